What follows belongs to an exercise in optimizing a design on an open flow for small area and a short achievable clock period; a production flow would make more cautious choices. The RTL was checked by simulation tests, not by an equivalence proof against the original design. Runs are listed by start time; runs that overlapped did not see each other's results, and the first one shown may already differ from the original design. The series may have gaps, and a smaller design here may also do less where the tests do not look. Power and IR drop assume default switching activity.

## flow/run.sh

```bash
#!/bin/bash
# synth_recipe.tcl (not shown) runs the flow's synth.tcl, then flattens the netlist and writes it again
# the make line also repeats each setting of config.mk as NAME=value (left out here)
make -C /OpenROAD-flow-scripts/flow DESIGN_CONFIG=/design/flow/config.mk WORK_HOME=/design/flow/orfs CLKGATE_MAP_FILE= SYNTH_SCRIPT=/design/flow/synth_recipe.tcl finish
```

## flow/config.mk

```make
export PLATFORM = sky130hd
export DESIGN_NAME = rv_pipe
export DESIGN_NICKNAME = rv_pipe
export VERILOG_FILES = /design/flow/design.v
export SDC_FILE = /design/flow/constraint.sdc
export NUM_CORES = 4
export LEC_CHECK = 0
export CAP_MARGIN = 20
export CORE_MARGIN = 2
export CORE_UTILIZATION = 40
export SLEW_MARGIN = 20
```

## flow/constraint.sdc

```tcl
create_clock -name core_clock -period 7.0 [get_ports {i_clk}]
set_input_delay 1.4000 -clock core_clock [delete_from_list [all_inputs] [get_ports {i_clk}]]
set_output_delay 1.4000 -clock core_clock [all_outputs]
set_load 0.01 [all_outputs]
```

## flow/design.v

```verilog
package rv_pipe_pkg;
  localparam int XLEN = 32;
  localparam int REG_AW = 5;
  typedef enum logic [6:0] {
    OP_REG   = 7'b0110011,
    OP_IMM   = 7'b0010011,
    OP_LUI   = 7'b0110111,
    OP_AUIPC = 7'b0010111
  } opcode_e;
  typedef enum logic [3:0] {
    ADD,
    SUB,
    SLL,
    SLT,
    SLTU,
    XOR,
    SRL,
    SRA,
    OR,
    AND,
    PASS_B
  } alu_op_e;
  typedef enum logic {RS1, PC} opa_sel_e;
  typedef enum logic {RS2, IMM} opb_sel_e;
  typedef enum logic [1:0] {
    FWD_NONE = 2'b00,
    FWD_MEM  = 2'b01,
    FWD_WB   = 2'b10
  } fwd_sel_e;
endpackage
`timescale 1ns/100ps
import rv_pipe_pkg::*;
module rv_decoder (
  input  logic [rv_pipe_pkg::XLEN-1:0] i_instr,
  output logic                         o_insn_vld,
  output logic                         o_rd_wren,
  output rv_pipe_pkg::opa_sel_e        o_opa_sel,
  output rv_pipe_pkg::opb_sel_e        o_opb_sel,
  output rv_pipe_pkg::alu_op_e         o_alu_op,
  output logic [rv_pipe_pkg::XLEN-1:0] o_imm
);
  rv_pipe_pkg::opcode_e           opcode;
  logic [2:0]        funct3;
  logic [6:0]        funct7;
  logic [REG_AW-1:0] rd;
  logic              alt;
  logic              f7_ok;
  rv_pipe_pkg::alu_op_e           f3_op;
  logic [XLEN-1:0]   imm_i;
  logic [XLEN-1:0]   imm_u;
  assign opcode = rv_pipe_pkg::opcode_e'(i_instr[6:0]);
  assign rd     = i_instr[11:7];
  assign funct3 = i_instr[14:12];
  assign funct7 = i_instr[31:25];
  assign alt    = (funct7 == 7'b0100000);
  assign imm_i = {{(XLEN-12){i_instr[31]}}, i_instr[31:20]};
  assign imm_u = {i_instr[31:12], 12'b0};
  always_comb begin
    case (funct3)
      3'b000:  f3_op = (opcode == OP_REG && alt) ? SUB : ADD;
      3'b001:  f3_op = SLL;
      3'b010:  f3_op = SLT;
      3'b011:  f3_op = SLTU;
      3'b100:  f3_op = XOR;
      3'b101:  f3_op = alt ? SRA : SRL;
      3'b110:  f3_op = OR;
      default: f3_op = AND;
    endcase
  end
  always_comb begin
    if (opcode == OP_REG) begin
      f7_ok = (funct7 == 7'b0) || (alt && (funct3 == 3'b000 || funct3 == 3'b101));
    end else if (funct3 == 3'b001) begin
      f7_ok = (funct7 == 7'b0);
    end else if (funct3 == 3'b101) begin
      f7_ok = (funct7 == 7'b0) || alt;
    end else begin
      f7_ok = 1'b1;
    end
  end
  always_comb begin
    o_insn_vld = 1'b0;
    o_opa_sel  = RS1;
    o_opb_sel  = RS2;
    o_alu_op   = ADD;
    o_imm      = imm_i;
    case (opcode)
      OP_REG: begin
        o_insn_vld = f7_ok;
        o_alu_op   = f3_op;
      end
      OP_IMM: begin
        o_insn_vld = f7_ok;
        o_opb_sel  = IMM;
        o_alu_op   = f3_op;
      end
      OP_LUI: begin
        o_insn_vld = 1'b1;
        o_opb_sel  = IMM;
        o_alu_op   = PASS_B;
        o_imm      = imm_u;
      end
      OP_AUIPC: begin
        o_insn_vld = 1'b1;
        o_opa_sel  = PC;
        o_opb_sel  = IMM;
        o_imm      = imm_u;
      end
      default: ;
    endcase
  end
  assign o_rd_wren = o_insn_vld && (rd != '0);
endmodule
`timescale 1ns/100ps
import rv_pipe_pkg::*;
module rv_regfile (
  input  logic                           i_clk,
  input  logic                           i_rst_n,
  input  logic                           i_rd_wren,
  input  logic [rv_pipe_pkg::REG_AW-1:0] i_rd_addr,
  input  logic [rv_pipe_pkg::XLEN-1:0]   i_rd_data,
  input  logic [rv_pipe_pkg::REG_AW-1:0] i_rs1_addr,
  input  logic [rv_pipe_pkg::REG_AW-1:0] i_rs2_addr,
  output logic [rv_pipe_pkg::XLEN-1:0]   o_rs1_data,
  output logic [rv_pipe_pkg::XLEN-1:0]   o_rs2_data
);
  logic [XLEN-1:0] regs [1:2**REG_AW-1];
  always_ff @(posedge i_clk) begin
    if (!i_rst_n) begin
      for (int i = 1; i < 2**REG_AW; i++) begin
        regs[i] <= '0;
      end
    end else if (i_rd_wren && i_rd_addr != '0) begin
      regs[i_rd_addr] <= i_rd_data;
    end
  end
  function automatic logic [XLEN-1:0] read_port(input logic [REG_AW-1:0] addr);
    if (addr == '0) read_port = '0;
    else if (i_rd_wren && addr == i_rd_addr) read_port = i_rd_data;
    else read_port = regs[addr];
  endfunction
  always_comb o_rs1_data = read_port(i_rs1_addr);
  always_comb o_rs2_data = read_port(i_rs2_addr);
endmodule
`timescale 1ns/100ps
import rv_pipe_pkg::*;
module rv_alu (
  input  logic [rv_pipe_pkg::XLEN-1:0] i_pc,
  input  logic [rv_pipe_pkg::XLEN-1:0] i_rs1_data,
  input  logic [rv_pipe_pkg::XLEN-1:0] i_rs2_data,
  input  logic [rv_pipe_pkg::XLEN-1:0] i_imm,
  input  logic [rv_pipe_pkg::XLEN-1:0] i_mem_data,
  input  logic [rv_pipe_pkg::XLEN-1:0] i_wb_data,
  input  rv_pipe_pkg::fwd_sel_e        i_fwd_a,
  input  rv_pipe_pkg::fwd_sel_e        i_fwd_b,
  input  rv_pipe_pkg::opa_sel_e        i_opa_sel,
  input  rv_pipe_pkg::opb_sel_e        i_opb_sel,
  input  rv_pipe_pkg::alu_op_e         i_alu_op,
  output logic [rv_pipe_pkg::XLEN-1:0] o_alu_data
);
  logic [XLEN-1:0]         rs1_val;
  logic [XLEN-1:0]         rs2_val;
  logic [XLEN-1:0]         opa;
  logic [XLEN-1:0]         opb;
  logic [$clog2(XLEN)-1:0] shamt;
  function automatic logic [XLEN-1:0] fwd_mux(
    input rv_pipe_pkg::fwd_sel_e        sel,
    input logic [XLEN-1:0] reg_val,
    input logic [XLEN-1:0] mem_val,
    input logic [XLEN-1:0] wb_val
  );
    case (sel)
      FWD_MEM: fwd_mux = mem_val;
      FWD_WB:  fwd_mux = wb_val;
      default: fwd_mux = reg_val;
    endcase
  endfunction
  assign rs1_val = fwd_mux(i_fwd_a, i_rs1_data, i_mem_data, i_wb_data);
  assign rs2_val = fwd_mux(i_fwd_b, i_rs2_data, i_mem_data, i_wb_data);
  assign opa   = (i_opa_sel == PC)  ? i_pc  : rs1_val;
  assign opb   = (i_opb_sel == IMM) ? i_imm : rs2_val;
  assign shamt = opb[$clog2(XLEN)-1:0];
  always_comb begin
    case (i_alu_op)
      SUB:     o_alu_data = opa - opb;
      SLL:     o_alu_data = opa << shamt;
      SLT:     o_alu_data = {{(XLEN-1){1'b0}}, $signed(opa) < $signed(opb)};
      SLTU:    o_alu_data = {{(XLEN-1){1'b0}}, opa < opb};
      XOR:     o_alu_data = opa ^ opb;
      SRL:     o_alu_data = opa >> shamt;
      SRA:     o_alu_data = $unsigned($signed(opa) >>> shamt);
      OR:      o_alu_data = opa | opb;
      AND:     o_alu_data = opa & opb;
      PASS_B:  o_alu_data = opb;
      default: o_alu_data = opa + opb;
    endcase
  end
endmodule
`timescale 1ns/100ps
import rv_pipe_pkg::*;
module rv_forward_unit (
  input  logic [rv_pipe_pkg::REG_AW-1:0] i_ex_rs1,
  input  logic [rv_pipe_pkg::REG_AW-1:0] i_ex_rs2,
  input  logic [rv_pipe_pkg::REG_AW-1:0] i_mem_rd,
  input  logic                           i_mem_rd_wren,
  input  logic [rv_pipe_pkg::REG_AW-1:0] i_wb_rd,
  input  logic                           i_wb_rd_wren,
  output rv_pipe_pkg::fwd_sel_e          o_fwd_a,
  output rv_pipe_pkg::fwd_sel_e          o_fwd_b
);
  function automatic rv_pipe_pkg::fwd_sel_e pick(input logic [REG_AW-1:0] rs);
    if (rs == '0) pick = FWD_NONE;
    else if (i_mem_rd_wren && i_mem_rd == rs) pick = FWD_MEM;
    else if (i_wb_rd_wren && i_wb_rd == rs) pick = FWD_WB;
    else pick = FWD_NONE;
  endfunction
  always_comb o_fwd_a = pick(i_ex_rs1);
  always_comb o_fwd_b = pick(i_ex_rs2);
endmodule
`timescale 1ns/100ps
import rv_pipe_pkg::*;
module rv_pipe (
  input  logic                           i_clk,
  input  logic                           i_rst_n,
  input  logic                           i_instr_vld,
  input  logic [rv_pipe_pkg::XLEN-1:0]   i_instr,
  input  logic [rv_pipe_pkg::XLEN-1:0]   i_pc,
  output logic                           o_wb_vld,
  output logic [rv_pipe_pkg::REG_AW-1:0] o_wb_addr,
  output logic [rv_pipe_pkg::XLEN-1:0]   o_wb_data
);
  logic            vld_id;
  logic [XLEN-1:0] pc_id;
  logic [XLEN-1:0] instr_id;
  logic            insn_vld_id;
  logic            rd_wren_id;
  rv_pipe_pkg::opa_sel_e        opa_sel_id;
  rv_pipe_pkg::opb_sel_e        opb_sel_id;
  rv_pipe_pkg::alu_op_e         alu_op_id;
  logic [XLEN-1:0] imm_id;
  logic [XLEN-1:0] rs1_data_id;
  logic [XLEN-1:0] rs2_data_id;
  logic            vld_ex;
  logic [XLEN-1:0] pc_ex;
  logic [XLEN-1:0] instr_ex;
  logic            rd_wren_ex;
  rv_pipe_pkg::opa_sel_e        opa_sel_ex;
  rv_pipe_pkg::opb_sel_e        opb_sel_ex;
  rv_pipe_pkg::alu_op_e         alu_op_ex;
  logic [XLEN-1:0] imm_ex;
  logic [XLEN-1:0] rs1_data_ex;
  logic [XLEN-1:0] rs2_data_ex;
  rv_pipe_pkg::fwd_sel_e        fwd_a;
  rv_pipe_pkg::fwd_sel_e        fwd_b;
  logic [XLEN-1:0] alu_data_ex;
  logic            vld_mem;
  logic [XLEN-1:0] instr_mem;
  logic            rd_wren_mem;
  logic [XLEN-1:0] alu_data_mem;
  logic            mem_wren;
  logic            vld_wb;
  logic [XLEN-1:0] instr_wb;
  logic            rd_wren_wb;
  logic [XLEN-1:0] alu_data_wb;
  logic            wb_wren;
  logic [XLEN-1:0] wb_data;
  always_ff @(posedge i_clk) begin
    if (!i_rst_n) begin
      vld_id  <= 1'b0;
      vld_ex  <= 1'b0;
      vld_mem <= 1'b0;
      vld_wb  <= 1'b0;
    end else begin
      vld_id  <= i_instr_vld;
      vld_ex  <= vld_id & insn_vld_id;
      vld_mem <= vld_ex;
      vld_wb  <= vld_mem;
    end
  end
  always_ff @(posedge i_clk) begin
    pc_id        <= i_pc;
    instr_id     <= i_instr;
    pc_ex        <= pc_id;
    instr_ex     <= instr_id;
    rd_wren_ex   <= rd_wren_id;
    opa_sel_ex   <= opa_sel_id;
    opb_sel_ex   <= opb_sel_id;
    alu_op_ex    <= alu_op_id;
    imm_ex       <= imm_id;
    rs1_data_ex  <= rs1_data_id;
    rs2_data_ex  <= rs2_data_id;
    instr_mem    <= instr_ex;
    rd_wren_mem  <= rd_wren_ex;
    alu_data_mem <= alu_data_ex;
    instr_wb     <= instr_mem;
    rd_wren_wb   <= rd_wren_mem;
    alu_data_wb  <= alu_data_mem;
  end
  rv_decoder u_decoder (
    .i_instr    (instr_id),
    .o_insn_vld (insn_vld_id),
    .o_rd_wren  (rd_wren_id),
    .o_opa_sel  (opa_sel_id),
    .o_opb_sel  (opb_sel_id),
    .o_alu_op   (alu_op_id),
    .o_imm      (imm_id)
  );
  rv_regfile u_regfile (
    .i_clk      (i_clk),
    .i_rst_n    (i_rst_n),
    .i_rd_wren  (wb_wren),
    .i_rd_addr  (instr_wb[11:7]),
    .i_rd_data  (wb_data),
    .i_rs1_addr (instr_id[19:15]),
    .i_rs2_addr (instr_id[24:20]),
    .o_rs1_data (rs1_data_id),
    .o_rs2_data (rs2_data_id)
  );
  assign mem_wren = vld_mem & rd_wren_mem;
  assign wb_wren  = vld_wb & rd_wren_wb;
  rv_forward_unit u_forward (
    .i_ex_rs1      (instr_ex[19:15]),
    .i_ex_rs2      (instr_ex[24:20]),
    .i_mem_rd      (instr_mem[11:7]),
    .i_mem_rd_wren (mem_wren),
    .i_wb_rd       (instr_wb[11:7]),
    .i_wb_rd_wren  (wb_wren),
    .o_fwd_a       (fwd_a),
    .o_fwd_b       (fwd_b)
  );
  rv_alu u_alu (
    .i_pc       (pc_ex),
    .i_rs1_data (rs1_data_ex),
    .i_rs2_data (rs2_data_ex),
    .i_imm      (imm_ex),
    .i_mem_data (alu_data_mem),
    .i_wb_data  (wb_data),
    .i_fwd_a    (fwd_a),
    .i_fwd_b    (fwd_b),
    .i_opa_sel  (opa_sel_ex),
    .i_opb_sel  (opb_sel_ex),
    .i_alu_op   (alu_op_ex),
    .o_alu_data (alu_data_ex)
  );
  assign wb_data = alu_data_wb;
  assign o_wb_vld  = wb_wren;
  assign o_wb_addr = instr_wb[11:7];
  assign o_wb_data = wb_data;
endmodule
```

==> results.ini, run 1 <==
[status]
status=timing/DRC/antenna clean

[worst_setup_path]
start_kind=flip-flop
cpPeakStageDelay_ps=570
regToRegSetupSlack_ps=630
cp_max_fo=10
path_cells=xor2_1, nor3_1, nand3_1, or3_1, ha_1, or2_1, o221ai_1, inv_1, ha_1, nor3b_1, o21ai_0, a31oi_1, a31oi_1, nor4_1, o221ai_1, o21ai_0, a21oi_1, nor4_1, o221ai_1
cp-end-kind=flip-flop
cpMostUsedCell=o221ai_1
cp_data_arrival_time_ps=7020
cp_slowest_cell=dfxtp_1
criticalPathCategory=reg -> reg
crit_required_ps=7640

[global_route]
gr-usage-met1_pct=36.5
grt_first_pass_wirelength_um=377000
use_met2_pct=46.2
grt_use_total_pct=28.7
antenna_found_initial=8
gr-max-usage-layer=met2
met3_usage_pct=6.08
grt_max_degree=78
overflow=0
grt_pass1_vias=49800

[power_and_ir_drop]
ir_drop_mv=0.256
power_density_nw_per_um2=277
leakage_uw=0.0295

[logic_synthesis]
avgSynthCellArea_um2=12.9
synth-seq-area-share_pct=50.9
async_flop_share_pct=0
yosysMostFrequentCell=edfxtp_1
synth_commonest_cells=1024 x edfxtp_1, 1002 x and2_1, 554 x mux4_2
synth.distinct_cells=88
synth_top_area_share_pct=42.8
synth_edf_count=1024
synth_top_cell_by_area=edfxtp_1
syn-instance-count=5574
syn-cell-area_um2=71900
ys_ff_latch=1318
yosysWarnings=5
synthTopCellsByArea=edfxtp_1 43%, mux4_2 17%, and2_1 8.7%
ys.flop_type=edfxtp_1

[placed_design]
place_congestion=1.02
place_hpwl_um=171000
io_buffers=104

[floorplan]
num_io_pins=105
die_h_um=428
core_area_um2=179000
dieArea_um2=183000
rows=155
die_w_um=428
initial_core_util_pct=40.3

[cts]
cts_buffers=147
cts_max_path_buffers=3
cts_tree=done
htreeDepth=4
cts-root-buf=clkbuf_16
postCtsResizedCells=0
path_clk_slew_ps=60
cts_setup_buffers=0
cts_hold_buf=0
clock_latency_ps=810
cts_sinks=1318

[timing]
fin_skew_ps=36.4
max_freq_ghz=0.157
hold_viol=0
max_slew_margin_pct=24.2
worst_slew_pin_slew_ps=1140
final.min_clock_period_ps=6370
fin_hold_ws_ps=325
final_max_slew_viol_count=0
post-route-period-util_pct=91.1
setup_viol=0
rsz0062_at_grt=no
setup_tns_ps=0

[cells_and_area]
fin_nets=5683
layout-drive-gt1-share_pct=20.3
multiInputGateArea_um2=33500
nFillCells=15700
post-route-util_pct=45.5
syn_to_final_growth_pct=13.0
regArea_um2=36700

[route]
drtIter0Drc=6602
viasPerCell=6.27
ant_nets=0
first_pass_iters=6
drc_errors=0
totalWireLength_um=267000
vias=50100
wire_per_inst_um=33.4

[job]
maxCapViolations=0

[hold_path]
hold_class=reg -> reg

registers in the layout (all words and copies together) (netlist names), 32 cells and up:
register and flops:
rs1_data_ex 32, rs2_data_ex 32, pc_id 32, u_regfile.regs 1024, alu_data_wb 32, instr_id 32, imm_ex 32, pc_ex 32
alu_data_mem 32
per-layer routing:
| metal | vias up | routed length [µm] | part of all wire (%) |
|---|---|---|---|
| li1 | 21000 | - | - |
| met1 | 25700 | 101000 | 38 |
| met2 | 2803 | 126000 | 47 |
| met3 | 599 | 24600 | 9.2 |
| met4 | 2 | 15600 | 5.8 |
| met5 | - | 13 | 0.0049 |
cell type report:
class / instances / area share (%)
inverters: 112 / 0.521
well taps: 2355 / 3.63
repair buffers: 295 / 3.29
clock inverters: 80 / 1.19
diodes: 4 / 0.0123
flip-flops and latches: 1318 / 45.1
multi-input cells: 3639 / 41.3
clock buffers: 190 / 4.96
worst max-delay path, delay by kind of cell (launching register included):
family / cells / cell delay (ps)
and+or+nand+nor: 7 / 1950
xor gates and xnor gates: 1 / 120
DFF: 1 / 570
adders and majority gates: 2 / 910
buffers and inverters: 1 / 210
AOI/OAI and AO/OA: 8 / 2430
path summary, 6_finish.rpt:
path	from	endpoint	depth (start not counted)
hold / removal	pc_id[14]	pc_ex[14]	0
hold reg to reg	pc_id[14]	pc_ex[14]	0
setup / recovery	instr_wb[8]	alu_data_mem[0]	19
setup reg to reg	instr_wb[8]	alu_data_mem[0]	19
logic make-up after synthesis:
family                   Yosys count  synth area share (%)
multiplexers                     820                  21.1
buffers and inverters            648                  3.53
AO/OA/AOI/OAI                    922                  8.92
AND/OR/NAND/NOR                 1724                  13.2
other                              1               0.00521
XOR/XNOR                          38                 0.463
flip-flops                      1318                  50.9
adder cells (fa/ha/maj)          103                  1.81
through the flow:
step                area (µm²)  instances  total power (µW)  setup WS, ps
detailed placement       76200       7718             14400           794
finish                   81200       7993             22500           626
global route             81200       7990             23200           201
global placement         76200       7716             14400           819
floorplan                72000       5605             12200          1260
CTS                      81200       7988             22400           760
report_power, final:
group / leakage [µW] / switching [µW] / total [µW] / internal (µW)
Combinational: 0.0140 / 3380 / 5000 / 1620
Clock: 0.00243 / 3310 / 8120 / 4810
Sequential: 0.0130 / 428 / 9390 / 8960
Total: 0.0295 / 7110 / 22500 / 15400
cells in the final DEF (no fill, tap or decap), types with 33 or more instances in the layout:
cell	Yosys	final
a221oi_1	68	68
o221ai_1	33	33
mux2_2	37	37
o211ai_1	43	43
o21ai_0	159	128
a211oi_1	78	78
ha_1	101	100
inv_1	105	105
nor2_1	336	302
o22ai_1	56	56
clkbuf_16	0	152
mux4_2	554	554
a22oi_1	54	53
mux2i_1	229	229
edfxtp_1	1024	1024
dfxtp_1	294	283
nand2_1	159	156
nor2b_1	44	43
a21oi_1	201	201
nand2b_1	54	54
clkdlybuf4s50_1	0	103
buf_4	10	176
and2_1	1002	1002
a21o_1	37	37
==> run 2, diff against run 1 <==
==> flow/design.v (replaced) <==
package rv_pipe_pkg;
  localparam int XLEN = 32;
  localparam int REG_AW = 5;
endpackage
`timescale 1ns/100ps
module rv_regfile (
  input  logic        i_clk,
  input  logic        i_rst_n,
  input  logic        i_wren,
  input  logic [4:0]  i_waddr,
  input  logic [31:0] i_wdata,
  input  logic [31:1] i_rs1_oh,
  input  logic [31:1] i_rs2_oh,
  output logic [31:0] o_rs1_data,
  output logic [31:0] o_rs2_data
);
  logic [31:0] wd;
  logic [31:0] q [1:31];
  assign wd = i_wdata & {32{i_rst_n}};
  for (genvar i = 1; i < 32; i++) begin : g_r
    logic we;
    assign we = !i_rst_n || (i_wren && i_waddr == 5'(i));
    always_ff @(posedge i_clk) begin
      if (we) q[i] <= wd;
    end
  end
  always_comb begin
    o_rs1_data = '0;
    o_rs2_data = '0;
    for (int i = 1; i < 32; i++) begin
      o_rs1_data = o_rs1_data | (q[i] & {32{i_rs1_oh[i]}});
      o_rs2_data = o_rs2_data | (q[i] & {32{i_rs2_oh[i]}});
    end
  end
endmodule
`timescale 1ns/100ps
module rv_alu (
  input  logic [31:0] i_a,
  input  logic [31:0] i_b,
  input  logic        i_sub,
  input  logic        i_xor,
  input  logic        i_or,
  input  logic        i_and,
  input  logic        i_slt,
  input  logic        i_sltu,
  input  logic        i_sll,
  input  logic        i_sra,
  output logic [31:0] o_add,
  output logic [31:0] o_sh,
  output logic [31:0] o_lg
);
  logic [32:0] sum;
  logic        ltu, lt;
  assign sum = {1'b0, i_a} + {1'b0, i_b ^ {32{i_sub}}} + {32'd0, i_sub};
  assign o_add = sum[31:0];
  assign ltu = ~sum[32];
  assign lt  = (i_a[31] ^ i_b[31]) ? i_a[31] : ltu;
  logic [31:0] sh_in, sh_out;
  logic [4:0]  shamt;
  assign shamt = i_b[4:0];
  always_comb begin
    for (int i = 0; i < 32; i++) sh_in[i] = i_sll ? i_a[31-i] : i_a[i];
  end
  assign sh_out = 32'($signed({i_sra & ~i_sll & i_a[31], sh_in}) >>> shamt);
  always_comb begin
    for (int i = 0; i < 32; i++) o_sh[i] = i_sll ? sh_out[31-i] : sh_out[i];
  end
  assign o_lg = ({32{i_xor}} & (i_a ^ i_b)) |
                ({32{i_or}}  & (i_a | i_b)) |
                ({32{i_and}} & (i_a & i_b)) |
                {31'd0, (i_slt & lt) | (i_sltu & ltu)};
endmodule
`timescale 1ns/100ps
module rv_pipe (
  input  logic                           i_clk,
  input  logic                           i_rst_n,
  input  logic                           i_instr_vld,
  input  logic [rv_pipe_pkg::XLEN-1:0]   i_instr,
  input  logic [rv_pipe_pkg::XLEN-1:0]   i_pc,
  output logic                           o_wb_vld,
  output logic [rv_pipe_pkg::REG_AW-1:0] o_wb_addr,
  output logic [rv_pipe_pkg::XLEN-1:0]   o_wb_data
);
  logic        f_vld;
  logic [31:0] f_ins;
  logic [31:0] f_pc;
  always_ff @(posedge i_clk) begin
    f_vld <= i_rst_n & i_instr_vld;
    f_ins <= i_instr;
    f_pc  <= i_pc;
  end
  logic [6:0] opc;
  logic [2:0] f3;
  logic [6:0] f7;
  logic [4:0] rd, rs1, rs2;
  logic       is_reg, is_imm, is_lui, is_auipc, is_alu;
  logic       alt, ok, d_wen;
  logic       use_rs1, use_rs2;
  assign opc = f_ins[6:0];
  assign rd  = f_ins[11:7];
  assign f3  = f_ins[14:12];
  assign rs1 = f_ins[19:15];
  assign rs2 = f_ins[24:20];
  assign f7  = f_ins[31:25];
  assign is_reg   = (opc == 7'b0110011);
  assign is_imm   = (opc == 7'b0010011);
  assign is_lui   = (opc == 7'b0110111);
  assign is_auipc = (opc == 7'b0010111);
  assign is_alu   = is_reg | is_imm;
  assign alt      = (f7 == 7'b0100000);
  always_comb begin
    if (is_reg)
      ok = (f7 == 7'b0) || (alt && (f3 == 3'b000 || f3 == 3'b101));
    else if (is_imm)
      ok = (f3 == 3'b001) ? (f7 == 7'b0) :
           (f3 == 3'b101) ? (f7 == 7'b0 || alt) : 1'b1;
    else
      ok = is_lui | is_auipc;
  end
  assign d_wen   = f_vld & ok & (rd != 5'd0);
  assign use_rs1 = is_alu;
  assign use_rs2 = is_reg;
  logic d_sub, d_cadd, d_csh, d_clg;
  logic d_xor, d_or, d_and, d_slt, d_sltu, d_sll, d_sra;
  assign d_cadd = ~is_alu | (f3 == 3'b000);
  assign d_csh  = is_alu & (f3 == 3'b001 || f3 == 3'b101);
  assign d_clg  = is_alu & (f3 == 3'b010 || f3 == 3'b011 || f3 == 3'b100 ||
                            f3 == 3'b110 || f3 == 3'b111);
  assign d_sub  = is_alu & ((is_reg & (f3 == 3'b000) & f_ins[30]) ||
                            f3 == 3'b010 || f3 == 3'b011);
  assign d_slt  = (f3 == 3'b010);
  assign d_sltu = (f3 == 3'b011);
  assign d_xor  = (f3 == 3'b100);
  assign d_or   = (f3 == 3'b110);
  assign d_and  = (f3 == 3'b111);
  assign d_sll  = ~f3[2];
  assign d_sra  = f_ins[30];
  logic [31:0] imm_i, imm_u;
  assign imm_i = {{20{f_ins[31]}}, f_ins[31:20]};
  assign imm_u = {f_ins[31:12], 12'b0};
  logic        w_wen;
  logic [4:0]  w_rd;
  logic [31:0] w_res;
  logic [31:1] rs1_oh, rs2_oh;
  logic [31:0] rf_rs1, rf_rs2;
  always_comb begin
    for (int i = 1; i < 32; i++) begin
      rs1_oh[i] = (rs1 == 5'(i));
      rs2_oh[i] = (rs2 == 5'(i));
    end
  end
  rv_regfile u_rf (
    .i_clk      (i_clk),
    .i_rst_n    (i_rst_n),
    .i_wren     (w_wen),
    .i_waddr    (w_rd),
    .i_wdata    (w_res),
    .i_rs1_oh   (rs1_oh),
    .i_rs2_oh   (rs2_oh),
    .o_rs1_data (rf_rs1),
    .o_rs2_data (rf_rs2)
  );
  logic [31:0] rs1_val, rs2_val;
  assign rs1_val = (w_wen && w_rd == rs1) ? w_res : rf_rs1;
  assign rs2_val = (w_wen && w_rd == rs2) ? w_res : rf_rs2;
  logic [31:0] d_a, d_b;
  assign d_a = is_auipc ? f_pc : is_lui ? 32'd0 : rs1_val;
  assign d_b = is_reg ? rs2_val : is_alu ? imm_i : imm_u;
  logic       e_wen;
  logic [4:0] e_rd;
  logic       e_cadd, e_csh, e_clg;
  logic       fw_a, fw_b;
  assign fw_a = use_rs1 & e_wen & (e_rd == rs1);
  assign fw_b = use_rs2 & e_wen & (e_rd == rs2);
  logic [31:0] e_a, e_b;
  logic [3:0]  e_sa, e_sb;    
  logic        e_sub, e_xor, e_or, e_and, e_slt, e_sltu, e_sll, e_sra;
  always_ff @(posedge i_clk) begin
    if (!i_rst_n) e_wen <= 1'b0;
    else          e_wen <= d_wen;
    e_rd   <= rd;
    e_a    <= d_a;
    e_b    <= d_b;
    e_sa   <= {fw_a & e_clg, fw_a & e_csh, fw_a & e_cadd, ~fw_a};
    e_sb   <= {fw_b & e_clg, fw_b & e_csh, fw_b & e_cadd, ~fw_b};
    e_cadd <= d_cadd;
    e_csh  <= d_csh;
    e_clg  <= d_clg;
    e_sub  <= d_sub;
    e_xor  <= d_xor;
    e_or   <= d_or;
    e_and  <= d_and;
    e_slt  <= d_slt;
    e_sltu <= d_sltu;
    e_sll  <= d_sll;
    e_sra  <= d_sra;
  end
  logic [31:0] w_add, w_sh, w_lg;
  logic        w_cadd, w_csh, w_clg;
  logic [31:0] a, b;
  assign a = ({32{e_sa[0]}} & e_a) | ({32{e_sa[1]}} & w_add) |
             ({32{e_sa[2]}} & w_sh) | ({32{e_sa[3]}} & w_lg);
  assign b = ({32{e_sb[0]}} & e_b) | ({32{e_sb[1]}} & w_add) |
             ({32{e_sb[2]}} & w_sh) | ({32{e_sb[3]}} & w_lg);
  logic [31:0] x_add, x_sh, x_lg;
  rv_alu u_alu (
    .i_a    (a),
    .i_b    (b),
    .i_sub  (e_sub),
    .i_xor  (e_xor),
    .i_or   (e_or),
    .i_and  (e_and),
    .i_slt  (e_slt),
    .i_sltu (e_sltu),
    .i_sll  (e_sll),
    .i_sra  (e_sra),
    .o_add  (x_add),
    .o_sh   (x_sh),
    .o_lg   (x_lg)
  );
  always_ff @(posedge i_clk) begin
    if (!i_rst_n) w_wen <= 1'b0;
    else          w_wen <= e_wen;
    w_rd   <= e_rd;
    w_add  <= x_add;
    w_sh   <= x_sh;
    w_lg   <= x_lg;
    w_cadd <= e_cadd;
    w_csh  <= e_csh;
    w_clg  <= e_clg;
  end
  assign w_res = ({32{w_cadd}} & w_add) | ({32{w_csh}} & w_sh) | ({32{w_clg}} & w_lg);
  assign o_wb_vld  = w_wen;
  assign o_wb_addr = w_rd;
  assign o_wb_data = w_res;
endmodule
==> results.ini, run 2 <==
[floorplan]
core_area_um2=139000  ; was 179000 µm²
initial_core_util_pct=40.2  ; was 40.3%
rows=137  ; was 155
num_io_pins=105  ; unchanged
die_w_um=378  ; was 428 µm
die_h_um=378  ; was 428 µm
dieArea_um2=143000  ; was 183000 µm²

[logic_synthesis]
syn-cell-area_um2=55800  ; was 71900 µm²
syn-instance-count=4340  ; was 5574
synthMuxAreaShare_pct=2.71  ; was 21.1%
synth_top_cell_by_area=edfxtp_1  ; unchanged
yosys.area_share.simple_pct=7.16  ; was 13.2%
synth_commonest_cells=992 x edfxtp_1, 613 x a22oi_1, 274 x clkbuf_1  ; was 1024 x edfxtp_1, 1002 x and2_1, 554 x mux4_2
synth-seq-area-share_pct=62.6  ; was 50.9%
yosysWarnings=4  ; was 5
yosysMostFrequentCell=edfxtp_1  ; unchanged
avgSynthCellArea_um2=12.9  ; about the same
synth_comb_area_leader=compound AO/OA/AOI/OAI gates  ; was multiplexers
synth_top_area_share_pct=53.4  ; was 42.8%
synth_edf_count=992  ; was 1024
synth_xor_area_share_pct=1.29  ; was 0.463%
synthTopCellsByArea=edfxtp_1 53%, dfxtp_1 9.3%, a22oi_1 8.2%  ; was edfxtp_1 43%, mux4_2 17%, and2_1 8.7%
synth_compound_area_share_pct=21.1  ; was 8.92%
async_flop_share_pct=0  ; unchanged
ys.flop_type=edfxtp_1  ; unchanged
synth.distinct_cells=71  ; was 88
synthAdderAreaFrac_pct=2.17  ; was 1.81%
ys_ff_latch=1251  ; was 1318

[cells_and_area]
layout_commonest_cell=edfxtp_1  ; unchanged
largest_reg_flops=992  ; was 1024
nFillCells=12300  ; was 15700
final_cell_mix=992 x edfxtp_1, 613 x a22oi_1, 258 x dfxtp_1  ; was 1024 x edfxtp_1, 1002 x and2_1, 554 x mux4_2
syn_to_final_growth_pct=15.4  ; was 13.0%
layout-drive-gt1-share_pct=11.3  ; was 20.3%
multiInputGateArea_um2=20100  ; was 33500 µm²
largest_register=u_rf.q  ; was u_regfile.regs
post-route-util_pct=46.4  ; was 45.5%
regArea_um2=35000  ; was 36700 µm²
fin_nets=4559  ; was 5683

[global_route]
antenna_found_initial=25  ; was 8
gr-max-usage-layer=met2  ; unchanged
overflow=0  ; unchanged
grt_pass1_vias=44500  ; was 49800
gr-usage-met1_pct=43.8  ; was 36.5%
grt_max_degree=67  ; was 78
use_met2_pct=53.5  ; was 46.2%
grt_use_total_pct=37.5  ; was 28.7%
met3_usage_pct=17.5  ; was 6.08%
grt_first_pass_wirelength_um=366000  ; was 377000 µm

[timing]
fin_skew_ps=31.9  ; was 36.4 ps
max_freq_ghz=0.207  ; was 0.157 GHz
max_slew_margin_pct=7.48  ; was 24.2%
worst_slew_pin_slew_ps=1380  ; was 1140 ps
rsz0062_at_grt=no  ; unchanged
hold_viol=0  ; unchanged
setup_ws_ps=2180  ; was 626 ps
final.min_clock_period_ps=4820  ; was 6370 ps
setup_tns_ps=0  ; unchanged
setup_viol=0  ; unchanged
fin_hold_ws_ps=340  ; was 325 ps
post-route-period-util_pct=68.9  ; was 91.1%
final_max_slew_viol_count=0  ; unchanged

[cts]
cts_max_path_buffers=3  ; unchanged
cts_setup_buffers=0  ; unchanged
htreeDepth=4  ; unchanged
cts_buffers=132  ; was 147
clock_latency_ps=800  ; was 810 ps
cts-root-buf=clkbuf_16  ; unchanged
cts_hold_buf=0  ; unchanged
cts_sinks=1251  ; was 1318
path_clk_slew_ps=60  ; about the same
cts_tree=done  ; unchanged
postCtsResizedCells=0  ; unchanged

[power_and_ir_drop]
leakage_uw=0.0226  ; was 0.0295 µW
ir_drop_mv=0.239  ; was 0.256 mV
power_density_nw_per_um2=323  ; was 277 nW/µm²
finalPower_uw=20800  ; was 22500 µW

[route]
wire_per_inst_um=43.1  ; was 33.4 µm
drc_errors=0  ; unchanged
ant_nets=0  ; unchanged
totalWireLength_um=276000  ; was 267000 µm
viasPerCell=7.52  ; was 6.27
first_pass_iters=13  ; was 6
drtIter0Drc=12100  ; was 6602
vias=48100  ; was 50100

[worst_setup_path]
criticalPathCategory=reg -> reg  ; unchanged
regToRegSetupSlack_ps=2180  ; was 630 ps
cp_data_arrival_time_ps=5550  ; was 7020 ps
reg2reg_depth=17  ; was 19
r2r-end=w_add[28]  ; was alu_data_mem[0]
crit_required_ps=7730  ; was 7640 ps
cp_max_fo=38  ; was 10
start_kind=flip-flop  ; unchanged
cp-end-kind=flip-flop  ; unchanged
r2r-start=e_sb[2]  ; was instr_wb[8]

[hold_path]
hold_class=reg -> reg  ; unchanged
holdPathEnd=e_rd[0]  ; was pc_ex[14]
min_from=f_ins[7]  ; was pc_id[14]
hold_depth=0  ; unchanged

[job]
maxCapViolations=0  ; unchanged

[placed_design]
preCtsSetupSlack_ps=2240  ; was 794 ps
place_congestion=0.958  ; was 1.02
place_hpwl_um=157000  ; was 171000 µm
io_buffers=104  ; unchanged

[status]
status=timing/DRC/antenna clean  ; unchanged

run 2: logic make-up after synthesis:
logic type	after synthesis
AOI/OAI and AO/OA	1558
xor gates and xnor gates	82
adders and majority gates	96
buffers and inverters	415
DFF	1251
muxes	111
and+or+nand+nor	827
run 2: power by group:
group          internal [µW]  total, µW  switching (µW)
registers               9520      10400             843
clock network           4250       7320            3080
logic                    878       3120            2250
run 2: metrics by stage:
step,instances,instance area (µm²)
floorplan,4340,55800
global placement,6137,60000
detailed placement,6137,60000
CTS,6378,64400
global route,6385,64400
finish,6395,64400
run 2: final cells by class:
class,instances,area share (%)
Timing Repair Buffer,259,3.51
Antenna cell,16,0.0621
Sequential cell,1251,54.3
Clock inverter,78,1.32
Clock buffer,163,5.56
Inverter,78,0.456
Multi-Input combinational cell,2674,31.2
Tap cell,1876,3.64
run 2: how the worst max path moves through the flow:
stage                     startpoint   endpoint  slack, ps
after floorplan              e_sb[2]  w_add[28]       3070
after global placement       e_sb[2]  w_add[28]       2190
after detailed placement     e_sb[2]  w_add[28]       2240
after CTS                    e_sb[2]  w_add[28]       2250
after global routing         e_sb[2]  w_add[28]       1960
final                        e_sb[2]  w_add[28]       2180
run 2: critical path, stage by stage (launching register included):
cell and delay (ps):
dfxtp_1 310, buf_4 390, a22oi_1 160, nand2_1 110, buf_4 390, inv_1 80, buf_4 250, xnor2_1 160
ha_1 370, a21oi_1 250, o21ai_1 140, a2111oi_2 740, o211ai_1 240, a31o_1 260, a21o_1 250, a21o_1 220
a221oi_2 270, xnor2_1 140
run 2: per-layer routing:
metal  vias up  wire (µm)  part of all wire [%]
met5         -        111                 0.040
met2      5385     113000                    41
met3      1682      47600                    17
met4        18      26700                   9.7
met1     23100      88800                    32
li1      17900          -                     -
==> run 3, diff against run 2 <==
--- a/flow/config.mk
+++ b/flow/config.mk
@@ -10,2 +10,3 @@
 export CORE_UTILIZATION = 40
+export SETUP_SLACK_MARGIN = 4.0
 export SLEW_MARGIN = 20
==> results.ini, run 3 <==
[status]
status=timing/DRC/antenna clean  ; unchanged

[job]
maxCapViolations=0  ; unchanged

[cells_and_area]
final_cell_mix=992 x edfxtp_1, 568 x a22oi_1, 322 x buf_4  ; was 992 x edfxtp_1, 613 x a22oi_1, 258 x dfxtp_1
fin_cells=6670  ; was 6395
layout_commonest_cell=edfxtp_1  ; unchanged
layout-drive-gt1-share_pct=23.0  ; was 11.3%
largest_reg_flops=992  ; unchanged
fin_nets=4832  ; was 4559
syn_to_final_growth_pct=24.1  ; was 15.4%
largest_register=u_rf.q  ; unchanged

[timing]
post-route-period-util_pct=53.1  ; was 68.9%
final.min_clock_period_ps=3720  ; was 4820 ps
max_freq_ghz=0.269  ; was 0.207 GHz
hold_viol=0  ; unchanged
max_slew_margin_pct=17.4  ; was 7.48%
worst_slew_pin_slew_ps=1240  ; was 1380 ps
final_max_slew_viol_count=0  ; unchanged
setup_viol=0  ; unchanged
fin_skew_ps=32.6  ; was 31.9 ps
setup_tns_ps=0  ; unchanged
rsz0062_at_grt=yes  ; was no

[logic_synthesis]
yosysMostFrequentCell=edfxtp_1  ; unchanged
synthTopCellsByArea=edfxtp_1 53%, dfxtp_1 9.3%, a22oi_1 8.2%  ; unchanged
ys_ff_latch=1251  ; unchanged
avgSynthCellArea_um2=12.9  ; unchanged
synth_commonest_cells=992 x edfxtp_1, 613 x a22oi_1, 274 x clkbuf_1  ; unchanged
synth_top_cell_by_area=edfxtp_1  ; unchanged
synth-seq-area-share_pct=62.6  ; unchanged
syn-instance-count=4340  ; unchanged
synth.distinct_cells=71  ; unchanged
ys.flop_type=edfxtp_1  ; unchanged
syn-cell-area_um2=55800  ; unchanged
synth_edf_count=992  ; unchanged
synth_top_area_share_pct=53.4  ; unchanged
yosysWarnings=4  ; unchanged
async_flop_share_pct=0  ; unchanged

[worst_setup_path]
r2r-start=e_sb[1]  ; was e_sb[2]
path_buf_inv=3  ; was 4
cp_max_fo=16  ; was 38
critPathTopFamily=compound AO/OA/AOI/OAI gates  ; unchanged
criticalPathCategory=reg -> reg  ; unchanged
cpPeakStageDelay_ps=390  ; was 740 ps
cp-startpoint=e_sb[1]  ; was e_sb[2]
reg2reg_depth=15  ; was 17
cp_data_arrival_time_ps=4390  ; was 5550 ps
start_kind=flip-flop  ; unchanged
cp-end-kind=flip-flop  ; unchanged
r2r-end=w_add[28]  ; unchanged
regToRegSetupSlack_ps=3280  ; was 2180 ps
crit_path_end=w_add[28]  ; unchanged
cp_slowest_cell=dfxtp_4  ; was a2111oi_2
worst-path-stages=15  ; was 17
crit_required_ps=7670  ; was 7730 ps
cpMostUsedCell=xnor2_1  ; was buf_4
path_cells=buf_6, buf_4, buf_16, a22oi_1, nand2_1, xnor2_1, ha_2, o21a_1, o2111ai_1, o211ai_1, a31o_1, a21o_4, a21o_1, a221oi_2, xnor2_1  ; was buf_4, a22oi_1, nand2_1, buf_4, inv_1, buf_4, xnor2_1, ha_1, a21oi_1, o21ai_1, a2111oi_2, o211ai_1, a31o_1, a21o_1, a21o_1, a221oi_2, xnor2_1

[hold_path]
hold_class=reg -> reg  ; unchanged
hold_depth=0  ; unchanged

[power_and_ir_drop]
p_switching_uw=6620  ; was 6170 µW
internal-power_uw=15000  ; was 14600 µW
switching_share_pct=30.6  ; was 29.6%
clkPwrFrac_pct=34.3  ; was 35.2%
ir_drop_mv=0.233  ; was 0.239 mV
leakage_uw=0.0247  ; was 0.0226 µW
power_density_nw_per_um2=312  ; was 323 nW/µm²
power_frac_comb_pct=17.7  ; was 15.0%
power_frac_seq_pct=48.0  ; was 49.8%

[global_route]
grt_max_degree=66  ; was 67
antenna_found_initial=26  ; was 25
overflow=0  ; unchanged
grt_pass1_vias=47000  ; was 44500
grt_use_total_pct=39.4  ; was 37.5%
grt_first_pass_wirelength_um=385000  ; was 366000 µm

[route]
first_pass_iters=13  ; unchanged
vias=51200  ; was 48100
drc_errors=0  ; unchanged
totalWireLength_um=294000  ; was 276000 µm
viasPerCell=7.67  ; was 7.52
wire_per_inst_um=44.1  ; was 43.1 µm
ant_nets=0  ; unchanged
drtIter0Drc=12300  ; was 12100

[cts]
cts_sinks=1251  ; unchanged
cts_hold_buf=0  ; unchanged
clock_latency_ps=820  ; was 800 ps
cts_max_path_buffers=3  ; unchanged
cts_tree=done  ; unchanged
path_clk_slew_ps=60  ; about the same
cts_buffers=135  ; was 132
htreeDepth=4  ; unchanged
cts-root-buf=clkbuf_16  ; unchanged

[placed_design]
placed_cells=6130  ; was 6137
place_hpwl_um=156000  ; was 157000 µm
io_buffers=104  ; unchanged
place_congestion=0.948  ; was 0.958

[floorplan]
dieArea_um2=143000  ; unchanged
initial_core_util_pct=40.2  ; unchanged
die_w_um=378  ; unchanged
rows=137  ; unchanged
die_h_um=378  ; unchanged
core_area_um2=139000  ; unchanged
num_io_pins=105  ; unchanged

run 3: changes by cell type in the layout (fill, tap and decap cells not counted), sizes merged, moves of 6 or more:
cell           change
clkbuf             +9
clkdlybuf4s50     -38
dlygate4sd2        +6
bufbuf             +7
clkinvlp           +8
buf              +285
run 3: how the worst min path moves through the flow:
stage	startpoint	end	slack [ps]
4_1_cts	f_ins[10]	e_rd[3]	340
3_3_place_gp	f_ins[11]	e_rd[4]	330
2_1_floorplan	f_ins[11]	e_rd[4]	320
3_5_place_dp	f_ins[10]	e_rd[3]	340
5_1_grt	f_ins[8]	e_rd[1]	360
6_report	f_ins[10]	e_rd[3]	340
run 3: final cells by class:
type | count | area [µm²]
diodes | 14 | 35.0
clock buffers | 168 | 3570
clock inverters | 80 | 937
fillers | 11800 | 69800
inverters | 78 | 358
multi-input cells | 2677 | 21600
flip-flops and latches | 1251 | 35100
well taps | 1876 | 2350
repair buffers | 523 | 5280
repair inverters | 3 | 37.5
run 3: worst register-to-register path, delay by kind of cell, from the launching register on:
kind	cells	cell delay (ps)
compound gates	8	1920
xor+xnor	2	340
fa+ha+maj	1	340
buf+inv	3	430
flops	1	390
simple gates	1	170
run 3: cell families (layout without fill, tap and decap cells):
group                    Yosys count  count (layout)  synth area share [%]
other                              0              14                     0
buffers and inverters            415             852                  2.90
adder cells (fa/ha/maj)           96              96                  2.17
multiplexers                     111             111                  2.71
XOR/XNOR                          82              82                  1.29
AO/OA/AOI/OAI                   1558            1558                  21.1
flip-flops                      1251            1251                  62.6
AND/OR/NAND/NOR                  827             830                  7.16
run 3: layer usage:
metal  vias to the layer above  track usage, %  share of wire, %
li1                      18500               -                 -
met1                     24500            45.1                31
met2                      6136            55.6                40
met3                      1979            20.1                18
met4                        38            29.9                10
met5                         -            1.48              0.26
run 3: power groups by stage:
stage	logic (µW)	clock network, µW	registers, µW
floorplan	1570	0	10000
global placement	2970	0	10400
detailed placement	2990	0	10400
CTS	3330	7390	10300
global route	3860	7710	10400
finish	3820	7430	10400
run 3: stage by stage:
step | power [µW] | util, % | setup slack (ps) | hold slack, ps | cell area (µm²)
final | 21600 | 49.8 | 3280 | 342 | 69300
after global routing | 22000 | 49.8 | 3250 | 360 | 69200
after CTS | 21000 | 48.6 | 3380 | 342 | 67600
after detailed placement | 13400 | 43.1 | 2500 | 336 | 60000
after global placement | 13400 | 43.1 | 2490 | 331 | 60000
after floorplan | 11600 | - | 3380 | 323 | 56100
run 3: repair_timing:
action / 4_1_cts / 5_1_grt
pin swaps: 130 / 101
gates cloned: 17 / 7
setup buffers: 181 / 73
setup endpoints to repair: 162 / 188
gates resized for setup: 447 / 198
==> run 4, diff against run 3 <==
==> flow/design.v (replaced) <==
package rv_pipe_pkg;
  localparam int XLEN = 32;
  localparam int REG_AW = 5;
endpackage
module rv_c_aoi222 (
  input  logic i_a1, input logic i_b1,
  input  logic i_a2, input logic i_b2,
  input  logic i_a3, input logic i_b3,
  output logic o_y
);
  assign o_y = ~((i_a1 & i_b1) | (i_a2 & i_b2) | (i_a3 & i_b3));
endmodule
module rv_c_aoi22 (
  input  logic i_a1, input logic i_b1,
  input  logic i_a2, input logic i_b2,
  output logic o_y
);
  assign o_y = ~((i_a1 & i_b1) | (i_a2 & i_b2));
endmodule
module rv_c_nand2 (input logic i_a, input logic i_b, output logic o_y);
  assign o_y = ~(i_a & i_b);
endmodule
module rv_c_nand3 (input logic i_a, input logic i_b, input logic i_c, output logic o_y);
  assign o_y = ~(i_a & i_b & i_c);
endmodule
module rv_c_nand4 (input logic i_a, input logic i_b, input logic i_c, input logic i_d,
                   output logic o_y);
  assign o_y = ~(i_a & i_b & i_c & i_d);
endmodule
module rv_c_or3 (input logic i_a, input logic i_b, input logic i_c, output logic o_y);
  assign o_y = i_a | i_b | i_c;
endmodule
`timescale 1ns/100ps
module rv_regfile (
  input  logic [32*31-1:0] i_q,
  input  logic [4:0]       i_addr,
  output logic [31:0]      o_data
);
  logic [31:0] sel;    
  always_comb begin
    for (int i = 0; i < 32; i++) sel[i] = (i_addr == 5'(i));
  end
  for (genvar j = 0; j < 32; j++) begin : g_bit
    logic [10:0] y;
    logic [2:0]  z;
    for (genvar k = 0; k < 10; k++) begin : g_aoi
      rv_c_aoi222 u_aoi (
        .i_a1(sel[3*k+1]), .i_b1(i_q[32*(3*k)   + j]),
        .i_a2(sel[3*k+2]), .i_b2(i_q[32*(3*k+1) + j]),
        .i_a3(sel[3*k+3]), .i_b3(i_q[32*(3*k+2) + j]),
        .o_y (y[k])
      );
    end
    rv_c_nand2 u_n31 (.i_a(sel[31]), .i_b(i_q[32*30 + j]), .o_y(y[10]));
    rv_c_nand4 u_z0 (.i_a(y[0]), .i_b(y[1]), .i_c(y[2]), .i_d(y[3]), .o_y(z[0]));
    rv_c_nand4 u_z1 (.i_a(y[4]), .i_b(y[5]), .i_c(y[6]), .i_d(y[7]), .o_y(z[1]));
    rv_c_nand3 u_z2 (.i_a(y[8]), .i_b(y[9]), .i_c(y[10]), .o_y(z[2]));
    rv_c_or3   u_o  (.i_a(z[0]), .i_b(z[1]), .i_c(z[2]), .o_y(o_data[j]));
  end
endmodule
`timescale 1ns/100ps
module rv_alu (
  input  logic [31:0] i_a,
  input  logic [31:0] i_b,
  input  logic [31:0] i_sh,
  input  logic        i_sub,
  input  logic        i_xor,
  input  logic        i_or,
  input  logic        i_and,
  input  logic        i_slt,
  input  logic        i_sltu,
  input  logic        i_sra,
  output logic [31:0] o_add,
  output logic [31:0] o_sh,
  output logic [31:0] o_lg
);
  logic [31:0] sum;
  logic        cout;
  logic        ltu, lt;
  rv_add32 u_add (
    .i_a   (i_a),
    .i_b   (i_b),
    .i_sub (i_sub),
    .o_sum (sum),
    .o_cout(cout)
  );
  assign o_add = sum;
  assign ltu = ~cout;
  assign lt  = (i_a[31] ^ i_b[31]) ? i_a[31] : ltu;
  assign o_sh = 32'($signed({i_sra & i_a[31], i_sh}) >>> i_b[4:0]);
  assign o_lg = ({32{i_xor}} & (i_a ^ i_b)) |
                ({32{i_or}}  & (i_a | i_b)) |
                ({32{i_and}} & (i_a & i_b)) |
                {31'd0, (i_slt & lt) | (i_sltu & ltu)};
endmodule
module rv_add32 (
  input  logic [31:0] i_a,
  input  logic [31:0] i_b,
  input  logic        i_sub,
  output logic [31:0] o_sum,
  output logic        o_cout
);
  logic [31:0] gg [0:5];
  logic [31:0] tt [0:5];
  logic [31:0] x;
  rv_ks_g0 u_g0 (.i_a(i_a[0]), .i_b(i_b[0]), .i_sub(i_sub), .o_gn(gg[0][0]));
  assign tt[0][0] = 1'b0;
  for (genvar j = 1; j < 32; j++) begin : g_pg
    rv_ks_g u_g (.i_a(i_a[j]), .i_b(i_b[j]), .i_sub(i_sub), .o_gn(gg[0][j]), .o_tn(tt[0][j]));
  end
  for (genvar j = 0; j < 32; j++) begin : g_x
    rv_ks_x u_x (.i_a(i_a[j]), .i_b(i_b[j]), .i_sub(i_sub), .o_x(x[j]));
  end
  for (genvar l = 0; l < 5; l++) begin : g_lvl
    for (genvar j = 0; j < 32; j++) begin : g_node
      if (j < (1 << l)) begin : g_pass
        rv_ks_inv u_i (.i_a(gg[l][j]), .o_y(gg[l+1][j]));
        assign tt[l+1][j] = 1'b0;
      end else if (l % 2 == 0) begin : g_np
        rv_ks_np u_c (.i_gh(gg[l][j]), .i_th(tt[l][j]), .i_gl(gg[l][j-(1<<l)]),
                      .i_tl(tt[l][j-(1<<l)]), .o_g(gg[l+1][j]), .o_t(tt[l+1][j]));
      end else begin : g_pn
        rv_ks_pn u_c (.i_gh(gg[l][j]), .i_th(tt[l][j]), .i_gl(gg[l][j-(1<<l)]),
                      .i_tl(tt[l][j-(1<<l)]), .o_g(gg[l+1][j]), .o_t(tt[l+1][j]));
      end
    end
  end
  for (genvar j = 0; j < 32; j++) begin : g_s
    rv_ks_x2 u_s (.i_a(x[j]), .i_b(j == 0 ? i_sub : gg[5][j-1]), .o_y(o_sum[j]));
  end
  assign o_cout = gg[5][31];
endmodule
module rv_ks_g0 (input logic i_a, input logic i_b, input logic i_sub, output logic o_gn);
  logic b;
  assign b = i_b ^ i_sub;
  assign o_gn = ~((i_a & b) | ((i_a | b) & i_sub));
endmodule
module rv_ks_g (input logic i_a, input logic i_b, input logic i_sub,
                output logic o_gn, output logic o_tn);
  logic b;
  assign b = i_b ^ i_sub;
  assign o_gn = ~(i_a & b);
  assign o_tn = ~(i_a | b);
endmodule
module rv_ks_x (input logic i_a, input logic i_b, input logic i_sub, output logic o_x);
  assign o_x = i_a ^ i_b ^ i_sub;
endmodule
module rv_ks_x2 (input logic i_a, input logic i_b, output logic o_y);
  assign o_y = i_a ^ i_b;
endmodule
module rv_ks_inv (input logic i_a, output logic o_y);
  assign o_y = ~i_a;
endmodule
module rv_ks_np (input logic i_gh, input logic i_th, input logic i_gl, input logic i_tl,
                 output logic o_g, output logic o_t);
  assign o_g = ~(i_gh & (i_th | i_gl));
  assign o_t = ~(i_th | i_tl);
endmodule
module rv_ks_pn (input logic i_gh, input logic i_th, input logic i_gl, input logic i_tl,
                 output logic o_g, output logic o_t);
  assign o_g = ~(i_gh | (i_th & i_gl));
  assign o_t = ~(i_th & i_tl);
endmodule
`timescale 1ns/100ps
module rv_forward_unit (
  input  logic [5:0]  i_sa,    
  input  logic [5:0]  i_sb,
  input  logic [8:0]  i_ss,    
  input  logic [31:0] i_a,
  input  logic [31:0] i_b,
  input  logic [31:0] i_add,
  input  logic [31:0] i_sh,
  input  logic [31:0] i_lg,
  input  logic [31:0] i_x,
  output logic [31:0] o_a,
  output logic [31:0] o_b,
  output logic [31:0] o_sh
);
  for (genvar j = 0; j < 32; j++) begin : g_bit
    logic ya0, ya1, yb0, yb1, ys0, ys1, ys2;
    rv_c_aoi222 u_a0 (.i_a1(i_sa[0]), .i_b1(i_a[j]), .i_a2(i_sa[1]), .i_b2(i_add[j]),
                      .i_a3(i_sa[2]), .i_b3(i_sh[j]), .o_y(ya0));
    rv_c_aoi222 u_a1 (.i_a1(i_sa[3]), .i_b1(i_sh[31-j]), .i_a2(i_sa[4]), .i_b2(i_lg[j]),
                      .i_a3(i_sa[5]), .i_b3(i_x[j]), .o_y(ya1));
    rv_c_nand2  u_a  (.i_a(ya0), .i_b(ya1), .o_y(o_a[j]));
    rv_c_aoi222 u_b0 (.i_a1(i_sb[0]), .i_b1(i_b[j]), .i_a2(i_sb[1]), .i_b2(i_add[j]),
                      .i_a3(i_sb[2]), .i_b3(i_sh[j]), .o_y(yb0));
    rv_c_aoi222 u_b1 (.i_a1(i_sb[3]), .i_b1(i_sh[31-j]), .i_a2(i_sb[4]), .i_b2(i_lg[j]),
                      .i_a3(i_sb[5]), .i_b3(i_x[j]), .o_y(yb1));
    rv_c_nand2  u_b  (.i_a(yb0), .i_b(yb1), .o_y(o_b[j]));
    rv_c_aoi222 u_s0 (.i_a1(i_ss[0]), .i_b1(i_a[j]), .i_a2(i_ss[1]), .i_b2(i_add[j]),
                      .i_a3(i_ss[2]), .i_b3(i_add[31-j]), .o_y(ys0));
    rv_c_aoi222 u_s1 (.i_a1(i_ss[3]), .i_b1(i_sh[j]), .i_a2(i_ss[4]), .i_b2(i_sh[31-j]),
                      .i_a3(i_ss[5]), .i_b3(i_lg[j]), .o_y(ys1));
    rv_c_aoi222 u_s2 (.i_a1(i_ss[6]), .i_b1(i_lg[31-j]), .i_a2(i_ss[7]), .i_b2(i_x[j]),
                      .i_a3(i_ss[8]), .i_b3(i_x[31-j]), .o_y(ys2));
    rv_c_nand3  u_s  (.i_a(ys0), .i_b(ys1), .i_c(ys2), .o_y(o_sh[j]));
  end
endmodule
`timescale 1ns/100ps
module rv_pipe (
  input  logic                           i_clk,
  input  logic                           i_rst_n,
  input  logic                           i_instr_vld,
  input  logic [rv_pipe_pkg::XLEN-1:0]   i_instr,
  input  logic [rv_pipe_pkg::XLEN-1:0]   i_pc,
  output logic                           o_wb_vld,
  output logic [rv_pipe_pkg::REG_AW-1:0] o_wb_addr,
  output logic [rv_pipe_pkg::XLEN-1:0]   o_wb_data
);
  function automatic logic [31:0] rev(input logic [31:0] v);
    for (int i = 0; i < 32; i++) rev[i] = v[31-i];
  endfunction
  logic        f_vld;
  logic [31:0] f_ins;
  logic [31:0] f_pc;
  always_ff @(posedge i_clk) begin
    f_vld <= i_rst_n & i_instr_vld;
    f_ins <= i_instr;
    f_pc  <= i_pc;
  end
  logic [6:0] opc;
  logic [2:0] f3;
  logic [6:0] f7;
  logic [4:0] rd, rs1, rs2;
  logic       is_reg, is_imm, is_lui, is_auipc, is_alu;
  logic       alt, ok, d_wen;
  logic       use_rs1, use_rs2;
  assign opc = f_ins[6:0];
  assign rd  = f_ins[11:7];
  assign f3  = f_ins[14:12];
  assign rs1 = f_ins[19:15];
  assign rs2 = f_ins[24:20];
  assign f7  = f_ins[31:25];
  assign is_reg   = (opc == 7'b0110011);
  assign is_imm   = (opc == 7'b0010011);
  assign is_lui   = (opc == 7'b0110111);
  assign is_auipc = (opc == 7'b0010111);
  assign is_alu   = is_reg | is_imm;
  assign alt      = (f7 == 7'b0100000);
  always_comb begin
    if (is_reg)
      ok = (f7 == 7'b0) || (alt && (f3 == 3'b000 || f3 == 3'b101));
    else if (is_imm)
      ok = (f3 == 3'b001) ? (f7 == 7'b0) :
           (f3 == 3'b101) ? (f7 == 7'b0 || alt) : 1'b1;
    else
      ok = is_lui | is_auipc;
  end
  assign d_wen   = f_vld & ok & (rd != 5'd0);
  assign use_rs1 = is_alu;
  assign use_rs2 = is_reg;
  logic d_sub, d_cadd, d_csh, d_clg, d_sll;
  logic d_xor, d_or, d_and, d_slt, d_sltu, d_sra;
  assign d_cadd = ~is_alu | (f3 == 3'b000);
  assign d_csh  = is_alu & (f3 == 3'b001 || f3 == 3'b101);
  assign d_clg  = is_alu & (f3 == 3'b010 || f3 == 3'b011 || f3 == 3'b100 ||
                            f3 == 3'b110 || f3 == 3'b111);
  assign d_sub  = is_alu & ((is_reg & (f3 == 3'b000) & f_ins[30]) ||
                            f3 == 3'b010 || f3 == 3'b011);
  assign d_sll  = d_csh & ~f3[2];
  assign d_slt  = (f3 == 3'b010);
  assign d_sltu = (f3 == 3'b011);
  assign d_xor  = (f3 == 3'b100);
  assign d_or   = (f3 == 3'b110);
  assign d_and  = (f3 == 3'b111);
  assign d_sra  = f_ins[30];
  logic [31:0] imm_i, imm_u;
  assign imm_i = {{20{f_ins[31]}}, f_ins[31:20]};
  assign imm_u = {f_ins[31:12], 12'b0};
  logic        w_wen;
  logic [4:0]  w_rd;
  logic [31:0] w_res;
  logic [31:0] rf_wd;
  logic [31:0] rf_q [1:31];
  logic [31:0] rf_rs1, rf_rs2;
  assign rf_wd = w_res & {32{i_rst_n}};
  for (genvar i = 1; i < 32; i++) begin : g_rf
    always_ff @(posedge i_clk) begin
      if (!i_rst_n || (w_wen && w_rd == 5'(i))) rf_q[i] <= rf_wd;
    end
  end
  logic [32*31-1:0] rf_all;
  for (genvar i = 1; i < 32; i++) begin : g_rfa
    assign rf_all[32*(i-1) +: 32] = rf_q[i];
  end
  rv_regfile u_rd1 (.i_q(rf_all), .i_addr(rs1), .o_data(rf_rs1));
  rv_regfile u_rd2 (.i_q(rf_all), .i_addr(rs2), .o_data(rf_rs2));
  logic [31:0] d_a, d_b;
  assign d_a = is_auipc ? f_pc : is_lui ? 32'd0 : d_sll ? rev(rf_rs1) : rf_rs1;
  assign d_b = is_reg ? rf_rs2 : is_alu ? imm_i : imm_u;
  logic       e_wen;
  logic [4:0] e_rd;
  logic       e_cadd, e_csh, e_clg, e_sll;
  logic       fa1, fa2, fb1, fb2;
  assign fa1 = use_rs1 & e_wen & (e_rd == rs1);
  assign fb1 = use_rs2 & e_wen & (e_rd == rs2);
  assign fa2 = use_rs1 & w_wen & (w_rd == rs1) & ~fa1;
  assign fb2 = use_rs2 & w_wen & (w_rd == rs2) & ~fb1;
  logic [31:0] e_a, e_b;
  logic [5:0]  e_sa, e_sb;
  logic [8:0]  e_ss;
  logic        e_sub, e_xor, e_or, e_and, e_slt, e_sltu, e_sra;
  always_ff @(posedge i_clk) begin
    if (!i_rst_n) e_wen <= 1'b0;
    else          e_wen <= d_wen;
    e_rd   <= rd;
    e_a    <= d_a;
    e_b    <= d_b;
    e_sa   <= {fa2, fa1 & e_clg, fa1 & e_csh & e_sll, fa1 & e_csh & ~e_sll,
               fa1 & e_cadd, ~fa1 & ~fa2};
    e_sb   <= {fb2, fb1 & e_clg, fb1 & e_csh & e_sll, fb1 & e_csh & ~e_sll,
               fb1 & e_cadd, ~fb1 & ~fb2};
    e_ss   <= {fa2 & d_sll, fa2 & ~d_sll,
               fa1 & e_clg & d_sll, fa1 & e_clg & ~d_sll,
               fa1 & e_csh & (e_sll ^ d_sll), fa1 & e_csh & ~(e_sll ^ d_sll),
               fa1 & e_cadd & d_sll, fa1 & e_cadd & ~d_sll,
               ~fa1 & ~fa2};
    e_cadd <= d_cadd;
    e_csh  <= d_csh;
    e_clg  <= d_clg;
    e_sll  <= d_sll;
    e_sub  <= d_sub;
    e_xor  <= d_xor;
    e_or   <= d_or;
    e_and  <= d_and;
    e_slt  <= d_slt;
    e_sltu <= d_sltu;
    e_sra  <= d_sra;
  end
  logic [31:0] w_add, w_sh, w_lg;
  logic        w_cadd, w_csh, w_clg, w_sll;
  logic [31:0] a, b, sh;
  rv_forward_unit u_fwd (
    .i_sa  (e_sa),
    .i_sb  (e_sb),
    .i_ss  (e_ss),
    .i_a   (e_a),
    .i_b   (e_b),
    .i_add (w_add),
    .i_sh  (w_sh),
    .i_lg  (w_lg),
    .i_x   (o_wb_data),
    .o_a   (a),
    .o_b   (b),
    .o_sh  (sh)
  );
  logic [31:0] x_add, x_sh, x_lg;
  rv_alu u_alu (
    .i_a    (a),
    .i_b    (b),
    .i_sh   (sh),
    .i_sub  (e_sub),
    .i_xor  (e_xor),
    .i_or   (e_or),
    .i_and  (e_and),
    .i_slt  (e_slt),
    .i_sltu (e_sltu),
    .i_sra  (e_sra),
    .o_add  (x_add),
    .o_sh   (x_sh),
    .o_lg   (x_lg)
  );
  always_ff @(posedge i_clk) begin
    if (!i_rst_n) w_wen <= 1'b0;
    else          w_wen <= e_wen;
    w_rd   <= e_rd;
    w_add  <= x_add;
    w_sh   <= x_sh;
    w_lg   <= x_lg;
    w_cadd <= e_cadd;
    w_csh  <= e_csh;
    w_clg  <= e_clg;
    w_sll  <= e_sll;
  end
  logic w_sshn, w_sshr;
  assign w_sshn = w_csh & ~w_sll;
  assign w_sshr = w_csh & w_sll;
  for (genvar j = 0; j < 32; j++) begin : g_wres
    logic y0, y1;
    rv_c_aoi22 u_y0 (.i_a1(w_cadd), .i_b1(w_add[j]), .i_a2(w_sshn), .i_b2(w_sh[j]), .o_y(y0));
    rv_c_aoi22 u_y1 (.i_a1(w_sshr), .i_b1(w_sh[31-j]), .i_a2(w_clg), .i_b2(w_lg[j]), .o_y(y1));
    rv_c_nand2 u_r  (.i_a(y0), .i_b(y1), .o_y(w_res[j]));
  end
  always_ff @(posedge i_clk) begin
    if (!i_rst_n) o_wb_vld <= 1'b0;
    else          o_wb_vld <= w_wen;
    o_wb_addr <= w_rd;
    o_wb_data <= w_res;
  end
endmodule
--- a/flow/config.mk
+++ b/flow/config.mk
@@ -12 +12,2 @@
 export SLEW_MARGIN = 20
+export SYNTH_HIERARCHICAL = 1
==> results.ini, run 4 <==
[timing]
max_slew_margin_pct=17.4  ; about the same
post-route-period-util_pct=44.5  ; was 53.1%
setup_viol=0  ; unchanged
rsz0062_at_grt=yes  ; unchanged
final_max_slew_viol_count=0  ; unchanged
fin_skew_ps=49.7  ; was 32.6 ps
setup_ws_ps=3880  ; was 3280 ps
hold_viol=0  ; unchanged
worst_slew_pin_slew_ps=1240  ; about the same
max_freq_ghz=0.321  ; was 0.269 GHz
final.min_clock_period_ps=3120  ; was 3720 ps
setup_tns_ps=0  ; unchanged

[route]
vias=47800  ; was 51200
ant_nets=0  ; unchanged
wire_per_inst_um=38.2  ; was 44.1 µm
drtIter0Drc=14200  ; was 12300
first_pass_iters=20  ; was 13
viasPerCell=7.43  ; was 7.67
totalWireLength_um=246000  ; was 294000 µm
drc_errors=0  ; unchanged

[cts]
path_clk_slew_ps=60  ; about the same
htreeDepth=4  ; unchanged
clock_latency_ps=830  ; was 820 ps
cts_hold_buf=0  ; unchanged
cts_sinks=1302  ; was 1251
cts_tree=done  ; unchanged
cts_buffers=137  ; was 135
cts-root-buf=clkbuf_16  ; unchanged
cts_max_path_buffers=3  ; unchanged

[floorplan]
num_io_pins=105  ; unchanged
die_w_um=382  ; was 378 µm
dieArea_um2=146000  ; was 143000 µm²
initial_core_util_pct=40.4  ; was 40.2%
core_area_um2=142000  ; was 139000 µm²
die_h_um=382  ; was 378 µm
rows=138  ; was 137

[cells_and_area]
final_cell_mix=992 x edfxtp_1, 865 x a222oi_1, 318 x nand2_1  ; was 992 x edfxtp_1, 568 x a22oi_1, 322 x buf_4
layout_commonest_cell=edfxtp_1  ; unchanged
post-route-util_pct=48.0  ; was 49.8%
final_area_um2=68000  ; was 69300 µm²
largest_reg_flops=992  ; unchanged
fin_cells=6426  ; was 6670
regArea_um2=36100  ; was 35100 µm²
nFillCells=12200  ; was 11800
syn_to_final_growth_pct=18.8  ; was 24.1%
layout-drive-gt1-share_pct=20.6  ; was 23.0%
fin_nets=4553  ; was 4832
largest_register=rf_q  ; was u_rf.q
multiInputGateArea_um2=21700  ; was 21600 µm²

[worst_setup_path]
path_cells=buf_4, nand2b_4, buf_4, nor2_4, buf_4, a222oi_1, nand4_1, or3_1, a21oi_1, o21ai_0  ; was buf_6, buf_4, buf_16, a22oi_1, nand2_1, xnor2_1, ha_2, o21a_1, o2111ai_1, o211ai_1, a31o_1, a21o_4, a21o_1, a221oi_2, xnor2_1
critPathTopFamily=simple AND/OR/NAND/NOR gates  ; was compound AO/OA/AOI/OAI gates
start_kind=flip-flop  ; unchanged
worst-path-stages=10  ; was 15
reg2reg_depth=10  ; was 15
cp-end-kind=flip-flop  ; unchanged
cpMostUsedCell=buf_4  ; was xnor2_1
r2r-end=e_b[14]  ; was w_add[28]
criticalPathCategory=reg -> reg  ; unchanged
crit_path_end=e_b[14]  ; was w_add[28]
cp-startpoint=f_ins[24]  ; was e_sb[1]
r2r-start=f_ins[24]  ; was e_sb[1]
cpPeakStageDelay_ps=570  ; was 390 ps
path_buf_inv=3  ; unchanged
cp_data_arrival_time_ps=3730  ; was 4390 ps
cp_max_fo=32  ; was 16
crit_required_ps=7610  ; was 7670 ps
cp_slowest_cell=or3_1  ; was dfxtp_4
regToRegSetupSlack_ps=3880  ; was 3280 ps

[logic_synthesis]
syn-instance-count=4045  ; was 4340
syn-cell-area_um2=57300  ; was 55800 µm²
yosysWarnings=13  ; was 4
avgSynthCellArea_um2=14.2  ; was 12.9 µm²

[power_and_ir_drop]
clkPwrFrac_pct=33.8  ; was 34.3%
ir_drop_mv=0.285  ; was 0.233 mV
power_frac_comb_pct=15.2  ; was 17.7%
leakage_uw=0.0239  ; was 0.0247 µW
p_switching_uw=6680  ; was 6620 µW
internal-power_uw=15200  ; was 15000 µW
power_density_nw_per_um2=321  ; was 312 nW/µm²
power_frac_seq_pct=51.0  ; was 48.0%
switching_share_pct=30.6  ; about the same

[status]
status=timing/DRC/antenna clean  ; unchanged

[global_route]
grt_first_pass_wirelength_um=333000  ; was 385000 µm
grt_use_total_pct=32.0  ; was 39.4%
overflow=0  ; unchanged
antenna_found_initial=16  ; was 26
grt_pass1_vias=43400  ; was 47000
grt_max_degree=65  ; was 66

[placed_design]
placed_cells=6103  ; was 6130
io_buffers=104  ; unchanged
place_hpwl_um=152000  ; was 156000 µm
place_area_um2=62200  ; was 60000 µm²
preCtsSetupSlack_ps=3270  ; was 2500 ps
place_congestion=0.988  ; was 0.948

[hold_path]
hold_depth=0  ; unchanged
hold_class=reg -> reg  ; unchanged

[job]
maxCapViolations=0  ; unchanged

## run 4: how the worst min path moves through the flow
stage	from	to
floorplan	f_ins[11]	e_rd[4]
global placement	f_ins[10]	e_rd[3]
detailed placement	f_ins[10]	e_rd[3]
CTS	f_ins[10]	e_rd[3]
global route	f_ins[10]	e_rd[3]
finish	f_ins[10]	e_rd[3]
## run 4: final cells by class
class | count | share of cell area, %
clock buffers | 187 | 5.52
inverters | 103 | 0.583
multi-input cells | 2561 | 31.8
flip-flops and latches | 1302 | 53.1
well taps | 1890 | 3.48
clock inverters | 58 | 1.16
repair buffers | 316 | 4.29
diodes | 8 | 0.0294
repair inverters | 1 | 0.00736
## run 4: timing repair
item                                   CTS  global route
resized for setup                      157            98
setup endpoints to repair              142            75
gates cloned                             3             1
pin swaps                               25            64
endpoints found under the hold margin    0             0
setup buffers                           31            35
## run 4: routing by layer
metal / vias to the layer above / share of wire (%) / track usage [%]
met4: 14 / 7.0 / 17.9
li1: 18800 / - / -
met3: 843 / 16 / 9.46
met1: 23400 / 35 / 41.9
met2: 4726 / 42 / 47.5
met5: - / 0.053 / 0
## run 4: through the flow
step	power (µW)	hold WS (ps)
2_1_floorplan	12400	323
3_3_place_gp	14200	378
3_5_place_dp	14300	360
4_1_cts	21600	365
5_1_grt	22300	374
6_report	21800	362
## run 4: power groups by stage
stage               Combinational, µW  Sequential (µW)  Clock (µW)
floorplan                        1720            10600           0
global placement                 3110            11100           0
detailed placement               3140            11100           0
CTS                              3140            11000        7420
global route                     3420            11200        7710
finish                           3330            11100        7380
==> run 5, diff against run 4 <==
--- a/flow/design.v
+++ b/flow/design.v
@@ -29,4 +29,12 @@
 endmodule
-module rv_c_or3 (input logic i_a, input logic i_b, input logic i_c, output logic o_y);
-  assign o_y = i_a | i_b | i_c;
+module rv_c_nor3 (input logic i_a, input logic i_b, input logic i_c, output logic o_y);
+  assign o_y = ~(i_a | i_b | i_c);
+endmodule
+module rv_c_ao222nn (
+  input  logic i_a1, input logic i_b1_n,
+  input  logic i_a2, input logic i_b2_n,
+  input  logic i_a3, input logic i_b3,
+  output logic o_y
+);
+  assign o_y = (i_a1 & ~i_b1_n) | (i_a2 & ~i_b2_n) | (i_a3 & i_b3);
 endmodule
@@ -36,3 +44,3 @@
   input  logic [4:0]       i_addr,
-  output logic [31:0]      o_data
+  output logic [31:0]      o_data_n
 );
@@ -57,3 +65,3 @@
     rv_c_nand3 u_z2 (.i_a(y[8]), .i_b(y[9]), .i_c(y[10]), .o_y(z[2]));
-    rv_c_or3   u_o  (.i_a(z[0]), .i_b(z[1]), .i_c(z[2]), .o_y(o_data[j]));
+    rv_c_nor3  u_o  (.i_a(z[0]), .i_b(z[1]), .i_c(z[2]), .o_y(o_data_n[j]));
   end
@@ -64,4 +72,6 @@
   input  logic [31:0] i_b,
+  input  logic [4:0]  i_shamt,
   input  logic [31:0] i_sh,
   input  logic        i_sub,
+  input  logic        i_csh,
   input  logic        i_xor,
@@ -73,4 +83,3 @@
   output logic [31:0] o_add,
-  output logic [31:0] o_sh,
-  output logic [31:0] o_lg
+  output logic [31:0] o_shlg
 );
@@ -78,3 +87,2 @@
   logic        cout;
-  logic        ltu, lt;
   rv_add32 u_add (
@@ -83,2 +91,3 @@
     .i_sub (i_sub),
+    .i_zero(i_slt | i_sltu),
     .o_sum (sum),
@@ -86,10 +95,17 @@
   );
-  assign o_add = sum;
-  assign ltu = ~cout;
-  assign lt  = (i_a[31] ^ i_b[31]) ? i_a[31] : ltu;
-  assign o_sh = 32'($signed({i_sra & i_a[31], i_sh}) >>> i_b[4:0]);
-  assign o_lg = ({32{i_xor}} & (i_a ^ i_b)) |
-                ({32{i_or}}  & (i_a | i_b)) |
-                ({32{i_and}} & (i_a & i_b)) |
-                {31'd0, (i_slt & lt) | (i_sltu & ltu)};
+  logic sgn_d, k1, k2;
+  assign sgn_d = i_a[31] ^ i_b[31];
+  assign k1 = (i_slt & ~sgn_d) | i_sltu;
+  assign k2 = sum[0] | (i_slt & sgn_d & i_a[31]);
+  rv_c_lt u_lt (.i_c(cout), .i_k1(k1), .i_k2(k2), .o_y(o_add[0]));
+  assign o_add[31:1] = sum[31:1];
+  logic [31:0] sh, lg;
+  assign sh = 32'($signed({i_sra & i_a[31], i_sh}) >>> i_shamt);
+  assign lg = ({32{i_xor}} & (i_a ^ i_b)) |
+              ({32{i_or}}  & (i_a | i_b)) |
+              ({32{i_and}} & (i_a & i_b));
+  assign o_shlg = i_csh ? sh : lg;
+endmodule
+module rv_c_lt (input logic i_c, input logic i_k1, input logic i_k2, output logic o_y);
+  assign o_y = i_k2 | (i_k1 & ~i_c);
 endmodule
@@ -99,2 +115,3 @@
   input  logic        i_sub,
+  input  logic        i_zero,
   output logic [31:0] o_sum,
@@ -104,3 +121,3 @@
   logic [31:0] tt [0:5];
-  logic [31:0] x;
+  logic [31:0] xp, xn;
   rv_ks_g0 u_g0 (.i_a(i_a[0]), .i_b(i_b[0]), .i_sub(i_sub), .o_gn(gg[0][0]));
@@ -111,3 +128,4 @@
   for (genvar j = 0; j < 32; j++) begin : g_x
-    rv_ks_x u_x (.i_a(i_a[j]), .i_b(i_b[j]), .i_sub(i_sub), .o_x(x[j]));
+    rv_ks_x u_x (.i_a(i_a[j]), .i_b(i_b[j]), .i_sub(i_sub), .i_zero(i_zero),
+                 .o_xp(xp[j]), .o_xn(xn[j]));
   end
@@ -128,3 +146,3 @@
   for (genvar j = 0; j < 32; j++) begin : g_s
-    rv_ks_x2 u_s (.i_a(x[j]), .i_b(j == 0 ? i_sub : gg[5][j-1]), .o_y(o_sum[j]));
+    rv_ks_x2 u_s (.i_xp(xp[j]), .i_xn(xn[j]), .i_c(j == 0 ? i_sub : gg[5][j-1]), .o_y(o_sum[j]));
   end
@@ -144,7 +162,11 @@
 endmodule
-module rv_ks_x (input logic i_a, input logic i_b, input logic i_sub, output logic o_x);
-  assign o_x = i_a ^ i_b ^ i_sub;
+module rv_ks_x (input logic i_a, input logic i_b, input logic i_sub, input logic i_zero,
+                output logic o_xp, output logic o_xn);
+  logic x;
+  assign x = i_a ^ i_b ^ i_sub;
+  assign o_xp = x & ~i_zero;
+  assign o_xn = ~x & ~i_zero;
 endmodule
-module rv_ks_x2 (input logic i_a, input logic i_b, output logic o_y);
-  assign o_y = i_a ^ i_b;
+module rv_ks_x2 (input logic i_xp, input logic i_xn, input logic i_c, output logic o_y);
+  assign o_y = i_c ? i_xn : i_xp;
 endmodule
@@ -165,5 +187,5 @@
 module rv_forward_unit (
-  input  logic [5:0]  i_sa,    
-  input  logic [5:0]  i_sb,
-  input  logic [8:0]  i_ss,    
+  input  logic [4:0]  i_sa,    
+  input  logic [4:0]  i_sb,
+  input  logic [6:0]  i_ss,    
   input  logic [31:0] i_a,
@@ -171,4 +193,3 @@
   input  logic [31:0] i_add,
-  input  logic [31:0] i_sh,
-  input  logic [31:0] i_lg,
+  input  logic [31:0] i_shlg,
   input  logic [31:0] i_x,
@@ -176,2 +197,3 @@
   output logic [31:0] o_b,
+  output logic [4:0]  o_shamt,
   output logic [31:0] o_sh
@@ -179,20 +201,24 @@
   for (genvar j = 0; j < 32; j++) begin : g_bit
-    logic ya0, ya1, yb0, yb1, ys0, ys1, ys2;
-    rv_c_aoi222 u_a0 (.i_a1(i_sa[0]), .i_b1(i_a[j]), .i_a2(i_sa[1]), .i_b2(i_add[j]),
-                      .i_a3(i_sa[2]), .i_b3(i_sh[j]), .o_y(ya0));
-    rv_c_aoi222 u_a1 (.i_a1(i_sa[3]), .i_b1(i_sh[31-j]), .i_a2(i_sa[4]), .i_b2(i_lg[j]),
-                      .i_a3(i_sa[5]), .i_b3(i_x[j]), .o_y(ya1));
-    rv_c_nand2  u_a  (.i_a(ya0), .i_b(ya1), .o_y(o_a[j]));
-    rv_c_aoi222 u_b0 (.i_a1(i_sb[0]), .i_b1(i_b[j]), .i_a2(i_sb[1]), .i_b2(i_add[j]),
-                      .i_a3(i_sb[2]), .i_b3(i_sh[j]), .o_y(yb0));
-    rv_c_aoi222 u_b1 (.i_a1(i_sb[3]), .i_b1(i_sh[31-j]), .i_a2(i_sb[4]), .i_b2(i_lg[j]),
-                      .i_a3(i_sb[5]), .i_b3(i_x[j]), .o_y(yb1));
-    rv_c_nand2  u_b  (.i_a(yb0), .i_b(yb1), .o_y(o_b[j]));
-    rv_c_aoi222 u_s0 (.i_a1(i_ss[0]), .i_b1(i_a[j]), .i_a2(i_ss[1]), .i_b2(i_add[j]),
-                      .i_a3(i_ss[2]), .i_b3(i_add[31-j]), .o_y(ys0));
-    rv_c_aoi222 u_s1 (.i_a1(i_ss[3]), .i_b1(i_sh[j]), .i_a2(i_ss[4]), .i_b2(i_sh[31-j]),
-                      .i_a3(i_ss[5]), .i_b3(i_lg[j]), .o_y(ys1));
-    rv_c_aoi222 u_s2 (.i_a1(i_ss[6]), .i_b1(i_lg[31-j]), .i_a2(i_ss[7]), .i_b2(i_x[j]),
-                      .i_a3(i_ss[8]), .i_b3(i_x[31-j]), .o_y(ys2));
-    rv_c_nand3  u_s  (.i_a(ys0), .i_b(ys1), .i_c(ys2), .o_y(o_sh[j]));
+    logic [2:0] ya, yb;
+    logic [3:0] ys;
+    rv_c_aoi22 u_a0 (.i_a1(i_sa[0]), .i_b1(i_a[j]), .i_a2(i_sa[1]), .i_b2(i_add[j]), .o_y(ya[0]));
+    rv_c_aoi22 u_a1 (.i_a1(i_sa[2]), .i_b1(i_shlg[j]), .i_a2(i_sa[3]), .i_b2(i_shlg[31-j]), .o_y(ya[1]));
+    rv_c_nand2 u_a2 (.i_a(i_sa[4]), .i_b(i_x[j]), .o_y(ya[2]));
+    rv_c_nand3 u_a  (.i_a(ya[0]), .i_b(ya[1]), .i_c(ya[2]), .o_y(o_a[j]));
+    rv_c_aoi22 u_b0 (.i_a1(i_sb[0]), .i_b1(i_b[j]), .i_a2(i_sb[1]), .i_b2(i_add[j]), .o_y(yb[0]));
+    rv_c_aoi22 u_b1 (.i_a1(i_sb[2]), .i_b1(i_shlg[j]), .i_a2(i_sb[3]), .i_b2(i_shlg[31-j]), .o_y(yb[1]));
+    rv_c_nand2 u_b2 (.i_a(i_sb[4]), .i_b(i_x[j]), .o_y(yb[2]));
+    rv_c_nand3 u_b  (.i_a(yb[0]), .i_b(yb[1]), .i_c(yb[2]), .o_y(o_b[j]));
+    if (j < 5) begin : g_shamt
+      logic [2:0] yt;
+      rv_c_aoi22 u_t0 (.i_a1(i_sb[0]), .i_b1(i_b[j]), .i_a2(i_sb[1]), .i_b2(i_add[j]), .o_y(yt[0]));
+      rv_c_aoi22 u_t1 (.i_a1(i_sb[2]), .i_b1(i_shlg[j]), .i_a2(i_sb[3]), .i_b2(i_shlg[31-j]), .o_y(yt[1]));
+      rv_c_nand2 u_t2 (.i_a(i_sb[4]), .i_b(i_x[j]), .o_y(yt[2]));
+      rv_c_nand3 u_t  (.i_a(yt[0]), .i_b(yt[1]), .i_c(yt[2]), .o_y(o_shamt[j]));
+    end
+    rv_c_aoi22 u_s0 (.i_a1(i_ss[0]), .i_b1(i_a[j]), .i_a2(i_ss[1]), .i_b2(i_add[j]), .o_y(ys[0]));
+    rv_c_aoi22 u_s1 (.i_a1(i_ss[2]), .i_b1(i_add[31-j]), .i_a2(i_ss[3]), .i_b2(i_shlg[j]), .o_y(ys[1]));
+    rv_c_aoi22 u_s2 (.i_a1(i_ss[4]), .i_b1(i_shlg[31-j]), .i_a2(i_ss[5]), .i_b2(i_x[j]), .o_y(ys[2]));
+    rv_c_nand2 u_s3 (.i_a(i_ss[6]), .i_b(i_x[31-j]), .o_y(ys[3]));
+    rv_c_nand4 u_s  (.i_a(ys[0]), .i_b(ys[1]), .i_c(ys[2]), .i_d(ys[3]), .o_y(o_sh[j]));
   end
@@ -252,8 +278,7 @@
   assign use_rs2 = is_reg;
-  logic d_sub, d_cadd, d_csh, d_clg, d_sll;
+  logic d_sub, d_cadd, d_csh, d_cshlg, d_sll;
   logic d_xor, d_or, d_and, d_slt, d_sltu, d_sra;
-  assign d_cadd = ~is_alu | (f3 == 3'b000);
-  assign d_csh  = is_alu & (f3 == 3'b001 || f3 == 3'b101);
-  assign d_clg  = is_alu & (f3 == 3'b010 || f3 == 3'b011 || f3 == 3'b100 ||
-                            f3 == 3'b110 || f3 == 3'b111);
+  assign d_cadd  = ~is_alu | (f3 == 3'b000) | (f3 == 3'b010) | (f3 == 3'b011);
+  assign d_cshlg = ~d_cadd;
+  assign d_csh   = is_alu & (f3 == 3'b001 || f3 == 3'b101);
   assign d_sub  = is_alu & ((is_reg & (f3 == 3'b000) & f_ins[30]) ||
@@ -261,4 +286,4 @@
   assign d_sll  = d_csh & ~f3[2];
-  assign d_slt  = (f3 == 3'b010);
-  assign d_sltu = (f3 == 3'b011);
+  assign d_slt  = is_alu & (f3 == 3'b010);
+  assign d_sltu = is_alu & (f3 == 3'b011);
   assign d_xor  = (f3 == 3'b100);
@@ -275,3 +300,3 @@
   logic [31:0] rf_q [1:31];
-  logic [31:0] rf_rs1, rf_rs2;
+  logic [31:0] rf_rs1_n, rf_rs2_n;
   assign rf_wd = w_res & {32{i_rst_n}};
@@ -286,10 +311,21 @@
   end
-  rv_regfile u_rd1 (.i_q(rf_all), .i_addr(rs1), .o_data(rf_rs1));
-  rv_regfile u_rd2 (.i_q(rf_all), .i_addr(rs2), .o_data(rf_rs2));
+  rv_regfile u_rd1 (.i_q(rf_all), .i_addr(rs1), .o_data_n(rf_rs1_n));
+  rv_regfile u_rd2 (.i_q(rf_all), .i_addr(rs2), .o_data_n(rf_rs2_n));
   logic [31:0] d_a, d_b;
-  assign d_a = is_auipc ? f_pc : is_lui ? 32'd0 : d_sll ? rev(rf_rs1) : rf_rs1;
-  assign d_b = is_reg ? rf_rs2 : is_alu ? imm_i : imm_u;
+  logic        sa_rf, sa_rev, sa_pc, sb_rf, sb_immi, sb_immu;
+  assign sa_rf   = is_alu & ~d_sll;
+  assign sa_rev  = d_sll;
+  assign sa_pc   = is_auipc;
+  assign sb_rf   = is_reg;
+  assign sb_immi = is_imm;
+  assign sb_immu = ~is_alu;
+  for (genvar j = 0; j < 32; j++) begin : g_dop
+    rv_c_ao222nn u_a (.i_a1(sa_rf), .i_b1_n(rf_rs1_n[j]), .i_a2(sa_rev), .i_b2_n(rf_rs1_n[31-j]),
+                      .i_a3(sa_pc), .i_b3(f_pc[j]), .o_y(d_a[j]));
+    rv_c_ao222nn u_b (.i_a1(sb_rf), .i_b1_n(rf_rs2_n[j]), .i_a2(sb_immi), .i_b2_n(~imm_i[j]),
+                      .i_a3(sb_immu), .i_b3(imm_u[j]), .o_y(d_b[j]));
+  end
   logic       e_wen;
   logic [4:0] e_rd;
-  logic       e_cadd, e_csh, e_clg, e_sll;
+  logic       e_cadd, e_cshlg, e_sll;
   logic       fa1, fa2, fb1, fb2;
@@ -300,5 +336,5 @@
   logic [31:0] e_a, e_b;
-  logic [5:0]  e_sa, e_sb;
-  logic [8:0]  e_ss;
-  logic        e_sub, e_xor, e_or, e_and, e_slt, e_sltu, e_sra;
+  logic [4:0]  e_sa, e_sb;
+  logic [6:0]  e_ss;
+  logic        e_sub, e_csh, e_xor, e_or, e_and, e_slt, e_sltu, e_sra;
   always_ff @(posedge i_clk) begin
@@ -309,14 +345,11 @@
     e_b    <= d_b;
-    e_sa   <= {fa2, fa1 & e_clg, fa1 & e_csh & e_sll, fa1 & e_csh & ~e_sll,
-               fa1 & e_cadd, ~fa1 & ~fa2};
-    e_sb   <= {fb2, fb1 & e_clg, fb1 & e_csh & e_sll, fb1 & e_csh & ~e_sll,
-               fb1 & e_cadd, ~fb1 & ~fb2};
+    e_sa   <= {fa2, fa1 & e_sll, fa1 & e_cshlg & ~e_sll, fa1 & e_cadd, ~fa1 & ~fa2};
+    e_sb   <= {fb2, fb1 & e_sll, fb1 & e_cshlg & ~e_sll, fb1 & e_cadd, ~fb1 & ~fb2};
     e_ss   <= {fa2 & d_sll, fa2 & ~d_sll,
-               fa1 & e_clg & d_sll, fa1 & e_clg & ~d_sll,
-               fa1 & e_csh & (e_sll ^ d_sll), fa1 & e_csh & ~(e_sll ^ d_sll),
+               fa1 & e_cshlg & (e_sll ^ d_sll), fa1 & e_cshlg & ~(e_sll ^ d_sll),
                fa1 & e_cadd & d_sll, fa1 & e_cadd & ~d_sll,
                ~fa1 & ~fa2};
-    e_cadd <= d_cadd;
-    e_csh  <= d_csh;
-    e_clg  <= d_clg;
+    e_cadd  <= d_cadd;
+    e_cshlg <= d_cshlg;
+    e_csh   <= d_csh;
     e_sll  <= d_sll;
@@ -330,34 +363,36 @@
   end
-  logic [31:0] w_add, w_sh, w_lg;
-  logic        w_cadd, w_csh, w_clg, w_sll;
+  logic [31:0] w_add, w_shlg;
+  logic        w_cadd, w_cshlg, w_sll;
   logic [31:0] a, b, sh;
+  logic [4:0]  shamt;
   rv_forward_unit u_fwd (
-    .i_sa  (e_sa),
-    .i_sb  (e_sb),
-    .i_ss  (e_ss),
-    .i_a   (e_a),
-    .i_b   (e_b),
-    .i_add (w_add),
-    .i_sh  (w_sh),
-    .i_lg  (w_lg),
-    .i_x   (o_wb_data),
-    .o_a   (a),
-    .o_b   (b),
-    .o_sh  (sh)
+    .i_sa    (e_sa),
+    .i_sb    (e_sb),
+    .i_ss    (e_ss),
+    .i_a     (e_a),
+    .i_b     (e_b),
+    .i_add   (w_add),
+    .i_shlg  (w_shlg),
+    .i_x     (o_wb_data),
+    .o_a     (a),
+    .o_b     (b),
+    .o_shamt (shamt),
+    .o_sh    (sh)
   );
-  logic [31:0] x_add, x_sh, x_lg;
+  logic [31:0] x_add, x_shlg;
   rv_alu u_alu (
-    .i_a    (a),
-    .i_b    (b),
-    .i_sh   (sh),
-    .i_sub  (e_sub),
-    .i_xor  (e_xor),
-    .i_or   (e_or),
-    .i_and  (e_and),
-    .i_slt  (e_slt),
-    .i_sltu (e_sltu),
-    .i_sra  (e_sra),
-    .o_add  (x_add),
-    .o_sh   (x_sh),
-    .o_lg   (x_lg)
+    .i_a     (a),
+    .i_b     (b),
+    .i_shamt (shamt),
+    .i_sh    (sh),
+    .i_sub   (e_sub),
+    .i_csh   (e_csh),
+    .i_xor   (e_xor),
+    .i_or    (e_or),
+    .i_and   (e_and),
+    .i_slt   (e_slt),
+    .i_sltu  (e_sltu),
+    .i_sra   (e_sra),
+    .o_add   (x_add),
+    .o_shlg  (x_shlg)
   );
@@ -367,17 +402,14 @@
     w_rd   <= e_rd;
-    w_add  <= x_add;
-    w_sh   <= x_sh;
-    w_lg   <= x_lg;
-    w_cadd <= e_cadd;
-    w_csh  <= e_csh;
-    w_clg  <= e_clg;
-    w_sll  <= e_sll;
-  end
-  logic w_sshn, w_sshr;
-  assign w_sshn = w_csh & ~w_sll;
-  assign w_sshr = w_csh & w_sll;
+    w_add   <= x_add;
+    w_shlg  <= x_shlg;
+    w_cadd  <= e_cadd;
+    w_cshlg <= e_cshlg;
+    w_sll   <= e_sll;
+  end
+  logic w_sn;
+  assign w_sn = w_cshlg & ~w_sll;
   for (genvar j = 0; j < 32; j++) begin : g_wres
     logic y0, y1;
-    rv_c_aoi22 u_y0 (.i_a1(w_cadd), .i_b1(w_add[j]), .i_a2(w_sshn), .i_b2(w_sh[j]), .o_y(y0));
-    rv_c_aoi22 u_y1 (.i_a1(w_sshr), .i_b1(w_sh[31-j]), .i_a2(w_clg), .i_b2(w_lg[j]), .o_y(y1));
+    rv_c_aoi22 u_y0 (.i_a1(w_cadd), .i_b1(w_add[j]), .i_a2(w_sn), .i_b2(w_shlg[j]), .o_y(y0));
+    rv_c_nand2 u_y1 (.i_a(w_sll), .i_b(w_shlg[31-j]), .o_y(y1));
     rv_c_nand2 u_r  (.i_a(y0), .i_b(y1), .o_y(w_res[j]));
--- a/flow/config.mk
+++ b/flow/config.mk
@@ -9,4 +9,6 @@
 export CORE_MARGIN = 2
-export CORE_UTILIZATION = 40
-export SETUP_SLACK_MARGIN = 4.0
+export CORE_UTILIZATION = 50
+export CTS_CLUSTER_DIAMETER = 80
+export CTS_CLUSTER_SIZE = 24
+export SETUP_SLACK_MARGIN = 4.2
 export SLEW_MARGIN = 20
==> results.ini, run 5 <==
[global_route]
grt_pass1_vias=45100  ; was 43400
grt_max_degree=45  ; was 65
grt_use_total_pct=40.8  ; was 32.0%
overflow=0  ; unchanged
antenna_found_initial=6  ; was 16
grt_first_pass_wirelength_um=347000  ; was 333000 µm

[worst_setup_path]
cpPeakStageDelay_ps=440  ; was 570 ps
start_kind=flip-flop  ; unchanged
path_cells=clkbuf_16, a22oi_2, nand3_2, xor2_2, nor2_4, nor2_4, nand2_2, o21ai_4, inv_1, inv_1, mux2_4  ; was buf_4, nand2b_4, buf_4, nor2_4, buf_4, a222oi_1, nand4_1, or3_1, a21oi_1, o21ai_0
cp-startpoint=e_sb[0]  ; was f_ins[24]
cp_max_fo=9  ; was 32
critPathTopFamily=simple AND/OR/NAND/NOR gates  ; unchanged
r2r-start=e_sb[0]  ; was f_ins[24]
cp_data_arrival_time_ps=3530  ; was 3730 ps
regToRegSetupSlack_ps=4050  ; was 3880 ps
r2r-end=w_add[8]  ; was e_b[14]
crit_required_ps=7580  ; was 7610 ps
cp_slowest_cell=dfxtp_4  ; was or3_1
criticalPathCategory=reg -> reg  ; unchanged
cp-end-kind=flip-flop  ; unchanged
reg2reg_depth=11  ; was 10
worst-path-stages=11  ; was 10
path_buf_inv=3  ; unchanged
crit_path_end=w_add[8]  ; was e_b[14]

[hold_path]
hold_depth=0  ; unchanged
hold_class=reg -> reg  ; unchanged

[logic_synthesis]
yosysWarnings=13  ; unchanged
avgSynthCellArea_um2=13.8  ; was 14.2 µm²
syn-instance-count=4301  ; was 4045
syn-cell-area_um2=59200  ; was 57300 µm²

[floorplan]
initial_core_util_pct=50.3  ; was 40.4%
core_area_um2=118000  ; was 142000 µm²
die_h_um=348  ; was 382 µm
num_io_pins=105  ; unchanged
dieArea_um2=121000  ; was 146000 µm²
die_w_um=348  ; was 382 µm
rows=126  ; was 138

[cts]
cts_buffers=74  ; was 137
cts_hold_buf=0  ; unchanged
cts-root-buf=clkbuf_16  ; unchanged
htreeDepth=3  ; was 4
cts_max_path_buffers=3  ; unchanged
clock_latency_ps=710  ; was 830 ps
path_clk_slew_ps=100  ; was 60 ps
cts_sinks=1265  ; was 1302
cts_tree=done  ; unchanged

[timing]
fin_skew_ps=45.4  ; was 49.7 ps
hold_viol=0  ; unchanged
final.min_clock_period_ps=2950  ; was 3120 ps
setup_tns_ps=0  ; unchanged
rsz0062_at_grt=yes  ; unchanged
max_freq_ghz=0.339  ; was 0.321 GHz
max_slew_margin_pct=29.6  ; was 17.4%
post-route-period-util_pct=42.1  ; was 44.5%
worst_slew_pin_slew_ps=1050  ; was 1240 ps
setup_viol=0  ; unchanged
final_max_slew_viol_count=0  ; unchanged

[cells_and_area]
final_cell_mix=992 x edfxtp_1, 644 x a222oi_1, 399 x nand2_1  ; was 992 x edfxtp_1, 865 x a222oi_1, 318 x nand2_1
regArea_um2=35400  ; was 36100 µm²
syn_to_final_growth_pct=18.6  ; was 18.8%
largest_reg_flops=992  ; unchanged
layout-drive-gt1-share_pct=30.7  ; was 20.6%
fin_cells=6336  ; was 6426
largest_register=rf_q  ; unchanged
post-route-util_pct=59.6  ; was 48.0%
nFillCells=9190  ; was 12200
multiInputGateArea_um2=25300  ; was 21700 µm²
layout_commonest_cell=edfxtp_1  ; unchanged
fin_nets=4878  ; was 4553

[route]
ant_nets=0  ; unchanged
totalWireLength_um=259000  ; was 246000 µm
drtIter0Drc=11900  ; was 14200
drc_errors=0  ; unchanged
wire_per_inst_um=40.9  ; was 38.2 µm
vias=48800  ; was 47800
viasPerCell=7.69  ; was 7.43
first_pass_iters=11  ; was 20

[job]
maxCapViolations=0  ; unchanged

[power_and_ir_drop]
leakage_uw=0.0238  ; was 0.0239 µW
power_density_nw_per_um2=223  ; was 321 nW/µm²
ir_drop_mv=0.187  ; was 0.285 mV
finalPower_uw=15700  ; was 21800 µW

[placed_design]
placed_cells=6035  ; was 6103
place_hpwl_um=159000  ; was 152000 µm
io_buffers=104  ; unchanged
place_congestion=0.970  ; was 0.988

[status]
status=timing/DRC/antenna clean  ; unchanged

-- run 5: through the flow --
step / instance area, µm² / worst slack (ps) / hold slack (ps)
final: 70200 / 4050 / 354
after floorplan: 59300 / 3450 / 323
after global routing: 70200 / 4000 / 362
after detailed placement: 63800 / 3200 / 333
after CTS: 68200 / 4100 / 354
after global placement: 63800 / 3220 / 332
-- run 5: how the worst min path moves through the flow --
stage / startpoint / end / slack (ps)
6_report: f_ins[11] / e_rd[4] / 350
5_1_grt: f_ins[8] / e_rd[1] / 360
4_1_cts: f_ins[11] / e_rd[4] / 350
3_5_place_dp: f_ins[11] / e_rd[4] / 330
3_3_place_gp: f_ins[11] / e_rd[4] / 330
2_1_floorplan: f_ins[11] / e_rd[4] / 320
-- run 5: power by group --
| part | total, µW | internal, µW | leakage (µW) | switching [µW] |
|---|---|---|---|---|
| sequential | 9040 | 8650 | 0.0124 | 385 |
| combinational | 1700 | 555 | 0.0103 | 1140 |
| clock | 4930 | 2220 | 0.00117 | 2710 |
| total | 15700 | 11400 | 0.0238 | 4240 |
-- run 5: final cells by class --
type | instances | share of cell area, %
tap | 1536 | 2.74
sequential | 1265 | 50.4
clock buffer | 97 | 2.87
clock inverter | 29 | 0.554
timing repair buffer | 417 | 5.91
multi-input combinational | 2736 | 36.1
inverter | 253 | 1.39
antenna | 3 | 0.0107
-- run 5: repair_timing --
item | CTS | global route
endpoints found under the setup margin | 711 | 507
pin swaps | 78 | 90
gates resized for setup | 389 | 240
gates cloned | 6 | 13
setup buffers | 84 | 69
-- run 5: worst register-to-register path, delay by kind of cell, from the launching register on --
| kind | cells | cell delay, ps |
|---|---|---|
| AO/OA/AOI/OAI | 2 | 440 |
| XOR/XNOR | 1 | 290 |
| buffers and inverters | 3 | 620 |
| flip-flops | 1 | 440 |
| multiplexers | 1 | 340 |
| AND/OR/NAND/NOR | 4 | 720 |
-- run 5: metal layers --
layer	track usage [%]	vias to the layer above	part of all wire [%]
li1	-	19200	-
met5	0	-	0.016
met1	55.8	24200	37
met4	21.7	6	6.2
met3	13.6	796	16
met2	57.5	4593	41
==> run 6, diff against run 5 <==
--- a/flow/design.v
+++ b/flow/design.v
@@ -43,9 +43,7 @@
   input  logic [32*31-1:0] i_q,
-  input  logic [4:0]       i_addr,
+  input  logic [31:1]      i_sel,
   output logic [31:0]      o_data_n
 );
-  logic [31:0] sel;    
-  always_comb begin
-    for (int i = 0; i < 32; i++) sel[i] = (i_addr == 5'(i));
-  end
+  logic [31:0] sel;
+  assign sel = {i_sel, 1'b0};
   for (genvar j = 0; j < 32; j++) begin : g_bit
@@ -242,2 +240,3 @@
   logic [31:0] f_pc;
+  logic [31:1] f_rs1_oh, f_rs2_oh;    
   always_ff @(posedge i_clk) begin
@@ -246,2 +245,6 @@
     f_pc  <= i_pc;
+    for (int i = 1; i < 32; i++) begin
+      f_rs1_oh[i] <= (i_instr[19:15] == 5'(i));
+      f_rs2_oh[i] <= (i_instr[24:20] == 5'(i));
+    end
   end
@@ -311,4 +314,4 @@
   end
-  rv_regfile u_rd1 (.i_q(rf_all), .i_addr(rs1), .o_data_n(rf_rs1_n));
-  rv_regfile u_rd2 (.i_q(rf_all), .i_addr(rs2), .o_data_n(rf_rs2_n));
+  rv_regfile u_rd1 (.i_q(rf_all), .i_sel(f_rs1_oh), .o_data_n(rf_rs1_n));
+  rv_regfile u_rd2 (.i_q(rf_all), .i_sel(f_rs2_oh), .o_data_n(rf_rs2_n));
   logic [31:0] d_a, d_b;
--- a/flow/config.mk
+++ b/flow/config.mk
@@ -9,3 +9,3 @@
 export CORE_MARGIN = 2
-export CORE_UTILIZATION = 50
+export CORE_UTILIZATION = 45
 export CTS_CLUSTER_DIAMETER = 80
==> results.ini, run 6 <==
[cts]
cts-root-buf=clkbuf_16  ; unchanged
path_clk_slew_ps=90  ; was 100 ps
clock_latency_ps=740  ; was 710 ps
cts_buffers=77  ; was 74
cts_sinks=1327  ; was 1265
cts_tree=done  ; unchanged
htreeDepth=3  ; unchanged
cts_max_path_buffers=3  ; unchanged
cts_hold_buf=0  ; unchanged

[global_route]
grt_pass1_vias=44600  ; was 45100
grt_use_total_pct=35.3  ; was 40.8%
overflow=0  ; unchanged
grt_max_degree=50  ; was 45
grt_first_pass_wirelength_um=340000  ; was 347000 µm
antenna_found_initial=5  ; was 6

[power_and_ir_drop]
power_frac_seq_pct=58.6  ; was 57.7%
finalPower_uw=16000  ; was 15700 µW
leakage_uw=0.0233  ; was 0.0238 µW
power_density_nw_per_um2=232  ; was 223 nW/µm²
switching_share_pct=26.4  ; was 27.1%
ir_drop_mv=0.168  ; was 0.187 mV
internal-power_uw=11800  ; was 11400 µW
clkPwrFrac_pct=31.8  ; was 31.5%
p_switching_uw=4240  ; about the same
power_frac_comb_pct=9.6  ; was 10.8%

[route]
first_pass_iters=14  ; was 11
viasPerCell=7.37  ; was 7.69
vias=48100  ; was 48800
ant_nets=0  ; unchanged
wire_per_inst_um=38.9  ; was 40.9 µm
drtIter0Drc=11200  ; was 11900
totalWireLength_um=253000  ; was 259000 µm
drc_errors=0  ; unchanged

[floorplan]
die_w_um=371  ; was 348 µm
initial_core_util_pct=45.3  ; was 50.3%
core_area_um2=133000  ; was 118000 µm²
die_h_um=371  ; was 348 µm
rows=134  ; was 126
num_io_pins=105  ; unchanged
dieArea_um2=137000  ; was 121000 µm²

[placed_design]
io_buffers=104  ; unchanged
place_area_um2=64800  ; was 63800 µm²
place_congestion=0.992  ; was 0.970
place_hpwl_um=146000  ; was 159000 µm

[timing]
fin_skew_ps=55.1  ; was 45.4 ps
setup_tns_ps=0  ; unchanged
hold_viol=0  ; unchanged
rsz0062_at_grt=yes  ; unchanged
final_max_slew_viol_count=0  ; unchanged
final.min_clock_period_ps=2860  ; was 2950 ps
setup_viol=0  ; unchanged
max_freq_ghz=0.349  ; was 0.339 GHz
worst_slew_pin_slew_ps=1240  ; was 1050 ps
post-route-period-util_pct=40.9  ; was 42.1%
max_slew_margin_pct=17.3  ; was 29.6%

[logic_synthesis]
yosysWarnings=12  ; was 13
syn-instance-count=4374  ; was 4301
syn-cell-area_um2=60500  ; was 59200 µm²
avgSynthCellArea_um2=13.8  ; about the same

[hold_path]
hold_class=reg -> reg  ; unchanged
min_from=f_ins[10]  ; was f_ins[11]

[worst_setup_path]
start_kind=flip-flop  ; unchanged
criticalPathCategory=reg -> reg  ; unchanged
cp-end-kind=flip-flop  ; unchanged
cp_max_fo=22  ; was 9
r2r-start=e_ss[0]  ; was e_sb[0]
cp_data_arrival_time_ps=3380  ; was 3530 ps
crit_required_ps=7520  ; was 7580 ps
cp-startpoint=e_ss[0]  ; was e_sb[0]

[cells_and_area]
largest_register=rf_q  ; unchanged
nFillCells=11300  ; was 9190
syn_to_final_growth_pct=14.4  ; was 18.6%
fin_nets=4819  ; was 4878
layout-drive-gt1-share_pct=25.9  ; was 30.7%
layout_commonest_cell=edfxtp_1  ; unchanged
final_cell_mix=992 x edfxtp_1, 644 x a222oi_1, 427 x nand2_1  ; was 992 x edfxtp_1, 644 x a222oi_1, 399 x nand2_1
largest_reg_flops=992  ; unchanged
final_area_um2=69100  ; was 70200 µm²

[status]
status=timing/DRC/antenna clean  ; unchanged

[job]
maxCapViolations=0  ; unchanged

run 6: worst max-delay path, stage by stage, from the launching register on:
cell	delay [ps]
dfxtp_4	430
buf_16	220
a22oi_2	230
nand4_1	340
mux4_2	640
buf_4	190
mux2i_2	180
a221o_1	240
o221ai_1	200
run 6: final cells by class:
type                            instances  area (µm²)  share of cell area, %
Sequential cell                      1327       36700                   53.0
Multi-Input combinational cell       2741       24000                   34.8
Timing Repair Buffer                  287        2730                   3.94
Tap cell                             1768        2210                   3.20
Clock buffer                           98        2070                   2.99
Inverter                              254         961                   1.39
Clock inverter                         37         452                  0.653
Antenna cell                            6        15.0                 0.0217
run 6: per-layer routing:
metal  GRT usage (%)  wire length [µm]  vias to the layer above
li1                -                 -                    19100
met1            47.1             93200                    23900
met2            50.0            105000                     4210
met3            11.6             38400                      826
met4            21.1             17000                        6
met5           0.594               132                        -
run 6: path summary, 6_finish.rpt:
kind / to / slack, ps / cells after the start
setup / recovery: w_shlg[10] / 4140 / 8
hold / removal: e_rd[3] / 360 / 0
setup reg to reg: w_shlg[10] / 4140 / 8
hold reg to reg: e_rd[3] / 360 / 0
run 6: power by group through the flow:
stage	logic [µW]	registers, µW	clock network (µW)
detailed placement	1400	9560	0
finish	1540	9400	5100
global route	1560	9430	5370
floorplan	730	9460	0
CTS	1440	9370	5120
global placement	1380	9540	0
run 6: timing repair:
action                                  CTS  global route
setup buffers                            31            19
endpoints found under the setup margin  673            57
resized for setup                       272           152
pin swaps                                 9            27
cloned                                    1             4
run 6: through the flow:
stage / utilization, % / hold slack, ps / std cells / setup slack, ps
after global routing: 51.8 / 357 / 6512 / 4100
after detailed placement: 48.6 / 338 / 6322 / 3070
after floorplan: - / 323 / 4385 / 3450
after global placement: 48.6 / 335 / 6322 / 3130
after CTS: 51.1 / 355 / 6489 / 4170
final: 51.8 / 358 / 6518 / 4140
==> run 7, diff against run 6 <==
--- a/flow/design.v
+++ b/flow/design.v
@@ -40,2 +40,12 @@
 endmodule
+module rv_c_nand2b (input logic i_a, input logic i_b_n, output logic o_y);
+  assign o_y = ~(i_a & ~i_b_n);
+endmodule
+module rv_c_aoi22b (
+  input  logic i_a1, input logic i_b1,
+  input  logic i_a2, input logic i_b2_n,
+  output logic o_y
+);
+  assign o_y = ~((i_a1 & i_b1) | (i_a2 & ~i_b2_n));
+endmodule
 `timescale 1ns/100ps
@@ -89,3 +99,2 @@
     .i_sub (i_sub),
-    .i_zero(i_slt | i_sltu),
     .o_sum (sum),
@@ -96,7 +105,21 @@
   assign k1 = (i_slt & ~sgn_d) | i_sltu;
-  assign k2 = sum[0] | (i_slt & sgn_d & i_a[31]);
+  assign k2 = (~(i_slt | i_sltu) & sum[0]) | (i_slt & sgn_d & i_a[31]);
   rv_c_lt u_lt (.i_c(cout), .i_k1(k1), .i_k2(k2), .o_y(o_add[0]));
   assign o_add[31:1] = sum[31:1];
-  logic [31:0] sh, lg;
-  assign sh = 32'($signed({i_sra & i_a[31], i_sh}) >>> i_shamt);
+  logic        fill;
+  logic [31:0] lv [0:5];
+  assign fill  = i_sra & i_a[31];
+  assign lv[0] = i_sh;
+  for (genvar k = 0; k < 5; k++) begin : g_lvl
+    for (genvar j = 0; j < 32; j++) begin : g_bit
+      logic hi;
+      if (j + (1 << k) < 32) begin : g_in
+        assign hi = lv[k][j + (1 << k)];
+      end else begin : g_fill
+        assign hi = (k % 2 == 0) ? fill : ~fill;
+      end
+      rv_c_mux2i u_m (.i_a0(lv[k][j]), .i_a1(hi), .i_s(i_shamt[k]), .o_y(lv[k+1][j]));
+    end
+  end
+  logic [31:0] lg;
   assign lg = ({32{i_xor}} & (i_a ^ i_b)) |
@@ -104,3 +127,11 @@
               ({32{i_and}} & (i_a & i_b));
-  assign o_shlg = i_csh ? sh : lg;
+  for (genvar j = 0; j < 32; j++) begin : g_out
+    rv_c_selnl u_o (.i_s(i_csh), .i_a_n(lv[5][j]), .i_b(lg[j]), .o_y(o_shlg[j]));
+  end
+endmodule
+module rv_c_mux2i (input logic i_a0, input logic i_a1, input logic i_s, output logic o_y);
+  assign o_y = ~(i_s ? i_a1 : i_a0);
+endmodule
+module rv_c_selnl (input logic i_s, input logic i_a_n, input logic i_b, output logic o_y);
+  assign o_y = i_s ? ~i_a_n : i_b;
 endmodule
@@ -113,3 +144,2 @@
   input  logic        i_sub,
-  input  logic        i_zero,
   output logic [31:0] o_sum,
@@ -119,3 +149,3 @@
   logic [31:0] tt [0:5];
-  logic [31:0] xp, xn;
+  logic [31:0] x;
   rv_ks_g0 u_g0 (.i_a(i_a[0]), .i_b(i_b[0]), .i_sub(i_sub), .o_gn(gg[0][0]));
@@ -126,4 +156,3 @@
   for (genvar j = 0; j < 32; j++) begin : g_x
-    rv_ks_x u_x (.i_a(i_a[j]), .i_b(i_b[j]), .i_sub(i_sub), .i_zero(i_zero),
-                 .o_xp(xp[j]), .o_xn(xn[j]));
+    rv_ks_x u_x (.i_a(i_a[j]), .i_b(i_b[j]), .i_sub(i_sub), .o_x(x[j]));
   end
@@ -144,3 +173,3 @@
   for (genvar j = 0; j < 32; j++) begin : g_s
-    rv_ks_x2 u_s (.i_xp(xp[j]), .i_xn(xn[j]), .i_c(j == 0 ? i_sub : gg[5][j-1]), .o_y(o_sum[j]));
+    rv_ks_x2 u_s (.i_a(x[j]), .i_b(j == 0 ? i_sub : gg[5][j-1]), .o_y(o_sum[j]));
   end
@@ -160,11 +189,7 @@
 endmodule
-module rv_ks_x (input logic i_a, input logic i_b, input logic i_sub, input logic i_zero,
-                output logic o_xp, output logic o_xn);
-  logic x;
-  assign x = i_a ^ i_b ^ i_sub;
-  assign o_xp = x & ~i_zero;
-  assign o_xn = ~x & ~i_zero;
+module rv_ks_x (input logic i_a, input logic i_b, input logic i_sub, output logic o_x);
+  assign o_x = i_a ^ i_b ^ i_sub;
 endmodule
-module rv_ks_x2 (input logic i_xp, input logic i_xn, input logic i_c, output logic o_y);
-  assign o_y = i_c ? i_xn : i_xp;
+module rv_ks_x2 (input logic i_a, input logic i_b, output logic o_y);
+  assign o_y = i_a ^ i_b;
 endmodule
@@ -184,6 +209,33 @@
 `timescale 1ns/100ps
+module rv_bypass_sel (
+  input  logic       i_fa1,
+  input  logic       i_fa2,
+  input  logic       i_fb1,
+  input  logic       i_fb2,
+  input  logic       i_cadd,     
+  input  logic       i_cshlg,    
+  input  logic       i_sll,      
+  input  logic       i_slt,      
+  input  logic       i_dsll,     
+  output logic [5:0] o_sa,
+  output logic [5:0] o_sb,
+  output logic [8:0] o_ss
+);
+  assign o_sa = {i_fa2, i_fa1 & i_sll, i_fa1 & i_cshlg & ~i_sll,
+                 i_fa1 & i_cadd & ~i_slt, i_fa1 & i_cadd, ~i_fa1 & ~i_fa2};
+  assign o_sb = {i_fb2, i_fb1 & i_sll, i_fb1 & i_cshlg & ~i_sll,
+                 i_fb1 & i_cadd & ~i_slt, i_fb1 & i_cadd, ~i_fb1 & ~i_fb2};
+  assign o_ss = {i_fa2 & i_dsll, i_fa2 & ~i_dsll,
+                 i_fa1 & i_cshlg & (i_sll ^ i_dsll), i_fa1 & i_cshlg & ~(i_sll ^ i_dsll),
+                 i_fa1 & i_cadd & ~i_slt & i_dsll, i_fa1 & i_cadd & i_dsll,
+                 i_fa1 & i_cadd & ~i_slt & ~i_dsll, i_fa1 & i_cadd & ~i_dsll,
+                 ~i_fa1 & ~i_fa2};
+endmodule
 module rv_forward_unit (
-  input  logic [4:0]  i_sa,    
-  input  logic [4:0]  i_sb,
-  input  logic [6:0]  i_ss,    
+  input  logic [5:0]  i_sa0,   
+  input  logic [5:0]  i_sa1,
+  input  logic [5:0]  i_sb0,
+  input  logic [5:0]  i_sb1,
+  input  logic [8:0]  i_ss0,   
+  input  logic [8:0]  i_ss1,   
   input  logic [31:0] i_a,
@@ -192,3 +244,3 @@
   input  logic [31:0] i_shlg,
-  input  logic [31:0] i_x,
+  input  logic [31:0] i_x_n,
   output logic [31:0] o_a,
@@ -199,24 +251,34 @@
   for (genvar j = 0; j < 32; j++) begin : g_bit
+    logic [5:0] sa, sb;
+    logic [8:0] ss;
+    logic       sa_add, sb_add, ss_add, ss_addr;
     logic [2:0] ya, yb;
     logic [3:0] ys;
-    rv_c_aoi22 u_a0 (.i_a1(i_sa[0]), .i_b1(i_a[j]), .i_a2(i_sa[1]), .i_b2(i_add[j]), .o_y(ya[0]));
-    rv_c_aoi22 u_a1 (.i_a1(i_sa[2]), .i_b1(i_shlg[j]), .i_a2(i_sa[3]), .i_b2(i_shlg[31-j]), .o_y(ya[1]));
-    rv_c_nand2 u_a2 (.i_a(i_sa[4]), .i_b(i_x[j]), .o_y(ya[2]));
-    rv_c_nand3 u_a  (.i_a(ya[0]), .i_b(ya[1]), .i_c(ya[2]), .o_y(o_a[j]));
-    rv_c_aoi22 u_b0 (.i_a1(i_sb[0]), .i_b1(i_b[j]), .i_a2(i_sb[1]), .i_b2(i_add[j]), .o_y(yb[0]));
-    rv_c_aoi22 u_b1 (.i_a1(i_sb[2]), .i_b1(i_shlg[j]), .i_a2(i_sb[3]), .i_b2(i_shlg[31-j]), .o_y(yb[1]));
-    rv_c_nand2 u_b2 (.i_a(i_sb[4]), .i_b(i_x[j]), .o_y(yb[2]));
-    rv_c_nand3 u_b  (.i_a(yb[0]), .i_b(yb[1]), .i_c(yb[2]), .o_y(o_b[j]));
+    assign sa = (j < 16) ? i_sa0 : i_sa1;
+    assign sb = (j < 16) ? i_sb0 : i_sb1;
+    assign ss = (j < 16) ? i_ss0 : i_ss1;
+    assign sa_add  = (j == 0)  ? sa[1] : sa[2];
+    assign sb_add  = (j == 0)  ? sb[1] : sb[2];
+    assign ss_add  = (j == 0)  ? ss[1] : ss[2];
+    assign ss_addr = (j == 31) ? ss[3] : ss[4];
+    rv_c_aoi22  u_a0 (.i_a1(sa[0]), .i_b1(i_a[j]), .i_a2(sa_add), .i_b2(i_add[j]), .o_y(ya[0]));
+    rv_c_aoi22  u_a1 (.i_a1(sa[3]), .i_b1(i_shlg[j]), .i_a2(sa[4]), .i_b2(i_shlg[31-j]), .o_y(ya[1]));
+    rv_c_nand2b u_a2 (.i_a(sa[5]), .i_b_n(i_x_n[j]), .o_y(ya[2]));
+    rv_c_nand3  u_a  (.i_a(ya[0]), .i_b(ya[1]), .i_c(ya[2]), .o_y(o_a[j]));
+    rv_c_aoi22  u_b0 (.i_a1(sb[0]), .i_b1(i_b[j]), .i_a2(sb_add), .i_b2(i_add[j]), .o_y(yb[0]));
+    rv_c_aoi22  u_b1 (.i_a1(sb[3]), .i_b1(i_shlg[j]), .i_a2(sb[4]), .i_b2(i_shlg[31-j]), .o_y(yb[1]));
+    rv_c_nand2b u_b2 (.i_a(sb[5]), .i_b_n(i_x_n[j]), .o_y(yb[2]));
+    rv_c_nand3  u_b  (.i_a(yb[0]), .i_b(yb[1]), .i_c(yb[2]), .o_y(o_b[j]));
     if (j < 5) begin : g_shamt
       logic [2:0] yt;
-      rv_c_aoi22 u_t0 (.i_a1(i_sb[0]), .i_b1(i_b[j]), .i_a2(i_sb[1]), .i_b2(i_add[j]), .o_y(yt[0]));
-      rv_c_aoi22 u_t1 (.i_a1(i_sb[2]), .i_b1(i_shlg[j]), .i_a2(i_sb[3]), .i_b2(i_shlg[31-j]), .o_y(yt[1]));
-      rv_c_nand2 u_t2 (.i_a(i_sb[4]), .i_b(i_x[j]), .o_y(yt[2]));
-      rv_c_nand3 u_t  (.i_a(yt[0]), .i_b(yt[1]), .i_c(yt[2]), .o_y(o_shamt[j]));
+      rv_c_aoi22  u_t0 (.i_a1(sb[0]), .i_b1(i_b[j]), .i_a2(sb_add), .i_b2(i_add[j]), .o_y(yt[0]));
+      rv_c_aoi22  u_t1 (.i_a1(sb[3]), .i_b1(i_shlg[j]), .i_a2(sb[4]), .i_b2(i_shlg[31-j]), .o_y(yt[1]));
+      rv_c_nand2b u_t2 (.i_a(sb[5]), .i_b_n(i_x_n[j]), .o_y(yt[2]));
+      rv_c_nand3  u_t  (.i_a(yt[0]), .i_b(yt[1]), .i_c(yt[2]), .o_y(o_shamt[j]));
     end
-    rv_c_aoi22 u_s0 (.i_a1(i_ss[0]), .i_b1(i_a[j]), .i_a2(i_ss[1]), .i_b2(i_add[j]), .o_y(ys[0]));
-    rv_c_aoi22 u_s1 (.i_a1(i_ss[2]), .i_b1(i_add[31-j]), .i_a2(i_ss[3]), .i_b2(i_shlg[j]), .o_y(ys[1]));
-    rv_c_aoi22 u_s2 (.i_a1(i_ss[4]), .i_b1(i_shlg[31-j]), .i_a2(i_ss[5]), .i_b2(i_x[j]), .o_y(ys[2]));
-    rv_c_nand2 u_s3 (.i_a(i_ss[6]), .i_b(i_x[31-j]), .o_y(ys[3]));
-    rv_c_nand4 u_s  (.i_a(ys[0]), .i_b(ys[1]), .i_c(ys[2]), .i_d(ys[3]), .o_y(o_sh[j]));
+    rv_c_aoi22  u_s0 (.i_a1(ss[0]), .i_b1(i_a[j]), .i_a2(ss_add), .i_b2(i_add[j]), .o_y(ys[0]));
+    rv_c_aoi22  u_s1 (.i_a1(ss_addr), .i_b1(i_add[31-j]), .i_a2(ss[5]), .i_b2(i_shlg[j]), .o_y(ys[1]));
+    rv_c_aoi22b u_s2 (.i_a1(ss[6]), .i_b1(i_shlg[31-j]), .i_a2(ss[7]), .i_b2_n(i_x_n[j]), .o_y(ys[2]));
+    rv_c_nand2b u_s3 (.i_a(ss[8]), .i_b_n(i_x_n[31-j]), .o_y(ys[3]));
+    rv_c_nand4  u_s  (.i_a(ys[0]), .i_b(ys[1]), .i_c(ys[2]), .i_d(ys[3]), .o_y(o_sh[j]));
   end
@@ -302,8 +364,10 @@
   logic [31:0] rf_wd;
+  logic        rf_clr;    
   logic [31:0] rf_q [1:31];
   logic [31:0] rf_rs1_n, rf_rs2_n;
-  assign rf_wd = w_res & {32{i_rst_n}};
+  always_ff @(posedge i_clk) rf_clr <= ~i_rst_n;
+  assign rf_wd = w_res & {32{~rf_clr}};
   for (genvar i = 1; i < 32; i++) begin : g_rf
     always_ff @(posedge i_clk) begin
-      if (!i_rst_n || (w_wen && w_rd == 5'(i))) rf_q[i] <= rf_wd;
+      if (rf_clr || (w_wen && w_rd == 5'(i))) rf_q[i] <= rf_wd;
     end
@@ -339,4 +403,13 @@
   logic [31:0] e_a, e_b;
-  logic [4:0]  e_sa, e_sb;
-  logic [6:0]  e_ss;
+  logic [5:0]  e_sa0, e_sa1, e_sb0, e_sb1;
+  logic [8:0]  e_ss0, e_ss1;
+  logic [5:0]  d_sa0, d_sa1, d_sb0, d_sb1;
+  logic [8:0]  d_ss0, d_ss1;
+  logic        e_sltany;
+  rv_bypass_sel u_sel0 (.i_fa1(fa1), .i_fa2(fa2), .i_fb1(fb1), .i_fb2(fb2),
+                        .i_cadd(e_cadd), .i_cshlg(e_cshlg), .i_sll(e_sll), .i_slt(e_sltany),
+                        .i_dsll(d_sll), .o_sa(d_sa0), .o_sb(d_sb0), .o_ss(d_ss0));
+  rv_bypass_sel u_sel1 (.i_fa1(fa1), .i_fa2(fa2), .i_fb1(fb1), .i_fb2(fb2),
+                        .i_cadd(e_cadd), .i_cshlg(e_cshlg), .i_sll(e_sll), .i_slt(e_sltany),
+                        .i_dsll(d_sll), .o_sa(d_sa1), .o_sb(d_sb1), .o_ss(d_ss1));
   logic        e_sub, e_csh, e_xor, e_or, e_and, e_slt, e_sltu, e_sra;
@@ -348,8 +421,9 @@
     e_b    <= d_b;
-    e_sa   <= {fa2, fa1 & e_sll, fa1 & e_cshlg & ~e_sll, fa1 & e_cadd, ~fa1 & ~fa2};
-    e_sb   <= {fb2, fb1 & e_sll, fb1 & e_cshlg & ~e_sll, fb1 & e_cadd, ~fb1 & ~fb2};
-    e_ss   <= {fa2 & d_sll, fa2 & ~d_sll,
-               fa1 & e_cshlg & (e_sll ^ d_sll), fa1 & e_cshlg & ~(e_sll ^ d_sll),
-               fa1 & e_cadd & d_sll, fa1 & e_cadd & ~d_sll,
-               ~fa1 & ~fa2};
+    e_sa0  <= d_sa0;
+    e_sa1  <= d_sa1;
+    e_sb0  <= d_sb0;
+    e_sb1  <= d_sb1;
+    e_ss0  <= d_ss0;
+    e_ss1  <= d_ss1;
+    e_sltany <= d_slt | d_sltu;
     e_cadd  <= d_cadd;
@@ -367,9 +441,13 @@
   logic [31:0] w_add, w_shlg;
-  logic        w_cadd, w_cshlg, w_sll;
+  logic        w_cadd, w_cshlg, w_sll, w_cadd_hi;
   logic [31:0] a, b, sh;
   logic [4:0]  shamt;
+  logic [31:0] x_res_n;
   rv_forward_unit u_fwd (
-    .i_sa    (e_sa),
-    .i_sb    (e_sb),
-    .i_ss    (e_ss),
+    .i_sa0   (e_sa0),
+    .i_sa1   (e_sa1),
+    .i_sb0   (e_sb0),
+    .i_sb1   (e_sb1),
+    .i_ss0   (e_ss0),
+    .i_ss1   (e_ss1),
     .i_a     (e_a),
@@ -378,3 +456,3 @@
     .i_shlg  (w_shlg),
-    .i_x     (o_wb_data),
+    .i_x_n   (x_res_n),
     .o_a     (a),
@@ -408,2 +486,3 @@
     w_cadd  <= e_cadd;
+    w_cadd_hi <= e_cadd & ~e_sltany;
     w_cshlg <= e_cshlg;
@@ -415,3 +494,4 @@
     logic y0, y1;
-    rv_c_aoi22 u_y0 (.i_a1(w_cadd), .i_b1(w_add[j]), .i_a2(w_sn), .i_b2(w_shlg[j]), .o_y(y0));
+    rv_c_aoi22 u_y0 (.i_a1(j == 0 ? w_cadd : w_cadd_hi), .i_b1(w_add[j]), .i_a2(w_sn),
+                     .i_b2(w_shlg[j]), .o_y(y0));
     rv_c_nand2 u_y1 (.i_a(w_sll), .i_b(w_shlg[31-j]), .o_y(y1));
@@ -424,2 +504,3 @@
     o_wb_data <= w_res;
+    x_res_n   <= ~w_res;
   end
--- a/flow/config.mk
+++ b/flow/config.mk
@@ -12,4 +12,5 @@
 export CTS_CLUSTER_SIZE = 24
-export SETUP_SLACK_MARGIN = 4.2
+export SETUP_SLACK_MARGIN = 4.3
 export SLEW_MARGIN = 20
 export SYNTH_HIERARCHICAL = 1
+export TNS_END_PERCENT = 10
==> results.ini, run 7 <==
[floorplan]
core_area_um2=135000  ; was 133000 µm²
initial_core_util_pct=45.3  ; about the same
num_io_pins=105  ; unchanged
die_h_um=373  ; was 371 µm
rows=135  ; was 134
die_w_um=373  ; was 371 µm
dieArea_um2=139000  ; was 137000 µm²

[status]
status=timing/DRC/antenna clean  ; unchanged

[cells_and_area]
syn_to_final_growth_pct=13.2  ; was 14.4%
largest_register=rf_q  ; unchanged
layout_commonest_cell=edfxtp_1  ; unchanged
final_cell_mix=992 x edfxtp_1, 640 x a222oi_1, 339 x inv_1  ; was 992 x edfxtp_1, 644 x a222oi_1, 427 x nand2_1
fin_nets=4857  ; was 4819
nFillCells=11500  ; was 11300
layout-drive-gt1-share_pct=22.6  ; was 25.9%
final_area_um2=69400  ; was 69100 µm²
largest_reg_flops=992  ; unchanged

[hold_path]
hold_class=reg -> reg  ; unchanged
hold_depth=0  ; unchanged

[cts]
cts_sinks=1384  ; was 1327
cts_max_path_buffers=3  ; unchanged
htreeDepth=3  ; unchanged
cts_tree=done  ; unchanged
cts_buffers=79  ; was 77
cts-root-buf=clkbuf_16  ; unchanged
cts_hold_buf=0  ; unchanged
path_clk_slew_ps=90  ; about the same
clock_latency_ps=740  ; about the same

[timing]
fin_skew_ps=45.3  ; was 55.1 ps
setup_ws_ps=4100  ; was 4140 ps
hold_viol=0  ; unchanged
max_slew_margin_pct=17.4  ; was 17.3%
setup_tns_ps=0  ; unchanged
max_freq_ghz=0.345  ; was 0.349 GHz
rsz0062_at_grt=yes  ; unchanged
setup_viol=0  ; unchanged
final.min_clock_period_ps=2900  ; was 2860 ps
worst_slew_pin_slew_ps=1240  ; about the same
final_max_slew_viol_count=0  ; unchanged
post-route-period-util_pct=41.4  ; was 40.9%

[worst_setup_path]
crit_required_ps=7560  ; was 7520 ps
r2r-start=f_rs1_oh[13]  ; was e_ss[0]
cp-startpoint=f_rs1_oh[13]  ; was e_ss[0]
start_kind=flip-flop  ; unchanged
cp_slowest_cell=nor3_2  ; was mux4_2
path_cells=buf_4, a222oi_1, nand4_1, nor3_2, o221ai_2  ; was buf_16, a22oi_2, nand4_1, mux4_2, buf_4, mux2i_2, a221o_1, o221ai_1
reg2reg_depth=5  ; was 8
cpPeakStageDelay_ps=860  ; was 640 ps
regToRegSetupSlack_ps=4100  ; was 4140 ps
crit_path_end=e_a[27]  ; was w_shlg[10]
cp_data_arrival_time_ps=3450  ; was 3380 ps
cp-end-kind=flip-flop  ; unchanged
cp_max_fo=32  ; was 22
criticalPathCategory=reg -> reg  ; unchanged
r2r-end=e_a[27]  ; was w_shlg[10]

[route]
ant_nets=0  ; unchanged
viasPerCell=7.11  ; was 7.37
wire_per_inst_um=37.9  ; was 38.9 µm
drtIter0Drc=10400  ; was 11200
totalWireLength_um=249000  ; was 253000 µm
drc_errors=0  ; unchanged
first_pass_iters=13  ; was 14
vias=46700  ; was 48100

[logic_synthesis]
syn-instance-count=4373  ; was 4374
avgSynthCellArea_um2=14.0  ; was 13.8 µm²
yosysWarnings=15  ; was 12
syn-cell-area_um2=61300  ; was 60500 µm²

[power_and_ir_drop]
finalPower_uw=16600  ; was 16000 µW
ir_drop_mv=0.213  ; was 0.168 mV
power_density_nw_per_um2=239  ; was 232 nW/µm²
leakage_uw=0.0241  ; was 0.0233 µW

[placed_design]
preCtsSetupSlack_ps=3380  ; was 3070 ps
place_congestion=1.01  ; was 0.992
place_area_um2=65900  ; was 64800 µm²
io_buffers=104  ; unchanged
place_hpwl_um=159000  ; was 146000 µm

[global_route]
grt_max_degree=60  ; was 50
grt_pass1_vias=43200  ; was 44600
antenna_found_initial=9  ; was 5
grt_first_pass_wirelength_um=339000  ; was 340000 µm
grt_use_total_pct=34.3  ; was 35.3%
overflow=0  ; unchanged

[job]
maxCapViolations=0  ; unchanged

==> run 7: per-stage QoR <==
stage	std cells	util (%)	hold WS [ps]
after floorplan	4384	-	323
after global placement	6377	48.7	344
after detailed placement	6378	48.7	351
final	6572	51.3	364
after global routing	6567	51.3	373
after CTS	6528	50.8	364
==> run 7: routing by layer <==
metal  wire [µm]  vias to the layer above  part of all wire [%]  global-route usage (%)
met1       94800                    23400                    38                    47.5
met4       12300                       10                   5.0                    15.2
met5         109                        -                 0.044                       0
met3       37900                      563                    15                    11.1
li1            -                    19000                     -                       -
met2      104000                     3728                    42                    49.1
==> run 7: what timing repair did <==
action | 4_1_cts | 5_1_grt
gates cloned | 2 | 2
pin swaps | 3 | 21
setup buffers | 7 | 37
resized for setup | 95 | 109
setup endpoints to repair | 756 | 343
==> run 7: worst min path at each step <==
| stage | from | end |
|---|---|---|
| finish | f_ins[11] | e_rd[4] |
| global route | f_ins[8] | e_rd[1] |
| CTS | f_ins[11] | e_rd[4] |
| detailed placement | f_ins[11] | e_rd[4] |
| global placement | f_ins[8] | e_rd[1] |
| floorplan | f_ins[11] | e_rd[4] |
==> run 7: report_power, final <==
group | switching, µW | total [µW] | internal [µW]
Sequential | 444 | 9810 | 9370
Combinational | 1030 | 1460 | 433
Clock | 2910 | 5320 | 2410
==> run 7: worst max-delay path, delay by kind of cell, from the launching register on <==
family / cells / cell delay, ps
simple gates: 2 / 1480
compound gates: 2 / 610
buf+inv: 1 / 300
flops: 1 / 310
==> run 7: area by class of cell <==
class	instances	area (µm²)	share of cell area [%]
inverter	341	1280	1.85
clock buffer	109	2190	3.15
antenna	5	12.5	0.0180
sequential	1384	37800	54.4
timing repair inverter	1	5.00	0.00721
tap	1781	2230	3.21
timing repair buffer	297	2580	3.71
clock inverter	32	423	0.609
multi-input combinational	2622	23000	33.1
==> run 8, diff against run 7 <==
--- a/flow/config.mk
+++ b/flow/config.mk
@@ -12,5 +12,4 @@
 export CTS_CLUSTER_SIZE = 24
-export SETUP_SLACK_MARGIN = 4.3
+export SETUP_SLACK_MARGIN = 4.2
 export SLEW_MARGIN = 20
 export SYNTH_HIERARCHICAL = 1
-export TNS_END_PERCENT = 10
==> results.ini, run 8 <==
[status]
status=timing/DRC/antenna clean  ; unchanged

[cts]
cts_hold_buf=0  ; unchanged
clock_latency_ps=730  ; was 740 ps
cts_max_path_buffers=3  ; unchanged
cts_buffers=79  ; unchanged
cts_sinks=1384  ; unchanged
path_clk_slew_ps=90  ; about the same
cts_tree=done  ; unchanged
cts-root-buf=clkbuf_16  ; unchanged
htreeDepth=3  ; unchanged

[timing]
post-route-period-util_pct=41.7  ; was 41.4%
final_max_slew_viol_count=0  ; unchanged
setup_viol=0  ; unchanged
hold_viol=0  ; unchanged
worst_slew_pin_slew_ps=1090  ; was 1240 ps
rsz0062_at_grt=yes  ; unchanged
setup_tns_ps=0  ; unchanged
max_freq_ghz=0.343  ; was 0.345 GHz
final.min_clock_period_ps=2920  ; was 2900 ps
fin_skew_ps=47.5  ; was 45.3 ps
max_slew_margin_pct=27.5  ; was 17.4%

[worst_setup_path]
cp_data_arrival_time_ps=3450  ; about the same
critPathTopFamily=simple AND/OR/NAND/NOR gates  ; unchanged
crit_required_ps=7530  ; was 7560 ps
cp_slowest_cell=nand4_1  ; was nor3_2
cpMostUsedCell=buf_4
cp-end-kind=flip-flop  ; unchanged
reg2reg_depth=6  ; was 5
r2r-start=f_rs1_oh[23]  ; was f_rs1_oh[13]
regToRegSetupSlack_ps=4080  ; was 4100 ps
criticalPathCategory=reg -> reg  ; unchanged
cp_max_fo=22  ; was 32
path_cells=buf_4, a222oi_1, nand4_1, nor3_4, buf_4, o221ai_2  ; was buf_4, a222oi_1, nand4_1, nor3_2, o221ai_2
path_buf_inv=2  ; was 1
cpPeakStageDelay_ps=580  ; was 860 ps
start_kind=flip-flop  ; unchanged
r2r-end=e_a[31]  ; was e_a[27]

[floorplan]
core_area_um2=135000  ; unchanged
die_w_um=373  ; unchanged
initial_core_util_pct=45.3  ; unchanged
num_io_pins=105  ; unchanged
dieArea_um2=139000  ; unchanged
rows=135  ; unchanged
die_h_um=373  ; unchanged

[global_route]
grt_pass1_vias=44600  ; was 43200
overflow=0  ; unchanged
grt_use_total_pct=34.9  ; was 34.3%
antenna_found_initial=3  ; was 9
grt_first_pass_wirelength_um=344000  ; was 339000 µm
grt_max_degree=48  ; was 60

[hold_path]
hold_depth=0  ; unchanged
holdPathEnd=e_rd[0]  ; was e_rd[4]
hold_class=reg -> reg  ; unchanged
min_from=f_ins[7]  ; was f_ins[11]

[cells_and_area]
num_antenna_cells=0  ; was 5
largest_reg_flops=992  ; unchanged
layout_commonest_cell=edfxtp_1  ; unchanged
final_cell_mix=992 x edfxtp_1, 640 x a222oi_1, 339 x inv_1  ; unchanged
nFillCells=11600  ; was 11500
largest_register=rf_q  ; unchanged
syn_to_final_growth_pct=12.5  ; was 13.2%
layout-drive-gt1-share_pct=21.0  ; was 22.6%
fin_nets=4808  ; was 4857

[job]
maxCapViolations=0  ; unchanged

[route]
drtIter0Drc=11500  ; was 10400
first_pass_iters=13  ; unchanged
totalWireLength_um=253000  ; was 249000 µm
drc_errors=0  ; unchanged
ant_nets=0  ; unchanged
wire_per_inst_um=38.9  ; was 37.9 µm
viasPerCell=7.26  ; was 7.11
vias=47200  ; was 46700

[power_and_ir_drop]
ir_drop_mv=0.192  ; was 0.213 mV
power_density_nw_per_um2=241  ; was 239 nW/µm²
leakage_uw=0.0239  ; was 0.0241 µW
finalPower_uw=16600  ; about the same

[logic_synthesis]
avgSynthCellArea_um2=14.0  ; unchanged
yosysWarnings=15  ; unchanged
syn-instance-count=4373  ; unchanged
syn-cell-area_um2=61300  ; unchanged

[placed_design]
place_congestion=1.01  ; about the same
io_buffers=104  ; unchanged
place_hpwl_um=158000  ; was 159000 µm

-- run 8: metal layers --
| metal | share of wire [%] | global-route usage [%] | vias up |
|---|---|---|---|
| met5 | 0.019 | 0 | - |
| met4 | 6.3 | 19.1 | 6 |
| met3 | 15 | 10.7 | 767 |
| met2 | 42 | 50.0 | 4055 |
| met1 | 37 | 47.1 | 23500 |
| li1 | - | - | 18900 |
-- run 8: layout make-up --
cell class / instances / area, µm² / area share, %
Clock buffer: 98 / 2130 / 3.09
Tap cell: 1781 / 2230 / 3.23
Timing Repair inverter: 1 / 5.00 / 0.00725
Multi-Input combinational cell: 2623 / 22900 / 33.2
Clock inverter: 32 / 500 / 0.725
Inverter: 341 / 1290 / 1.86
Timing Repair Buffer: 247 / 2170 / 3.15
Sequential cell: 1384 / 37700 / 54.7
-- run 8: worst max path at each step --
stage | depth (start not counted) | end | startpoint | slack [ps]
4_1_cts | 1 | o_wb_data[18] | o_wb_data[18] | 4200
3_5_place_dp | 10 | w_shlg[1] | e_sa1[0] | 3300
2_1_floorplan | 3 | rf_q[17][0] | w_rd[2] | 4200
5_1_grt | 7 | rf_q[6][1] | w_sll | 4150
3_3_place_gp | 10 | w_shlg[1] | e_sa1[0] | 3350
6_report | 6 | e_a[31] | f_rs1_oh[23] | 4080
-- run 8: timing repair --
action,4_1_cts,5_1_grt
endpoints found under the setup margin,755,170
pin swaps,3,7
setup buffers,1,12
gates resized for setup,116,60
cloned,1,4
-- run 8: per-stage QoR --
step / hold WS [ps] / area [µm²] / util [%] / std cells / worst slack (ps)
finish: 353 / 69000 / 51.0 / 6507 / 4080
global placement: 334 / 65800 / 48.6 / 6357 / 3350
detailed placement: 335 / 65800 / 48.6 / 6357 / 3300
global route: 360 / 69000 / 51.0 / 6507 / 4150
floorplan: 323 / 61400 / - / 4384 / 4200
CTS: 353 / 68700 / 50.8 / 6489 / 4200
-- run 8: power breakdown --
part	switching, µW	internal (µW)	total (µW)
Combinational	1030	422	1450
Sequential	423	9370	9790
Clock	2930	2460	5380
==> run 9, diff against run 8 <==
--- a/flow/design.v
+++ b/flow/design.v
@@ -32,5 +32,5 @@
 endmodule
-module rv_c_ao222nn (
-  input  logic i_a1, input logic i_b1_n,
-  input  logic i_a2, input logic i_b2_n,
+module rv_c_ao222 (
+  input  logic i_a1, input logic i_b1,
+  input  logic i_a2, input logic i_b2,
   input  logic i_a3, input logic i_b3,
@@ -38,3 +38,6 @@
 );
-  assign o_y = (i_a1 & ~i_b1_n) | (i_a2 & ~i_b2_n) | (i_a3 & i_b3);
+  assign o_y = (i_a1 & i_b1) | (i_a2 & i_b2) | (i_a3 & i_b3);
+endmodule
+module rv_c_nor2 (input logic i_a, input logic i_b, output logic o_y);
+  assign o_y = ~(i_a | i_b);
 endmodule
@@ -54,3 +57,3 @@
   input  logic [31:1]      i_sel,
-  output logic [31:0]      o_data_n
+  output logic [31:0]      o_data
 );
@@ -60,3 +63,4 @@
     logic [10:0] y;
-    logic [2:0]  z;
+    logic [3:0]  z;
+    logic [1:0]  w;
     for (genvar k = 0; k < 10; k++) begin : g_aoi
@@ -70,6 +74,9 @@
     rv_c_nand2 u_n31 (.i_a(sel[31]), .i_b(i_q[32*30 + j]), .o_y(y[10]));
-    rv_c_nand4 u_z0 (.i_a(y[0]), .i_b(y[1]), .i_c(y[2]), .i_d(y[3]), .o_y(z[0]));
-    rv_c_nand4 u_z1 (.i_a(y[4]), .i_b(y[5]), .i_c(y[6]), .i_d(y[7]), .o_y(z[1]));
-    rv_c_nand3 u_z2 (.i_a(y[8]), .i_b(y[9]), .i_c(y[10]), .o_y(z[2]));
-    rv_c_nor3  u_o  (.i_a(z[0]), .i_b(z[1]), .i_c(z[2]), .o_y(o_data_n[j]));
+    rv_c_nand3 u_z0 (.i_a(y[0]), .i_b(y[1]), .i_c(y[2]), .o_y(z[0]));
+    rv_c_nand3 u_z1 (.i_a(y[3]), .i_b(y[4]), .i_c(y[5]), .o_y(z[1]));
+    rv_c_nand3 u_z2 (.i_a(y[6]), .i_b(y[7]), .i_c(y[8]), .o_y(z[2]));
+    rv_c_nand2 u_z3 (.i_a(y[9]), .i_b(y[10]), .o_y(z[3]));
+    rv_c_nor2  u_w0 (.i_a(z[0]), .i_b(z[1]), .o_y(w[0]));
+    rv_c_nor2  u_w1 (.i_a(z[2]), .i_b(z[3]), .o_y(w[1]));
+    rv_c_nand2 u_o  (.i_a(w[0]), .i_b(w[1]), .o_y(o_data[j]));
   end
@@ -364,10 +371,9 @@
   logic [31:0] rf_wd;
-  logic        rf_clr;    
   logic [31:0] rf_q [1:31];
-  logic [31:0] rf_rs1_n, rf_rs2_n;
-  always_ff @(posedge i_clk) rf_clr <= ~i_rst_n;
-  assign rf_wd = w_res & {32{~rf_clr}};
+  logic [31:0] rf_rs1, rf_rs2;
+  assign rf_wd = w_res;
+  logic [31:1] w_we;
   for (genvar i = 1; i < 32; i++) begin : g_rf
     always_ff @(posedge i_clk) begin
-      if (rf_clr || (w_wen && w_rd == 5'(i))) rf_q[i] <= rf_wd;
+      if (w_we[i]) rf_q[i] <= rf_wd;
     end
@@ -378,4 +384,4 @@
   end
-  rv_regfile u_rd1 (.i_q(rf_all), .i_sel(f_rs1_oh), .o_data_n(rf_rs1_n));
-  rv_regfile u_rd2 (.i_q(rf_all), .i_sel(f_rs2_oh), .o_data_n(rf_rs2_n));
+  rv_regfile u_rd1 (.i_q(rf_all), .i_sel(f_rs1_oh), .o_data(rf_rs1));
+  rv_regfile u_rd2 (.i_q(rf_all), .i_sel(f_rs2_oh), .o_data(rf_rs2));
   logic [31:0] d_a, d_b;
@@ -389,6 +395,6 @@
   for (genvar j = 0; j < 32; j++) begin : g_dop
-    rv_c_ao222nn u_a (.i_a1(sa_rf), .i_b1_n(rf_rs1_n[j]), .i_a2(sa_rev), .i_b2_n(rf_rs1_n[31-j]),
-                      .i_a3(sa_pc), .i_b3(f_pc[j]), .o_y(d_a[j]));
-    rv_c_ao222nn u_b (.i_a1(sb_rf), .i_b1_n(rf_rs2_n[j]), .i_a2(sb_immi), .i_b2_n(~imm_i[j]),
-                      .i_a3(sb_immu), .i_b3(imm_u[j]), .o_y(d_b[j]));
+    rv_c_ao222 u_a (.i_a1(sa_rf), .i_b1(rf_rs1[j]), .i_a2(sa_rev), .i_b2(rf_rs1[31-j]),
+                    .i_a3(sa_pc), .i_b3(f_pc[j]), .o_y(d_a[j]));
+    rv_c_ao222 u_b (.i_a1(sb_rf), .i_b1(rf_rs2[j]), .i_a2(sb_immi), .i_b2(imm_i[j]),
+                    .i_a3(sb_immu), .i_b3(imm_u[j]), .o_y(d_b[j]));
   end
@@ -441,3 +447,7 @@
   logic [31:0] w_add, w_shlg;
-  logic        w_cadd, w_cshlg, w_sll, w_cadd_hi;
+  logic [3:0]  w_s0, w_s1, e_ws0, e_ws1;
+  rv_wres_sel u_ws0 (.i_rst_n(i_rst_n), .i_cadd(e_cadd), .i_cshlg(e_cshlg), .i_sll(e_sll),
+                     .i_slt(e_sltany), .o_s(e_ws0));
+  rv_wres_sel u_ws1 (.i_rst_n(i_rst_n), .i_cadd(e_cadd), .i_cshlg(e_cshlg), .i_sll(e_sll),
+                     .i_slt(e_sltany), .o_s(e_ws1));
   logic [31:0] a, b, sh;
@@ -480,2 +490,5 @@
   always_ff @(posedge i_clk) begin
+    for (int i = 1; i < 32; i++) w_we[i] <= ~i_rst_n | (e_wen & (e_rd == 5'(i)));
+  end
+  always_ff @(posedge i_clk) begin
     if (!i_rst_n) w_wen <= 1'b0;
@@ -485,14 +498,12 @@
     w_shlg  <= x_shlg;
-    w_cadd  <= e_cadd;
-    w_cadd_hi <= e_cadd & ~e_sltany;
-    w_cshlg <= e_cshlg;
-    w_sll   <= e_sll;
+    w_s0    <= e_ws0;
+    w_s1    <= e_ws1;
   end
-  logic w_sn;
-  assign w_sn = w_cshlg & ~w_sll;
   for (genvar j = 0; j < 32; j++) begin : g_wres
-    logic y0, y1;
-    rv_c_aoi22 u_y0 (.i_a1(j == 0 ? w_cadd : w_cadd_hi), .i_b1(w_add[j]), .i_a2(w_sn),
+    logic [3:0] s;
+    logic       y0, y1;
+    assign s = (j < 16) ? w_s0 : w_s1;
+    rv_c_aoi22 u_y0 (.i_a1(j == 0 ? s[0] : s[1]), .i_b1(w_add[j]), .i_a2(s[2]),
                      .i_b2(w_shlg[j]), .o_y(y0));
-    rv_c_nand2 u_y1 (.i_a(w_sll), .i_b(w_shlg[31-j]), .o_y(y1));
+    rv_c_nand2 u_y1 (.i_a(s[3]), .i_b(w_shlg[31-j]), .o_y(y1));
     rv_c_nand2 u_r  (.i_a(y0), .i_b(y1), .o_y(w_res[j]));
@@ -507 +518,11 @@
 endmodule
+module rv_wres_sel (
+  input  logic       i_rst_n,
+  input  logic       i_cadd,
+  input  logic       i_cshlg,
+  input  logic       i_sll,
+  input  logic       i_slt,
+  output logic [3:0] o_s
+);
+  assign o_s = {4{i_rst_n}} & {i_sll, i_cshlg & ~i_sll, i_cadd & ~i_slt, i_cadd};
+endmodule
==> flow/flow/run.sh (new file) <==
#!/bin/bash
# The standard layout (standard.sh, same synthesis script), with:
#  - ABC_LOAD_IN_FF=2: abc maps for a 2 fF load instead of 5 fF, so that
#    the small cells of the design get minimum-size gates (timing repair
#    upsizes the ones on critical paths);
set -o pipefail
bash standard.sh ABC_LOAD_IN_FF=2 \
  CTS_ARGS="-sink_clustering_enable -repair_clock_nets -dont_use_dummy_load -sink_clustering_size 24 -sink_clustering_max_diameter 80" \
  finish > standard.log 2>&1
==> flow/standard.sh (new file) <==
#!/bin/bash
# synth_recipe.tcl (not shown) runs the flow's synth.tcl, then flattens the netlist and writes it again
# the make line also repeats each setting of config.mk as NAME=value (left out here)
make -C /OpenROAD-flow-scripts/flow DESIGN_CONFIG=/design/flow/config.mk WORK_HOME=/design/flow/orfs CLKGATE_MAP_FILE= SYNTH_SCRIPT=/design/flow/synth_recipe.tcl "${@:-finish}"
--- a/flow/config.mk
+++ b/flow/config.mk
@@ -12,4 +12,5 @@
 export CTS_CLUSTER_SIZE = 24
-export SETUP_SLACK_MARGIN = 4.2
+export SETUP_SLACK_MARGIN = 4.3
 export SLEW_MARGIN = 20
 export SYNTH_HIERARCHICAL = 1
+export TNS_END_PERCENT = 10
removed: flow/run.sh
==> results.ini, run 9 <==
[status]
status=timing/DRC/antenna clean  ; unchanged

[cells_and_area]
multiInputGateArea_um2=20200  ; was 22900 µm²
layout-drive-gt1-share_pct=8.07  ; was 21.0%
largest_reg_flops=992  ; unchanged
largest_register=rf_q  ; unchanged
final_cell_mix=992 x edfxtp_1, 704 x a222oi_1, 348 x nand2_1  ; was 992 x edfxtp_1, 640 x a222oi_1, 339 x inv_1
layout_commonest_cell=edfxtp_1  ; unchanged
syn_to_final_growth_pct=11.2  ; was 12.5%
nFillCells=11500  ; was 11600
fin_nets=4856  ; was 4808
fin_cells=6481  ; was 6507
regArea_um2=38400  ; was 37700 µm²

[job]
maxCapViolations=0  ; unchanged

[floorplan]
core_area_um2=131000  ; was 135000 µm²
initial_core_util_pct=45.2  ; was 45.3%
die_w_um=367  ; was 373 µm
rows=133  ; was 135
die_h_um=367  ; was 373 µm
dieArea_um2=135000  ; was 139000 µm²
num_io_pins=105  ; unchanged

[cts]
path_clk_slew_ps=90  ; about the same
cts_buffers=82  ; was 79
cts_tree=done  ; unchanged
cts-root-buf=clkbuf_16  ; unchanged
cts_hold_buf=0  ; unchanged
htreeDepth=3  ; unchanged
cts_sinks=1417  ; was 1384
cts_max_path_buffers=3  ; unchanged
clock_latency_ps=740  ; was 730 ps

[placed_design]
place_hpwl_um=151000  ; was 158000 µm
io_buffers=104  ; unchanged
placed_cells=6392  ; was 6357
place_congestion=1.04  ; was 1.01

[global_route]
grt_max_degree=66  ; was 48
grt_pass1_vias=43100  ; was 44600
grt_use_total_pct=34.8  ; was 34.9%
overflow=0  ; unchanged
grt_first_pass_wirelength_um=331000  ; was 344000 µm
antenna_found_initial=18  ; was 3

[worst_setup_path]
criticalPathCategory=reg -> reg  ; unchanged
cp-end-kind=flip-flop  ; unchanged
cp_data_arrival_time_ps=3410  ; was 3450 ps
crit_required_ps=7500  ; was 7530 ps
cp_max_fo=16  ; was 22
start_kind=flip-flop  ; unchanged
reg2reg_depth=8  ; was 6

[route]
first_pass_iters=12  ; was 13
drc_errors=0  ; unchanged
vias=46700  ; was 47200
highest_layer=met5  ; unchanged
wl_met2_um=103000  ; was 105000 µm
wire_per_inst_um=37.6  ; was 38.9 µm
drtIter0Drc=11200  ; was 11500
routedLengthMet1_um=89500  ; was 94500 µm
totalWireLength_um=244000  ; was 253000 µm
viasPerCell=7.20  ; was 7.26
wl_met3_um=34600  ; was 37400 µm
ant_nets=0  ; unchanged

[power_and_ir_drop]
power_density_nw_per_um2=244  ; was 241 nW/µm²
ir_drop_mv=0.183  ; was 0.192 mV
leakage_uw=0.0245  ; was 0.0239 µW

[timing]
fin_skew_ps=98.5  ; was 47.5 ps
max_slew_margin_pct=21.8  ; was 27.5%
setup_tns_ps=0  ; unchanged
hold_viol=0  ; unchanged
rsz0062_at_grt=yes  ; unchanged
post-route-period-util_pct=41.6  ; was 41.7%
final.min_clock_period_ps=2910  ; was 2920 ps
final_max_slew_viol_count=0  ; unchanged
max_freq_ghz=0.344  ; was 0.343 GHz
worst_slew_pin_slew_ps=1170  ; was 1090 ps
setup_viol=0  ; unchanged

[logic_synthesis]
yosysWarnings=15  ; unchanged
syn-cell-area_um2=59300  ; was 61300 µm²
avgSynthCellArea_um2=13.4  ; was 14.0 µm²
syn-instance-count=4422  ; was 4373

[hold_path]
hold_class=reg -> reg  ; unchanged
hold_depth=0  ; unchanged

## run 9: final timing paths
check                           startpoint         to  slack, ps
worst max register to register    e_ss0[0]  w_shlg[8]       4090
worst min-delay path              f_ins[7]    e_rd[0]        350
worst min register to register    f_ins[7]    e_rd[0]        350
worst max-delay path              e_ss0[0]  w_shlg[8]       4090
## run 9: critical path: stages (launching register included)
cell	delay (ps)
dfxtp_1	640
a22oi_1	420
nand4_1	450
mux2i_1	340
mux2i_1	160
mux2i_1	230
mux2i_1	110
mux2i_1	210
mux2i_1	100
## run 9: cell type report
class | instances | area share [%]
timing repair inverter | 1 | 0.00760
sequential | 1417 | 58.3
tap | 1755 | 3.33
inverter | 264 | 1.51
antenna | 3 | 0.0114
clock buffer | 82 | 3.11
timing repair buffer | 239 | 3.10
multi-input combinational | 2720 | 30.6
## run 9: power breakdown
group	internal [µW]	switching [µW]
clock	2080	2670
combinational	364	958
sequential	9560	418
total	12000	4050
## run 9: stage by stage
stage	hold WS (ps)	setup slack, ps	total power (µW)	instance area [µm²]	utilization (%)
2_1_floorplan	323	3710	10600	59300	-
3_3_place_gp	334	3570	11400	63400	48.4
3_5_place_dp	333	3540	11400	63500	48.4
4_1_cts	352	4050	16000	65600	50.0
5_1_grt	358	4050	16400	65900	50.2
6_report	349	4090	16000	65900	50.2
## run 9: per-layer routing
| layer | global-route usage [%] | vias up |
|---|---|---|
| met5 | 0 | - |
| li1 | - | 18900 |
| met3 | 9.60 | 643 |
| met2 | 51.4 | 4045 |
| met1 | 46.2 | 23100 |
| met4 | 19.5 | 10 |
## run 9: repair_timing
item | 4_1_cts | 5_1_grt
gates resized for setup | 46 | 104
setup endpoints to repair | 106 | 123
gates cloned | 2 | 0
setup buffers | 1 | 0
pin swaps | 2 | 0
==> run 10, diff against run 9 <==
--- a/flow/flow/run.sh
+++ b/flow/flow/run.sh
@@ -5,2 +5,6 @@
 #    upsizes the ones on critical paths);
+#  - the port buffers are buf_4 cells (buffer_ports otherwise picks a slow
+#    delay buffer for them).
+# make's full output goes to standard.log; ORFS's per-step logs stay under
+# orfs/logs.
 set -o pipefail
@@ -8,2 +12,3 @@
   CTS_ARGS="-sink_clustering_enable -repair_clock_nets -dont_use_dummy_load -sink_clustering_size 24 -sink_clustering_max_diameter 80" \
+  BUFFER_PORTS_ARGS="-buffer_cell sky130_fd_sc_hd__buf_4" \
   finish > standard.log 2>&1
==> results.ini, run 10 <==
[worst_setup_path]
cpPeakStageDelay_ps=1010  ; was 640 ps
cp-end-kind=flip-flop  ; unchanged
start_kind=flip-flop  ; unchanged
path_buf_inv=2  ; was 0
cp_data_arrival_time_ps=3410  ; about the same
criticalPathCategory=reg -> reg  ; unchanged
cp_max_fo=32  ; was 16
crit_required_ps=7520  ; was 7500 ps
path_cells=buf_8, a222oi_1, nand3_1, nor2_1, nand2_1, a222oi_1, inv_1  ; was a22oi_1, nand4_1, mux2i_1, mux2i_1, mux2i_1, mux2i_1, mux2i_1, mux2i_1
critPathTopFamily=compound AO/OA/AOI/OAI gates  ; was multiplexers
cpMostUsedCell=a222oi_1  ; was mux2i_1
cp_slowest_cell=a222oi_1  ; was dfxtp_1

[cts]
cts_tree=done  ; unchanged
htreeDepth=3  ; unchanged
cts_buffers=80  ; was 82
path_clk_slew_ps=100  ; was 90 ps
cts_sinks=1417  ; unchanged
cts_max_path_buffers=3  ; unchanged
clock_latency_ps=730  ; was 740 ps
cts-root-buf=clkbuf_16  ; unchanged

[timing]
rsz0062_at_grt=yes  ; unchanged
fin_skew_ps=100  ; was 98.5 ps
max_freq_ghz=0.346  ; was 0.344 GHz
max_slew_margin_pct=20.6  ; was 21.8%
final.min_clock_period_ps=2890  ; was 2910 ps
setup_tns_ps=0  ; unchanged
final_max_slew_viol_count=0  ; unchanged
post-route-period-util_pct=41.3  ; was 41.6%
setup_viol=0  ; unchanged
worst_slew_pin_slew_ps=1190  ; was 1170 ps
hold_viol=0  ; unchanged
setup_ws_ps=4110  ; was 4090 ps

[route]
wire_per_inst_um=37.5  ; was 37.6 µm
ant_nets=0  ; unchanged
first_pass_iters=11  ; was 12
totalWireLength_um=243000  ; was 244000 µm
drtIter0Drc=11200  ; about the same
viasPerCell=7.16  ; was 7.20
vias=46400  ; was 46700
drc_errors=0  ; unchanged

[cells_and_area]
fin_nets=4855  ; was 4856
layout_commonest_cell=edfxtp_1  ; unchanged
largest_register=rf_q  ; unchanged
nFillCells=11500  ; about the same
largest_reg_flops=992  ; unchanged
final_area_um2=65800  ; was 65900 µm²
layout-drive-gt1-share_pct=10.4  ; was 8.07%
syn_to_final_growth_pct=11.0  ; was 11.2%
final_cell_mix=992 x edfxtp_1, 704 x a222oi_1, 347 x nand2_1  ; was 992 x edfxtp_1, 704 x a222oi_1, 348 x nand2_1

[status]
status=timing/DRC/antenna clean  ; unchanged

[placed_design]
place_area_um2=63100  ; was 63500 µm²
place_congestion=1.01  ; was 1.04
preCtsSetupSlack_ps=3490  ; was 3540 ps
place_hpwl_um=153000  ; was 151000 µm
io_buffers=104  ; unchanged

[logic_synthesis]
syn-cell-area_um2=59300  ; unchanged
yosysWarnings=15  ; unchanged
avgSynthCellArea_um2=13.4  ; unchanged
syn-instance-count=4422  ; unchanged

[job]
maxCapViolations=0  ; unchanged

[global_route]
use_met2_pct=50.4  ; was 51.4%
overflow=0  ; unchanged
gr-usage-met1_pct=46.6  ; was 46.2%
gr-max-usage-layer=met2  ; unchanged
met3_usage_pct=9.60  ; unchanged
grt_use_total_pct=34.6  ; was 34.8%
grt_first_pass_wirelength_um=329000  ; was 331000 µm
grt_max_degree=66  ; unchanged
grt_pass1_vias=42600  ; was 43100
antenna_found_initial=10  ; was 18

[power_and_ir_drop]
power_density_nw_per_um2=243  ; was 244 nW/µm²
internal-power_uw=12000  ; about the same
switching_share_pct=25.2  ; about the same
clkPwrFrac_pct=29.3  ; was 29.6%
power_frac_comb_pct=8.0  ; was 8.2%
leakage_uw=0.0245  ; about the same
p_switching_uw=4030  ; was 4050 µW
ir_drop_mv=0.190  ; was 0.183 mV
power_frac_seq_pct=62.6  ; was 62.1%

[floorplan]
initial_core_util_pct=45.2  ; unchanged
core_area_um2=131000  ; unchanged
die_h_um=367  ; unchanged
die_w_um=367  ; unchanged
dieArea_um2=135000  ; unchanged
rows=133  ; unchanged
num_io_pins=105  ; unchanged

[hold_path]
hold_class=reg -> reg  ; unchanged

[run 10: what timing repair did]
action,4_1_cts,5_1_grt
hold buffers,0,0
pin swaps,4,18
resized for setup,36,130
setup buffers,2,5
endpoints found under the setup margin,76,87
cloned,2,1
[run 10: final timing paths]
| check | from | endpoint | slack, ps | depth (start not counted) |
|---|---|---|---|---|
| setup / recovery | f_rs2_oh[21] | e_b[0] | 4110 | 7 |
| hold / removal | f_ins[7] | e_rd[0] | 350 | 0 |
| setup reg to reg | f_rs2_oh[21] | e_b[0] | 4110 | 7 |
| hold reg to reg | f_ins[7] | e_rd[0] | 350 | 0 |
[run 10: routing by layer]
layer	up-vias	part of all wire, %
met2	3828	42
met3	612	15
met4	4	6.5
li1	18900	-
met1	23000	37
met5	-	0.0095
[run 10: per-stage QoR]
step                      utilization [%]  hold slack, ps  total power, µW  instances
after floorplan                         -             323            10600       4433
after global routing                 50.2             361            16400       6479
after CTS                            49.8             354            15900       6471
after global placement               48.1             339            11400       6387
after detailed placement             48.2             336            11400       6387
final                                50.2             351            16000       6482
[run 10: layout make-up]
cell class,instances,area (µm²),share of cell area (%)
flip-flops and latches,1417,38400,58.4
multi-input cells,2720,20200,30.7
well taps,1755,2200,3.34
clock buffers,80,2000,3.04
repair buffers,240,1970,3.00
inverters,264,995,1.51
diodes,5,12.5,0.0190
repair inverters,1,5.00,0.00761
[run 10: power by group through the flow]
stage / Sequential (µW) / Combinational (µW) / Clock, µW
3_5_place_dp: 10200 / 1220 / 0
3_3_place_gp: 10200 / 1210 / 0
5_1_grt: 10000 / 1320 / 5020
2_1_floorplan: 10100 / 538 / 0
4_1_cts: 9980 / 1230 / 4730
6_report: 10000 / 1280 / 4690
==> run 11, diff against run 10 <==
--- a/flow/config.mk
+++ b/flow/config.mk
@@ -12,5 +12,4 @@
 export CTS_CLUSTER_SIZE = 24
-export SETUP_SLACK_MARGIN = 4.3
+export SETUP_SLACK_MARGIN = 4.35
 export SLEW_MARGIN = 20
 export SYNTH_HIERARCHICAL = 1
-export TNS_END_PERCENT = 10
==> results.ini, run 11 <==
[status]
status=timing/DRC/antenna clean  ; unchanged

[route]
ant_nets=0  ; unchanged
first_pass_iters=17  ; was 11
wire_per_inst_um=37.9  ; was 37.5 µm
drtIter0Drc=11400  ; was 11200
totalWireLength_um=246000  ; was 243000 µm
drc_errors=0  ; unchanged
vias=47000  ; was 46400
viasPerCell=7.23  ; was 7.16

[placed_design]
place_hpwl_um=153000  ; about the same
preCtsSetupSlack_ps=3320  ; was 3490 ps
io_buffers=104  ; unchanged
placed_cells=6388  ; was 6387
place_congestion=1.00  ; was 1.01

[timing]
rsz0062_at_grt=yes  ; unchanged
worst_slew_pin_slew_ps=1240  ; was 1190 ps
fin_skew_ps=91.8  ; was 100 ps
setup_tns_ps=0  ; unchanged
hold_viol=0  ; unchanged
max_slew_margin_pct=17.3  ; was 20.6%
final_max_slew_viol_count=0  ; unchanged
fin_hold_ws_ps=359  ; was 351 ps
setup_viol=0  ; unchanged
final.min_clock_period_ps=2770  ; was 2890 ps
setup_ws_ps=4230  ; was 4110 ps
post-route-period-util_pct=39.5  ; was 41.3%
max_freq_ghz=0.362  ; was 0.346 GHz

[worst_setup_path]
cp-end-kind=flip-flop  ; unchanged
cpMostUsedCell=a222oi_1  ; unchanged
cp_max_fo=32  ; unchanged
path_cells=buf_4, a222oi_1, nand3_1, nor2_1, nand2_1, a222oi_1, inv_1  ; was buf_8, a222oi_1, nand3_1, nor2_1, nand2_1, a222oi_1, inv_1
cp_data_arrival_time_ps=3390  ; was 3410 ps
cpPeakStageDelay_ps=580  ; was 1010 ps
start_kind=flip-flop  ; unchanged
cp_slowest_cell=nor2_1  ; was a222oi_1
criticalPathCategory=reg -> reg  ; unchanged
crit_required_ps=7620  ; was 7520 ps

[cells_and_area]
layout-drive-gt1-share_pct=12.8  ; was 10.4%
syn_to_final_growth_pct=11.9  ; was 11.0%
fin_cells=6502  ; was 6482
layout_commonest_cell=edfxtp_1  ; unchanged
fin_nets=4871  ; was 4855
final_cell_mix=992 x edfxtp_1, 704 x a222oi_1, 344 x nand2_1  ; was 992 x edfxtp_1, 704 x a222oi_1, 347 x nand2_1
largest_register=rf_q  ; unchanged
largest_reg_flops=992  ; unchanged

[cts]
cts_max_path_buffers=3  ; unchanged
htreeDepth=3  ; unchanged
clock_latency_ps=740  ; was 730 ps
path_clk_slew_ps=100  ; about the same
cts_tree=done  ; unchanged
cts_buffers=80  ; unchanged
cts_sinks=1417  ; unchanged
cts-root-buf=clkbuf_16  ; unchanged
cts_hold_buf=0  ; unchanged

[job]
maxCapViolations=0  ; unchanged

[logic_synthesis]
avgSynthCellArea_um2=13.4  ; unchanged
syn-cell-area_um2=59300  ; unchanged
syn-instance-count=4422  ; unchanged
yosysWarnings=15  ; unchanged

[floorplan]
rows=133  ; unchanged
die_h_um=367  ; unchanged
initial_core_util_pct=45.2  ; unchanged
num_io_pins=105  ; unchanged
die_w_um=367  ; unchanged
core_area_um2=131000  ; unchanged
dieArea_um2=135000  ; unchanged

[power_and_ir_drop]
ir_drop_mv=0.166  ; was 0.190 mV
power_density_nw_per_um2=241  ; was 243 nW/µm²
leakage_uw=0.0247  ; was 0.0245 µW
finalPower_uw=16000  ; about the same

[global_route]
grt_first_pass_wirelength_um=334000  ; was 329000 µm
grt_max_degree=47  ; was 66
grt_use_total_pct=35.1  ; was 34.6%
overflow=0  ; unchanged
grt_pass1_vias=42600  ; about the same
antenna_found_initial=12  ; was 10

[hold_path]
hold_class=reg -> reg  ; unchanged

==> run 11: cell type report <==
type                            instances  area (µm²)
Fill cell                           11500       64800
Sequential cell                      1417       38500
Multi-Input combinational cell       2721       20600
Tap cell                             1755        2200
Timing Repair Buffer                  255        2030
Clock buffer                           80        2000
Inverter                              264         995
Antenna cell                            9        22.5
Timing Repair inverter                  1        5.00
==> run 11: per-layer routing <==
metal / track usage, % / wire length (µm) / up-vias
met2: 52.4 / 106000 / 4042
li1: - / - / 19000
met4: 15.8 / 13800 / 10
met1: 48.1 / 91700 / 23400
met3: 9.17 / 35200 / 643
met5: 0 / 68 / -
==> run 11: worst max-delay path, delay by kind of cell, from the launching register on <==
kind                   cells  cell delay [ps]
and+or+nand+nor            3              900
DFF                        1              310
AOI/OAI and AO/OA          2             1020
buffers and inverters      2              390
==> run 11: per-stage QoR <==
| step | instance area [µm²] | utilization, % |
|---|---|---|
| finish | 66300 | 50.6 |
| global route | 66300 | 50.6 |
| CTS | 65500 | 50.0 |
| detailed placement | 63200 | 48.2 |
| global placement | 63100 | 48.1 |
| floorplan | 59300 | - |
==> run 11: final timing paths <==
kind                     from  endpoint  slack [ps]  depth (start not counted)
setup / recovery  f_rs2_oh[7]   e_b[11]        4230                          7
hold / removal       f_ins[9]   e_rd[2]         360                          0
setup reg to reg  f_rs2_oh[7]   e_b[11]        4230                          7
hold reg to reg      f_ins[9]   e_rd[2]         360                          0
==> run 11: timing repair <==
item / 4_1_cts / 5_1_grt
gates cloned: 2 / 1
pin swaps: 7 / 27
endpoints found under the setup margin: 86 / 116
gates resized for setup: 102 / 155
setup buffers: 2 / 20
==> run 11: report_power, final <==
group / total, µW / switching (µW) / leakage, µW / internal [µW]
Sequential: 9990 / 436 / 0.0137 / 9550
Combinational: 1330 / 956 / 0.0101 / 373
Clock: 4690 / 2660 / 0.000986 / 2030
==> run 12, diff against run 11 <==
--- a/flow/config.mk
+++ b/flow/config.mk
@@ -9,3 +9,3 @@
 export CORE_MARGIN = 2
-export CORE_UTILIZATION = 45
+export CORE_UTILIZATION = 55
 export CTS_CLUSTER_DIAMETER = 80
==> results.ini, run 12 <==
[status]
status=timing/DRC/antenna clean  ; unchanged

[global_route]
antenna_found_initial=25  ; was 12
grt_first_pass_wirelength_um=331000  ; was 334000 µm
grt_max_degree=46  ; was 47
overflow=0  ; unchanged
grt_use_total_pct=42.6  ; was 35.1%
grt_pass1_vias=43200  ; was 42600

[timing]
final.min_clock_period_ps=2750  ; was 2770 ps
worst_slew_pin_slew_ps=1250  ; was 1240 ps
fin_skew_ps=81.6  ; was 91.8 ps
max_freq_ghz=0.363  ; was 0.362 GHz
setup_ws_ps=4250  ; was 4230 ps
post-route-period-util_pct=39.3  ; was 39.5%
max_slew_margin_pct=16.8  ; was 17.3%
setup_viol=0  ; unchanged
hold_viol=0  ; unchanged
rsz0062_at_grt=yes  ; unchanged
setup_tns_ps=0  ; unchanged
final_max_slew_viol_count=0  ; unchanged

[worst_setup_path]
path_cells=a22oi_1, nand2_1, buf_4  ; was buf_4, a222oi_1, nand3_1, nor2_1, nand2_1, a222oi_1, inv_1
reg2reg_depth=3  ; was 7
cp_data_arrival_time_ps=3240  ; was 3390 ps
cpPeakStageDelay_ps=1010  ; was 580 ps
cp-end-kind=flip-flop  ; unchanged
r2r-start=w_s1[1]  ; was f_rs2_oh[7]
cp-startpoint=w_s1[1]  ; was f_rs2_oh[7]
cp_slowest_cell=dfxtp_1  ; was nor2_1
regToRegSetupSlack_ps=4250  ; was 4230 ps
start_kind=flip-flop  ; unchanged
criticalPathCategory=reg -> reg  ; unchanged
cp_max_fo=18  ; was 32
crit_required_ps=7480  ; was 7620 ps

[route]
wl_met2_um=103000  ; was 106000 µm
drtIter0Drc=12100  ; was 11400
wire_per_inst_um=39.6  ; was 37.9 µm
highest_layer=met5  ; unchanged
viasPerCell=7.74  ; was 7.23
ant_nets=0  ; unchanged
vias=47600  ; was 47000
first_pass_iters=13  ; was 17
routedLengthMet1_um=87500  ; was 91700 µm
drc_errors=0  ; unchanged
wl_met3_um=39900  ; was 35200 µm
totalWireLength_um=244000  ; was 246000 µm

[placed_design]
preCtsSetupSlack_ps=3450  ; was 3320 ps
placed_cells=6036  ; was 6388
place_congestion=1.03  ; was 1.00
io_buffers=104  ; unchanged
place_hpwl_um=154000  ; was 153000 µm

[power_and_ir_drop]
power_density_nw_per_um2=242  ; was 241 nW/µm²
ir_drop_mv=0.195  ; was 0.166 mV
leakage_uw=0.0247  ; about the same
p_switching_uw=4070  ; was 4050 µW
switching_share_pct=25.6  ; was 25.3%
power_frac_seq_pct=63.3  ; was 62.4%
power_frac_comb_pct=8.5  ; was 8.3%
finalPower_uw=15900  ; was 16000 µW
clkPwrFrac_pct=28.2  ; was 29.3%
internal-power_uw=11800  ; was 12000 µW

[floorplan]
rows=120  ; was 133
initial_core_util_pct=55.4  ; was 45.2%
core_area_um2=107000  ; was 131000 µm²
die_h_um=332  ; was 367 µm
dieArea_um2=110000  ; was 135000 µm²
num_io_pins=105  ; unchanged
die_w_um=332  ; was 367 µm

[cells_and_area]
layout_commonest_cell=edfxtp_1  ; unchanged
largest_reg_flops=992  ; unchanged
layout-drive-gt1-share_pct=13.6  ; was 12.8%
fin_cells=6148  ; was 6502
largest_register=rf_q  ; unchanged
syn_to_final_growth_pct=10.9  ; was 11.9%
fin_nets=4862  ; was 4871
regArea_um2=38500  ; about the same
nFillCells=8475  ; was 11500
final_cell_mix=992 x edfxtp_1, 704 x a222oi_1, 348 x nand2_1  ; was 992 x edfxtp_1, 704 x a222oi_1, 344 x nand2_1
multiInputGateArea_um2=20700  ; was 20600 µm²

[logic_synthesis]
syn-cell-area_um2=59300  ; unchanged
avgSynthCellArea_um2=13.4  ; unchanged
yosysWarnings=15  ; unchanged
syn-instance-count=4422  ; unchanged

[cts]
path_clk_slew_ps=90  ; was 100 ps
cts_buffers=74  ; was 80
cts_tree=done  ; unchanged
cts_max_path_buffers=3  ; unchanged
cts_sinks=1417  ; unchanged
cts_hold_buf=0  ; unchanged
cts-root-buf=clkbuf_16  ; unchanged
clock_latency_ps=710  ; was 740 ps
htreeDepth=3  ; unchanged

[hold_path]
min_from=f_ins[11]  ; was f_ins[9]
hold_class=reg -> reg  ; unchanged
hold_depth=0  ; unchanged

[job]
maxCapViolations=0  ; unchanged

## run 12: worst paths after layout
kind	endpoint
min	e_rd[4]
max reg2reg	rf_q[12][30]
max	rf_q[12][30]
min reg2reg	e_rd[4]
## run 12: power by group through the flow
stage,registers (µW),clock network (µW),logic [µW]
floorplan,10100,0,536
global placement,10200,0,1230
detailed placement,10200,0,1240
CTS,10000,4490,1260
global route,10100,4780,1380
finish,10100,4480,1350
## run 12: what timing repair did
item / in CTS / in global routing
resized for setup: 151 / 143
pin swaps: 5 / 20
setup endpoints to repair: 108 / 99
cloned: 2 / 1
setup buffers: 4 / 14
## run 12: final cells by class
class | count | share of cell area (%)
Sequential cell | 1417 | 58.5
Multi-Input combinational cell | 2721 | 31.4
Timing Repair Buffer | 252 | 2.93
Clock buffer | 74 | 2.82
Tap cell | 1403 | 2.67
Inverter | 264 | 1.52
Antenna cell | 16 | 0.0609
Timing Repair inverter | 1 | 0.00761
## run 12: worst max-delay path, delay by kind of cell, from the launching register on
| family | cells | cell delay, ps |
|---|---|---|
| flops | 1 | 1010 |
| simple gates | 1 | 940 |
| buf+inv | 1 | 400 |
| compound gates | 1 | 210 |
## run 12: per-layer routing
layer,global-route usage [%],vias up
li1,-,19000
met1,58.6,23500
met2,62.6,4404
met3,13.4,746
met4,17.9,34
met5,0,-
## run 12: stage by stage
step           cell area [µm²]  hold slack (ps)  utilization (%)
6_report                 65700              404             61.5
5_1_grt                  65700              401             61.5
4_1_cts                  65100              388             60.9
3_5_place_dp             62700              382             58.7
3_3_place_gp             62700              384             58.7
2_1_floorplan            59300              323                -
==> run 13, diff against run 12 <==
--- a/flow/design.v
+++ b/flow/design.v
@@ -43,12 +43,2 @@
 endmodule
-module rv_c_nand2b (input logic i_a, input logic i_b_n, output logic o_y);
-  assign o_y = ~(i_a & ~i_b_n);
-endmodule
-module rv_c_aoi22b (
-  input  logic i_a1, input logic i_b1,
-  input  logic i_a2, input logic i_b2_n,
-  output logic o_y
-);
-  assign o_y = ~((i_a1 & i_b1) | (i_a2 & ~i_b2_n));
-endmodule
 `timescale 1ns/100ps
@@ -251,3 +241,3 @@
   input  logic [31:0] i_shlg,
-  input  logic [31:0] i_x_n,
+  input  logic [31:0] i_x,
   output logic [31:0] o_a,
@@ -272,3 +262,3 @@
     rv_c_aoi22  u_a1 (.i_a1(sa[3]), .i_b1(i_shlg[j]), .i_a2(sa[4]), .i_b2(i_shlg[31-j]), .o_y(ya[1]));
-    rv_c_nand2b u_a2 (.i_a(sa[5]), .i_b_n(i_x_n[j]), .o_y(ya[2]));
+    rv_c_nand2  u_a2 (.i_a(sa[5]), .i_b(i_x[j]), .o_y(ya[2]));
     rv_c_nand3  u_a  (.i_a(ya[0]), .i_b(ya[1]), .i_c(ya[2]), .o_y(o_a[j]));
@@ -276,3 +266,3 @@
     rv_c_aoi22  u_b1 (.i_a1(sb[3]), .i_b1(i_shlg[j]), .i_a2(sb[4]), .i_b2(i_shlg[31-j]), .o_y(yb[1]));
-    rv_c_nand2b u_b2 (.i_a(sb[5]), .i_b_n(i_x_n[j]), .o_y(yb[2]));
+    rv_c_nand2  u_b2 (.i_a(sb[5]), .i_b(i_x[j]), .o_y(yb[2]));
     rv_c_nand3  u_b  (.i_a(yb[0]), .i_b(yb[1]), .i_c(yb[2]), .o_y(o_b[j]));
@@ -282,3 +272,3 @@
       rv_c_aoi22  u_t1 (.i_a1(sb[3]), .i_b1(i_shlg[j]), .i_a2(sb[4]), .i_b2(i_shlg[31-j]), .o_y(yt[1]));
-      rv_c_nand2b u_t2 (.i_a(sb[5]), .i_b_n(i_x_n[j]), .o_y(yt[2]));
+      rv_c_nand2  u_t2 (.i_a(sb[5]), .i_b(i_x[j]), .o_y(yt[2]));
       rv_c_nand3  u_t  (.i_a(yt[0]), .i_b(yt[1]), .i_c(yt[2]), .o_y(o_shamt[j]));
@@ -287,4 +277,4 @@
     rv_c_aoi22  u_s1 (.i_a1(ss_addr), .i_b1(i_add[31-j]), .i_a2(ss[5]), .i_b2(i_shlg[j]), .o_y(ys[1]));
-    rv_c_aoi22b u_s2 (.i_a1(ss[6]), .i_b1(i_shlg[31-j]), .i_a2(ss[7]), .i_b2_n(i_x_n[j]), .o_y(ys[2]));
-    rv_c_nand2b u_s3 (.i_a(ss[8]), .i_b_n(i_x_n[31-j]), .o_y(ys[3]));
+    rv_c_aoi22  u_s2 (.i_a1(ss[6]), .i_b1(i_shlg[31-j]), .i_a2(ss[7]), .i_b2(i_x[j]), .o_y(ys[2]));
+    rv_c_nand2  u_s3 (.i_a(ss[8]), .i_b(i_x[31-j]), .o_y(ys[3]));
     rv_c_nand4  u_s  (.i_a(ys[0]), .i_b(ys[1]), .i_c(ys[2]), .i_d(ys[3]), .o_y(o_sh[j]));
@@ -454,3 +444,2 @@
   logic [4:0]  shamt;
-  logic [31:0] x_res_n;
   rv_forward_unit u_fwd (
@@ -466,3 +455,3 @@
     .i_shlg  (w_shlg),
-    .i_x_n   (x_res_n),
+    .i_x     (o_wb_data),
     .o_a     (a),
@@ -515,3 +504,2 @@
     o_wb_data <= w_res;
-    x_res_n   <= ~w_res;
   end
--- a/flow/config.mk
+++ b/flow/config.mk
@@ -9,3 +9,3 @@
 export CORE_MARGIN = 2
-export CORE_UTILIZATION = 55
+export CORE_UTILIZATION = 45
 export CTS_CLUSTER_DIAMETER = 80
==> results.ini, run 13 <==
[route]
wire_per_inst_um=39.3  ; was 39.6 µm
vias=47500  ; was 47600
totalWireLength_um=252000  ; was 244000 µm
drtIter0Drc=12300  ; was 12100
first_pass_iters=13  ; unchanged
drc_errors=0  ; unchanged
viasPerCell=7.42  ; was 7.74
ant_nets=0  ; unchanged

[timing]
setup_tns_ps=0  ; unchanged
setup_viol=0  ; unchanged
fin_skew_ps=90.2  ; was 81.6 ps
final_max_slew_viol_count=0  ; unchanged
max_slew_margin_pct=19.4  ; was 16.8%
worst_slew_pin_slew_ps=1210  ; was 1250 ps
max_freq_ghz=0.365  ; was 0.363 GHz
final.min_clock_period_ps=2740  ; was 2750 ps
hold_viol=0  ; unchanged
rsz0062_at_grt=yes  ; unchanged
post-route-period-util_pct=39.1  ; was 39.3%

[cells_and_area]
post-route-util_pct=52.0  ; was 61.5%
layout_commonest_cell=edfxtp_1  ; unchanged
largest_reg_flops=992  ; unchanged
fin_nets=4867  ; was 4862
largest_register=rf_q  ; unchanged
layout-drive-gt1-share_pct=15.1  ; was 13.6%
final_cell_mix=992 x edfxtp_1, 704 x a222oi_1, 447 x nand2_1  ; was 992 x edfxtp_1, 704 x a222oi_1, 348 x nand2_1
syn_to_final_growth_pct=14.4  ; was 10.9%

[worst_setup_path]
cp_slowest_cell=a222oi_1  ; was dfxtp_1
r2r-end=e_a[31]  ; was rf_q[12][30]
criticalPathCategory=reg -> reg  ; unchanged
r2r-start=f_rs1_oh[21]  ; was w_s1[1]
regToRegSetupSlack_ps=4260  ; was 4250 ps
cpMostUsedCell=a222oi_1
start_kind=flip-flop  ; unchanged
cp-end-kind=flip-flop  ; unchanged
crit_required_ps=7520  ; was 7480 ps
cp_data_arrival_time_ps=3260  ; was 3240 ps
path_cells=buf_12, a222oi_1, nand3_1, nor2_2, nand2_2, a222oi_1, inv_1  ; was a22oi_1, nand2_1, buf_4
cp_max_fo=32  ; was 18
reg2reg_depth=7  ; was 3
cpPeakStageDelay_ps=920  ; was 1010 ps

[cts]
cts_max_path_buffers=3  ; unchanged
htreeDepth=3  ; unchanged
cts_buffers=78  ; was 74
clock_latency_ps=760  ; was 710 ps
cts-root-buf=clkbuf_16  ; unchanged
path_clk_slew_ps=90  ; about the same
cts_tree=done  ; unchanged
cts_sinks=1385  ; was 1417
cts_hold_buf=0  ; unchanged

[global_route]
overflow=0  ; unchanged
grt_use_total_pct=36.1  ; was 42.6%
grt_first_pass_wirelength_um=333000  ; was 331000 µm
grt_max_degree=51  ; was 46
grt_pass1_vias=42600  ; was 43200
antenna_found_initial=8  ; was 25

[placed_design]
place_hpwl_um=153000  ; was 154000 µm
io_buffers=104  ; unchanged
place_congestion=1.04  ; was 1.03

[logic_synthesis]
avgSynthCellArea_um2=13.4  ; about the same
syn-cell-area_um2=58100  ; was 59300 µm²
syn-instance-count=4326  ; was 4422
yosysWarnings=15  ; unchanged

[hold_path]
hold_depth=0  ; unchanged
holdPathEnd=e_rd[3]  ; was e_rd[4]
min_from=f_ins[10]  ; was f_ins[11]
hold_class=reg -> reg  ; unchanged

[job]
maxCapViolations=0  ; unchanged

[power_and_ir_drop]
ir_drop_mv=0.189  ; was 0.195 mV
leakage_uw=0.0247  ; about the same
power_density_nw_per_um2=237  ; was 242 nW/µm²

[floorplan]
core_area_um2=128000  ; was 107000 µm²
rows=131  ; was 120
die_h_um=363  ; was 332 µm
initial_core_util_pct=45.5  ; was 55.4%
num_io_pins=105  ; unchanged
die_w_um=363  ; was 332 µm
dieArea_um2=132000  ; was 110000 µm²

[status]
status=timing/DRC/antenna clean  ; unchanged

run 13: metrics by stage:
| stage | power [µW] | hold slack (ps) | setup WS (ps) | cell area [µm²] | cells |
|---|---|---|---|---|---|
| final | 15700 | 321 | 4260 | 66500 | 6399 |
| after global routing | 16100 | 335 | 4170 | 66500 | 6398 |
| after CTS | 15600 | 336 | 4310 | 65000 | 6323 |
| after detailed placement | 11200 | 332 | 3470 | 61900 | 6202 |
| after global placement | 11100 | 330 | 3460 | 61900 | 6201 |
| after floorplan | 10400 | 323 | 4350 | 58200 | 4337 |
run 13: cell type report:
cell class,count,area (µm²)
tap,1662,2080
fill,10900,61300
multi-input combinational,2721,20300
antenna,3,7.51
timing repair buffer,349,3460
timing repair inverter,1,5.00
clock buffer,78,1950
inverter,200,757
sequential,1385,38000
run 13: worst max-delay path by stage:
stage | cells past startpoint | startpoint | endpoint | slack [ps]
after detailed placement | 10 | e_sa1[0] | w_shlg[19] | 3470
final | 7 | f_rs1_oh[21] | e_a[31] | 4260
after CTS | 1 | o_wb_data[22] | o_wb_data[22] | 4310
after floorplan | 8 | e_sb0[0] | w_shlg[0] | 4350
after global routing | 7 | f_rs1_oh[6] | e_a[31] | 4170
after global placement | 10 | e_sa1[0] | w_shlg[31] | 3460
run 13: repair_timing:
action                                  CTS  global route
resized for setup                       237           194
pin swaps                                27            37
hold endpoints to repair                  0             0
cloned                                    4            15
endpoints found under the setup margin  150            81
setup buffers                            39            56
run 13: critical path, delay by kind of cell (launching register included):
kind / cells / cell delay [ps]
AOI/OAI and AO/OA: 2 / 1300
and+or+nand+nor: 3 / 490
DFF: 1 / 350
buffers and inverters: 2 / 330
run 13: layer usage:
| layer | global-route usage, % | up-vias | part of all wire [%] |
|---|---|---|---|
| met1 | 48.6 | 23600 | 36 |
| met3 | 9.47 | 714 | 15 |
| met5 | 0.0363 | - | 0.0028 |
| met4 | 17.9 | 2 | 6.5 |
| li1 | - | 18900 | - |
| met2 | 53.9 | 4252 | 43 |
run 13: power by group:
group	switching [µW]	internal (µW)	leakage [µW]
sequential	442	9350	0.0134
combinational	968	396	0.0103
clock	2590	1980	0.000961
==> run 14, diff against run 13 <==
--- a/flow/design.v
+++ b/flow/design.v
@@ -40,2 +40,9 @@
 endmodule
+module rv_c_ao22 (
+  input  logic i_a1, input logic i_b1,
+  input  logic i_a2, input logic i_b2,
+  output logic o_y
+);
+  assign o_y = (i_a1 & i_b1) | (i_a2 & i_b2);
+endmodule
 module rv_c_nor2 (input logic i_a, input logic i_b, output logic o_y);
@@ -218,3 +225,3 @@
   output logic [5:0] o_sb,
-  output logic [8:0] o_ss
+  output logic [9:0] o_ss
 );
@@ -224,3 +231,4 @@
                  i_fb1 & i_cadd & ~i_slt, i_fb1 & i_cadd, ~i_fb1 & ~i_fb2};
-  assign o_ss = {i_fa2 & i_dsll, i_fa2 & ~i_dsll,
+  assign o_ss = {~i_fa1 & ~i_fa2 & i_dsll,
+                 i_fa2 & i_dsll, i_fa2 & ~i_dsll,
                  i_fa1 & i_cshlg & (i_sll ^ i_dsll), i_fa1 & i_cshlg & ~(i_sll ^ i_dsll),
@@ -228,3 +236,3 @@
                  i_fa1 & i_cadd & ~i_slt & ~i_dsll, i_fa1 & i_cadd & ~i_dsll,
-                 ~i_fa1 & ~i_fa2};
+                 ~i_fa1 & ~i_fa2 & ~i_dsll};
 endmodule
@@ -235,4 +243,4 @@
   input  logic [5:0]  i_sb1,
-  input  logic [8:0]  i_ss0,   
-  input  logic [8:0]  i_ss1,   
+  input  logic [9:0]  i_ss0,   
+  input  logic [9:0]  i_ss1,   
   input  logic [31:0] i_a,
@@ -249,3 +257,3 @@
     logic [5:0] sa, sb;
-    logic [8:0] ss;
+    logic [9:0] ss;
     logic       sa_add, sb_add, ss_add, ss_addr;
@@ -278,3 +286,3 @@
     rv_c_aoi22  u_s2 (.i_a1(ss[6]), .i_b1(i_shlg[31-j]), .i_a2(ss[7]), .i_b2(i_x[j]), .o_y(ys[2]));
-    rv_c_nand2  u_s3 (.i_a(ss[8]), .i_b(i_x[31-j]), .o_y(ys[3]));
+    rv_c_aoi22  u_s3 (.i_a1(ss[8]), .i_b1(i_x[31-j]), .i_a2(ss[9]), .i_b2(i_a[31-j]), .o_y(ys[3]));
     rv_c_nand4  u_s  (.i_a(ys[0]), .i_b(ys[1]), .i_c(ys[2]), .i_d(ys[3]), .o_y(o_sh[j]));
@@ -377,5 +385,4 @@
   logic [31:0] d_a, d_b;
-  logic        sa_rf, sa_rev, sa_pc, sb_rf, sb_immi, sb_immu;
-  assign sa_rf   = is_alu & ~d_sll;
-  assign sa_rev  = d_sll;
+  logic        sa_rf, sa_pc, sb_rf, sb_immi, sb_immu;
+  assign sa_rf   = is_alu;
   assign sa_pc   = is_auipc;
@@ -385,4 +392,3 @@
   for (genvar j = 0; j < 32; j++) begin : g_dop
-    rv_c_ao222 u_a (.i_a1(sa_rf), .i_b1(rf_rs1[j]), .i_a2(sa_rev), .i_b2(rf_rs1[31-j]),
-                    .i_a3(sa_pc), .i_b3(f_pc[j]), .o_y(d_a[j]));
+    rv_c_ao22  u_a (.i_a1(sa_rf), .i_b1(rf_rs1[j]), .i_a2(sa_pc), .i_b2(f_pc[j]), .o_y(d_a[j]));
     rv_c_ao222 u_b (.i_a1(sb_rf), .i_b1(rf_rs2[j]), .i_a2(sb_immi), .i_b2(imm_i[j]),
@@ -400,5 +406,5 @@
   logic [5:0]  e_sa0, e_sa1, e_sb0, e_sb1;
-  logic [8:0]  e_ss0, e_ss1;
+  logic [9:0]  e_ss0, e_ss1;
   logic [5:0]  d_sa0, d_sa1, d_sb0, d_sb1;
-  logic [8:0]  d_ss0, d_ss1;
+  logic [9:0]  d_ss0, d_ss1;
   logic        e_sltany;
==> results.ini, run 14 <==
[status]
status=timing/DRC/antenna clean  ; unchanged

[route]
viasPerCell=7.40  ; was 7.42
vias=46900  ; was 47500
first_pass_iters=12  ; was 13
totalWireLength_um=252000  ; about the same
wire_per_inst_um=39.8  ; was 39.3 µm
drc_errors=0  ; unchanged
ant_nets=0  ; unchanged
drtIter0Drc=12500  ; was 12300

[cells_and_area]
largest_register=rf_q  ; unchanged
syn_to_final_growth_pct=12.6  ; was 14.4%
largest_reg_flops=992  ; unchanged
multiInputGateArea_um2=20400  ; was 20300 µm²
final_cell_mix=992 x edfxtp_1, 672 x a222oi_1, 412 x nand2_1  ; was 992 x edfxtp_1, 704 x a222oi_1, 447 x nand2_1
nFillCells=11000  ; was 10900
layout-drive-gt1-share_pct=14.2  ; was 15.1%
regArea_um2=38000  ; unchanged
final_area_um2=65400  ; was 66500 µm²
layout_commonest_cell=edfxtp_1  ; unchanged
fin_nets=4797  ; was 4867

[floorplan]
initial_core_util_pct=45.5  ; about the same
dieArea_um2=132000  ; about the same
rows=131  ; unchanged
die_w_um=363  ; about the same
core_area_um2=128000  ; unchanged
die_h_um=363  ; about the same
num_io_pins=105  ; unchanged

[cts]
cts_hold_buf=0  ; unchanged
path_clk_slew_ps=100  ; was 90 ps
cts_tree=done  ; unchanged
cts_sinks=1387  ; was 1385
cts-root-buf=clkbuf_16  ; unchanged
cts_max_path_buffers=3  ; unchanged
cts_buffers=78  ; unchanged
clock_latency_ps=740  ; was 760 ps
htreeDepth=3  ; unchanged

[hold_path]
hold_depth=0  ; unchanged
hold_class=reg -> reg  ; unchanged

[placed_design]
io_buffers=104  ; unchanged
place_congestion=1.04  ; about the same
place_area_um2=62000  ; was 61900 µm²
place_hpwl_um=155000  ; was 153000 µm

[timing]
max_slew_margin_pct=30.3  ; was 19.4%
fin_skew_ps=105  ; was 90.2 ps
setup_tns_ps=0  ; unchanged
max_freq_ghz=0.372  ; was 0.365 GHz
hold_viol=0  ; unchanged
final_max_slew_viol_count=0  ; unchanged
rsz0062_at_grt=yes  ; unchanged
post-route-period-util_pct=38.5  ; was 39.1%
final.min_clock_period_ps=2690  ; was 2740 ps
setup_viol=0  ; unchanged
worst_slew_pin_slew_ps=1040  ; was 1210 ps

[worst_setup_path]
cp_slowest_cell=dfxtp_4  ; was a222oi_1
path_cells=buf_6  ; was buf_12, a222oi_1, nand3_1, nor2_2, nand2_2, a222oi_1, inv_1
cp-end-kind=primary output  ; was flip-flop
critPathTopFamily=flip-flops  ; was compound AO/OA/AOI/OAI gates
criticalPathCategory=reg -> out  ; was reg -> reg
crit_required_ps=5600  ; was 7520 ps
cp_max_fo=2  ; was 32
reg2reg_depth=9  ; was 7
cpPeakStageDelay_ps=440  ; was 920 ps
cp_data_arrival_time_ps=1290  ; was 3260 ps
worst-path-stages=1  ; was 7
start_kind=flip-flop  ; unchanged
path_buf_inv=1  ; was 2

[global_route]
antenna_found_initial=9  ; was 8
grt_max_degree=66  ; was 51
grt_use_total_pct=36.8  ; was 36.1%
overflow=0  ; unchanged
grt_pass1_vias=42900  ; was 42600
grt_first_pass_wirelength_um=340000  ; was 333000 µm

[logic_synthesis]
avgSynthCellArea_um2=13.5  ; was 13.4 µm²
syn-instance-count=4297  ; was 4326
yosysWarnings=15  ; unchanged
syn-cell-area_um2=58100  ; about the same

[power_and_ir_drop]
power_density_nw_per_um2=241  ; was 237 nW/µm²
finalPower_uw=15800  ; was 15700 µW
leakage_uw=0.0240  ; was 0.0247 µW
ir_drop_mv=0.168  ; was 0.189 mV

[job]
maxCapViolations=0  ; unchanged

run 14: final cells by class:
| type | count | area share [%] |
|---|---|---|
| clock buffer | 78 | 2.98 |
| timing repair buffer | 303 | 3.65 |
| inverter | 168 | 0.983 |
| tap | 1662 | 3.18 |
| antenna | 4 | 0.0153 |
| sequential | 1387 | 58.0 |
| multi-input combinational | 2726 | 31.2 |
| timing repair inverter | 2 | 0.0153 |
run 14: metal layers:
metal | GRT usage (%) | vias up | wire length, µm
met3 | 11.7 | 839 | 37500
met2 | 53.8 | 4209 | 105000
li1 | - | 18800 | -
met5 | 0 | - | 65
met4 | 21.8 | 4 | 19500
met1 | 47.9 | 23000 | 89300
run 14: repair_timing:
item	4_1_cts	5_1_grt
setup endpoints to repair	154	107
setup buffers	34	35
resized for setup	181	119
cloned	4	3
pin swaps	13	31
run 14: worst paths after layout:
path           startpoint            to  slack (ps)
max          o_wb_data[4]  o_wb_data[4]        4310
min             f_ins[11]       e_rd[4]         350
max reg2reg      e_sb0[0]     w_shlg[0]        4340
min reg2reg     f_ins[11]       e_rd[4]         350
run 14: power breakdown:
part           switching [µW]  internal [µW]  leakage, µW  total, µW
sequential                413           9370       0.0134       9780
clock                    2600           1980     0.000961       4590
combinational            1010            378      0.00959       1380
run 14: per-stage QoR:
step	util, %	hold WS [ps]	setup slack (ps)	instances
6_report	51.2	352	4310	6330
5_1_grt	51.2	363	4250	6327
4_1_cts	50.6	353	4320	6288
3_5_place_dp	48.5	336	3380	6172
3_3_place_gp	48.4	331	3410	6170
2_1_floorplan	-	323	4350	4308
==> run 15, diff against run 14 <==
--- a/flow/design.v
+++ b/flow/design.v
@@ -385,3 +385,4 @@
   logic [31:0] d_a, d_b;
-  logic        sa_rf, sa_pc, sb_rf, sb_immi, sb_immu;
+  logic        sa_rf, sa_pc, sb_rf, sb_imm;
+  logic [31:0] imm;
   assign sa_rf   = is_alu;
@@ -389,8 +390,7 @@
   assign sb_rf   = is_reg;
-  assign sb_immi = is_imm;
-  assign sb_immu = ~is_alu;
+  assign sb_imm  = ~is_reg;
+  assign imm     = is_imm ? imm_i : imm_u;
   for (genvar j = 0; j < 32; j++) begin : g_dop
     rv_c_ao22  u_a (.i_a1(sa_rf), .i_b1(rf_rs1[j]), .i_a2(sa_pc), .i_b2(f_pc[j]), .o_y(d_a[j]));
-    rv_c_ao222 u_b (.i_a1(sb_rf), .i_b1(rf_rs2[j]), .i_a2(sb_immi), .i_b2(imm_i[j]),
-                    .i_a3(sb_immu), .i_b3(imm_u[j]), .o_y(d_b[j]));
+    rv_c_ao22  u_b (.i_a1(sb_rf), .i_b1(rf_rs2[j]), .i_a2(sb_imm), .i_b2(imm[j]), .o_y(d_b[j]));
   end
==> results.ini, run 15 <==
[floorplan]
initial_core_util_pct=45.2  ; was 45.5%
rows=132  ; was 131
die_h_um=364  ; was 363 µm
die_w_um=364  ; was 363 µm
dieArea_um2=132000  ; about the same
core_area_um2=129000  ; was 128000 µm²
num_io_pins=105  ; unchanged

[cts]
cts_tree=done  ; unchanged
cts_sinks=1387  ; unchanged
cts_max_path_buffers=3  ; unchanged
htreeDepth=3  ; unchanged
cts_hold_buf=0  ; unchanged
cts-root-buf=clkbuf_16  ; unchanged
clock_latency_ps=750  ; was 740 ps
cts_buffers=78  ; unchanged
path_clk_slew_ps=100  ; about the same

[worst_setup_path]
criticalPathCategory=reg -> reg  ; was reg -> out
cp-end-kind=flip-flop  ; was primary output
cp_max_fo=16  ; was 2
cp_data_arrival_time_ps=3260  ; was 1290 ps
start_kind=flip-flop  ; unchanged
crit_required_ps=7520  ; was 5600 ps

[timing]
fin_skew_ps=105  ; about the same
hold_viol=0  ; unchanged
max_freq_ghz=0.365  ; was 0.372 GHz
post-route-period-util_pct=39.2  ; was 38.5%
final.min_clock_period_ps=2740  ; was 2690 ps
max_slew_margin_pct=18.1  ; was 30.3%
setup_tns_ps=0  ; unchanged
rsz0062_at_grt=yes  ; unchanged
setup_viol=0  ; unchanged
final_max_slew_viol_count=0  ; unchanged
worst_slew_pin_slew_ps=1230  ; was 1040 ps

[logic_synthesis]
avgSynthCellArea_um2=13.5  ; about the same
syn-cell-area_um2=58200  ; was 58100 µm²
yosysWarnings=15  ; unchanged
syn-instance-count=4307  ; was 4297

[global_route]
grt_use_total_pct=38.5  ; was 36.8%
grt_first_pass_wirelength_um=350000  ; was 340000 µm
grt_max_degree=54  ; was 66
grt_pass1_vias=42400  ; was 42900
overflow=0  ; unchanged
antenna_found_initial=25  ; was 9

[placed_design]
place_hpwl_um=166000  ; was 155000 µm
placed_cells=6234  ; was 6172
io_buffers=104  ; unchanged
place_congestion=1.03  ; was 1.04

[job]
maxCapViolations=0  ; unchanged

[power_and_ir_drop]
ir_drop_mv=0.196  ; was 0.168 mV
leakage_uw=0.0235  ; was 0.0240 µW
power_density_nw_per_um2=234  ; was 241 nW/µm²

[hold_path]
hold_class=reg -> reg  ; unchanged

[route]
ant_nets=0  ; unchanged
wire_per_inst_um=41.2  ; was 39.8 µm
first_pass_iters=14  ; was 12
drtIter0Drc=12000  ; was 12500
drc_errors=0  ; unchanged
totalWireLength_um=263000  ; was 252000 µm
vias=46900  ; about the same
viasPerCell=7.35  ; was 7.40

[cells_and_area]
syn_to_final_growth_pct=12.9  ; was 12.6%
final_cell_mix=992 x edfxtp_1, 640 x a222oi_1, 404 x nand2_1  ; was 992 x edfxtp_1, 672 x a222oi_1, 412 x nand2_1
layout-drive-gt1-share_pct=15.1  ; was 14.2%
largest_reg_flops=992  ; unchanged
fin_nets=4763  ; was 4797
layout_commonest_cell=edfxtp_1  ; unchanged
largest_register=rf_q  ; unchanged
fin_cells=6381  ; was 6330

[status]
status=timing/DRC/antenna clean  ; unchanged

## run 15: changes by cell type in the layout (fill, tap and decap cells not counted), moves of 12 or more
cell,before,now
nor2_1,249,234
inv_1,164,136
a222oi_1,672,640
o21ai_2,7,20
a22o_1,32,63
conb_1,12,0
buf_4,281,261
o21ai_1,80,65
## run 15: timing repair
action,CTS,global route
pin swaps,16,31
resized for setup,226,134
gates cloned,2,1
setup buffers,38,19
endpoints found under the setup margin,150,86
## run 15: final cells by class
class                           count  area, µm²
Fill cell                       11100      63300
Sequential cell                  1387      38000
Multi-Input combinational cell   2744      20800
Timing Repair Buffer              282       2280
Tap cell                         1742       2180
Clock buffer                       78       1950
Inverter                          138        529
Antenna cell                        9       22.5
Timing Repair inverter              1       7.51
## run 15: final timing paths
path,start,end,slack (ps),depth (start not counted)
setup / recovery,e_ss1[0],w_shlg[16],4260,8
hold / removal,f_ins[11],e_rd[4],350,0
setup reg to reg,e_ss1[0],w_shlg[16],4260,8
hold reg to reg,f_ins[11],e_rd[4],350,0
## run 15: metal layers
layer | track usage (%) | part of all wire (%)
met5 | 0.581 | 0.062
met4 | 19.9 | 6.6
met3 | 11.3 | 15
met2 | 56.1 | 42
met1 | 52.0 | 37
## run 15: through the flow
stage / hold WS (ps) / utilization, % / area (µm²) / setup slack [ps] / total power, µW
3_5_place_dp: 333 / 48.1 / 62000 / 3330 / 10800
6_report: 351 / 51.0 / 65700 / 4260 / 15400
3_3_place_gp: 330 / 48.1 / 62000 / 3440 / 10800
2_1_floorplan: 323 / - / 58300 / 4350 / 10100
5_1_grt: 361 / 51.0 / 65700 / 4250 / 15700
4_1_cts: 352 / 50.4 / 65000 / 4290 / 15300
## run 15: critical path, stage by stage, from the launching register on
cell and delay (ps):
dfxtp_2 510, a22oi_1 390, nand4_1 300, mux2i_1 300, mux2i_1 150, mux2i_1 250
mux2i_1 190, mux2i_2 300, mux2i_1 120
## run 15: where the power goes
| part | internal (µW) | total (µW) | leakage (µW) | switching [µW] |
|---|---|---|---|---|
| logic | 291 | 1140 | 0.00903 | 847 |
| clock network | 1980 | 4590 | 0.000961 | 2610 |
| registers | 9250 | 9630 | 0.0135 | 381 |
| total | 11500 | 15400 | 0.0235 | 3830 |
==> run 16, diff against run 15 <==
--- a/flow/design.v
+++ b/flow/design.v
@@ -50,2 +50,12 @@
 endmodule
+module rv_c_nand2b (input logic i_a, input logic i_b_n, output logic o_y);
+  assign o_y = ~(i_a & ~i_b_n);
+endmodule
+module rv_c_aoi22b (
+  input  logic i_a1, input logic i_b1,
+  input  logic i_a2, input logic i_b2_n,
+  output logic o_y
+);
+  assign o_y = ~((i_a1 & i_b1) | (i_a2 & ~i_b2_n));
+endmodule
 `timescale 1ns/100ps
@@ -249,3 +259,3 @@
   input  logic [31:0] i_shlg,
-  input  logic [31:0] i_x,
+  input  logic [31:0] i_x_n,
   output logic [31:0] o_a,
@@ -270,3 +280,3 @@
     rv_c_aoi22  u_a1 (.i_a1(sa[3]), .i_b1(i_shlg[j]), .i_a2(sa[4]), .i_b2(i_shlg[31-j]), .o_y(ya[1]));
-    rv_c_nand2  u_a2 (.i_a(sa[5]), .i_b(i_x[j]), .o_y(ya[2]));
+    rv_c_nand2b u_a2 (.i_a(sa[5]), .i_b_n(i_x_n[j]), .o_y(ya[2]));
     rv_c_nand3  u_a  (.i_a(ya[0]), .i_b(ya[1]), .i_c(ya[2]), .o_y(o_a[j]));
@@ -274,3 +284,3 @@
     rv_c_aoi22  u_b1 (.i_a1(sb[3]), .i_b1(i_shlg[j]), .i_a2(sb[4]), .i_b2(i_shlg[31-j]), .o_y(yb[1]));
-    rv_c_nand2  u_b2 (.i_a(sb[5]), .i_b(i_x[j]), .o_y(yb[2]));
+    rv_c_nand2b u_b2 (.i_a(sb[5]), .i_b_n(i_x_n[j]), .o_y(yb[2]));
     rv_c_nand3  u_b  (.i_a(yb[0]), .i_b(yb[1]), .i_c(yb[2]), .o_y(o_b[j]));
@@ -280,3 +290,3 @@
       rv_c_aoi22  u_t1 (.i_a1(sb[3]), .i_b1(i_shlg[j]), .i_a2(sb[4]), .i_b2(i_shlg[31-j]), .o_y(yt[1]));
-      rv_c_nand2  u_t2 (.i_a(sb[5]), .i_b(i_x[j]), .o_y(yt[2]));
+      rv_c_nand2b u_t2 (.i_a(sb[5]), .i_b_n(i_x_n[j]), .o_y(yt[2]));
       rv_c_nand3  u_t  (.i_a(yt[0]), .i_b(yt[1]), .i_c(yt[2]), .o_y(o_shamt[j]));
@@ -285,4 +295,4 @@
     rv_c_aoi22  u_s1 (.i_a1(ss_addr), .i_b1(i_add[31-j]), .i_a2(ss[5]), .i_b2(i_shlg[j]), .o_y(ys[1]));
-    rv_c_aoi22  u_s2 (.i_a1(ss[6]), .i_b1(i_shlg[31-j]), .i_a2(ss[7]), .i_b2(i_x[j]), .o_y(ys[2]));
-    rv_c_aoi22  u_s3 (.i_a1(ss[8]), .i_b1(i_x[31-j]), .i_a2(ss[9]), .i_b2(i_a[31-j]), .o_y(ys[3]));
+    rv_c_aoi22b u_s2 (.i_a1(ss[6]), .i_b1(i_shlg[31-j]), .i_a2(ss[7]), .i_b2_n(i_x_n[j]), .o_y(ys[2]));
+    rv_c_aoi22b u_s3 (.i_a1(ss[9]), .i_b1(i_a[31-j]), .i_a2(ss[8]), .i_b2_n(i_x_n[31-j]), .o_y(ys[3]));
     rv_c_nand4  u_s  (.i_a(ys[0]), .i_b(ys[1]), .i_c(ys[2]), .i_d(ys[3]), .o_y(o_sh[j]));
@@ -450,2 +460,3 @@
   logic [4:0]  shamt;
+  logic [31:0] x_res_n;
   rv_forward_unit u_fwd (
@@ -461,3 +472,3 @@
     .i_shlg  (w_shlg),
-    .i_x     (o_wb_data),
+    .i_x_n   (x_res_n),
     .o_a     (a),
@@ -510,2 +521,3 @@
     o_wb_data <= w_res;
+    x_res_n   <= ~w_res;
   end
==> results.ini, run 16 <==
[cells_and_area]
layout-drive-gt1-share_pct=11.0  ; was 15.1%
final_cell_mix=992 x edfxtp_1, 640 x a222oi_1, 349 x nand2_1  ; was 992 x edfxtp_1, 640 x a222oi_1, 404 x nand2_1
regArea_um2=38500  ; was 38000 µm²
multiInputGateArea_um2=20400  ; was 20800 µm²
syn_to_final_growth_pct=10.8  ; was 12.9%
final_area_um2=65800  ; was 65700 µm²
post-route-util_pct=50.1  ; was 51.0%
fin_nets=4836  ; was 4763
layout_commonest_cell=edfxtp_1  ; unchanged
largest_register=rf_q  ; unchanged
nFillCells=11400  ; was 11100
largest_reg_flops=992  ; unchanged

[floorplan]
initial_core_util_pct=45.2  ; about the same
dieArea_um2=135000  ; was 132000 µm²
core_area_um2=131000  ; was 129000 µm²
die_h_um=367  ; was 364 µm
rows=133  ; was 132
num_io_pins=105  ; unchanged
die_w_um=367  ; was 364 µm

[route]
drtIter0Drc=11100  ; was 12000
totalWireLength_um=250000  ; was 263000 µm
vias=46400  ; was 46900
drc_errors=0  ; unchanged
ant_nets=0  ; unchanged
first_pass_iters=14  ; unchanged
wire_per_inst_um=38.6  ; was 41.2 µm
viasPerCell=7.18  ; was 7.35

[timing]
rsz0062_at_grt=yes  ; unchanged
max_slew_margin_pct=19.4  ; was 18.1%
final.min_clock_period_ps=2690  ; was 2740 ps
hold_viol=0  ; unchanged
setup_viol=0  ; unchanged
final_max_slew_viol_count=0  ; unchanged
post-route-period-util_pct=38.4  ; was 39.2%
worst_slew_pin_slew_ps=1210  ; was 1230 ps
fin_skew_ps=101  ; was 105 ps
setup_tns_ps=0  ; unchanged
max_freq_ghz=0.372  ; was 0.365 GHz

[worst_setup_path]
r2r-start=f_rs2_oh[10]  ; was e_ss1[0]
cpPeakStageDelay_ps=620  ; was 510 ps
start_kind=flip-flop  ; unchanged
crit_required_ps=7600  ; was 7520 ps
cp_max_fo=32  ; was 16
path_buf_inv=1  ; was 0
critPathTopFamily=simple AND/OR/NAND/NOR gates  ; was multiplexers
cp_slowest_cell=nor2_1  ; was dfxtp_2
cp_data_arrival_time_ps=3280  ; was 3260 ps
regToRegSetupSlack_ps=4310  ; was 4260 ps
cp-end-kind=flip-flop  ; unchanged
criticalPathCategory=reg -> reg  ; unchanged
cp-startpoint=f_rs2_oh[10]  ; was e_ss1[0]
path_cells=buf_4, a222oi_1, nand3_1, nor2_1, nand2_1, a22o_1  ; was a22oi_1, nand4_1, mux2i_1, mux2i_1, mux2i_1, mux2i_1, mux2i_2, mux2i_1

[cts]
cts-root-buf=clkbuf_16  ; unchanged
cts_max_path_buffers=3  ; unchanged
cts_buffers=79  ; was 78
cts_sinks=1419  ; was 1387
cts_tree=done  ; unchanged
htreeDepth=3  ; unchanged
cts_hold_buf=0  ; unchanged
path_clk_slew_ps=90  ; was 100 ps
clock_latency_ps=740  ; was 750 ps

[placed_design]
place_hpwl_um=160000  ; was 166000 µm
place_congestion=1.03  ; about the same
place_area_um2=63100  ; was 62000 µm²
io_buffers=104  ; unchanged

[power_and_ir_drop]
leakage_uw=0.0240  ; was 0.0235 µW
power_frac_comb_pct=6.4  ; was 7.4%
p_switching_uw=3850  ; was 3830 µW
power_density_nw_per_um2=237  ; was 234 nW/µm²
power_frac_seq_pct=63.8  ; was 62.7%
switching_share_pct=24.7  ; was 25.0%
clkPwrFrac_pct=29.8  ; was 29.9%
ir_drop_mv=0.178  ; was 0.196 mV
internal-power_uw=11700  ; was 11500 µW

[logic_synthesis]
syn-instance-count=4432  ; was 4307
syn-cell-area_um2=59400  ; was 58200 µm²
avgSynthCellArea_um2=13.4  ; was 13.5 µm²
yosysWarnings=15  ; unchanged

[global_route]
overflow=0  ; unchanged
grt_max_degree=43  ; was 54
grt_first_pass_wirelength_um=337000  ; was 350000 µm
grt_use_total_pct=35.6  ; was 38.5%
antenna_found_initial=13  ; was 25
grt_pass1_vias=42600  ; was 42400

[hold_path]
min_from=f_ins[11]  ; unchanged
hold_class=reg -> reg  ; unchanged

[job]
maxCapViolations=0  ; unchanged

[status]
status=timing/DRC/antenna clean  ; unchanged

run 16: stage by stage:
step	hold WS, ps	std cells	setup WS (ps)	total power [µW]
2_1_floorplan	323	4432	4350	10300
3_3_place_gp	356	6364	3550	11000
3_5_place_dp	350	6364	3610	11000
4_1_cts	363	6447	4300	15500
5_1_grt	359	6460	4300	15900
6_report	359	6465	4310	15600
run 16: power by group through the flow:
stage | clock network [µW] | registers (µW) | logic, µW
after floorplan | 0 | 9910 | 399
after global placement | 0 | 10100 | 933
after detailed placement | 0 | 10100 | 942
after CTS | 4690 | 9900 | 945
after global routing | 4960 | 9960 | 1010
final | 4650 | 9930 | 998
run 16: layout make-up:
cell class | count | area share, %
timing repair inverter | 1 | 0.0114
inverter | 234 | 1.36
timing repair buffer | 227 | 2.65
tap | 1755 | 3.34
antenna | 7 | 0.0266
clock buffer | 79 | 3.01
multi-input combinational | 2743 | 31.1
sequential | 1419 | 58.5
run 16: per-layer routing:
metal	global-route usage, %	wire [µm]	up-vias
met3	10.7	38000	566
met5	0	53	-
met4	16.6	14500	8
met1	49.4	93600	23100
li1	-	-	18900
met2	50.9	103000	3838
run 16: worst paths after layout:
| check | end | cells past startpoint |
|---|---|---|
| max | e_b[5] | 6 |
| min | e_rd[4] | 0 |
| max reg2reg | e_b[5] | 6 |
| min reg2reg | e_rd[4] | 0 |
run 16: timing repair:
action | in CTS | in global routing
gates resized for setup | 72 | 115
gates cloned | 2 | 1
endpoints found under the setup margin | 106 | 90
pin swaps | 2 | 7
setup buffers | 2 | 10
hold endpoints to repair | 0 | 0
==> run 17, diff against run 16 <==
==> flow/design.v: back to that of run 14 <==
--- a/flow/config.mk
+++ b/flow/config.mk
@@ -12,3 +12,3 @@
 export CTS_CLUSTER_SIZE = 24
-export SETUP_SLACK_MARGIN = 4.35
+export SETUP_SLACK_MARGIN = 4.45
 export SLEW_MARGIN = 20
==> results.ini, run 17 <==
[job]
maxCapViolations=0  ; unchanged

[route]
ant_nets=0  ; unchanged
first_pass_iters=12  ; was 14
drc_errors=0  ; unchanged
drtIter0Drc=11600  ; was 11100
vias=46800  ; was 46400
wire_per_inst_um=39.8  ; was 38.6 µm
totalWireLength_um=252000  ; was 250000 µm
viasPerCell=7.40  ; was 7.18

[cts]
cts-root-buf=clkbuf_16  ; unchanged
cts_tree=done  ; unchanged
cts_buffers=75  ; was 79
htreeDepth=3  ; unchanged
cts_max_path_buffers=3  ; unchanged
path_clk_slew_ps=100  ; was 90 ps
cts_hold_buf=0  ; unchanged
cts_sinks=1387  ; was 1419
clock_latency_ps=760  ; was 740 ps

[cells_and_area]
fin_nets=4783  ; was 4836
syn_to_final_growth_pct=13.4  ; was 10.8%
final_area_um2=65900  ; was 65800 µm²
layout_commonest_cell=edfxtp_1  ; unchanged
post-route-util_pct=51.5  ; was 50.1%
layout-drive-gt1-share_pct=16.2  ; was 11.0%
fin_cells=6316  ; was 6465
nFillCells=11000  ; was 11400
largest_register=rf_q  ; unchanged
multiInputGateArea_um2=20800  ; was 20400 µm²
final_cell_mix=992 x edfxtp_1, 672 x a222oi_1, 402 x nand2_1  ; was 992 x edfxtp_1, 640 x a222oi_1, 349 x nand2_1
largest_reg_flops=992  ; unchanged
regArea_um2=38000  ; was 38500 µm²

[worst_setup_path]
cp-startpoint=e_sb0[0]  ; was f_rs2_oh[10]
regToRegSetupSlack_ps=4210  ; was 4310 ps
r2r-end=w_add[22]  ; was e_b[5]
crit_path_end=w_add[22]  ; was e_b[5]
r2r-start=e_sb0[0]  ; was f_rs2_oh[10]
cp_max_fo=12  ; was 32
criticalPathCategory=reg -> reg  ; unchanged
crit_required_ps=7530  ; was 7600 ps
cp_data_arrival_time_ps=3320  ; was 3280 ps
reg2reg_depth=11  ; was 6
start_kind=flip-flop  ; unchanged
cp-end-kind=flip-flop  ; unchanged

[floorplan]
die_h_um=363  ; was 367 µm
rows=131  ; was 133
core_area_um2=128000  ; was 131000 µm²
num_io_pins=105  ; unchanged
dieArea_um2=132000  ; was 135000 µm²
die_w_um=363  ; was 367 µm
initial_core_util_pct=45.5  ; was 45.2%

[global_route]
grt_use_total_pct=36.8  ; was 35.6%
grt_first_pass_wirelength_um=338000  ; was 337000 µm
antenna_found_initial=14  ; was 13
grt_max_degree=66  ; was 43
overflow=0  ; unchanged
grt_pass1_vias=43100  ; was 42600

[power_and_ir_drop]
power_density_nw_per_um2=238  ; was 237 nW/µm²
ir_drop_mv=0.170  ; was 0.178 mV
leakage_uw=0.0240  ; about the same

[hold_path]
hold_depth=0  ; unchanged
hold_class=reg -> reg  ; unchanged

[timing]
fin_skew_ps=106  ; was 101 ps
max_slew_margin_pct=20.9  ; was 19.4%
fin_hold_ws_ps=350  ; was 359 ps
hold_viol=0  ; unchanged
post-route-period-util_pct=39.8  ; was 38.4%
final_max_slew_viol_count=0  ; unchanged
final.min_clock_period_ps=2790  ; was 2690 ps
max_freq_ghz=0.359  ; was 0.372 GHz
rsz0062_at_grt=yes  ; unchanged
worst_slew_pin_slew_ps=1190  ; was 1210 ps
setup_viol=0  ; unchanged
setup_tns_ps=0  ; unchanged

[status]
status=timing/DRC/antenna clean  ; unchanged

[logic_synthesis]
yosysWarnings=15  ; unchanged
syn-instance-count=4297  ; was 4432
avgSynthCellArea_um2=13.5  ; was 13.4 µm²
syn-cell-area_um2=58100  ; was 59400 µm²

[placed_design]
place_hpwl_um=157000  ; was 160000 µm
place_congestion=1.01  ; was 1.03
place_area_um2=61900  ; was 63100 µm²
placed_cells=6159  ; was 6364
io_buffers=104  ; unchanged

[run 17: cell types whose count changed in the layout (fill, tap and decap cells not counted), sizes merged, moves of 32 or more]
cell	previous run	this run
a222oi	640	672
inv	232	166
nand2	351	419
buf	227	295
nand2b	80	11
dfxtp	427	395
a22o	64	32
[run 17: critical path: stages, from the launching register on]
cell	delay, ps
dfxtp_4	430
clkbuf_8	210
a22oi_2	290
nand3_4	200
xor2_4	250
nor2_4	70
nor2_2	210
nand2_1	160
nor2_2	190
nand2_1	70
o21ai_1	180
xor2_1	350
[run 17: timing repair]
item | CTS | global route
pin swaps | 19 | 32
cloned | 3 | 0
endpoints found under the hold margin | 0 | 0
resized for setup | 292 | 143
endpoints found under the setup margin | 167 | 141
setup buffers | 54 | 21
[run 17: worst min-delay path by stage]
stage	start	endpoint	slack, ps
final	f_ins[11]	e_rd[4]	350
after CTS	f_ins[11]	e_rd[4]	350
after global placement	f_ins[10]	e_rd[3]	340
after global routing	f_ins[11]	e_rd[4]	360
after detailed placement	f_ins[10]	e_rd[3]	340
after floorplan	f_ins[11]	e_rd[4]	320
[run 17: area by class of cell]
class                   count  share of cell area [%]
flip-flops and latches   1387                    57.7
multi-input cells        2723                    31.5
repair buffers            296                    3.84
well taps                1662                    3.16
clock buffers              75                    2.85
inverters                 168                   0.972
diodes                      4                  0.0152
repair inverters            1                 0.00759
[run 17: per-stage QoR]
stage	total power [µW]	worst slack, ps
floorplan	10400	4460
CTS	15600	4300
global placement	11200	3380
detailed placement	11200	3410
finish	15700	4210
global route	16000	4240
[run 17: where the power goes]
part	leakage [µW]	total [µW]	internal, µW	switching (µW)
clock network	0.000924	4490	1910	2580
registers	0.0134	9820	9370	454
logic	0.00968	1370	387	987
total	0.0240	15700	11700	4020
[run 17: metal layers]
metal / share of wire [%] / global-route usage (%) / vias up
met3: 14 / 10.1 / 731
met5: 0.0091 / 0.218 / -
met4: 7.5 / 22.4 / 4
met1: 36 / 47.8 / 23300
li1: - / - / 18800
met2: 43 / 54.9 / 3959
==> run 18, diff against run 17 <==
==> flow/design.v: back to that of run 16 <==
==> results.ini, run 18 <==
[global_route]
grt_use_total_pct=35.7  ; was 36.8%
overflow=0  ; unchanged
grt_first_pass_wirelength_um=338000  ; about the same
antenna_found_initial=18  ; was 14
grt_pass1_vias=42200  ; was 43100
grt_max_degree=66  ; unchanged

[cts]
path_clk_slew_ps=90  ; was 100 ps
cts-root-buf=clkbuf_16  ; unchanged
clock_latency_ps=740  ; was 760 ps
cts_sinks=1419  ; was 1387
htreeDepth=3  ; unchanged
cts_buffers=82  ; was 75
cts_hold_buf=0  ; unchanged
cts_tree=done  ; unchanged
cts_max_path_buffers=3  ; unchanged

[hold_path]
hold_class=reg -> reg  ; unchanged
min_from=f_ins[11]  ; unchanged
hold_depth=0  ; unchanged

[placed_design]
place_hpwl_um=161000  ; was 157000 µm
place_area_um2=63100  ; was 61900 µm²
preCtsSetupSlack_ps=3420  ; was 3410 ps
place_congestion=0.988  ; was 1.01
io_buffers=104  ; unchanged

[route]
ant_nets=0  ; unchanged
first_pass_iters=14  ; was 12
drc_errors=0  ; unchanged
wire_per_inst_um=38.7  ; was 39.8 µm
vias=46300  ; was 46800
drtIter0Drc=10100  ; was 11600
viasPerCell=7.15  ; was 7.40
totalWireLength_um=251000  ; was 252000 µm

[worst_setup_path]
cp-end-kind=flip-flop  ; unchanged
start_kind=flip-flop  ; unchanged
r2r-start=f_rs1_oh[10]  ; was e_sb0[0]
cp_data_arrival_time_ps=3300  ; was 3320 ps
crit_required_ps=7580  ; was 7530 ps
path_cells=buf_4, a222oi_1, nand3_1, nor2_1, nand2_1, a22o_1  ; was clkbuf_8, a22oi_2, nand3_4, xor2_4, nor2_4, nor2_2, nand2_1, nor2_2, nand2_1, o21ai_1, xor2_1
criticalPathCategory=reg -> reg  ; unchanged
cp_slowest_cell=a222oi_1  ; was dfxtp_4
cpPeakStageDelay_ps=490  ; was 430 ps
reg2reg_depth=6  ; was 11
cp-startpoint=f_rs1_oh[10]  ; was e_sb0[0]
cp_max_fo=32  ; was 12

[power_and_ir_drop]
leakage_uw=0.0243  ; was 0.0240 µW
switching_share_pct=24.7  ; was 25.6%
power_frac_comb_pct=6.4  ; was 8.8%
p_switching_uw=3880  ; was 4020 µW
ir_drop_mv=0.186  ; was 0.170 mV
power_density_nw_per_um2=235  ; was 238 nW/µm²
power_frac_seq_pct=63.4  ; was 62.6%
clkPwrFrac_pct=30.2  ; was 28.6%
internal-power_uw=11800  ; was 11700 µW

[timing]
worst_slew_pin_slew_ps=1240  ; was 1190 ps
final.min_clock_period_ps=2720  ; was 2790 ps
fin_skew_ps=119  ; was 106 ps
rsz0062_at_grt=yes  ; unchanged
max_freq_ghz=0.367  ; was 0.359 GHz
hold_viol=0  ; unchanged
post-route-period-util_pct=38.9  ; was 39.8%
setup_viol=0  ; unchanged
max_slew_margin_pct=17.1  ; was 20.9%
setup_tns_ps=0  ; unchanged
final_max_slew_viol_count=0  ; unchanged
setup_ws_ps=4280  ; was 4210 ps

[cells_and_area]
largest_register=rf_q  ; unchanged
final_cell_mix=992 x edfxtp_1, 640 x a222oi_1, 349 x nand2_1  ; was 992 x edfxtp_1, 672 x a222oi_1, 402 x nand2_1
syn_to_final_growth_pct=12.2  ; was 13.4%
largest_reg_flops=992  ; unchanged
layout_commonest_cell=edfxtp_1  ; unchanged
fin_nets=4849  ; was 4783
post-route-util_pct=50.7  ; was 51.5%
layout-drive-gt1-share_pct=14.6  ; was 16.2%
final_area_um2=66600  ; was 65900 µm²

[floorplan]
die_w_um=367  ; was 363 µm
rows=133  ; was 131
num_io_pins=105  ; unchanged
initial_core_util_pct=45.2  ; was 45.5%
core_area_um2=131000  ; was 128000 µm²
die_h_um=367  ; was 363 µm
dieArea_um2=135000  ; was 132000 µm²

[logic_synthesis]
yosysWarnings=15  ; unchanged
avgSynthCellArea_um2=13.4  ; was 13.5 µm²
syn-cell-area_um2=59400  ; was 58100 µm²
syn-instance-count=4432  ; was 4297

[job]
maxCapViolations=0  ; unchanged

[status]
status=timing/DRC/antenna clean  ; unchanged

[run 18: final timing paths]
kind,to,slack [ps]
setup / recovery,e_a[4],4280
setup reg to reg,e_a[4],4280
hold / removal,e_rd[4],390
hold reg to reg,e_rd[4],390
[run 18: power groups by stage]
stage	registers, µW	logic, µW	clock network, µW
floorplan	9910	399	0
global placement	10100	924	0
detailed placement	10100	932	0
CTS	9920	947	4800
global route	9970	1020	5070
finish	9940	1000	4740
[run 18: worst max-delay path, delay by kind of cell (launching register included)]
family	cells	cell delay, ps
AO/OA/AOI/OAI	2	760
buffers and inverters	1	300
flip-flops	1	320
AND/OR/NAND/NOR	3	1140
[run 18: cell type report]
class	count	area, µm²
repair buffers	236	1970
fillers	11300	64700
repair inverters	2	12.5
well taps	1755	2200
multi-input cells	2743	20900
inverters	234	898
flip-flops and latches	1419	38600
diodes	9	22.5
clock buffers	82	2050
[run 18: repair_timing]
item / 4_1_cts / 5_1_grt
resized for setup: 225 / 163
setup buffers: 13 / 9
cloned: 4 / 0
pin swaps: 11 / 14
endpoints found under the setup margin: 143 / 115
[run 18: metrics by stage]
stage,total power (µW),cells,hold WS (ps)
3_5_place_dp,11000,6361,375
3_3_place_gp,11000,6361,375
5_1_grt,16100,6472,391
4_1_cts,15700,6460,385
2_1_floorplan,10300,4432,323
6_report,15700,6480,388
[run 18: per-layer routing]
metal / wire (µm) / global-route usage [%]
met5: 53 / 0
met4: 14000 / 16.1
met3: 35900 / 11.4
met2: 105000 / 51.4
met1: 96000 / 49.3
==> run 19, diff against run 18 <==
--- a/flow/design.v
+++ b/flow/design.v
@@ -109,2 +109,3 @@
   logic        cout;
+  logic [31:1] andn, orn, xr;
   rv_add32 u_add (
@@ -114,3 +115,6 @@
     .o_sum (sum),
-    .o_cout(cout)
+    .o_cout(cout),
+    .o_andn(andn),
+    .o_orn (orn),
+    .o_xor (xr)
   );
@@ -138,5 +142,5 @@
   logic [31:0] lg;
-  assign lg = ({32{i_xor}} & (i_a ^ i_b)) |
-              ({32{i_or}}  & (i_a | i_b)) |
-              ({32{i_and}} & (i_a & i_b));
+  assign lg[31:1] = ({31{i_xor}} & xr) | ({31{i_or}} & ~orn) | ({31{i_and}} & ~andn);
+  assign lg[0]    = (i_xor & (i_a[0] ^ i_b[0])) | (i_or & (i_a[0] | i_b[0])) |
+                    (i_and & i_a[0] & i_b[0]);
   for (genvar j = 0; j < 32; j++) begin : g_out
@@ -159,3 +163,6 @@
   output logic [31:0] o_sum,
-  output logic        o_cout
+  output logic        o_cout,
+  output logic [31:1] o_andn,
+  output logic [31:1] o_orn,
+  output logic [31:1] o_xor
 );
@@ -169,5 +176,9 @@
   end
-  for (genvar j = 0; j < 32; j++) begin : g_x
-    rv_ks_x u_x (.i_a(i_a[j]), .i_b(i_b[j]), .i_sub(i_sub), .o_x(x[j]));
-  end
+  rv_ks_x u_x0 (.i_a(i_a[0]), .i_b(i_b[0]), .i_sub(i_sub), .o_x(x[0]));
+  for (genvar j = 1; j < 32; j++) begin : g_x
+    rv_ks_hx u_x (.i_gn(gg[0][j]), .i_tn(tt[0][j]), .o_x(x[j]));
+  end
+  assign o_andn = gg[0][31:1];
+  assign o_orn  = tt[0][31:1];
+  assign o_xor  = x[31:1];
   for (genvar l = 0; l < 5; l++) begin : g_lvl
@@ -203,2 +214,5 @@
 endmodule
+module rv_ks_hx (input logic i_gn, input logic i_tn, output logic o_x);
+  assign o_x = i_gn & ~i_tn;
+endmodule
 module rv_ks_x (input logic i_a, input logic i_b, input logic i_sub, output logic o_x);
--- a/flow/config.mk
+++ b/flow/config.mk
@@ -12,3 +12,3 @@
 export CTS_CLUSTER_SIZE = 24
-export SETUP_SLACK_MARGIN = 4.45
+export SETUP_SLACK_MARGIN = 4.35
 export SLEW_MARGIN = 20
==> results.ini, run 19 <==
[status]
status=timing/DRC/antenna clean  ; unchanged

[global_route]
grt_pass1_vias=41900  ; was 42200
grt_first_pass_wirelength_um=338000  ; about the same
antenna_found_initial=19  ; was 18
grt_max_degree=43  ; was 66
overflow=0  ; unchanged
grt_use_total_pct=36.7  ; was 35.7%

[timing]
final.min_clock_period_ps=2730  ; was 2720 ps
hold_viol=0  ; unchanged
fin_hold_ws_ps=435  ; was 388 ps
max_slew_margin_pct=19.8  ; was 17.1%
max_freq_ghz=0.366  ; was 0.367 GHz
final_max_slew_viol_count=0  ; unchanged
setup_viol=0  ; unchanged
worst_slew_pin_slew_ps=1200  ; was 1240 ps
post-route-period-util_pct=39.0  ; was 38.9%
rsz0062_at_grt=yes  ; unchanged
setup_tns_ps=0  ; unchanged
setup_ws_ps=4270  ; was 4280 ps
fin_skew_ps=112  ; was 119 ps

[worst_setup_path]
cp_data_arrival_time_ps=3320  ; was 3300 ps
start_kind=flip-flop  ; unchanged
criticalPathCategory=reg -> reg  ; unchanged
r2r-end=e_a[3]  ; was e_a[4]
cp_max_fo=32  ; unchanged
r2r-start=f_rs1_oh[10]  ; unchanged
regToRegSetupSlack_ps=4270  ; was 4280 ps
crit_required_ps=7590  ; was 7580 ps
cp-end-kind=flip-flop  ; unchanged
reg2reg_depth=6  ; unchanged

[floorplan]
num_io_pins=105  ; unchanged
die_w_um=364  ; was 367 µm
die_h_um=364  ; was 367 µm
initial_core_util_pct=45.2  ; about the same
dieArea_um2=132000  ; was 135000 µm²
core_area_um2=129000  ; was 131000 µm²
rows=132  ; was 133

[logic_synthesis]
avgSynthCellArea_um2=13.3  ; was 13.4 µm²
syn-instance-count=4372  ; was 4432
syn-cell-area_um2=58300  ; was 59400 µm²
yosysWarnings=15  ; unchanged

[cts]
clock_latency_ps=750  ; was 740 ps
cts-root-buf=clkbuf_16  ; unchanged
cts_buffers=81  ; was 82
cts_hold_buf=0  ; unchanged
cts_sinks=1419  ; unchanged
cts_tree=done  ; unchanged
path_clk_slew_ps=90  ; about the same
cts_max_path_buffers=3  ; unchanged
htreeDepth=3  ; unchanged

[placed_design]
place_congestion=1.05  ; was 0.988
io_buffers=104  ; unchanged
preCtsSetupSlack_ps=3480  ; was 3420 ps
place_hpwl_um=156000  ; was 161000 µm
placed_cells=6236  ; was 6361
place_area_um2=61500  ; was 63100 µm²

[power_and_ir_drop]
power_density_nw_per_um2=244  ; was 235 nW/µm²
leakage_uw=0.0230  ; was 0.0243 µW
ir_drop_mv=0.218  ; was 0.186 mV

[cells_and_area]
fin_cells=6353  ; was 6480
syn_to_final_growth_pct=10.2  ; was 12.2%
largest_reg_flops=992  ; unchanged
final_area_um2=64300  ; was 66600 µm²
final_cell_mix=992 x edfxtp_1, 640 x a222oi_1, 381 x nand2_1  ; was 992 x edfxtp_1, 640 x a222oi_1, 349 x nand2_1
fin_nets=4673  ; was 4849
largest_register=rf_q  ; unchanged
layout_commonest_cell=edfxtp_1  ; unchanged
layout-drive-gt1-share_pct=11.3  ; was 14.6%

[route]
wire_per_inst_um=39.3  ; was 38.7 µm
totalWireLength_um=250000  ; was 251000 µm
ant_nets=0  ; unchanged
vias=46300  ; about the same
viasPerCell=7.28  ; was 7.15
drtIter0Drc=11600  ; was 10100
first_pass_iters=13  ; was 14
drc_errors=0  ; unchanged

[hold_path]
holdPathEnd=e_a[12]  ; was e_rd[4]
hold_depth=1  ; was 0
min_from=f_pc[12]  ; was f_ins[11]
hold_class=reg -> reg  ; unchanged

[job]
maxCapViolations=0  ; unchanged

run 19: worst max-delay path, cell delays in order, from the launching register on:
cell and delay, ps:
dfxtp_1 310, buf_4 280, a222oi_1 470, nand3_1 370
nor2_1 440, nand2_1 360, a22o_1 290
run 19: how the worst max path moves through the flow:
stage | start | endpoint | slack [ps] | cells past startpoint
floorplan | e_sb0[0] | w_shlg[0] | 4350 | 8
global placement | e_sa1[3] | w_shlg[31] | 3590 | 10
detailed placement | e_sa1[3] | w_shlg[31] | 3480 | 10
CTS | e_sa1[3] | w_shlg[31] | 4330 | 10
global route | e_sb0[0] | w_add[19] | 4280 | 10
finish | f_rs1_oh[10] | e_a[3] | 4270 | 6
run 19: where the power goes:
part	switching [µW]	internal [µW]
logic	783	260
clock network	2670	2060
registers	430	9450
total	3880	11800
run 19: metrics by stage:
step / total power, µW / util [%]
global route: 16000 / 49.8
floorplan: 10300 / -
detailed placement: 11000 / 47.7
global placement: 11000 / 47.7
CTS: 15600 / 49.5
finish: 15700 / 49.8
run 19: layout make-up:
class                           instances  area [µm²]
Sequential cell                      1419       38500
Multi-Input combinational cell       2682       19000
Inverter                              173         669
Antenna cell                            8        20.0
Tap cell                             1742        2180
Fill cell                           11300       64700
Timing Repair inverter                  2        12.5
Timing Repair Buffer                  246        1860
Clock buffer                           81        2030
run 19: what timing repair did:
| item | in CTS | in global routing |
|---|---|---|
| resized for setup | 90 | 80 |
| pin swaps | 5 | 12 |
| setup buffers | 9 | 15 |
| endpoints found under the setup margin | 107 | 72 |
| gates cloned | 3 | 1 |
| hold endpoints to repair | 0 | 0 |
run 19: layer usage:
layer  vias to the layer above  wire length (µm)  track usage, %
li1                      18600                 -               -
met1                     23000             93200            50.8
met2                      4134            102000            51.8
met3                       576             40100            12.4
met4                        14             14200            16.8
met5                         -               109               0
==> run 20, diff against run 19 <==
--- a/flow/design.v
+++ b/flow/design.v
@@ -50,12 +50,2 @@
 endmodule
-module rv_c_nand2b (input logic i_a, input logic i_b_n, output logic o_y);
-  assign o_y = ~(i_a & ~i_b_n);
-endmodule
-module rv_c_aoi22b (
-  input  logic i_a1, input logic i_b1,
-  input  logic i_a2, input logic i_b2_n,
-  output logic o_y
-);
-  assign o_y = ~((i_a1 & i_b1) | (i_a2 & ~i_b2_n));
-endmodule
 `timescale 1ns/100ps
@@ -273,3 +263,3 @@
   input  logic [31:0] i_shlg,
-  input  logic [31:0] i_x_n,
+  input  logic [31:0] i_x,
   output logic [31:0] o_a,
@@ -294,3 +284,3 @@
     rv_c_aoi22  u_a1 (.i_a1(sa[3]), .i_b1(i_shlg[j]), .i_a2(sa[4]), .i_b2(i_shlg[31-j]), .o_y(ya[1]));
-    rv_c_nand2b u_a2 (.i_a(sa[5]), .i_b_n(i_x_n[j]), .o_y(ya[2]));
+    rv_c_nand2  u_a2 (.i_a(sa[5]), .i_b(i_x[j]), .o_y(ya[2]));
     rv_c_nand3  u_a  (.i_a(ya[0]), .i_b(ya[1]), .i_c(ya[2]), .o_y(o_a[j]));
@@ -298,3 +288,3 @@
     rv_c_aoi22  u_b1 (.i_a1(sb[3]), .i_b1(i_shlg[j]), .i_a2(sb[4]), .i_b2(i_shlg[31-j]), .o_y(yb[1]));
-    rv_c_nand2b u_b2 (.i_a(sb[5]), .i_b_n(i_x_n[j]), .o_y(yb[2]));
+    rv_c_nand2  u_b2 (.i_a(sb[5]), .i_b(i_x[j]), .o_y(yb[2]));
     rv_c_nand3  u_b  (.i_a(yb[0]), .i_b(yb[1]), .i_c(yb[2]), .o_y(o_b[j]));
@@ -304,3 +294,3 @@
       rv_c_aoi22  u_t1 (.i_a1(sb[3]), .i_b1(i_shlg[j]), .i_a2(sb[4]), .i_b2(i_shlg[31-j]), .o_y(yt[1]));
-      rv_c_nand2b u_t2 (.i_a(sb[5]), .i_b_n(i_x_n[j]), .o_y(yt[2]));
+      rv_c_nand2  u_t2 (.i_a(sb[5]), .i_b(i_x[j]), .o_y(yt[2]));
       rv_c_nand3  u_t  (.i_a(yt[0]), .i_b(yt[1]), .i_c(yt[2]), .o_y(o_shamt[j]));
@@ -309,4 +299,4 @@
     rv_c_aoi22  u_s1 (.i_a1(ss_addr), .i_b1(i_add[31-j]), .i_a2(ss[5]), .i_b2(i_shlg[j]), .o_y(ys[1]));
-    rv_c_aoi22b u_s2 (.i_a1(ss[6]), .i_b1(i_shlg[31-j]), .i_a2(ss[7]), .i_b2_n(i_x_n[j]), .o_y(ys[2]));
-    rv_c_aoi22b u_s3 (.i_a1(ss[9]), .i_b1(i_a[31-j]), .i_a2(ss[8]), .i_b2_n(i_x_n[31-j]), .o_y(ys[3]));
+    rv_c_aoi22  u_s2 (.i_a1(ss[6]), .i_b1(i_shlg[31-j]), .i_a2(ss[7]), .i_b2(i_x[j]), .o_y(ys[2]));
+    rv_c_aoi22  u_s3 (.i_a1(ss[8]), .i_b1(i_x[31-j]), .i_a2(ss[9]), .i_b2(i_a[31-j]), .o_y(ys[3]));
     rv_c_nand4  u_s  (.i_a(ys[0]), .i_b(ys[1]), .i_c(ys[2]), .i_d(ys[3]), .o_y(o_sh[j]));
@@ -409,4 +399,3 @@
   logic [31:0] d_a, d_b;
-  logic        sa_rf, sa_pc, sb_rf, sb_imm;
-  logic [31:0] imm;
+  logic        sa_rf, sa_pc, sb_rf, sb_immi, sb_immu;
   assign sa_rf   = is_alu;
@@ -414,7 +403,8 @@
   assign sb_rf   = is_reg;
-  assign sb_imm  = ~is_reg;
-  assign imm     = is_imm ? imm_i : imm_u;
+  assign sb_immi = is_imm;
+  assign sb_immu = ~is_alu;
   for (genvar j = 0; j < 32; j++) begin : g_dop
     rv_c_ao22  u_a (.i_a1(sa_rf), .i_b1(rf_rs1[j]), .i_a2(sa_pc), .i_b2(f_pc[j]), .o_y(d_a[j]));
-    rv_c_ao22  u_b (.i_a1(sb_rf), .i_b1(rf_rs2[j]), .i_a2(sb_imm), .i_b2(imm[j]), .o_y(d_b[j]));
+    rv_c_ao222 u_b (.i_a1(sb_rf), .i_b1(rf_rs2[j]), .i_a2(sb_immi), .i_b2(imm_i[j]),
+                    .i_a3(sb_immu), .i_b3(imm_u[j]), .o_y(d_b[j]));
   end
@@ -474,3 +464,2 @@
   logic [4:0]  shamt;
-  logic [31:0] x_res_n;
   rv_forward_unit u_fwd (
@@ -486,3 +475,3 @@
     .i_shlg  (w_shlg),
-    .i_x_n   (x_res_n),
+    .i_x     (o_wb_data),
     .o_a     (a),
@@ -535,3 +524,2 @@
     o_wb_data <= w_res;
-    x_res_n   <= ~w_res;
   end
==> results.ini, run 20 <==
[status]
status=timing/DRC/antenna clean  ; unchanged

[worst_setup_path]
cp-end-kind=flip-flop  ; unchanged
criticalPathCategory=reg -> reg  ; unchanged
cpMostUsedCell=nor2_1
cp_data_arrival_time_ps=3330  ; was 3320 ps
cp_max_fo=5  ; was 32
critPathTopFamily=simple AND/OR/NAND/NOR gates  ; unchanged
worst-path-stages=11  ; was 6
path_cells=buf_4, a22oi_1, nand3_2, xor2_2, nor2_2, nor2_1, nand2_1, nor2_1, a21oi_2, o21ai_2, xor2_1  ; was buf_4, a222oi_1, nand3_1, nor2_1, nand2_1, a22o_1
start_kind=flip-flop  ; unchanged
cpPeakStageDelay_ps=440  ; was 470 ps
regToRegSetupSlack_ps=4290  ; was 4270 ps
crit_required_ps=7620  ; was 7590 ps
reg2reg_depth=11  ; was 6
path_buf_inv=1  ; unchanged
cp_slowest_cell=dfxtp_1  ; was a222oi_1

[timing]
fin_hold_ws_ps=351  ; was 435 ps
fin_skew_ps=73.2  ; was 112 ps
setup_viol=0  ; unchanged
max_slew_margin_pct=16.5  ; was 19.8%
final_max_slew_viol_count=0  ; unchanged
setup_tns_ps=0  ; unchanged
setup_ws_ps=4290  ; was 4270 ps
rsz0062_at_grt=yes  ; unchanged
worst_slew_pin_slew_ps=1250  ; was 1200 ps
max_freq_ghz=0.369  ; was 0.366 GHz
post-route-period-util_pct=38.7  ; was 39.0%
hold_viol=0  ; unchanged
final.min_clock_period_ps=2710  ; was 2730 ps

[cts]
cts_tree=done  ; unchanged
cts_max_path_buffers=3  ; unchanged
path_clk_slew_ps=80  ; was 90 ps
clock_latency_ps=720  ; was 750 ps
cts-root-buf=clkbuf_16  ; unchanged
cts_buffers=77  ; was 81
htreeDepth=3  ; unchanged
cts_sinks=1387  ; was 1419

[power_and_ir_drop]
power_density_nw_per_um2=245  ; was 244 nW/µm²
p_switching_uw=3960  ; was 3880 µW
ir_drop_mv=0.168  ; was 0.218 mV
power_frac_comb_pct=8.2  ; was 6.7%
power_frac_seq_pct=62.8  ; was 63.1%
leakage_uw=0.0229  ; was 0.0230 µW
switching_share_pct=25.3  ; was 24.8%
clkPwrFrac_pct=29.0  ; was 30.2%
finalPower_uw=15600  ; was 15700 µW
internal-power_uw=11700  ; was 11800 µW

[route]
drc_errors=0  ; unchanged
first_pass_iters=14  ; was 13
ant_nets=0  ; unchanged
viasPerCell=7.47  ; was 7.28
vias=46200  ; was 46300
wire_per_inst_um=39.6  ; was 39.3 µm
totalWireLength_um=245000  ; was 250000 µm
drtIter0Drc=11700  ; was 11600

[global_route]
antenna_found_initial=6  ; was 19
grt_max_degree=43  ; unchanged
overflow=0  ; unchanged
grt_pass1_vias=42700  ; was 41900
grt_use_total_pct=36.2  ; was 36.7%
grt_first_pass_wirelength_um=332000  ; was 338000 µm

[cells_and_area]
fin_nets=4601  ; was 4673
layout_commonest_cell=edfxtp_1  ; unchanged
final_cell_mix=992 x edfxtp_1, 672 x a222oi_1, 441 x nand2_1  ; was 992 x edfxtp_1, 640 x a222oi_1, 381 x nand2_1
largest_register=rf_q  ; unchanged
nFillCells=10900  ; was 11300
layout-drive-gt1-share_pct=14.3  ; was 11.3%
syn_to_final_growth_pct=12.0  ; was 10.2%
largest_reg_flops=992  ; unchanged

[job]
maxCapViolations=0  ; unchanged

[hold_path]
hold_depth=0  ; was 1
hold_class=reg -> reg  ; unchanged

[placed_design]
place_congestion=1.02  ; was 1.05
place_hpwl_um=153000  ; was 156000 µm
io_buffers=104  ; unchanged
preCtsSetupSlack_ps=3550  ; was 3480 ps

[floorplan]
num_io_pins=105  ; unchanged
core_area_um2=126000  ; was 129000 µm²
initial_core_util_pct=45.3  ; was 45.2%
die_h_um=360  ; was 364 µm
die_w_um=360  ; was 364 µm
dieArea_um2=130000  ; was 132000 µm²
rows=130  ; was 132

[logic_synthesis]
syn-instance-count=4237  ; was 4372
avgSynthCellArea_um2=13.5  ; was 13.3 µm²
yosysWarnings=15  ; unchanged
syn-cell-area_um2=57000  ; was 58300 µm²

-- run 20: worst reg2reg max path: cells and delay by family (launching register included) --
| family | cells | cell delay [ps] |
|---|---|---|
| XOR/XNOR | 2 | 400 |
| buffers and inverters | 1 | 250 |
| AO/OA/AOI/OAI | 3 | 630 |
| flip-flops | 1 | 440 |
| AND/OR/NAND/NOR | 5 | 940 |
-- run 20: power by group through the flow --
| stage | combinational (µW) | clock (µW) | sequential, µW |
|---|---|---|---|
| after floorplan | 493 | 0 | 9890 |
| after global placement | 1130 | 0 | 9990 |
| after detailed placement | 1140 | 0 | 10000 |
| after CTS | 1200 | 4570 | 9800 |
| after global routing | 1310 | 4840 | 9860 |
| final | 1290 | 4530 | 9830 |
-- run 20: through the flow --
step / util, % / cells / instance area, µm²
3_5_place_dp: 48.0 / 6038 / 60400
6_report: 50.8 / 6185 / 63900
2_1_floorplan: - / 4248 / 57100
5_1_grt: 50.8 / 6182 / 63900
4_1_cts: 50.2 / 6155 / 63100
3_3_place_gp: 48.0 / 6036 / 60300
-- run 20: final cells by class --
| class | count | area (µm²) | area share [%] |
|---|---|---|---|
| clock buffers | 77 | 1930 | 3.02 |
| repair inverters | 1 | 5.00 | 0.00784 |
| multi-input cells | 2663 | 19000 | 29.8 |
| well taps | 1650 | 2060 | 3.23 |
| repair buffers | 296 | 2460 | 3.85 |
| inverters | 107 | 414 | 0.648 |
| diodes | 4 | 10.0 | 0.0157 |
| flip-flops and latches | 1387 | 38000 | 59.4 |
-- run 20: per-layer routing --
| layer | part of all wire (%) | track usage [%] |
|---|---|---|
| met1 | 36 | 48.3 |
| met2 | 43 | 54.2 |
| met3 | 14 | 10.5 |
| met4 | 6.5 | 18.0 |
| met5 | 0.040 | 0 |
-- run 20: timing repair --
item / CTS / global route
hold buffers: 0 / 0
endpoints found under the setup margin: 156 / 89
hold endpoints to repair: 0 / 0
setup buffers: 37 / 19
cloned: 3 / 1
pin swaps: 7 / 17
resized for setup: 177 / 130
-- run 20: worst paths after layout --
kind | start | endpoint
worst max-delay path | w_shlg[25] | w_add[26]
worst min-delay path | f_ins[11] | e_rd[4]
worst max register to register | w_shlg[25] | w_add[26]
worst min register to register | f_ins[11] | e_rd[4]

## port drivers added, routing unchanged
The results above use ideal ports. As a check the final layouts listed here were re-extracted and re-timed, cells and wires unchanged.
Step 1: set_driving_cell puts a clkbuf_16 on i_clk and a buf_2 on each other input, an assumption about the parent block.
Step 2 adds t to the input delays and takes it off the output delays; t is the mean of the earliest and latest rising clock arrival at the registers after step 1. Input paths then give back, and output paths get back, about the clock's delay inside the block.
Slacks: ideal / step 1 / step 2; pairs: ideal / step 1.
| run | t, ns | slack for setup (ns) | hold slack, ns | worst setup path at the end | worst slew at a driven data input, ns |
|---|---|---|---|---|---|
| run 1 | 0.876 | 0.626 / 0.626 / 0.626 | 0.325 / 0.325 / 0.325 | register to register | 0.06 |
| run 2 | 0.881 | 2.179 / 2.179 / 2.179 | 0.340 / 0.340 / 0.340 | register to register | 0.11 |
| run 3 | 0.883 | 3.283 / 3.283 / 3.116 | 0.342 / 0.342 / 0.342 | input to register | 0.11 |
| run 4 | 0.876 | 3.885 / 3.870 / 2.994 | 0.362 / 0.362 / 0.362 | input to register | 0.13 |
| run 5 | 0.766 | 4.054 / 4.054 / 3.618 | 0.354 / 0.354 / 0.354 | input to register | 0.09 |
| run 6 | 0.791 | 4.136 / 4.136 / 3.494 | 0.358 / 0.358 / 0.358 | input to register | 0.07 |
| run 7 | 0.793 | 4.104 / 4.104 / 4.035 | 0.364 / 0.364 / 0.364 | input to register | 0.07 |
| run 8 | 0.791 | 4.083 / 4.083 / 4.072 | 0.353 / 0.353 / 0.353 | input to register | 0.08 |
| run 9 | 0.770 | 4.091 / 4.023 / 3.970 | 0.349 / 0.349 / 0.349 | input to register | 0.16 |
| run 10 | 0.763 | 4.110 / 4.110 / 4.110 | 0.351 / 0.351 / 0.351 | register to register | 0.15 |
| run 11 | 0.776 | 4.235 / 4.235 / 4.235 | 0.359 / 0.359 / 0.359 | register to register | 0.12 |
| run 12 | 0.738 | 4.247 / 4.247 / 4.247 | 0.404 / 0.404 / 0.404 | register to register | 0.15 |
| run 13 | 0.787 | 4.263 / 4.244 / 4.263 | 0.321 / 0.321 / 0.321 | register to register | 0.14 |
| run 14 | 0.769 | 4.308 / 4.230 / 4.340 | 0.352 / 0.352 / 0.352 | register to register | 0.28 |
| run 15 | 0.780 | 4.258 / 4.223 / 4.258 | 0.351 / 0.351 / 0.351 | register to register | 0.18 |
| run 16 | 0.764 | 4.312 / 4.312 / 4.312 | 0.359 / 0.359 / 0.359 | register to register | 0.13 |
| run 17 | 0.791 | 4.211 / 4.211 / 4.211 | 0.350 / 0.350 / 0.350 | register to register | 0.29 |
| run 18 | 0.754 | 4.277 / 4.277 / 4.277 | 0.388 / 0.388 / 0.388 | register to register | 0.13 |
| run 19 | 0.777 | 4.267 / 4.267 / 4.267 | 0.435 / 0.435 / 0.435 | register to register | 0.16 |
| run 20 | 0.762 | 4.288 / 4.252 / 4.288 | 0.351 / 0.351 / 0.351 | register to register | 0.18 |
After both steps every run listed still meets setup and hold. For run 4, which loses most, drivers alone change the setup slack by -0.015 ns; drivers and shift together by -0.891 ns.
